Background: an optimization exercise with open tools, aiming at small area, a short achievable clock period and few clock cycles. Do not read the settings as production practice. Where RTL was checked, it was by simulation tests only, not by an equivalence proof against the original. Runs are listed by start time; runs that overlapped did not see each other's results, and the first one shown may already differ from the original design. Some runs may be left out. An edit can pass the tests and still lose a function that they never use. Function not checked in run 3: the RTL went through the layout flow alone. No activity file was given, so power comes from the tool's default toggle rates.

==> design/flow/design.v <==
package gcr_pkg;
  localparam int unsigned COORD_W        = 16;
  localparam int unsigned COORD_BITS_DEF = 16;
  localparam int unsigned GLYPH_COUNT_DEF = 100;
  localparam int unsigned ROM_GLYPHS     = 100;
  localparam int unsigned NUM_COLS       = 5;
  localparam int unsigned NUM_SLOTS      = NUM_COLS + 1;
  localparam int unsigned ULINE_SLOT     = NUM_COLS;
  localparam int unsigned MODE_FIXED = 0;
  localparam int unsigned MODE_ULINE = 1;
  localparam logic [7:0] CODE_BASE = 8'd32;
  localparam logic [7:0] CODE_A_UML_UC = 8'd196;
  localparam logic [7:0] CODE_O_UML_UC = 8'd214;
  localparam logic [7:0] CODE_O_UML_LC = 8'd246;
  localparam logic [7:0] CODE_U_UML_UC = 8'd220;
  localparam logic [7:0] CODE_U_UML_LC = 8'd252;
  localparam logic [7:0] CODE_A_UML_LC = 8'd228;
  localparam logic [7:0] CODE_SHARP_S  = 8'd223;
  localparam logic [7:0] SLOT_A_UML_UC = 8'd127;
  localparam logic [7:0] SLOT_O_UML    = 8'd128;
  localparam logic [7:0] SLOT_U_UML    = 8'd129;
  localparam logic [7:0] SLOT_A_UML_LC = 8'd130;
  localparam logic [7:0] SLOT_SHARP_S  = 8'd131;
  localparam logic [6:0] GLYPH_ROWS = 7'h7F;
  localparam logic [7:0] ULINE_BIT  = 8'h80;
  typedef struct packed {
    logic                          glyph_ok;
    logic [1:0]                    mode;
    logic [COORD_W-1:0]            px;
    logic [COORD_W-1:0]            py;
    logic [NUM_COLS-1:0][7:0]      cols;
  } glyph_t;
  typedef struct packed {
    logic [COORD_W-1:0] x;
    logic [7:0]         bits;
    logic [7:0]         mask;
    logic [2:0]         width;
  } slot_t;
  localparam int unsigned SLOT_W = COORD_W + 8 + 8 + 3;
  typedef struct packed {
    logic [COORD_W-1:0]               py;
    logic [NUM_SLOTS-1:0]             pend;
    logic [NUM_SLOTS-1:0][SLOT_W-1:0] slot;
  } burst_t;
  function automatic logic [7:0] map_code(input logic [7:0] code);
    logic [7:0] res;
    res = code;
    case (code)
      CODE_A_UML_UC:                 res = SLOT_A_UML_UC;
      CODE_O_UML_UC, CODE_O_UML_LC:  res = SLOT_O_UML;
      CODE_U_UML_UC, CODE_U_UML_LC:  res = SLOT_U_UML;
      CODE_A_UML_LC:                 res = SLOT_A_UML_LC;
      CODE_SHARP_S:                  res = SLOT_SHARP_S;
      default:                       res = code;
    endcase
    map_code = res;
  endfunction
  function automatic logic [39:0] glyph_rom(input logic [6:0] idx);
    logic [39:0] e;
    case (idx)
      7'd0: e = 40'h00_00_00_00_00;
      7'd1: e = 40'h00_00_5F_00_00;
      7'd2: e = 40'h00_03_00_03_00;
      7'd3: e = 40'h14_7F_14_7F_14;
      7'd4: e = 40'h24_2A_7F_2A_12;
      7'd5: e = 40'h26_16_08_34_32;
      7'd6: e = 40'h36_49_55_22_50;
      7'd7: e = 40'h00_00_03_00_00;
      7'd8: e = 40'h00_1C_22_41_00;
      7'd9: e = 40'h00_41_22_1C_00;
      7'd10: e = 40'h22_14_7F_14_22;
      7'd11: e = 40'h08_08_3E_08_08;
      7'd12: e = 40'h00_00_60_30_00;
      7'd13: e = 40'h08_08_08_08_08;
      7'd14: e = 40'h00_00_60_60_00;
      7'd15: e = 40'h20_10_08_04_02;
      7'd16: e = 40'h3E_41_41_41_3E;
      7'd17: e = 40'h00_42_7F_40_00;
      7'd18: e = 40'h42_61_51_49_46;
      7'd19: e = 40'h22_41_49_49_36;
      7'd20: e = 40'h0C_0A_49_7F_48;
      7'd21: e = 40'h2F_49_49_49_31;
      7'd22: e = 40'h3E_49_49_49_32;
      7'd23: e = 40'h01_71_09_05_03;
      7'd24: e = 40'h36_49_49_49_36;
      7'd25: e = 40'h26_49_49_49_3E;
      7'd26: e = 40'h00_00_36_36_00;
      7'd27: e = 40'h00_00_56_36_00;
      7'd28: e = 40'h08_14_22_41_00;
      7'd29: e = 40'h14_14_14_14_14;
      7'd30: e = 40'h41_22_14_08_00;
      7'd31: e = 40'h02_01_51_09_06;
      7'd32: e = 40'h3E_41_5D_55_1E;
      7'd33: e = 40'h7E_09_09_09_7E;
      7'd34: e = 40'h7F_49_49_49_36;
      7'd35: e = 40'h3E_41_41_41_22;
      7'd36: e = 40'h7F_41_41_41_3E;
      7'd37: e = 40'h7F_49_49_49_41;
      7'd38: e = 40'h7F_09_09_09_09;
      7'd39: e = 40'h3E_41_49_49_3A;
      7'd40: e = 40'h7F_08_08_08_7F;
      7'd41: e = 40'h00_41_7F_41_00;
      7'd42: e = 40'h30_40_41_3F_01;
      7'd43: e = 40'h7F_08_08_14_63;
      7'd44: e = 40'h00_7F_40_40_40;
      7'd45: e = 40'h7F_04_08_04_7F;
      7'd46: e = 40'h7F_02_0C_10_7F;
      7'd47: e = 40'h3E_41_41_41_3E;
      7'd48: e = 40'h7F_09_09_09_06;
      7'd49: e = 40'h3E_41_51_61_7E;
      7'd50: e = 40'h7F_09_19_29_46;
      7'd51: e = 40'h26_49_49_49_32;
      7'd52: e = 40'h01_01_7F_01_01;
      7'd53: e = 40'h3F_40_40_40_3F;
      7'd54: e = 40'h07_18_60_18_07;
      7'd55: e = 40'h1F_60_18_60_1F;
      7'd56: e = 40'h63_14_08_14_63;
      7'd57: e = 40'h03_04_78_04_03;
      7'd58: e = 40'h61_51_49_45_43;
      7'd59: e = 40'h00_7F_41_41_00;
      7'd60: e = 40'h02_04_08_10_20;
      7'd61: e = 40'h00_41_41_7F_00;
      7'd62: e = 40'h04_02_01_02_04;
      7'd63: e = 40'h40_40_40_40_40;
      7'd64: e = 40'h00_01_02_00_00;
      7'd65: e = 40'h30_4A_4A_4A_7C;
      7'd66: e = 40'h00_7F_44_44_38;
      7'd67: e = 40'h38_44_44_44_00;
      7'd68: e = 40'h00_38_44_44_7F;
      7'd69: e = 40'h38_54_54_54_18;
      7'd70: e = 40'h08_7E_09_01_00;
      7'd71: e = 40'h0C_52_52_52_3C;
      7'd72: e = 40'h7F_04_04_04_78;
      7'd73: e = 40'h00_00_7A_00_00;
      7'd74: e = 40'h20_40_3A_00_00;
      7'd75: e = 40'h7F_10_28_44_00;
      7'd76: e = 40'h00_00_7F_00_00;
      7'd77: e = 40'h7C_04_18_04_78;
      7'd78: e = 40'h00_78_04_04_78;
      7'd79: e = 40'h38_44_44_44_38;
      7'd80: e = 40'h7C_14_24_24_18;
      7'd81: e = 40'h18_24_24_14_7C;
      7'd82: e = 40'h7C_08_04_04_00;
      7'd83: e = 40'h48_54_54_54_24;
      7'd84: e = 40'h00_02_3F_42_00;
      7'd85: e = 40'h3C_40_40_40_3C;
      7'd86: e = 40'h1C_20_40_20_1C;
      7'd87: e = 40'h3C_40_30_40_3C;
      7'd88: e = 40'h44_28_10_28_44;
      7'd89: e = 40'h0C_50_50_50_3C;
      7'd90: e = 40'h44_64_54_4C_00;
      7'd91: e = 40'h08_36_41_41_00;
      7'd92: e = 40'h00_00_7F_00_00;
      7'd93: e = 40'h41_41_36_08_00;
      7'd94: e = 40'h08_04_08_10_08;
      7'd95: e = 40'h79_14_12_14_79;
      7'd96: e = 40'h39_44_44_44_39;
      7'd97: e = 40'h3D_40_40_40_3D;
      7'd98: e = 40'h31_48_48_48_7D;
      7'd99: e = 40'h7E_01_49_49_36;
      default: e = 40'h00_00_00_00_00;
    endcase
    glyph_rom = e;
  endfunction
endpackage
import gcr_pkg::*;
module gcr_fetch #(
  parameter int unsigned COORD_BITS  = COORD_BITS_DEF,
  parameter int unsigned GLYPH_COUNT = GLYPH_COUNT_DEF
) (
  input  logic               clk_i,
  input  logic               rst_ni,
  input  logic               in_valid_i,
  output logic               in_ready_o,
  input  logic [7:0]         char_code_i,
  input  logic [1:0]         font_mode_i,
  input  logic [COORD_W-1:0] pos_x_i,
  input  logic [COORD_W-1:0] pos_y_i,
  output logic               out_valid_o,
  input  logic               out_ready_i,
  output gcr_pkg::glyph_t             out_o
);
  localparam logic [COORD_W-1:0] CMASK = COORD_W'((32'd1 << COORD_BITS) - 32'd1);
  logic               v1_q, v2_q;
  logic               en1, en2;
  logic [7:0]         idx;
  logic [6:0]         idx1_q;
  logic               ok1_q;
  logic [1:0]         mode1_q;
  logic [COORD_W-1:0] px1_q, py1_q;
  logic [39:0]        entry;
  gcr_pkg::glyph_t             glyph_d, glyph_q;
  assign en2        = !v2_q || out_ready_i;
  assign en1        = !v1_q || en2;
  assign in_ready_o = en1;
  assign idx = gcr_pkg::map_code(char_code_i) - CODE_BASE;
  always_ff @(posedge clk_i or negedge rst_ni) begin
    if (!rst_ni) begin
      v1_q <= 1'b0;
      v2_q <= 1'b0;
    end else begin
      if (en1) v1_q <= in_valid_i;
      if (en2) v2_q <= v1_q;
    end
  end
  always_ff @(posedge clk_i) begin
    if (en1 && in_valid_i) begin
      idx1_q  <= idx[6:0];
      ok1_q   <= (idx < 8'(GLYPH_COUNT));
      mode1_q <= font_mode_i;
      px1_q   <= pos_x_i & CMASK;
      py1_q   <= pos_y_i & CMASK;
    end
  end
  assign entry = ok1_q ? gcr_pkg::glyph_rom(idx1_q) : '0;
  always_comb begin
    glyph_d          = '0;
    glyph_d.glyph_ok = ok1_q;
    glyph_d.mode     = mode1_q;
    glyph_d.px       = px1_q;
    glyph_d.py       = py1_q;
    for (int i = 0; i < NUM_COLS; i++) begin
      glyph_d.cols[i] = entry[39 - 8*i -: 8];
    end
  end
  always_ff @(posedge clk_i) begin
    if (en2 && v1_q) begin
      glyph_q <= glyph_d;
    end
  end
  assign out_valid_o = v2_q;
  assign out_o       = glyph_q;
endmodule
import gcr_pkg::*;
module gcr_shape #(
  parameter int unsigned COORD_BITS = COORD_BITS_DEF
) (
  input  logic   clk_i,
  input  logic   rst_ni,
  input  logic   in_valid_i,
  output logic   in_ready_o,
  input  gcr_pkg::glyph_t in_i,
  output logic   out_valid_o,
  input  logic   out_ready_i,
  output gcr_pkg::burst_t out_o
);
  localparam logic [COORD_W-1:0] CMASK = COORD_W'((32'd1 << COORD_BITS) - 32'd1);
  logic                     v3_q, v4_q;
  logic                     en3, en4;
  logic                     thin;
  logic [2:0]               run;
  logic [NUM_COLS-1:0][7:0] tcol;
  logic [NUM_COLS-1:0]      nz;
  logic [NUM_SLOTS-1:0][2:0] wb;
  logic                      ok3_q;
  logic                      ul3_q;
  logic [COORD_W-1:0]        px3_q, py3_q;
  logic [NUM_COLS-1:0][7:0]  col3_q;
  logic [NUM_SLOTS-1:0][2:0] wb3_q;
  logic [NUM_SLOTS-1:0][COORD_W:0] sum;
  logic [NUM_COLS-1:0]       draw;
  logic [COORD_W:0]          fin_sum;
  logic [2:0]                fin_w;
  gcr_pkg::slot_t                     sl;
  gcr_pkg::burst_t                    burst_d, burst_q;
  assign en4        = !v4_q || out_ready_i;
  assign en3        = !v3_q || en4;
  assign in_ready_o = en3;
  assign thin = !in_i.mode[MODE_FIXED];
  always_comb begin
    run  = '0;
    tcol = in_i.cols;
    for (int i = 0; i < NUM_COLS - 1; i++) begin
      run = run + 3'd1;
      if (in_i.cols[i] != in_i.cols[i+1]) run = '0;
      if (thin && (run == 3'd2 || run == 3'd4)) tcol[i] = '0;
    end
  end
  always_comb begin
    wb[0] = '0;
    for (int i = 0; i < NUM_COLS; i++) begin
      nz[i]   = (tcol[i] != '0) || !thin;
      wb[i+1] = wb[i] + {2'b00, nz[i]};
    end
  end
  always_ff @(posedge clk_i or negedge rst_ni) begin
    if (!rst_ni) begin
      v3_q <= 1'b0;
      v4_q <= 1'b0;
    end else begin
      if (en3) v3_q <= in_valid_i;
      if (en4) v4_q <= v3_q;
    end
  end
  always_ff @(posedge clk_i) begin
    if (en3 && in_valid_i) begin
      ok3_q  <= in_i.glyph_ok;
      ul3_q  <= in_i.mode[MODE_ULINE];
      px3_q  <= in_i.px;
      py3_q  <= in_i.py;
      col3_q <= tcol;
      wb3_q  <= wb;
    end
  end
  always_comb begin
    for (int i = 0; i < NUM_SLOTS; i++) begin
      sum[i] = (COORD_W+1)'(px3_q) + (COORD_W+1)'(wb3_q[i]);
    end
    for (int i = 0; i < NUM_COLS; i++) begin
      if (i == 0) draw[i] = !sum[i][COORD_BITS];
      else        draw[i] = !sum[i][COORD_BITS] && draw[i-1];
    end
    fin_sum = sum[NUM_SLOTS-1];
    fin_w   = wb3_q[NUM_SLOTS-1];
    for (int i = NUM_COLS - 1; i >= 0; i--) begin
      if (!draw[i]) begin
        fin_sum = sum[i];
        fin_w   = wb3_q[i];
      end
    end
  end
  always_comb begin
    burst_d    = '0;
    burst_d.py = py3_q;
    sl         = '0;
    if (ok3_q) begin
      for (int i = 0; i < NUM_COLS; i++) begin
        sl.x     = sum[i][COORD_W-1:0] & CMASK;
        sl.bits  = {ul3_q, col3_q[i][6:0]};
        sl.mask  = {ul3_q, GLYPH_ROWS};
        sl.width = wb3_q[i+1];
        burst_d.slot[i] = sl;
        burst_d.pend[i] = draw[i];
      end
      sl.x     = fin_sum[COORD_W-1:0] & CMASK;
      sl.bits  = ULINE_BIT;
      sl.mask  = ULINE_BIT;
      sl.width = fin_w;
      burst_d.slot[ULINE_SLOT] = sl;
      burst_d.pend[ULINE_SLOT] = ul3_q;
    end else begin
      sl.x            = px3_q;
      burst_d.slot[0] = sl;
      burst_d.pend[0] = 1'b1;
    end
  end
  always_ff @(posedge clk_i) begin
    if (en4 && v3_q) begin
      burst_q <= burst_d;
    end
  end
  assign out_valid_o = v4_q;
  assign out_o       = burst_q;
endmodule
import gcr_pkg::*;
module gcr_emit (
  input  logic               clk_i,
  input  logic               rst_ni,
  input  logic               in_valid_i,
  output logic               in_ready_o,
  input  gcr_pkg::burst_t             in_i,
  output logic               result_valid_o,
  output logic [COORD_W-1:0] column_x_o,
  output logic [COORD_W-1:0] top_y_o,
  output logic [7:0]         row_bits_o,
  output logic [7:0]         row_write_mask_o,
  output logic               last_o,
  output logic [2:0]         char_width_o
);
  logic [NUM_SLOTS-1:0] pend_q;
  logic [NUM_SLOTS-1:0] pick;
  logic                 last;
  logic                 free;
  gcr_pkg::burst_t               burst_q;
  gcr_pkg::slot_t                cur;
  always_comb begin
    pick = '0;
    cur  = '0;
    for (int i = NUM_SLOTS - 1; i >= 0; i--) begin
      if (pend_q[i]) begin
        pick = NUM_SLOTS'(1) << i;
        cur  = burst_q.slot[i];
      end
    end
  end
  assign last       = ((pend_q & ~pick) == '0);
  assign free       = (pend_q == '0) || last;
  assign in_ready_o = free;
  always_ff @(posedge clk_i or negedge rst_ni) begin
    if (!rst_ni) begin
      pend_q <= '0;
    end else if (free) begin
      pend_q <= in_valid_i ? in_i.pend : '0;
    end else begin
      pend_q <= pend_q & ~pick;
    end
  end
  always_ff @(posedge clk_i) begin
    if (free && in_valid_i) begin
      burst_q <= in_i;
    end
  end
  assign result_valid_o   = (pend_q != '0);
  assign column_x_o       = cur.x;
  assign top_y_o          = burst_q.py;
  assign row_bits_o       = cur.bits;
  assign row_write_mask_o = cur.mask;
  assign last_o           = last;
  assign char_width_o     = cur.width;
endmodule
import gcr_pkg::*;
module glyph_column_renderer_5x7 #(
  parameter int unsigned COORD_BITS  = COORD_BITS_DEF,
  parameter int unsigned GLYPH_COUNT = GLYPH_COUNT_DEF
) (
  input  logic               clk_i,
  input  logic               rst_ni,
  input  logic               start_i,
  output logic               busy_o,
  input  logic [7:0]         char_code_i,
  input  logic [1:0]         font_mode_i,
  input  logic [COORD_W-1:0] pos_x_i,
  input  logic [COORD_W-1:0] pos_y_i,
  output logic               result_valid_o,
  output logic [COORD_W-1:0] column_x_o,
  output logic [COORD_W-1:0] top_y_o,
  output logic [7:0]         row_bits_o,
  output logic [7:0]         row_write_mask_o,
  output logic               last_o,
  output logic [2:0]         char_width_o
);
  logic   fetch_ready;
  logic   glyph_valid, shape_ready;
  gcr_pkg::glyph_t glyph;
  logic   burst_valid, emit_ready;
  gcr_pkg::burst_t burst;
  assign busy_o = !fetch_ready;
  gcr_fetch #(
    .COORD_BITS  (COORD_BITS),
    .GLYPH_COUNT (GLYPH_COUNT)
  ) u_fetch (
    .clk_i       (clk_i),
    .rst_ni      (rst_ni),
    .in_valid_i  (start_i),
    .in_ready_o  (fetch_ready),
    .char_code_i (char_code_i),
    .font_mode_i (font_mode_i),
    .pos_x_i     (pos_x_i),
    .pos_y_i     (pos_y_i),
    .out_valid_o (glyph_valid),
    .out_ready_i (shape_ready),
    .out_o       (glyph)
  );
  gcr_shape #(
    .COORD_BITS (COORD_BITS)
  ) u_shape (
    .clk_i       (clk_i),
    .rst_ni      (rst_ni),
    .in_valid_i  (glyph_valid),
    .in_ready_o  (shape_ready),
    .in_i        (glyph),
    .out_valid_o (burst_valid),
    .out_ready_i (emit_ready),
    .out_o       (burst)
  );
  gcr_emit u_emit (
    .clk_i            (clk_i),
    .rst_ni           (rst_ni),
    .in_valid_i       (burst_valid),
    .in_ready_o       (emit_ready),
    .in_i             (burst),
    .result_valid_o   (result_valid_o),
    .column_x_o       (column_x_o),
    .top_y_o          (top_y_o),
    .row_bits_o       (row_bits_o),
    .row_write_mask_o (row_write_mask_o),
    .last_o           (last_o),
    .char_width_o     (char_width_o)
  );
endmodule
==> design/flow/run.sh <==
#!/bin/bash
# synth_recipe.tcl (not shown) runs the flow's synth.tcl, then flattens the netlist and writes it again
# the make line also repeats each setting of config.mk as NAME=value (left out here)
make -C /OpenROAD-flow-scripts/flow DESIGN_CONFIG=/design/flow/config.mk WORK_HOME=/design/flow/orfs CLKGATE_MAP_FILE= SYNTH_SCRIPT=/design/flow/synth_recipe.tcl finish
==> design/flow/config.mk <==
export PLATFORM = sky130hd
export DESIGN_NAME = glyph_column_renderer_5x7
export DESIGN_NICKNAME = glyph_column_renderer_5x7
export VERILOG_FILES = /design/flow/design.v
export SDC_FILE = /design/flow/constraint.sdc
export NUM_CORES = 4
export LEC_CHECK = 0
export CAP_MARGIN = 20
export CORE_MARGIN = 2
export CORE_UTILIZATION = 40
export SLEW_MARGIN = 20
export SYNTH_MEMORY_MAX_BITS = 8192
==> design/flow/constraint.sdc <==
create_clock -name core_clock -period 6.0 [get_ports {clk_i}]
set_input_delay 1.2000 -clock core_clock [delete_from_list [all_inputs] [get_ports {clk_i}]]
set_output_delay 1.2000 -clock core_clock [all_outputs]
set_load 0.01 [all_outputs]
==> flow_metrics.tcl, run 1 <==
set metrics [dict create \
    status "complete, no violations" \
    cts_sinks 535 \
    power.internal_uw 11700 \
    nNetsFinal 2181 \
    final.setup_skew_ns 0.0321 \
    crit_slowest_cell "clkdlybuf4s50_1" \
    slew_headroom_pct 22.4 \
    hold_buffers 0 \
    post-cts-setup-buffers 0 \
    synth_cell_type_count 97 \
    finalSetupViolCount 0 \
    seqPwrFrac_pct 44.2 \
    ir_drop_uv 396 \
    floorplan.initialDensity_pct 40.4 \
    die_h_um 256 \
    period_needed_ns 4.50 \
    use_met2_pct 32.2 \
    area_growth_syn_to_layout_pct 12.7 \
    grt_overflow 0 \
    startpoint "u_emit.pend_q[4]" \
    setup-tns-final_ns 0 \
    cap_violations 0 \
    vias 16900 \
    synth-edff-count 525 \
    drt_iter0_drc 1811 \
    critical_path_buf_inv_count 2 \
    syn-cell-area_um2 25500 \
    worstRegToRegCells 18 \
    grt_max_degree 148 \
    synth_seq_cells 535 \
    root_buffer "clkbuf_16" \
    seq_area_frac_synth_pct 62.9 \
    ys_warn_count 3 \
    period_share_pct 75.0 \
    netSwitchingFraction_pct 38.9 \
    p_leak_uw 0.00968 \
    p_total_uw 19100 \
    ant_nets 0 \
    critPathTopFamily "buffers and inverters" \
    pwr_density_cell_nw_per_um2 666 \
    clk_latency_ns 0.61 \
    avgRoutedWirePerCell_um 23.6 \
    reg2reg_to "u_shape.wb3_q[17]" \
    cp-start-kind "flop" \
    syn_area_per_cell_um2 12.3 \
    worst_hold_slack_ns 0.393 \
    antenna_cells 0 \
    switchingPower_uw 7430 \
    rows 92 \
    mostFrequentLayoutCells "edfxtp_1 (525), nor2_1 (168), nand2_1 (145), o21ai_0 (135), a21oi_1 (99)" \
    drive_above_1_share_pct 7.42 \
    crit_chain "nor2b_2 > buf_4 > a22oi_1 > o21ai_0 > mux2i_1 > o21ai_0 > clkdlybuf4s50_1" \
    grt_use_met1_pct 29.9 \
    cp_max_fo 13 \
    p_comb_share_pct 39.1 \
    critPathMaxStageDelay_ns 0.64 \
    route.detailed.drc 0 \
    die_x_um 256 \
    reg2reg_from "u_fetch.glyph_q[22]" \
    first_global_vias 16400 \
    use_met3_pct 3.59 \
    cp.arrival_ns 3.30 \
    synth_top_flop_cell "edfxtp_1" \
    grt_pass1_wl_um 106000 \
    place_hpwl_um 47800 \
    cts.reportedPaths.clkPinSlew_ns 0.06 \
    h-tree-depth 2 \
    rrSetupSlack_ns 1.87 \
    cp-end-kind "output port" \
    synth_cells 2065 \
    viasPerCell 5.67 \
    holdPathStages 0 \
    critPathRequiredTime_ns 4.80 \
    layout_commonest_cell "edfxtp_1" \
    place.gp.congestion 0.948 \
    cts_tree "built" \
    critPathKind "reg -> out" \
    final.fill_count 5706 \
    grt_setup_unrepaired "no" \
    power_frac_clock_pct 16.7 \
    ys_async_sr_fraction_pct 1.87 \
    antenna_found_initial 2 \
    dieArea_um2 65700 \
    numCtsBuffers 54 \
    grtUsageTotal_pct 21.0 \
    numPortBuffers 98 \
    min_path_type "reg -> reg" \
    clock_path_buffers 3 \
    drv_slew 0 \
    worstSetupPathDepth 7 \
    fmax_ghz 0.222 \
    worst_pin_slew_ns 1.16 \
    hold_viol 0 \
    critPathCapture "column_x_o[13]" \
    synth_nets 2156 \
    drt_first_pass_iters 6 \
    coreArea_um2 63000 \
    top_usage_layer "met2" \
    ios 99 \
    drt-total-wl_um 70100 \
    post_cts_resized 0 \
    critPathMostFrequentCell "o21ai_0" \
]
sequential cells by signal (all words and copies together) (netlist names), 2 cells and up:
name,count
u_fetch.px1_q,16
u_shape.py3_q,16
u_emit.burst_q,164
u_shape.px3_q,16
u_shape.wb3_q,12
u_fetch.mode1_q,2
u_shape.col3_q,35
u_fetch.glyph_q,70
u_emit.pend_q,6
u_shape.burst_q,168
u_fetch.py1_q,16
u_fetch.idx1_q,7
synthesized netlist by cell type (15+ instances only):
cell / number / area share (%)
edfxtp_1: 525 / 62
nor2_1: 168 / 2.5
nand2_1: 145 / 2.1
o21ai_0: 135 / 2.7
a21oi_1: 99 / 1.9
and2_1: 68 / 1.7
clkbuf_1: 67 / 0.99
nor2b_1: 56 / 1.4
buf_2: 55 / 1.1
xnor2_1: 52 / 1.8
nand3_1: 46 / 0.90
nor3_1: 44 / 0.87
xor2_1: 43 / 1.5
ha_1: 40 / 2.0
a22oi_1: 38 / 1.1
inv_1: 34 / 0.50
buf_4: 32 / 0.94
a211oi_1: 28 / 0.83
nand2b_1: 28 / 0.69
o211ai_1: 28 / 0.83
mux2i_1: 27 / 1.1
a31oi_1: 17 / 0.42
o21a_1: 17 / 0.50
or3_1: 15 / 0.37
final cells by class:
class / instances / area [um2] / share of cell area, %
Inverter: 39 / 146 / 0.510
Multi-Input combinational cell: 1323 / 8460 / 29.5
Timing Repair Buffer: 137 / 1320 / 4.62
Clock buffer: 65 / 1390 / 4.86
Tap cell: 846 / 1060 / 3.69
Clock inverter: 30 / 287 / 0.999
Sequential cell: 535 / 16000 / 55.8
stage by stage:
stage | setup slack, ns | util (%) | area [um2] | cells
after CTS | 1.50 | 45.6 | 28700 | 2975
after global routing | 1.37 | 45.6 | 28700 | 2975
after detailed placement | 1.88 | 42.9 | 27000 | 2880
final | 1.50 | 45.6 | 28700 | 2975
after global placement | 1.87 | 42.9 | 27000 | 2880
after floorplan | 0.131 | - | 25500 | 2065
power by group through the flow:
stage / Sequential, uW / Clock [uW] / Combinational (uW)
global placement: 8440 / 0 / 7490
detailed placement: 8530 / 0 / 7490
CTS: 8460 / 3270 / 7520
floorplan: 8060 / 0 / 4660
finish: 8450 / 3190 / 7470
global route: 8660 / 3410 / 8150
metal layers:
layer | part of all wire (%) | vias to the layer above
met4 | 3.9 | 4
met1 | 44 | 8189
met3 | 6.9 | 180
li1 | - | 7744
met5 | 0.039 | -
met2 | 45 | 753
worst min-delay path by stage:
stage	slack, ns	from	to
5_1_grt	0.42	u_shape.burst_q[162]	u_emit.burst_q[162]
3_5_place_dp	0.40	u_shape.burst_q[101]	u_emit.burst_q[101]
6_report	0.39	u_shape.burst_q[121]	u_emit.burst_q[121]
2_1_floorplan	0.40	u_shape.burst_q[0]	u_emit.burst_q[0]
4_1_cts	0.41	u_shape.burst_q[93]	u_emit.burst_q[93]
3_3_place_gp	0.40	u_shape.burst_q[230]	u_emit.burst_q[230]
kinds of logic after synthesis:
family	Yosys count	synth area share [%]
muxes	32	1.46
AOI/OAI and AO/OA	506	13.2
buffers and inverters	207	3.97
and+or+nand+nor	642	12.7
DFF	535	62.9
adders and majority gates	48	2.52
xor gates and xnor gates	95	3.27
Testbench counts, summed over its fixed seeds: cycles 12,858.
==> inputs of run 2 (changes only) <==
==> design/flow/design.v (replaced) <==
package gcr_pkg;
  function automatic logic [7:0] fold_code(input logic [7:0] code);
    logic [7:0] r;
    case (code)
      8'd196:         r = 8'd127;
      8'd214, 8'd246: r = 8'd128;
      8'd220, 8'd252: r = 8'd129;
      8'd228:         r = 8'd130;
      8'd223:         r = 8'd131;
      default:        r = code;
    endcase
    fold_code = r;
  endfunction
  function automatic logic [6:0] col0_of_code(input logic [7:0] code);
    logic [6:0] r;
    case (code)
      8'd35: r = 7'h14;
      8'd36: r = 7'h24;
      8'd37: r = 7'h26;
      8'd38: r = 7'h36;
      8'd42: r = 7'h22;
      8'd43: r = 7'h08;
      8'd45: r = 7'h08;
      8'd47: r = 7'h20;
      8'd48: r = 7'h3E;
      8'd50: r = 7'h42;
      8'd51: r = 7'h22;
      8'd52: r = 7'h0C;
      8'd53: r = 7'h2F;
      8'd54: r = 7'h3E;
      8'd55: r = 7'h01;
      8'd56: r = 7'h36;
      8'd57: r = 7'h26;
      8'd60: r = 7'h08;
      8'd61: r = 7'h14;
      8'd62: r = 7'h41;
      8'd63: r = 7'h02;
      8'd64: r = 7'h3E;
      8'd65: r = 7'h7E;
      8'd66: r = 7'h7F;
      8'd67: r = 7'h3E;
      8'd68: r = 7'h7F;
      8'd69: r = 7'h7F;
      8'd70: r = 7'h7F;
      8'd71: r = 7'h3E;
      8'd72: r = 7'h7F;
      8'd74: r = 7'h30;
      8'd75: r = 7'h7F;
      8'd77: r = 7'h7F;
      8'd78: r = 7'h7F;
      8'd79: r = 7'h3E;
      8'd80: r = 7'h7F;
      8'd81: r = 7'h3E;
      8'd82: r = 7'h7F;
      8'd83: r = 7'h26;
      8'd84: r = 7'h01;
      8'd85: r = 7'h3F;
      8'd86: r = 7'h07;
      8'd87: r = 7'h1F;
      8'd88: r = 7'h63;
      8'd89: r = 7'h03;
      8'd90: r = 7'h61;
      8'd92: r = 7'h02;
      8'd94: r = 7'h04;
      8'd95: r = 7'h40;
      8'd97: r = 7'h30;
      8'd99: r = 7'h38;
      8'd101: r = 7'h38;
      8'd102: r = 7'h08;
      8'd103: r = 7'h0C;
      8'd104: r = 7'h7F;
      8'd106: r = 7'h20;
      8'd107: r = 7'h7F;
      8'd109: r = 7'h7C;
      8'd111: r = 7'h38;
      8'd112: r = 7'h7C;
      8'd113: r = 7'h18;
      8'd114: r = 7'h7C;
      8'd115: r = 7'h48;
      8'd117: r = 7'h3C;
      8'd118: r = 7'h1C;
      8'd119: r = 7'h3C;
      8'd120: r = 7'h44;
      8'd121: r = 7'h0C;
      8'd122: r = 7'h44;
      8'd123: r = 7'h08;
      8'd125: r = 7'h41;
      8'd126: r = 7'h08;
      8'd127: r = 7'h79;
      8'd128: r = 7'h39;
      8'd129: r = 7'h3D;
      8'd130: r = 7'h31;
      8'd131: r = 7'h7E;
      8'd196: r = 7'h79;
      8'd214: r = 7'h39;
      8'd220: r = 7'h3D;
      8'd223: r = 7'h7E;
      8'd228: r = 7'h31;
      8'd246: r = 7'h39;
      8'd252: r = 7'h3D;
      default: r = 7'h00;
    endcase
    col0_of_code = r;
  endfunction
  function automatic logic [7:0] next_col(input logic thin, input logic [1:0] n,
                                          input logic [6:0] g);
    logic [7:0] r;
    case ({thin, n, g})
      10'd0: r = 8'h80;
      10'd1: r = 8'h80;
      10'd2: r = 8'h83;
      10'd3: r = 8'hFF;
      10'd4: r = 8'hAA;
      10'd5: r = 8'h96;
      10'd6: r = 8'hC9;
      10'd7: r = 8'h80;
      10'd8: r = 8'h9C;
      10'd9: r = 8'hC1;
      10'd10: r = 8'h94;
      10'd11: r = 8'h88;
      10'd12: r = 8'h80;
      10'd13: r = 8'h88;
      10'd14: r = 8'h80;
      10'd15: r = 8'h90;
      10'd16: r = 8'hC1;
      10'd17: r = 8'hC2;
      10'd18: r = 8'hE1;
      10'd19: r = 8'hC1;
      10'd20: r = 8'h8A;
      10'd21: r = 8'hC9;
      10'd22: r = 8'hC9;
      10'd23: r = 8'hF1;
      10'd24: r = 8'hC9;
      10'd25: r = 8'hC9;
      10'd26: r = 8'h80;
      10'd27: r = 8'h80;
      10'd28: r = 8'h94;
      10'd29: r = 8'h94;
      10'd30: r = 8'hA2;
      10'd31: r = 8'h81;
      10'd32: r = 8'hC1;
      10'd33: r = 8'h89;
      10'd34: r = 8'hC9;
      10'd35: r = 8'hC1;
      10'd36: r = 8'hC1;
      10'd37: r = 8'hC9;
      10'd38: r = 8'h89;
      10'd39: r = 8'hC1;
      10'd40: r = 8'h88;
      10'd41: r = 8'hC1;
      10'd42: r = 8'hC0;
      10'd43: r = 8'h88;
      10'd44: r = 8'hFF;
      10'd45: r = 8'h84;
      10'd46: r = 8'h82;
      10'd47: r = 8'hC1;
      10'd48: r = 8'h89;
      10'd49: r = 8'hC1;
      10'd50: r = 8'h89;
      10'd51: r = 8'hC9;
      10'd52: r = 8'h81;
      10'd53: r = 8'hC0;
      10'd54: r = 8'h98;
      10'd55: r = 8'hE0;
      10'd56: r = 8'h94;
      10'd57: r = 8'h84;
      10'd58: r = 8'hD1;
      10'd59: r = 8'hFF;
      10'd60: r = 8'h84;
      10'd61: r = 8'hC1;
      10'd62: r = 8'h82;
      10'd63: r = 8'hC0;
      10'd64: r = 8'h81;
      10'd65: r = 8'hCA;
      10'd66: r = 8'hFF;
      10'd67: r = 8'hC4;
      10'd68: r = 8'hB8;
      10'd69: r = 8'hD4;
      10'd70: r = 8'hFE;
      10'd71: r = 8'hD2;
      10'd72: r = 8'h84;
      10'd73: r = 8'h80;
      10'd74: r = 8'hC0;
      10'd75: r = 8'h90;
      10'd76: r = 8'h80;
      10'd77: r = 8'h84;
      10'd78: r = 8'hF8;
      10'd79: r = 8'hC4;
      10'd80: r = 8'h94;
      10'd81: r = 8'hA4;
      10'd82: r = 8'h88;
      10'd83: r = 8'hD4;
      10'd84: r = 8'h82;
      10'd85: r = 8'hC0;
      10'd86: r = 8'hA0;
      10'd87: r = 8'hC0;
      10'd88: r = 8'hA8;
      10'd89: r = 8'hD0;
      10'd90: r = 8'hE4;
      10'd91: r = 8'hB6;
      10'd92: r = 8'h80;
      10'd93: r = 8'hC1;
      10'd94: r = 8'h84;
      10'd95: r = 8'h94;
      10'd96: r = 8'hC4;
      10'd97: r = 8'hC0;
      10'd98: r = 8'hC8;
      10'd99: r = 8'h81;
      10'd128: r = 8'h80;
      10'd129: r = 8'hDF;
      10'd130: r = 8'h80;
      10'd131: r = 8'h94;
      10'd132: r = 8'hFF;
      10'd133: r = 8'h88;
      10'd134: r = 8'hD5;
      10'd135: r = 8'h83;
      10'd136: r = 8'hA2;
      10'd137: r = 8'hA2;
      10'd138: r = 8'hFF;
      10'd139: r = 8'hBE;
      10'd140: r = 8'hE0;
      10'd141: r = 8'h88;
      10'd142: r = 8'hE0;
      10'd143: r = 8'h88;
      10'd144: r = 8'hC1;
      10'd145: r = 8'hFF;
      10'd146: r = 8'hD1;
      10'd147: r = 8'hC9;
      10'd148: r = 8'hC9;
      10'd149: r = 8'hC9;
      10'd150: r = 8'hC9;
      10'd151: r = 8'h89;
      10'd152: r = 8'hC9;
      10'd153: r = 8'hC9;
      10'd154: r = 8'hB6;
      10'd155: r = 8'hD6;
      10'd156: r = 8'hA2;
      10'd157: r = 8'h94;
      10'd158: r = 8'h94;
      10'd159: r = 8'hD1;
      10'd160: r = 8'hDD;
      10'd161: r = 8'h89;
      10'd162: r = 8'hC9;
      10'd163: r = 8'hC1;
      10'd164: r = 8'hC1;
      10'd165: r = 8'hC9;
      10'd166: r = 8'h89;
      10'd167: r = 8'hC9;
      10'd168: r = 8'h88;
      10'd169: r = 8'hFF;
      10'd170: r = 8'hC1;
      10'd171: r = 8'h88;
      10'd172: r = 8'hC0;
      10'd173: r = 8'h88;
      10'd174: r = 8'h8C;
      10'd175: r = 8'hC1;
      10'd176: r = 8'h89;
      10'd177: r = 8'hD1;
      10'd178: r = 8'h99;
      10'd179: r = 8'hC9;
      10'd180: r = 8'hFF;
      10'd181: r = 8'hC0;
      10'd182: r = 8'hE0;
      10'd183: r = 8'h98;
      10'd184: r = 8'h88;
      10'd185: r = 8'hF8;
      10'd186: r = 8'hC9;
      10'd187: r = 8'hC1;
      10'd188: r = 8'h88;
      10'd189: r = 8'hC1;
      10'd190: r = 8'h81;
      10'd191: r = 8'hC0;
      10'd192: r = 8'h82;
      10'd193: r = 8'hCA;
      10'd194: r = 8'hC4;
      10'd195: r = 8'hC4;
      10'd196: r = 8'hC4;
      10'd197: r = 8'hD4;
      10'd198: r = 8'h89;
      10'd199: r = 8'hD2;
      10'd200: r = 8'h84;
      10'd201: r = 8'hFA;
      10'd202: r = 8'hBA;
      10'd203: r = 8'hA8;
      10'd204: r = 8'hFF;
      10'd205: r = 8'h98;
      10'd206: r = 8'h84;
      10'd207: r = 8'hC4;
      10'd208: r = 8'hA4;
      10'd209: r = 8'hA4;
      10'd210: r = 8'h84;
      10'd211: r = 8'hD4;
      10'd212: r = 8'hBF;
      10'd213: r = 8'hC0;
      10'd214: r = 8'hC0;
      10'd215: r = 8'hB0;
      10'd216: r = 8'h90;
      10'd217: r = 8'hD0;
      10'd218: r = 8'hD4;
      10'd219: r = 8'hC1;
      10'd220: r = 8'hFF;
      10'd221: r = 8'hB6;
      10'd222: r = 8'h88;
      10'd223: r = 8'h92;
      10'd224: r = 8'hC4;
      10'd225: r = 8'hC0;
      10'd226: r = 8'hC8;
      10'd227: r = 8'hC9;
      10'd256: r = 8'h80;
      10'd257: r = 8'h80;
      10'd258: r = 8'h83;
      10'd259: r = 8'hFF;
      10'd260: r = 8'hAA;
      10'd261: r = 8'hB4;
      10'd262: r = 8'hA2;
      10'd263: r = 8'h80;
      10'd264: r = 8'hC1;
      10'd265: r = 8'h9C;
      10'd266: r = 8'h94;
      10'd267: r = 8'h88;
      10'd268: r = 8'hB0;
      10'd269: r = 8'h88;
      10'd270: r = 8'hE0;
      10'd271: r = 8'h84;
      10'd272: r = 8'hC1;
      10'd273: r = 8'hC0;
      10'd274: r = 8'hC9;
      10'd275: r = 8'hC9;
      10'd276: r = 8'hFF;
      10'd277: r = 8'hC9;
      10'd278: r = 8'hC9;
      10'd279: r = 8'h85;
      10'd280: r = 8'hC9;
      10'd281: r = 8'hC9;
      10'd282: r = 8'hB6;
      10'd283: r = 8'hB6;
      10'd284: r = 8'hC1;
      10'd285: r = 8'h94;
      10'd286: r = 8'h88;
      10'd287: r = 8'h89;
      10'd288: r = 8'hD5;
      10'd289: r = 8'h89;
      10'd290: r = 8'hC9;
      10'd291: r = 8'hC1;
      10'd292: r = 8'hC1;
      10'd293: r = 8'hC9;
      10'd294: r = 8'h89;
      10'd295: r = 8'hC9;
      10'd296: r = 8'h88;
      10'd297: r = 8'hC1;
      10'd298: r = 8'hBF;
      10'd299: r = 8'h94;
      10'd300: r = 8'hC0;
      10'd301: r = 8'h84;
      10'd302: r = 8'h90;
      10'd303: r = 8'hC1;
      10'd304: r = 8'h89;
      10'd305: r = 8'hE1;
      10'd306: r = 8'hA9;
      10'd307: r = 8'hC9;
      10'd308: r = 8'h81;
      10'd309: r = 8'hC0;
      10'd310: r = 8'h98;
      10'd311: r = 8'hE0;
      10'd312: r = 8'h94;
      10'd313: r = 8'h84;
      10'd314: r = 8'hC5;
      10'd315: r = 8'hC1;
      10'd316: r = 8'h90;
      10'd317: r = 8'hFF;
      10'd318: r = 8'h82;
      10'd319: r = 8'hC0;
      10'd320: r = 8'h80;
      10'd321: r = 8'hCA;
      10'd322: r = 8'hC4;
      10'd323: r = 8'hC4;
      10'd324: r = 8'hC4;
      10'd325: r = 8'hD4;
      10'd326: r = 8'h81;
      10'd327: r = 8'hD2;
      10'd328: r = 8'h84;
      10'd329: r = 8'h80;
      10'd330: r = 8'h80;
      10'd331: r = 8'hC4;
      10'd332: r = 8'h80;
      10'd333: r = 8'h84;
      10'd334: r = 8'h84;
      10'd335: r = 8'hC4;
      10'd336: r = 8'hA4;
      10'd337: r = 8'h94;
      10'd338: r = 8'h84;
      10'd339: r = 8'hD4;
      10'd340: r = 8'hC2;
      10'd341: r = 8'hC0;
      10'd342: r = 8'hA0;
      10'd343: r = 8'hC0;
      10'd344: r = 8'hA8;
      10'd345: r = 8'hD0;
      10'd346: r = 8'hCC;
      10'd347: r = 8'hC1;
      10'd348: r = 8'h80;
      10'd349: r = 8'h88;
      10'd350: r = 8'h90;
      10'd351: r = 8'h94;
      10'd352: r = 8'hC4;
      10'd353: r = 8'hC0;
      10'd354: r = 8'hC8;
      10'd355: r = 8'hC9;
      10'd384: r = 8'h80;
      10'd385: r = 8'h80;
      10'd386: r = 8'h80;
      10'd387: r = 8'h94;
      10'd388: r = 8'h92;
      10'd389: r = 8'hB2;
      10'd390: r = 8'hD0;
      10'd391: r = 8'h80;
      10'd392: r = 8'h80;
      10'd393: r = 8'h80;
      10'd394: r = 8'hA2;
      10'd395: r = 8'h88;
      10'd396: r = 8'h80;
      10'd397: r = 8'h88;
      10'd398: r = 8'h80;
      10'd399: r = 8'h82;
      10'd400: r = 8'hBE;
      10'd401: r = 8'h80;
      10'd402: r = 8'hC6;
      10'd403: r = 8'hB6;
      10'd404: r = 8'hC8;
      10'd405: r = 8'hB1;
      10'd406: r = 8'hB2;
      10'd407: r = 8'h83;
      10'd408: r = 8'hB6;
      10'd409: r = 8'hBE;
      10'd410: r = 8'h80;
      10'd411: r = 8'h80;
      10'd412: r = 8'h80;
      10'd413: r = 8'h94;
      10'd414: r = 8'h80;
      10'd415: r = 8'h86;
      10'd416: r = 8'h9E;
      10'd417: r = 8'hFE;
      10'd418: r = 8'hB6;
      10'd419: r = 8'hA2;
      10'd420: r = 8'hBE;
      10'd421: r = 8'hC1;
      10'd422: r = 8'h89;
      10'd423: r = 8'hBA;
      10'd424: r = 8'hFF;
      10'd425: r = 8'h80;
      10'd426: r = 8'h81;
      10'd427: r = 8'hE3;
      10'd428: r = 8'hC0;
      10'd429: r = 8'hFF;
      10'd430: r = 8'hFF;
      10'd431: r = 8'hBE;
      10'd432: r = 8'h86;
      10'd433: r = 8'hFE;
      10'd434: r = 8'hC6;
      10'd435: r = 8'hB2;
      10'd436: r = 8'h81;
      10'd437: r = 8'hBF;
      10'd438: r = 8'h87;
      10'd439: r = 8'h9F;
      10'd440: r = 8'hE3;
      10'd441: r = 8'h83;
      10'd442: r = 8'hC3;
      10'd443: r = 8'h80;
      10'd444: r = 8'hA0;
      10'd445: r = 8'h80;
      10'd446: r = 8'h84;
      10'd447: r = 8'hC0;
      10'd448: r = 8'h80;
      10'd449: r = 8'hFC;
      10'd450: r = 8'hB8;
      10'd451: r = 8'h80;
      10'd452: r = 8'hFF;
      10'd453: r = 8'h98;
      10'd454: r = 8'h80;
      10'd455: r = 8'hBC;
      10'd456: r = 8'hF8;
      10'd457: r = 8'h80;
      10'd458: r = 8'h80;
      10'd459: r = 8'h80;
      10'd460: r = 8'h80;
      10'd461: r = 8'hF8;
      10'd462: r = 8'hF8;
      10'd463: r = 8'hB8;
      10'd464: r = 8'h98;
      10'd465: r = 8'hFC;
      10'd466: r = 8'h80;
      10'd467: r = 8'hA4;
      10'd468: r = 8'h80;
      10'd469: r = 8'hBC;
      10'd470: r = 8'h9C;
      10'd471: r = 8'hBC;
      10'd472: r = 8'hC4;
      10'd473: r = 8'hBC;
      10'd474: r = 8'h80;
      10'd475: r = 8'h80;
      10'd476: r = 8'h80;
      10'd477: r = 8'h80;
      10'd478: r = 8'h88;
      10'd479: r = 8'hF9;
      10'd480: r = 8'hB9;
      10'd481: r = 8'hBD;
      10'd482: r = 8'hFD;
      10'd483: r = 8'hB6;
      10'd514: r = 8'h83;
      10'd515: r = 8'hFF;
      10'd516: r = 8'hAA;
      10'd517: r = 8'h96;
      10'd518: r = 8'hC9;
      10'd520: r = 8'h9C;
      10'd521: r = 8'hC1;
      10'd522: r = 8'h94;
      10'd523: r = 8'h88;
      10'd527: r = 8'h90;
      10'd528: r = 8'hC1;
      10'd529: r = 8'hC2;
      10'd530: r = 8'hE1;
      10'd531: r = 8'hC1;
      10'd532: r = 8'h8A;
      10'd533: r = 8'hC9;
      10'd534: r = 8'hC9;
      10'd535: r = 8'hF1;
      10'd536: r = 8'hC9;
      10'd537: r = 8'hC9;
      10'd540: r = 8'h94;
      10'd542: r = 8'hA2;
      10'd543: r = 8'h81;
      10'd544: r = 8'hC1;
      10'd545: r = 8'h89;
      10'd546: r = 8'hC9;
      10'd547: r = 8'hC1;
      10'd548: r = 8'hC1;
      10'd549: r = 8'hC9;
      10'd550: r = 8'h89;
      10'd551: r = 8'hC1;
      10'd552: r = 8'h88;
      10'd553: r = 8'hC1;
      10'd554: r = 8'hC0;
      10'd555: r = 8'h88;
      10'd556: r = 8'hFF;
      10'd557: r = 8'h84;
      10'd558: r = 8'h82;
      10'd559: r = 8'hC1;
      10'd560: r = 8'h89;
      10'd561: r = 8'hC1;
      10'd562: r = 8'h89;
      10'd563: r = 8'hC9;
      10'd564: r = 8'h81;
      10'd565: r = 8'hC0;
      10'd566: r = 8'h98;
      10'd567: r = 8'hE0;
      10'd568: r = 8'h94;
      10'd569: r = 8'h84;
      10'd570: r = 8'hD1;
      10'd571: r = 8'hFF;
      10'd572: r = 8'h84;
      10'd573: r = 8'hC1;
      10'd574: r = 8'h82;
      10'd576: r = 8'h81;
      10'd577: r = 8'hCA;
      10'd578: r = 8'hFF;
      10'd579: r = 8'hC4;
      10'd580: r = 8'hB8;
      10'd581: r = 8'hD4;
      10'd582: r = 8'hFE;
      10'd583: r = 8'hD2;
      10'd584: r = 8'h84;
      10'd586: r = 8'hC0;
      10'd587: r = 8'h90;
      10'd589: r = 8'h84;
      10'd590: r = 8'hF8;
      10'd591: r = 8'hC4;
      10'd592: r = 8'h94;
      10'd593: r = 8'hA4;
      10'd594: r = 8'h88;
      10'd595: r = 8'hD4;
      10'd596: r = 8'h82;
      10'd597: r = 8'hC0;
      10'd598: r = 8'hA0;
      10'd599: r = 8'hC0;
      10'd600: r = 8'hA8;
      10'd601: r = 8'hD0;
      10'd602: r = 8'hE4;
      10'd603: r = 8'hB6;
      10'd605: r = 8'hC1;
      10'd606: r = 8'h84;
      10'd607: r = 8'h94;
      10'd608: r = 8'hC4;
      10'd609: r = 8'hC0;
      10'd610: r = 8'hC8;
      10'd611: r = 8'h81;
      10'd641: r = 8'hDF;
      10'd643: r = 8'h94;
      10'd644: r = 8'hFF;
      10'd645: r = 8'h88;
      10'd646: r = 8'hD5;
      10'd647: r = 8'h83;
      10'd648: r = 8'hA2;
      10'd649: r = 8'hA2;
      10'd650: r = 8'hFF;
      10'd651: r = 8'hBE;
      10'd652: r = 8'hE0;
      10'd653: r = 8'h88;
      10'd654: r = 8'hE0;
      10'd655: r = 8'h88;
      10'd657: r = 8'hFF;
      10'd658: r = 8'hD1;
      10'd659: r = 8'hC9;
      10'd660: r = 8'hC9;
      10'd663: r = 8'h89;
      10'd666: r = 8'hB6;
      10'd667: r = 8'hD6;
      10'd668: r = 8'hA2;
      10'd669: r = 8'h94;
      10'd670: r = 8'h94;
      10'd671: r = 8'hD1;
      10'd672: r = 8'hDD;
      10'd679: r = 8'hC9;
      10'd681: r = 8'hFF;
      10'd682: r = 8'hC1;
      10'd683: r = 8'h88;
      10'd684: r = 8'hC0;
      10'd685: r = 8'h88;
      10'd686: r = 8'h8C;
      10'd689: r = 8'hD1;
      10'd690: r = 8'h99;
      10'd692: r = 8'hFF;
      10'd694: r = 8'hE0;
      10'd695: r = 8'h98;
      10'd696: r = 8'h88;
      10'd697: r = 8'hF8;
      10'd698: r = 8'hC9;
      10'd699: r = 8'hC1;
      10'd700: r = 8'h88;
      10'd701: r = 8'hC1;
      10'd702: r = 8'h81;
      10'd703: r = 8'hC0;
      10'd704: r = 8'h82;
      10'd706: r = 8'hC4;
      10'd708: r = 8'hC4;
      10'd710: r = 8'h89;
      10'd713: r = 8'hFA;
      10'd714: r = 8'hBA;
      10'd715: r = 8'hA8;
      10'd716: r = 8'hFF;
      10'd717: r = 8'h98;
      10'd718: r = 8'h84;
      10'd720: r = 8'hA4;
      10'd721: r = 8'hA4;
      10'd722: r = 8'h84;
      10'd724: r = 8'hBF;
      10'd726: r = 8'hC0;
      10'd727: r = 8'hB0;
      10'd728: r = 8'h90;
      10'd730: r = 8'hD4;
      10'd731: r = 8'hC1;
      10'd732: r = 8'hFF;
      10'd733: r = 8'hB6;
      10'd734: r = 8'h88;
      10'd735: r = 8'h92;
      10'd739: r = 8'hC9;
      10'd770: r = 8'h83;
      10'd771: r = 8'hFF;
      10'd772: r = 8'hAA;
      10'd773: r = 8'hB4;
      10'd774: r = 8'hA2;
      10'd776: r = 8'hC1;
      10'd777: r = 8'h9C;
      10'd778: r = 8'h94;
      10'd779: r = 8'h88;
      10'd780: r = 8'hB0;
      10'd782: r = 8'hE0;
      10'd783: r = 8'h84;
      10'd784: r = 8'hC1;
      10'd785: r = 8'hC0;
      10'd786: r = 8'hC9;
      10'd787: r = 8'hC9;
      10'd788: r = 8'hFF;
      10'd789: r = 8'hC9;
      10'd790: r = 8'hC9;
      10'd791: r = 8'h85;
      10'd792: r = 8'hC9;
      10'd793: r = 8'hC9;
      10'd794: r = 8'hB6;
      10'd795: r = 8'hB6;
      10'd796: r = 8'hC1;
      10'd798: r = 8'h88;
      10'd799: r = 8'h89;
      10'd800: r = 8'hD5;
      10'd801: r = 8'h89;
      10'd802: r = 8'hC9;
      10'd803: r = 8'hC1;
      10'd804: r = 8'hC1;
      10'd805: r = 8'hC9;
      10'd806: r = 8'h89;
      10'd807: r = 8'hC9;
      10'd808: r = 8'h88;
      10'd809: r = 8'hC1;
      10'd810: r = 8'hBF;
      10'd811: r = 8'h94;
      10'd813: r = 8'h84;
      10'd814: r = 8'h90;
      10'd815: r = 8'hC1;
      10'd816: r = 8'h89;
      10'd817: r = 8'hE1;
      10'd818: r = 8'hA9;
      10'd819: r = 8'hC9;
      10'd820: r = 8'h81;
      10'd821: r = 8'hC0;
      10'd822: r = 8'h98;
      10'd823: r = 8'hE0;
      10'd824: r = 8'h94;
      10'd825: r = 8'h84;
      10'd826: r = 8'hC5;
      10'd827: r = 8'hC1;
      10'd828: r = 8'h90;
      10'd829: r = 8'hFF;
      10'd830: r = 8'h82;
      10'd833: r = 8'hCA;
      10'd834: r = 8'hC4;
      10'd835: r = 8'hC4;
      10'd836: r = 8'hC4;
      10'd837: r = 8'hD4;
      10'd838: r = 8'h81;
      10'd839: r = 8'hD2;
      10'd840: r = 8'h84;
      10'd843: r = 8'hC4;
      10'd845: r = 8'h84;
      10'd846: r = 8'h84;
      10'd847: r = 8'hC4;
      10'd848: r = 8'hA4;
      10'd849: r = 8'h94;
      10'd850: r = 8'h84;
      10'd851: r = 8'hD4;
      10'd852: r = 8'hC2;
      10'd853: r = 8'hC0;
      10'd854: r = 8'hA0;
      10'd855: r = 8'hC0;
      10'd856: r = 8'hA8;
      10'd857: r = 8'hD0;
      10'd858: r = 8'hCC;
      10'd859: r = 8'hC1;
      10'd861: r = 8'h88;
      10'd862: r = 8'h90;
      10'd863: r = 8'h94;
      10'd864: r = 8'hC4;
      10'd865: r = 8'hC0;
      10'd866: r = 8'hC8;
      10'd867: r = 8'hC9;
      10'd899: r = 8'h94;
      10'd900: r = 8'h92;
      10'd901: r = 8'hB2;
      10'd902: r = 8'hD0;
      10'd906: r = 8'hA2;
      10'd907: r = 8'h88;
      10'd909: r = 8'h88;
      10'd911: r = 8'h82;
      10'd912: r = 8'hBE;
      10'd914: r = 8'hC6;
      10'd915: r = 8'hB6;
      10'd916: r = 8'hC8;
      10'd917: r = 8'hB1;
      10'd918: r = 8'hB2;
      10'd919: r = 8'h83;
      10'd920: r = 8'hB6;
      10'd921: r = 8'hBE;
      10'd925: r = 8'h94;
      10'd927: r = 8'h86;
      10'd928: r = 8'h9E;
      10'd929: r = 8'hFE;
      10'd930: r = 8'hB6;
      10'd931: r = 8'hA2;
      10'd932: r = 8'hBE;
      10'd933: r = 8'hC1;
      10'd934: r = 8'h89;
      10'd935: r = 8'hBA;
      10'd936: r = 8'hFF;
      10'd938: r = 8'h81;
      10'd939: r = 8'hE3;
      10'd940: r = 8'hC0;
      10'd941: r = 8'hFF;
      10'd942: r = 8'hFF;
      10'd943: r = 8'hBE;
      10'd944: r = 8'h86;
      10'd945: r = 8'hFE;
      10'd946: r = 8'hC6;
      10'd947: r = 8'hB2;
      10'd948: r = 8'h81;
      10'd949: r = 8'hBF;
      10'd950: r = 8'h87;
      10'd951: r = 8'h9F;
      10'd952: r = 8'hE3;
      10'd953: r = 8'h83;
      10'd954: r = 8'hC3;
      10'd956: r = 8'hA0;
      10'd958: r = 8'h84;
      10'd959: r = 8'hC0;
      10'd961: r = 8'hFC;
      10'd962: r = 8'hB8;
      10'd964: r = 8'hFF;
      10'd965: r = 8'h98;
      10'd967: r = 8'hBC;
      10'd968: r = 8'hF8;
      10'd973: r = 8'hF8;
      10'd974: r = 8'hF8;
      10'd975: r = 8'hB8;
      10'd976: r = 8'h98;
      10'd977: r = 8'hFC;
      10'd979: r = 8'hA4;
      10'd981: r = 8'hBC;
      10'd982: r = 8'h9C;
      10'd983: r = 8'hBC;
      10'd984: r = 8'hC4;
      10'd985: r = 8'hBC;
      10'd990: r = 8'h88;
      10'd991: r = 8'hF9;
      10'd992: r = 8'hB9;
      10'd993: r = 8'hBD;
      10'd994: r = 8'hFD;
      10'd995: r = 8'hB6;
      default: r = 8'h00;
    endcase
    next_col = r;
  endfunction
endpackage
module glyph_column_renderer_5x7 (
  input  logic        clk_i,
  input  logic        rst_ni,
  input  logic        start_i,
  output logic        busy_o,
  input  logic [7:0]  char_code_i,
  input  logic [1:0]  font_mode_i,
  input  logic [15:0] pos_x_i,
  input  logic [15:0] pos_y_i,
  output logic        result_valid_o,
  output logic [15:0] column_x_o,
  output logic [15:0] top_y_o,
  output logic [7:0]  row_bits_o,
  output logic [7:0]  row_write_mask_o,
  output logic        last_o,
  output logic [2:0]  char_width_o
);
  logic        valid_q;    
  logic [15:0] x_q;        
  logic [15:0] y_q;        
  logic [6:0]  bits_q;     
  logic        ul_q;       
  logic        col_q;      
  logic        last_q;     
  logic [2:0]  width_q;    
  logic [1:0]  n_q;        
  logic        col4_q;     
  logic [6:0]  g_q;        
  logic        thin_q;     
  logic        load;
  logic [7:0]  g_in;
  logic        ok_in, thin_in, ul_in, nz0_in;
  logic [6:0]  col0_in;
  logic        nz_cur;
  logic [16:0] x_nxt;
  logic        clip;
  logic [7:0]  nc;
  logic        x_nxt_max;
  assign load   = !valid_q || last_q;
  assign busy_o = !load;
  assign g_in    = gcr_pkg::fold_code(char_code_i) - 8'd32;
  assign ok_in   = (g_in < 8'd100);
  assign thin_in = !font_mode_i[0];
  assign ul_in   = font_mode_i[1] && ok_in;
  assign col0_in = gcr_pkg::col0_of_code(char_code_i);
  assign nz0_in  = !thin_in || (col0_in != 7'd0);
  assign nz_cur    = !thin_q || (bits_q != 7'd0);
  assign x_nxt     = {1'b0, x_q} + {16'd0, nz_cur};
  assign clip      = x_nxt[16];
  assign x_nxt_max = (x_nxt[15:0] == 16'hFFFF);
  assign nc        = gcr_pkg::next_col(thin_q, n_q, g_q);
  always_ff @(posedge clk_i or negedge rst_ni) begin
    if (!rst_ni) valid_q <= 1'b0;
    else if (load) valid_q <= start_i;
  end
  always_ff @(posedge clk_i) begin
    if (load) begin
      x_q     <= pos_x_i;
      y_q     <= pos_y_i;
      bits_q  <= col0_in;
      ul_q    <= ul_in;
      col_q   <= ok_in;
      last_q  <= !ok_in || (!ul_in && nz0_in && (pos_x_i == 16'hFFFF));
      width_q <= {2'b00, ok_in && nz0_in};
      n_q     <= 2'd0;
      col4_q  <= 1'b0;
      g_q     <= g_in[6:0];
      thin_q  <= thin_in;
    end else if (col4_q || clip) begin
      x_q     <= x_nxt[15:0];
      bits_q  <= 7'd0;
      col_q   <= 1'b0;
      last_q  <= 1'b1;
    end else begin
      x_q     <= x_nxt[15:0];
      bits_q  <= nc[6:0];
      width_q <= width_q + {2'b00, nc[7]};
      last_q  <= !ul_q && ((n_q == 2'd3) || (nc[7] && x_nxt_max));
      n_q     <= n_q + 2'd1;
      col4_q  <= (n_q == 2'd3);
    end
  end
  assign result_valid_o   = valid_q;
  assign column_x_o       = x_q;
  assign top_y_o          = y_q;
  assign row_bits_o       = {ul_q, bits_q};
  assign row_write_mask_o = {ul_q, {7{col_q}}};
  assign last_o           = last_q;
  assign char_width_o     = width_q;
endmodule
==> run 2 against run 1 <==
Total power shrank 76%; die area is 67% lower; core utilization is 1.2 points higher; maximum frequency is 10% lower; sequential power is 91% lower; register-to-register slack improved by 0.05 ns; largest power group is now combinational cells.
==> flow_metrics.tcl, run 2 <==
set metrics [dict create \
    first_global_vias 9447 \
    ys_warn_count 1 \
    route.detailed.drc 0 \
    viasPerCell 7.07 \
    die_h_um 147 \
    finalWorstSetupSlack_ns 1.00 \
    clock_path_buffers 2 \
    yosys.area_share.simple_pct 28.0 \
    floorplan.initialDensity_pct 40.5 \
    antenna_found_initial 1 \
    cp-end-kind "flop" \
    synth_commonest_cells "nand2_1 (120), o21ai_0 (115), nor2_1 (99)" \
    period_needed_ns 5.00 \
    rows 52 \
    clk_latency_ns 0.33 \
    synth_cells 1174 \
    nNetsFinal 1266 \
    hold_buffers 0 \
    synth_top_flop_cell "dfxtp_1" \
    mostFrequentLayoutCells "nand2_1 (120), o21ai_0 (115), nor2_1 (99), clkdlybuf4s50_1 (98), a21oi_1 (93)" \
    synth_nets 1245 \
    p_leak_uw 0.00336 \
    layout_commonest_cell "nand2_1" \
    area_growth_syn_to_layout_pct 15.4 \
    yosysMostFrequentCell "nand2_1" \
    top_regs "x_q: 16 flops, y_q: 16 flops" \
    cts_tree "built" \
    place_hpwl_um 30200 \
    drive_above_1_share_pct 6.50 \
    status "complete, no violations" \
    avgRoutedWirePerCell_um 29.0 \
    fmax_ghz 0.200 \
    grt_setup_unrepaired "no" \
    synth.area.mux_share_pct 2.45 \
    numPortBuffers 98 \
    grt_pass1_wl_um 62500 \
    cp-start-kind "input pin" \
    cp.arrival_ns 5.07 \
    setup-tns-final_ns 0 \
    fin_util_pct 46.8 \
    ys_async_sr_fraction_pct 1.75 \
    slew_headroom_pct 27.8 \
    final.setup_skew_ns 0.00908 \
    ir_drop_uv 228 \
    cts.reportedPaths.clkPinSlew_ns 0.05 \
    hold_viol 0 \
    vias 10400 \
    synth_fa_ha_area_share_pct 3.98 \
    synth_area_leaders "edfxtp_1 (9.9%), dfxtp_1 (7.1%), o21ai_0 (7.0%)" \
    syn_area_per_cell_um2 6.96 \
    ant_nets 0 \
    drt-total-wl_um 42700 \
    place.gp.congestion 1.05 \
    post_cts_resized 0 \
    worst_pin_slew_ns 1.08 \
    grt_max_degree 111 \
    place_ws_ns 0.734 \
    grtUsageTotal_pct 38.1 \
    critPathRequiredTime_ns 6.08 \
    numCtsBuffers 9 \
    seq_area_frac_synth_pct 17.3 \
    synth_seq_cells 57 \
    grt_overflow 0 \
    root_buffer "clkbuf_16" \
    finalSetupViolCount 0 \
    syn-cell-area_um2 8180 \
    synth-xor-area-share_pct 2.14 \
    cp_max_fo 10 \
    critPathKind "in -> reg" \
    cap_violations 0 \
    post-cts-setup-buffers 0 \
    synth-compound-area-share_pct 36.7 \
    die_x_um 147 \
    drt_iter0_drc 1643 \
    synth_cell_type_count 91 \
    period_share_pct 83.3 \
    pwr_density_cell_nw_per_um2 477 \
    yosysTopAreaCell "edfxtp_1" \
    ios 99 \
    synth_top_area_share_pct 9.92 \
    dieArea_um2 21600 \
    finish.instance_area_um2 9440 \
    h-tree-depth 3 \
    synth_comb_area_leader "compound AO/OA/AOI/OAI gates" \
    dpl_cell_area_um2 9110 \
    drt_first_pass_iters 7 \
    cts_sinks 57 \
    drv_slew 0 \
    coreArea_um2 20200 \
    synth-edff-count 27 \
    min_path_type "reg -> reg" \
]
-- run 2: cell count changes after synthesis, moves of 25 or more --
cell,previous run,this run
edfxtp_1,525,27
nor2_1,168,99
and2_1,68,10
xnor2_1,52,8
a22oi_1,38,7
xor2_1,43,12
dfxtp_1,0,29
nor2b_1,56,28
clkbuf_1,67,40
nand2_1,145,120
-- run 2: stage by stage --
stage                     power (uW)  hold slack [ns]  instances
after CTS                       4330            0.486       1470
after floorplan                 2630            0.437       1174
after detailed placement        3790            0.473       1454
final                           4510            0.480       1471
after global routing            4650            0.525       1470
after global placement          3830            0.452       1454
-- run 2: kinds of logic (layout without fill, tap and decap cells) --
family | count (synthesis) | count (layout)
AO/OA/AOI/OAI | 447 | 447
XOR/XNOR | 20 | 20
adder cells (fa/ha/maj) | 26 | 26
buffers and inverters | 152 | 178
flip-flops | 57 | 57
multiplexers | 17 | 17
other | 0 | 1
AND/OR/NAND/NOR | 455 | 455
-- run 2: worst paths after layout --
path                            slack, ns  cells past startpoint         end      startpoint
worst max-delay path                 1.00                     15  width_q[0]  char_code_i[1]
worst min-delay path                 0.48                      2      col4_q          col4_q
worst max register to register       1.92                      9   bits_q[6]          g_q[1]
worst min register to register       0.48                      2      col4_q          col4_q
max in group asynchronous            4.90                      1     valid_q          rst_ni
min in group asynchronous            1.01                      1     valid_q          rst_ni
-- run 2: layout make-up --
class / instances / area, um2
inverters: 29 / 109
diodes: 1 / 2.50
multi-input cells: 965 / 6000
clock inverters: 2 / 13.8
fillers: 2052 / 10700
flip-flops and latches: 57 / 1420
well taps: 270 / 338
repair buffers: 133 / 1260
clock buffers: 14 / 308
-- run 2: worst max-delay path: stages --
cell and delay [ns]:
clkdlybuf4s50_1 0.77, inv_1 0.23, ha_1 0.27, mux2i_1 0.22
nor3_1 0.14, a21oi_1 0.20, a21boi_0 0.35, nand2_1 0.11
ha_1 0.33, a211o_1 0.27, a211oi_1 0.29, a2bb2oi_1 0.18
o32a_1 0.21, nor2_1 0.08, a22o_1 0.21
-- run 2: per-layer routing --
layer	part of all wire, %	global-route usage [%]	vias to the layer above	wire, um
met5	0	0	-	0
met4	6.3	18.8	0	2710
met3	11	7.76	184	4870
met2	43	58.8	878	18600
met1	39	50.8	4858	16600
li1	-	-	4481	-
-- run 2: where the power goes --
group	leakage [uW]	switching, uW	total [uW]	internal [uW]
clock	0.000158	178	533	355
combinational	0.00268	2130	3210	1080
sequential	0.000528	184	764	580
total	0.00336	2490	4510	2010
Testbench counts for the RTL of run 2, summed over its fixed seeds: cycles 12,826.
==> inputs of run 3 (changes only) <==
--- a/design/flow/design.v
+++ b/design/flow/design.v
@@ -13,92 +13,115 @@
   endfunction
-  function automatic logic [6:0] col0_of_code(input logic [7:0] code);
-    logic [6:0] r;
+  function automatic logic [8:0] first_col(input logic [7:0] code);
+    logic [8:0] r;
     case (code)
-      8'd35: r = 7'h14;
-      8'd36: r = 7'h24;
-      8'd37: r = 7'h26;
-      8'd38: r = 7'h36;
-      8'd42: r = 7'h22;
-      8'd43: r = 7'h08;
-      8'd45: r = 7'h08;
-      8'd47: r = 7'h20;
-      8'd48: r = 7'h3E;
-      8'd50: r = 7'h42;
-      8'd51: r = 7'h22;
-      8'd52: r = 7'h0C;
-      8'd53: r = 7'h2F;
-      8'd54: r = 7'h3E;
-      8'd55: r = 7'h01;
-      8'd56: r = 7'h36;
-      8'd57: r = 7'h26;
-      8'd60: r = 7'h08;
-      8'd61: r = 7'h14;
-      8'd62: r = 7'h41;
-      8'd63: r = 7'h02;
-      8'd64: r = 7'h3E;
-      8'd65: r = 7'h7E;
-      8'd66: r = 7'h7F;
-      8'd67: r = 7'h3E;
-      8'd68: r = 7'h7F;
-      8'd69: r = 7'h7F;
-      8'd70: r = 7'h7F;
-      8'd71: r = 7'h3E;
-      8'd72: r = 7'h7F;
-      8'd74: r = 7'h30;
-      8'd75: r = 7'h7F;
-      8'd77: r = 7'h7F;
-      8'd78: r = 7'h7F;
-      8'd79: r = 7'h3E;
-      8'd80: r = 7'h7F;
-      8'd81: r = 7'h3E;
-      8'd82: r = 7'h7F;
-      8'd83: r = 7'h26;
-      8'd84: r = 7'h01;
-      8'd85: r = 7'h3F;
-      8'd86: r = 7'h07;
-      8'd87: r = 7'h1F;
-      8'd88: r = 7'h63;
-      8'd89: r = 7'h03;
-      8'd90: r = 7'h61;
-      8'd92: r = 7'h02;
-      8'd94: r = 7'h04;
-      8'd95: r = 7'h40;
-      8'd97: r = 7'h30;
-      8'd99: r = 7'h38;
-      8'd101: r = 7'h38;
-      8'd102: r = 7'h08;
-      8'd103: r = 7'h0C;
-      8'd104: r = 7'h7F;
-      8'd106: r = 7'h20;
-      8'd107: r = 7'h7F;
-      8'd109: r = 7'h7C;
-      8'd111: r = 7'h38;
-      8'd112: r = 7'h7C;
-      8'd113: r = 7'h18;
-      8'd114: r = 7'h7C;
-      8'd115: r = 7'h48;
-      8'd117: r = 7'h3C;
-      8'd118: r = 7'h1C;
-      8'd119: r = 7'h3C;
-      8'd120: r = 7'h44;
-      8'd121: r = 7'h0C;
-      8'd122: r = 7'h44;
-      8'd123: r = 7'h08;
-      8'd125: r = 7'h41;
-      8'd126: r = 7'h08;
-      8'd127: r = 7'h79;
-      8'd128: r = 7'h39;
-      8'd129: r = 7'h3D;
-      8'd130: r = 7'h31;
-      8'd131: r = 7'h7E;
-      8'd196: r = 7'h79;
-      8'd214: r = 7'h39;
-      8'd220: r = 7'h3D;
-      8'd223: r = 7'h7E;
-      8'd228: r = 7'h31;
-      8'd246: r = 7'h39;
-      8'd252: r = 7'h3D;
-      default: r = 7'h00;
+      8'd32: r = 9'h100;
+      8'd33: r = 9'h100;
+      8'd34: r = 9'h100;
+      8'd35: r = 9'h194;
+      8'd36: r = 9'h1A4;
+      8'd37: r = 9'h1A6;
+      8'd38: r = 9'h1B6;
+      8'd39: r = 9'h100;
+      8'd40: r = 9'h100;
+      8'd41: r = 9'h100;
+      8'd42: r = 9'h1A2;
+      8'd43: r = 9'h188;
+      8'd44: r = 9'h100;
+      8'd45: r = 9'h188;
+      8'd46: r = 9'h100;
+      8'd47: r = 9'h1A0;
+      8'd48: r = 9'h1BE;
+      8'd49: r = 9'h100;
+      8'd50: r = 9'h1C2;
+      8'd51: r = 9'h1A2;
+      8'd52: r = 9'h18C;
+      8'd53: r = 9'h1AF;
+      8'd54: r = 9'h1BE;
+      8'd55: r = 9'h181;
+      8'd56: r = 9'h1B6;
+      8'd57: r = 9'h1A6;
+      8'd58: r = 9'h100;
+      8'd59: r = 9'h100;
+      8'd60: r = 9'h188;
+      8'd61: r = 9'h194;
+      8'd62: r = 9'h1C1;
+      8'd63: r = 9'h182;
+      8'd64: r = 9'h1BE;
+      8'd65: r = 9'h1FE;
+      8'd66: r = 9'h1FF;
+      8'd67: r = 9'h1BE;
+      8'd68: r = 9'h1FF;
+      8'd69: r = 9'h1FF;
+      8'd70: r = 9'h1FF;
+      8'd71: r = 9'h1BE;
+      8'd72: r = 9'h1FF;
+      8'd73: r = 9'h100;
+      8'd74: r = 9'h1B0;
+      8'd75: r = 9'h1FF;
+      8'd76: r = 9'h100;
+      8'd77: r = 9'h1FF;
+      8'd78: r = 9'h1FF;
+      8'd79: r = 9'h1BE;
+      8'd80: r = 9'h1FF;
+      8'd81: r = 9'h1BE;
+      8'd82: r = 9'h1FF;
+      8'd83: r = 9'h1A6;
+      8'd84: r = 9'h181;
+      8'd85: r = 9'h1BF;
+      8'd86: r = 9'h187;
+      8'd87: r = 9'h19F;
+      8'd88: r = 9'h1E3;
+      8'd89: r = 9'h183;
+      8'd90: r = 9'h1E1;
+      8'd91: r = 9'h100;
+      8'd92: r = 9'h182;
+      8'd93: r = 9'h100;
+      8'd94: r = 9'h184;
+      8'd95: r = 9'h1C0;
+      8'd96: r = 9'h100;
+      8'd97: r = 9'h1B0;
+      8'd98: r = 9'h100;
+      8'd99: r = 9'h1B8;
+      8'd100: r = 9'h100;
+      8'd101: r = 9'h1B8;
+      8'd102: r = 9'h188;
+      8'd103: r = 9'h18C;
+      8'd104: r = 9'h1FF;
+      8'd105: r = 9'h100;
+      8'd106: r = 9'h1A0;
+      8'd107: r = 9'h1FF;
+      8'd108: r = 9'h100;
+      8'd109: r = 9'h1FC;
+      8'd110: r = 9'h100;
+      8'd111: r = 9'h1B8;
+      8'd112: r = 9'h1FC;
+      8'd113: r = 9'h198;
+      8'd114: r = 9'h1FC;
+      8'd115: r = 9'h1C8;
+      8'd116: r = 9'h100;
+      8'd117: r = 9'h1BC;
+      8'd118: r = 9'h19C;
+      8'd119: r = 9'h1BC;
+      8'd120: r = 9'h1C4;
+      8'd121: r = 9'h18C;
+      8'd122: r = 9'h1C4;
+      8'd123: r = 9'h188;
+      8'd124: r = 9'h100;
+      8'd125: r = 9'h1C1;
+      8'd126: r = 9'h188;
+      8'd127: r = 9'h1F9;
+      8'd128: r = 9'h1B9;
+      8'd129: r = 9'h1BD;
+      8'd130: r = 9'h1B1;
+      8'd131: r = 9'h1FE;
+      8'd196: r = 9'h1F9;
+      8'd214: r = 9'h1B9;
+      8'd220: r = 9'h1BD;
+      8'd223: r = 9'h1FE;
+      8'd228: r = 9'h1B1;
+      8'd246: r = 9'h1B9;
+      8'd252: r = 9'h1BD;
+      default: r = 9'h000;
     endcase
-    col0_of_code = r;
+    first_col = r;
   endfunction
@@ -848,2 +871,3 @@
   logic [15:0] x_q;        
+  logic        xmax_q;     
   logic [15:0] y_q;        
@@ -854,2 +878,3 @@
   logic [2:0]  width_q;    
+  logic        nz_q;       
   logic [1:0]  n_q;        
@@ -860,9 +885,8 @@
   logic [7:0]  g_in;
+  logic [8:0]  fc;
   logic        ok_in, thin_in, ul_in, nz0_in;
-  logic [6:0]  col0_in;
-  logic        nz_cur;
-  logic [16:0] x_nxt;
-  logic        clip;
-  logic [7:0]  nc;
+  logic        uline;
+  logic [15:0] x_nxt;
   logic        x_nxt_max;
+  logic [7:0]  nc;
   assign load   = !valid_q || last_q;
@@ -870,11 +894,10 @@
   assign g_in    = gcr_pkg::fold_code(char_code_i) - 8'd32;
-  assign ok_in   = (g_in < 8'd100);
+  assign fc      = gcr_pkg::first_col(char_code_i);
+  assign ok_in   = fc[8];
   assign thin_in = !font_mode_i[0];
   assign ul_in   = font_mode_i[1] && ok_in;
-  assign col0_in = gcr_pkg::col0_of_code(char_code_i);
-  assign nz0_in  = !thin_in || (col0_in != 7'd0);
-  assign nz_cur    = !thin_q || (bits_q != 7'd0);
-  assign x_nxt     = {1'b0, x_q} + {16'd0, nz_cur};
-  assign clip      = x_nxt[16];
-  assign x_nxt_max = (x_nxt[15:0] == 16'hFFFF);
+  assign nz0_in  = !thin_in || fc[7];
+  assign uline     = col4_q || (xmax_q && nz_q);
+  assign x_nxt     = x_q + {15'd0, nz_q};
+  assign x_nxt_max = (&x_q[15:1]) && (x_q[0] ^ nz_q);
   assign nc        = gcr_pkg::next_col(thin_q, n_q, g_q);
@@ -887,4 +910,5 @@
       x_q     <= pos_x_i;
+      xmax_q  <= (pos_x_i == 16'hFFFF);
       y_q     <= pos_y_i;
-      bits_q  <= col0_in;
+      bits_q  <= fc[6:0];
       ul_q    <= ul_in;
@@ -893,2 +917,3 @@
       width_q <= {2'b00, ok_in && nz0_in};
+      nz_q    <= nz0_in;
       n_q     <= 2'd0;
@@ -897,4 +922,5 @@
       thin_q  <= thin_in;
-    end else if (col4_q || clip) begin
-      x_q     <= x_nxt[15:0];
+    end else if (uline) begin
+      x_q     <= x_nxt;
+      xmax_q  <= x_nxt_max;
       bits_q  <= 7'd0;
@@ -903,5 +929,7 @@
     end else begin
-      x_q     <= x_nxt[15:0];
+      x_q     <= x_nxt;
+      xmax_q  <= x_nxt_max;
       bits_q  <= nc[6:0];
       width_q <= width_q + {2'b00, nc[7]};
+      nz_q    <= nc[7];
       last_q  <= !ul_q && ((n_q == 2'd3) || (nc[7] && x_nxt_max));
--- a/design/flow/config.mk
+++ b/design/flow/config.mk
@@ -10,2 +10,3 @@
 export CORE_UTILIZATION = 40
+export SETUP_SLACK_MARGIN = 3.8
 export SLEW_MARGIN = 20
==> run 3 against run 2 <==
Still clean; worst hold slack worse by 0.015 ns; synthesized area down 1.8%; maximum frequency up 59%; critical path type is now reg -> reg.
==> flow_metrics.tcl, run 3 <==
set metrics [dict create \
    status "complete, no violations" \
    antenna_found_initial 0 \
    die_h_um 146 \
    cp_max_fo 42 \
    multiInputGateArea_um2 6550 \
    drt_first_pass_iters 8 \
    die_x_um 146 \
    grt_max_degree 117 \
    drive_above_1_share_pct 30.0 \
    synth_nets 1186 \
    yosysMostFrequentCell "nand2_1" \
    root_buffer "clkbuf_16" \
    worst_pin_slew_ns 0.830 \
    ios 99 \
    finalSetupViolCount 0 \
    grtUsageTotal_pct 37.2 \
    rows 51 \
    avgRoutedWirePerCell_um 28.6 \
    worstRegToRegCells 11 \
    dieArea_um2 21200 \
    cp.arrival_ns 3.33 \
    area_growth_syn_to_layout_pct 39.1 \
    cp-end-kind "flop" \
    p_total_uw 5180 \
    p_leak_uw 0.00415 \
    syn-cell-area_um2 8030 \
    viasPerCell 7.12 \
    vias 10600 \
    synth_seq_cells 59 \
    reg2reg_to "width_q[1]" \
    cts.reportedPaths.clkPinSlew_ns 0.05 \
    nNetsFinal 1293 \
    hold_start "col4_q" \
    holdPathStages 2 \
    cts_sinks 59 \
    h-tree-depth 3 \
    coreArea_um2 19600 \
    pwr_density_cell_nw_per_um2 463 \
    yosysTopAreaCell "edfxtp_1" \
    drt-total-wl_um 42500 \
    top_regs "x_q: 16 flops, y_q: 16 flops" \
    use_met2_pct 52.8 \
    clock_path_buffers 2 \
    floorplan.initialDensity_pct 41.0 \
    fmax_ghz 0.318 \
    rrSetupSlack_ns 2.85 \
    first_global_vias 9625 \
    period_needed_ns 3.15 \
    min_to "col4_q" \
    setup-tns-final_ns 0 \
    drv_slew 0 \
    cap_violations 0 \
    place_hpwl_um 26400 \
    hold_viol 0 \
    period_share_pct 52.5 \
    synth_top_area_share_pct 10.5 \
    grt_pass1_wl_um 61100 \
    synth_top_flop_cell "dfxtp_1" \
    register_area_um2 1480 \
    final.setup_skew_ns 0.00851 \
    numCtsBuffers 9 \
    synth-edff-count 28 \
    critPathRequiredTime_ns 6.18 \
    cp-start-kind "flop" \
    ir_drop_uv 300 \
    grt_overflow 0 \
    route.detailed.drc 0 \
    place.gp.congestion 1.06 \
    synth_commonest_cells "nand2_1 (118), a21oi_1 (102), o21ai_0 (93)" \
    seq_area_frac_synth_pct 18.3 \
    drt_iter0_drc 2094 \
    critPathKind "reg -> reg" \
    top_usage_layer "met2" \
    reg2reg_from "g_q[5]" \
    numPortBuffers 98 \
    synth_cell_type_count 104 \
    clk_latency_ns 0.33 \
    synth_area_leaders "edfxtp_1 (10%), dfxtp_1 (7.5%), a21oi_1 (6.4%)" \
    use_met3_pct 13.9 \
    min_path_type "reg -> reg" \
    syn_area_per_cell_um2 7.23 \
    grt_use_met1_pct 49.8 \
    final.fill_count 1791 \
    layout_commonest_cell "nand2_1" \
    mostFrequentLayoutCells "nand2_1 (109), a21oi_1 (85), buf_4 (84), o21ai_0 (76), nor2_1 (67)" \
    cts_tree "built" \
    ys_warn_count 1 \
    antenna_cells 0 \
    ys_async_sr_fraction_pct 1.69 \
    slew_headroom_pct 44.7 \
    ant_nets 0 \
    grt_setup_unrepaired "yes" \
    synth_cells 1111 \
]
## run 3: cell types whose count changed in the layout (fill, tap and decap cells not counted), moves of 18 or more
| cell | delta |
|---|---|
| nand2b_1 | -18 |
| nor2_1 | -32 |
| o21ai_0 | -39 |
| dlygate4sd2_1 | +19 |
| buf_4 | +50 |
| nor2b_1 | -20 |
| buf_6 | +35 |
| nand3_1 | -20 |
| clkdlybuf4s50_1 | -69 |
## run 3: what timing repair did
action,in CTS,in global routing
pin swaps,30,28
gates cloned,6,2
endpoints found under the setup margin,76,53
gates resized for setup,304,94
hold buffers,0,0
endpoints found under the hold margin,0,0
setup buffers,68,26
## run 3: critical path, stage by stage (launching register included)
cell and delay (ns):
edfxtp_1 0.35, buf_6 0.38, clkinv_2 0.37, nor2_4 0.47
a21oi_1 0.12, a31o_1 0.26, o221ai_2 0.27, o31a_1 0.25
ha_4 0.15, ha_4 0.18, mux2i_1 0.13, nor2_1 0.05
## run 3: logic make-up (layout without fill, tap and decap cells)
family,count (synthesis),in the layout,share of synthesized area [%]
muxes,21,21,3.32
buffers and inverters,157,269,10.2
AOI/OAI and AO/OA,433,433,36.9
adders and majority gates,30,30,4.67
and+or+nand+nor,392,392,24.6
xor gates and xnor gates,19,19,2.07
DFF,59,59,18.3
## run 3: power by group
group	switching [uW]	internal [uW]	leakage [uW]
logic	2440	1400	0.00345
clock network	185	404	0.000163
registers	128	615	0.000542
## run 3: worst max path at each step
stage / startpoint / endpoint / slack (ns) / depth (start not counted)
2_1_floorplan: g_q[0] / width_q[1] / 3.02 / 14
3_3_place_gp: char_code_i[0] / bits_q[6] / 1.86 / 9
3_5_place_dp: char_code_i[0] / bits_q[6] / 1.78 / 9
4_1_cts: g_q[0] / width_q[2] / 2.96 / 14
5_1_grt: g_q[5] / width_q[2] / 2.74 / 12
6_report: g_q[5] / width_q[1] / 2.85 / 11
## run 3: final cells by class
class	instances	share of cell area [%]
multi-input cells	895	58.6
clock buffers	9	2.02
flip-flops and latches	59	13.2
clock inverters	7	1.03
inverters	24	1.13
well taps	265	2.97
repair buffers	229	21.0
## run 3: routing by layer
metal | vias up | part of all wire [%]
met2 | 1064 | 39
li1 | 4418 | -
met1 | 4828 | 37
met3 | 283 | 17
met5 | - | 0
met4 | 0 | 6.9
## run 3: per-stage QoR
stage               instances  worst slack [ns]  hold slack (ns)  cell area (um2)  utilization, %
global route             1488              2.74            0.488            11200            57.0
floorplan                1111              3.02            0.438             8370               -
finish                   1488              2.85            0.465            11200            57.0
detailed placement       1370              1.78            0.459             9100            46.5
global placement         1370              1.86            0.460             9100            46.5
CTS                      1460              2.96            0.471            10700            54.6
==> inputs of run 4 (changes only) <==
==> design/flow/design.v (replaced) <==
package gcr_pkg;
  function automatic logic [7:0] fold_code(input logic [7:0] code);
    logic [7:0] r;
    case (code)
      8'd196:         r = 8'd127;
      8'd214, 8'd246: r = 8'd128;
      8'd220, 8'd252: r = 8'd129;
      8'd228:         r = 8'd130;
      8'd223:         r = 8'd131;
      default:        r = code;
    endcase
    fold_code = r;
  endfunction
  function automatic logic [8:0] first_col(input logic [7:0] code);
    logic [8:0] r;
    case (code)
      8'd32: r = 9'h100;
      8'd33: r = 9'h100;
      8'd34: r = 9'h100;
      8'd35: r = 9'h194;
      8'd36: r = 9'h1A4;
      8'd37: r = 9'h1A6;
      8'd38: r = 9'h1B6;
      8'd39: r = 9'h100;
      8'd40: r = 9'h100;
      8'd41: r = 9'h100;
      8'd42: r = 9'h1A2;
      8'd43: r = 9'h188;
      8'd44: r = 9'h100;
      8'd45: r = 9'h188;
      8'd46: r = 9'h100;
      8'd47: r = 9'h1A0;
      8'd48: r = 9'h1BE;
      8'd49: r = 9'h100;
      8'd50: r = 9'h1C2;
      8'd51: r = 9'h1A2;
      8'd52: r = 9'h18C;
      8'd53: r = 9'h1AF;
      8'd54: r = 9'h1BE;
      8'd55: r = 9'h181;
      8'd56: r = 9'h1B6;
      8'd57: r = 9'h1A6;
      8'd58: r = 9'h100;
      8'd59: r = 9'h100;
      8'd60: r = 9'h188;
      8'd61: r = 9'h194;
      8'd62: r = 9'h1C1;
      8'd63: r = 9'h182;
      8'd64: r = 9'h1BE;
      8'd65: r = 9'h1FE;
      8'd66: r = 9'h1FF;
      8'd67: r = 9'h1BE;
      8'd68: r = 9'h1FF;
      8'd69: r = 9'h1FF;
      8'd70: r = 9'h1FF;
      8'd71: r = 9'h1BE;
      8'd72: r = 9'h1FF;
      8'd73: r = 9'h100;
      8'd74: r = 9'h1B0;
      8'd75: r = 9'h1FF;
      8'd76: r = 9'h100;
      8'd77: r = 9'h1FF;
      8'd78: r = 9'h1FF;
      8'd79: r = 9'h1BE;
      8'd80: r = 9'h1FF;
      8'd81: r = 9'h1BE;
      8'd82: r = 9'h1FF;
      8'd83: r = 9'h1A6;
      8'd84: r = 9'h181;
      8'd85: r = 9'h1BF;
      8'd86: r = 9'h187;
      8'd87: r = 9'h19F;
      8'd88: r = 9'h1E3;
      8'd89: r = 9'h183;
      8'd90: r = 9'h1E1;
      8'd91: r = 9'h100;
      8'd92: r = 9'h182;
      8'd93: r = 9'h100;
      8'd94: r = 9'h184;
      8'd95: r = 9'h1C0;
      8'd96: r = 9'h100;
      8'd97: r = 9'h1B0;
      8'd98: r = 9'h100;
      8'd99: r = 9'h1B8;
      8'd100: r = 9'h100;
      8'd101: r = 9'h1B8;
      8'd102: r = 9'h188;
      8'd103: r = 9'h18C;
      8'd104: r = 9'h1FF;
      8'd105: r = 9'h100;
      8'd106: r = 9'h1A0;
      8'd107: r = 9'h1FF;
      8'd108: r = 9'h100;
      8'd109: r = 9'h1FC;
      8'd110: r = 9'h100;
      8'd111: r = 9'h1B8;
      8'd112: r = 9'h1FC;
      8'd113: r = 9'h198;
      8'd114: r = 9'h1FC;
      8'd115: r = 9'h1C8;
      8'd116: r = 9'h100;
      8'd117: r = 9'h1BC;
      8'd118: r = 9'h19C;
      8'd119: r = 9'h1BC;
      8'd120: r = 9'h1C4;
      8'd121: r = 9'h18C;
      8'd122: r = 9'h1C4;
      8'd123: r = 9'h188;
      8'd124: r = 9'h100;
      8'd125: r = 9'h1C1;
      8'd126: r = 9'h188;
      8'd127: r = 9'h1F9;
      8'd128: r = 9'h1B9;
      8'd129: r = 9'h1BD;
      8'd130: r = 9'h1B1;
      8'd131: r = 9'h1FE;
      8'd196: r = 9'h1F9;
      8'd214: r = 9'h1B9;
      8'd220: r = 9'h1BD;
      8'd223: r = 9'h1FE;
      8'd228: r = 9'h1B1;
      8'd246: r = 9'h1B9;
      8'd252: r = 9'h1BD;
      default: r = 9'h000;
    endcase
    first_col = r;
  endfunction
  function automatic logic [7:0] second_col(input logic thin, input logic [7:0] code);
    logic [7:0] r;
    case ({thin, code})
      9'd32: r = 8'h80;
      9'd33: r = 8'h80;
      9'd34: r = 8'h83;
      9'd35: r = 8'hFF;
      9'd36: r = 8'hAA;
      9'd37: r = 8'h96;
      9'd38: r = 8'hC9;
      9'd39: r = 8'h80;
      9'd40: r = 8'h9C;
      9'd41: r = 8'hC1;
      9'd42: r = 8'h94;
      9'd43: r = 8'h88;
      9'd44: r = 8'h80;
      9'd45: r = 8'h88;
      9'd46: r = 8'h80;
      9'd47: r = 8'h90;
      9'd48: r = 8'hC1;
      9'd49: r = 8'hC2;
      9'd50: r = 8'hE1;
      9'd51: r = 8'hC1;
      9'd52: r = 8'h8A;
      9'd53: r = 8'hC9;
      9'd54: r = 8'hC9;
      9'd55: r = 8'hF1;
      9'd56: r = 8'hC9;
      9'd57: r = 8'hC9;
      9'd58: r = 8'h80;
      9'd59: r = 8'h80;
      9'd60: r = 8'h94;
      9'd61: r = 8'h94;
      9'd62: r = 8'hA2;
      9'd63: r = 8'h81;
      9'd64: r = 8'hC1;
      9'd65: r = 8'h89;
      9'd66: r = 8'hC9;
      9'd67: r = 8'hC1;
      9'd68: r = 8'hC1;
      9'd69: r = 8'hC9;
      9'd70: r = 8'h89;
      9'd71: r = 8'hC1;
      9'd72: r = 8'h88;
      9'd73: r = 8'hC1;
      9'd74: r = 8'hC0;
      9'd75: r = 8'h88;
      9'd76: r = 8'hFF;
      9'd77: r = 8'h84;
      9'd78: r = 8'h82;
      9'd79: r = 8'hC1;
      9'd80: r = 8'h89;
      9'd81: r = 8'hC1;
      9'd82: r = 8'h89;
      9'd83: r = 8'hC9;
      9'd84: r = 8'h81;
      9'd85: r = 8'hC0;
      9'd86: r = 8'h98;
      9'd87: r = 8'hE0;
      9'd88: r = 8'h94;
      9'd89: r = 8'h84;
      9'd90: r = 8'hD1;
      9'd91: r = 8'hFF;
      9'd92: r = 8'h84;
      9'd93: r = 8'hC1;
      9'd94: r = 8'h82;
      9'd95: r = 8'hC0;
      9'd96: r = 8'h81;
      9'd97: r = 8'hCA;
      9'd98: r = 8'hFF;
      9'd99: r = 8'hC4;
      9'd100: r = 8'hB8;
      9'd101: r = 8'hD4;
      9'd102: r = 8'hFE;
      9'd103: r = 8'hD2;
      9'd104: r = 8'h84;
      9'd105: r = 8'h80;
      9'd106: r = 8'hC0;
      9'd107: r = 8'h90;
      9'd108: r = 8'h80;
      9'd109: r = 8'h84;
      9'd110: r = 8'hF8;
      9'd111: r = 8'hC4;
      9'd112: r = 8'h94;
      9'd113: r = 8'hA4;
      9'd114: r = 8'h88;
      9'd115: r = 8'hD4;
      9'd116: r = 8'h82;
      9'd117: r = 8'hC0;
      9'd118: r = 8'hA0;
      9'd119: r = 8'hC0;
      9'd120: r = 8'hA8;
      9'd121: r = 8'hD0;
      9'd122: r = 8'hE4;
      9'd123: r = 8'hB6;
      9'd124: r = 8'h80;
      9'd125: r = 8'hC1;
      9'd126: r = 8'h84;
      9'd127: r = 8'h94;
      9'd128: r = 8'hC4;
      9'd129: r = 8'hC0;
      9'd130: r = 8'hC8;
      9'd131: r = 8'h81;
      9'd196: r = 8'h94;
      9'd214: r = 8'hC4;
      9'd220: r = 8'hC0;
      9'd223: r = 8'h81;
      9'd228: r = 8'hC8;
      9'd246: r = 8'hC4;
      9'd252: r = 8'hC0;
      9'd290: r = 8'h83;
      9'd291: r = 8'hFF;
      9'd292: r = 8'hAA;
      9'd293: r = 8'h96;
      9'd294: r = 8'hC9;
      9'd296: r = 8'h9C;
      9'd297: r = 8'hC1;
      9'd298: r = 8'h94;
      9'd299: r = 8'h88;
      9'd303: r = 8'h90;
      9'd304: r = 8'hC1;
      9'd305: r = 8'hC2;
      9'd306: r = 8'hE1;
      9'd307: r = 8'hC1;
      9'd308: r = 8'h8A;
      9'd309: r = 8'hC9;
      9'd310: r = 8'hC9;
      9'd311: r = 8'hF1;
      9'd312: r = 8'hC9;
      9'd313: r = 8'hC9;
      9'd316: r = 8'h94;
      9'd318: r = 8'hA2;
      9'd319: r = 8'h81;
      9'd320: r = 8'hC1;
      9'd321: r = 8'h89;
      9'd322: r = 8'hC9;
      9'd323: r = 8'hC1;
      9'd324: r = 8'hC1;
      9'd325: r = 8'hC9;
      9'd326: r = 8'h89;
      9'd327: r = 8'hC1;
      9'd328: r = 8'h88;
      9'd329: r = 8'hC1;
      9'd330: r = 8'hC0;
      9'd331: r = 8'h88;
      9'd332: r = 8'hFF;
      9'd333: r = 8'h84;
      9'd334: r = 8'h82;
      9'd335: r = 8'hC1;
      9'd336: r = 8'h89;
      9'd337: r = 8'hC1;
      9'd338: r = 8'h89;
      9'd339: r = 8'hC9;
      9'd340: r = 8'h81;
      9'd341: r = 8'hC0;
      9'd342: r = 8'h98;
      9'd343: r = 8'hE0;
      9'd344: r = 8'h94;
      9'd345: r = 8'h84;
      9'd346: r = 8'hD1;
      9'd347: r = 8'hFF;
      9'd348: r = 8'h84;
      9'd349: r = 8'hC1;
      9'd350: r = 8'h82;
      9'd352: r = 8'h81;
      9'd353: r = 8'hCA;
      9'd354: r = 8'hFF;
      9'd355: r = 8'hC4;
      9'd356: r = 8'hB8;
      9'd357: r = 8'hD4;
      9'd358: r = 8'hFE;
      9'd359: r = 8'hD2;
      9'd360: r = 8'h84;
      9'd362: r = 8'hC0;
      9'd363: r = 8'h90;
      9'd365: r = 8'h84;
      9'd366: r = 8'hF8;
      9'd367: r = 8'hC4;
      9'd368: r = 8'h94;
      9'd369: r = 8'hA4;
      9'd370: r = 8'h88;
      9'd371: r = 8'hD4;
      9'd372: r = 8'h82;
      9'd373: r = 8'hC0;
      9'd374: r = 8'hA0;
      9'd375: r = 8'hC0;
      9'd376: r = 8'hA8;
      9'd377: r = 8'hD0;
      9'd378: r = 8'hE4;
      9'd379: r = 8'hB6;
      9'd381: r = 8'hC1;
      9'd382: r = 8'h84;
      9'd383: r = 8'h94;
      9'd384: r = 8'hC4;
      9'd385: r = 8'hC0;
      9'd386: r = 8'hC8;
      9'd387: r = 8'h81;
      9'd452: r = 8'h94;
      9'd470: r = 8'hC4;
      9'd476: r = 8'hC0;
      9'd479: r = 8'h81;
      9'd484: r = 8'hC8;
      9'd502: r = 8'hC4;
      9'd508: r = 8'hC0;
      default: r = 8'h00;
    endcase
    second_col = r;
  endfunction
  function automatic logic [7:0] later_col(input logic thin, input logic [1:0] n,
                                           input logic [6:0] g);
    logic [7:0] r;
    case ({thin, n, g})
      10'd0: r = 8'h80;
      10'd1: r = 8'hDF;
      10'd2: r = 8'h80;
      10'd3: r = 8'h94;
      10'd4: r = 8'hFF;
      10'd5: r = 8'h88;
      10'd6: r = 8'hD5;
      10'd7: r = 8'h83;
      10'd8: r = 8'hA2;
      10'd9: r = 8'hA2;
      10'd10: r = 8'hFF;
      10'd11: r = 8'hBE;
      10'd12: r = 8'hE0;
      10'd13: r = 8'h88;
      10'd14: r = 8'hE0;
      10'd15: r = 8'h88;
      10'd16: r = 8'hC1;
      10'd17: r = 8'hFF;
      10'd18: r = 8'hD1;
      10'd19: r = 8'hC9;
      10'd20: r = 8'hC9;
      10'd21: r = 8'hC9;
      10'd22: r = 8'hC9;
      10'd23: r = 8'h89;
      10'd24: r = 8'hC9;
      10'd25: r = 8'hC9;
      10'd26: r = 8'hB6;
      10'd27: r = 8'hD6;
      10'd28: r = 8'hA2;
      10'd29: r = 8'h94;
      10'd30: r = 8'h94;
      10'd31: r = 8'hD1;
      10'd32: r = 8'hDD;
      10'd33: r = 8'h89;
      10'd34: r = 8'hC9;
      10'd35: r = 8'hC1;
      10'd36: r = 8'hC1;
      10'd37: r = 8'hC9;
      10'd38: r = 8'h89;
      10'd39: r = 8'hC9;
      10'd40: r = 8'h88;
      10'd41: r = 8'hFF;
      10'd42: r = 8'hC1;
      10'd43: r = 8'h88;
      10'd44: r = 8'hC0;
      10'd45: r = 8'h88;
      10'd46: r = 8'h8C;
      10'd47: r = 8'hC1;
      10'd48: r = 8'h89;
      10'd49: r = 8'hD1;
      10'd50: r = 8'h99;
      10'd51: r = 8'hC9;
      10'd52: r = 8'hFF;
      10'd53: r = 8'hC0;
      10'd54: r = 8'hE0;
      10'd55: r = 8'h98;
      10'd56: r = 8'h88;
      10'd57: r = 8'hF8;
      10'd58: r = 8'hC9;
      10'd59: r = 8'hC1;
      10'd60: r = 8'h88;
      10'd61: r = 8'hC1;
      10'd62: r = 8'h81;
      10'd63: r = 8'hC0;
      10'd64: r = 8'h82;
      10'd65: r = 8'hCA;
      10'd66: r = 8'hC4;
      10'd67: r = 8'hC4;
      10'd68: r = 8'hC4;
      10'd69: r = 8'hD4;
      10'd70: r = 8'h89;
      10'd71: r = 8'hD2;
      10'd72: r = 8'h84;
      10'd73: r = 8'hFA;
      10'd74: r = 8'hBA;
      10'd75: r = 8'hA8;
      10'd76: r = 8'hFF;
      10'd77: r = 8'h98;
      10'd78: r = 8'h84;
      10'd79: r = 8'hC4;
      10'd80: r = 8'hA4;
      10'd81: r = 8'hA4;
      10'd82: r = 8'h84;
      10'd83: r = 8'hD4;
      10'd84: r = 8'hBF;
      10'd85: r = 8'hC0;
      10'd86: r = 8'hC0;
      10'd87: r = 8'hB0;
      10'd88: r = 8'h90;
      10'd89: r = 8'hD0;
      10'd90: r = 8'hD4;
      10'd91: r = 8'hC1;
      10'd92: r = 8'hFF;
      10'd93: r = 8'hB6;
      10'd94: r = 8'h88;
      10'd95: r = 8'h92;
      10'd96: r = 8'hC4;
      10'd97: r = 8'hC0;
      10'd98: r = 8'hC8;
      10'd99: r = 8'hC9;
      10'd128: r = 8'h80;
      10'd129: r = 8'h80;
      10'd130: r = 8'h83;
      10'd131: r = 8'hFF;
      10'd132: r = 8'hAA;
      10'd133: r = 8'hB4;
      10'd134: r = 8'hA2;
      10'd135: r = 8'h80;
      10'd136: r = 8'hC1;
      10'd137: r = 8'h9C;
      10'd138: r = 8'h94;
      10'd139: r = 8'h88;
      10'd140: r = 8'hB0;
      10'd141: r = 8'h88;
      10'd142: r = 8'hE0;
      10'd143: r = 8'h84;
      10'd144: r = 8'hC1;
      10'd145: r = 8'hC0;
      10'd146: r = 8'hC9;
      10'd147: r = 8'hC9;
      10'd148: r = 8'hFF;
      10'd149: r = 8'hC9;
      10'd150: r = 8'hC9;
      10'd151: r = 8'h85;
      10'd152: r = 8'hC9;
      10'd153: r = 8'hC9;
      10'd154: r = 8'hB6;
      10'd155: r = 8'hB6;
      10'd156: r = 8'hC1;
      10'd157: r = 8'h94;
      10'd158: r = 8'h88;
      10'd159: r = 8'h89;
      10'd160: r = 8'hD5;
      10'd161: r = 8'h89;
      10'd162: r = 8'hC9;
      10'd163: r = 8'hC1;
      10'd164: r = 8'hC1;
      10'd165: r = 8'hC9;
      10'd166: r = 8'h89;
      10'd167: r = 8'hC9;
      10'd168: r = 8'h88;
      10'd169: r = 8'hC1;
      10'd170: r = 8'hBF;
      10'd171: r = 8'h94;
      10'd172: r = 8'hC0;
      10'd173: r = 8'h84;
      10'd174: r = 8'h90;
      10'd175: r = 8'hC1;
      10'd176: r = 8'h89;
      10'd177: r = 8'hE1;
      10'd178: r = 8'hA9;
      10'd179: r = 8'hC9;
      10'd180: r = 8'h81;
      10'd181: r = 8'hC0;
      10'd182: r = 8'h98;
      10'd183: r = 8'hE0;
      10'd184: r = 8'h94;
      10'd185: r = 8'h84;
      10'd186: r = 8'hC5;
      10'd187: r = 8'hC1;
      10'd188: r = 8'h90;
      10'd189: r = 8'hFF;
      10'd190: r = 8'h82;
      10'd191: r = 8'hC0;
      10'd192: r = 8'h80;
      10'd193: r = 8'hCA;
      10'd194: r = 8'hC4;
      10'd195: r = 8'hC4;
      10'd196: r = 8'hC4;
      10'd197: r = 8'hD4;
      10'd198: r = 8'h81;
      10'd199: r = 8'hD2;
      10'd200: r = 8'h84;
      10'd201: r = 8'h80;
      10'd202: r = 8'h80;
      10'd203: r = 8'hC4;
      10'd204: r = 8'h80;
      10'd205: r = 8'h84;
      10'd206: r = 8'h84;
      10'd207: r = 8'hC4;
      10'd208: r = 8'hA4;
      10'd209: r = 8'h94;
      10'd210: r = 8'h84;
      10'd211: r = 8'hD4;
      10'd212: r = 8'hC2;
      10'd213: r = 8'hC0;
      10'd214: r = 8'hA0;
      10'd215: r = 8'hC0;
      10'd216: r = 8'hA8;
      10'd217: r = 8'hD0;
      10'd218: r = 8'hCC;
      10'd219: r = 8'hC1;
      10'd220: r = 8'h80;
      10'd221: r = 8'h88;
      10'd222: r = 8'h90;
      10'd223: r = 8'h94;
      10'd224: r = 8'hC4;
      10'd225: r = 8'hC0;
      10'd226: r = 8'hC8;
      10'd227: r = 8'hC9;
      10'd256: r = 8'h80;
      10'd257: r = 8'h80;
      10'd258: r = 8'h80;
      10'd259: r = 8'h94;
      10'd260: r = 8'h92;
      10'd261: r = 8'hB2;
      10'd262: r = 8'hD0;
      10'd263: r = 8'h80;
      10'd264: r = 8'h80;
      10'd265: r = 8'h80;
      10'd266: r = 8'hA2;
      10'd267: r = 8'h88;
      10'd268: r = 8'h80;
      10'd269: r = 8'h88;
      10'd270: r = 8'h80;
      10'd271: r = 8'h82;
      10'd272: r = 8'hBE;
      10'd273: r = 8'h80;
      10'd274: r = 8'hC6;
      10'd275: r = 8'hB6;
      10'd276: r = 8'hC8;
      10'd277: r = 8'hB1;
      10'd278: r = 8'hB2;
      10'd279: r = 8'h83;
      10'd280: r = 8'hB6;
      10'd281: r = 8'hBE;
      10'd282: r = 8'h80;
      10'd283: r = 8'h80;
      10'd284: r = 8'h80;
      10'd285: r = 8'h94;
      10'd286: r = 8'h80;
      10'd287: r = 8'h86;
      10'd288: r = 8'h9E;
      10'd289: r = 8'hFE;
      10'd290: r = 8'hB6;
      10'd291: r = 8'hA2;
      10'd292: r = 8'hBE;
      10'd293: r = 8'hC1;
      10'd294: r = 8'h89;
      10'd295: r = 8'hBA;
      10'd296: r = 8'hFF;
      10'd297: r = 8'h80;
      10'd298: r = 8'h81;
      10'd299: r = 8'hE3;
      10'd300: r = 8'hC0;
      10'd301: r = 8'hFF;
      10'd302: r = 8'hFF;
      10'd303: r = 8'hBE;
      10'd304: r = 8'h86;
      10'd305: r = 8'hFE;
      10'd306: r = 8'hC6;
      10'd307: r = 8'hB2;
      10'd308: r = 8'h81;
      10'd309: r = 8'hBF;
      10'd310: r = 8'h87;
      10'd311: r = 8'h9F;
      10'd312: r = 8'hE3;
      10'd313: r = 8'h83;
      10'd314: r = 8'hC3;
      10'd315: r = 8'h80;
      10'd316: r = 8'hA0;
      10'd317: r = 8'h80;
      10'd318: r = 8'h84;
      10'd319: r = 8'hC0;
      10'd320: r = 8'h80;
      10'd321: r = 8'hFC;
      10'd322: r = 8'hB8;
      10'd323: r = 8'h80;
      10'd324: r = 8'hFF;
      10'd325: r = 8'h98;
      10'd326: r = 8'h80;
      10'd327: r = 8'hBC;
      10'd328: r = 8'hF8;
      10'd329: r = 8'h80;
      10'd330: r = 8'h80;
      10'd331: r = 8'h80;
      10'd332: r = 8'h80;
      10'd333: r = 8'hF8;
      10'd334: r = 8'hF8;
      10'd335: r = 8'hB8;
      10'd336: r = 8'h98;
      10'd337: r = 8'hFC;
      10'd338: r = 8'h80;
      10'd339: r = 8'hA4;
      10'd340: r = 8'h80;
      10'd341: r = 8'hBC;
      10'd342: r = 8'h9C;
      10'd343: r = 8'hBC;
      10'd344: r = 8'hC4;
      10'd345: r = 8'hBC;
      10'd346: r = 8'h80;
      10'd347: r = 8'h80;
      10'd348: r = 8'h80;
      10'd349: r = 8'h80;
      10'd350: r = 8'h88;
      10'd351: r = 8'hF9;
      10'd352: r = 8'hB9;
      10'd353: r = 8'hBD;
      10'd354: r = 8'hFD;
      10'd355: r = 8'hB6;
      10'd513: r = 8'hDF;
      10'd515: r = 8'h94;
      10'd516: r = 8'hFF;
      10'd517: r = 8'h88;
      10'd518: r = 8'hD5;
      10'd519: r = 8'h83;
      10'd520: r = 8'hA2;
      10'd521: r = 8'hA2;
      10'd522: r = 8'hFF;
      10'd523: r = 8'hBE;
      10'd524: r = 8'hE0;
      10'd525: r = 8'h88;
      10'd526: r = 8'hE0;
      10'd527: r = 8'h88;
      10'd529: r = 8'hFF;
      10'd530: r = 8'hD1;
      10'd531: r = 8'hC9;
      10'd532: r = 8'hC9;
      10'd535: r = 8'h89;
      10'd538: r = 8'hB6;
      10'd539: r = 8'hD6;
      10'd540: r = 8'hA2;
      10'd541: r = 8'h94;
      10'd542: r = 8'h94;
      10'd543: r = 8'hD1;
      10'd544: r = 8'hDD;
      10'd551: r = 8'hC9;
      10'd553: r = 8'hFF;
      10'd554: r = 8'hC1;
      10'd555: r = 8'h88;
      10'd556: r = 8'hC0;
      10'd557: r = 8'h88;
      10'd558: r = 8'h8C;
      10'd561: r = 8'hD1;
      10'd562: r = 8'h99;
      10'd564: r = 8'hFF;
      10'd566: r = 8'hE0;
      10'd567: r = 8'h98;
      10'd568: r = 8'h88;
      10'd569: r = 8'hF8;
      10'd570: r = 8'hC9;
      10'd571: r = 8'hC1;
      10'd572: r = 8'h88;
      10'd573: r = 8'hC1;
      10'd574: r = 8'h81;
      10'd575: r = 8'hC0;
      10'd576: r = 8'h82;
      10'd578: r = 8'hC4;
      10'd580: r = 8'hC4;
      10'd582: r = 8'h89;
      10'd585: r = 8'hFA;
      10'd586: r = 8'hBA;
      10'd587: r = 8'hA8;
      10'd588: r = 8'hFF;
      10'd589: r = 8'h98;
      10'd590: r = 8'h84;
      10'd592: r = 8'hA4;
      10'd593: r = 8'hA4;
      10'd594: r = 8'h84;
      10'd596: r = 8'hBF;
      10'd598: r = 8'hC0;
      10'd599: r = 8'hB0;
      10'd600: r = 8'h90;
      10'd602: r = 8'hD4;
      10'd603: r = 8'hC1;
      10'd604: r = 8'hFF;
      10'd605: r = 8'hB6;
      10'd606: r = 8'h88;
      10'd607: r = 8'h92;
      10'd611: r = 8'hC9;
      10'd642: r = 8'h83;
      10'd643: r = 8'hFF;
      10'd644: r = 8'hAA;
      10'd645: r = 8'hB4;
      10'd646: r = 8'hA2;
      10'd648: r = 8'hC1;
      10'd649: r = 8'h9C;
      10'd650: r = 8'h94;
      10'd651: r = 8'h88;
      10'd652: r = 8'hB0;
      10'd654: r = 8'hE0;
      10'd655: r = 8'h84;
      10'd656: r = 8'hC1;
      10'd657: r = 8'hC0;
      10'd658: r = 8'hC9;
      10'd659: r = 8'hC9;
      10'd660: r = 8'hFF;
      10'd661: r = 8'hC9;
      10'd662: r = 8'hC9;
      10'd663: r = 8'h85;
      10'd664: r = 8'hC9;
      10'd665: r = 8'hC9;
      10'd666: r = 8'hB6;
      10'd667: r = 8'hB6;
      10'd668: r = 8'hC1;
      10'd670: r = 8'h88;
      10'd671: r = 8'h89;
      10'd672: r = 8'hD5;
      10'd673: r = 8'h89;
      10'd674: r = 8'hC9;
      10'd675: r = 8'hC1;
      10'd676: r = 8'hC1;
      10'd677: r = 8'hC9;
      10'd678: r = 8'h89;
      10'd679: r = 8'hC9;
      10'd680: r = 8'h88;
      10'd681: r = 8'hC1;
      10'd682: r = 8'hBF;
      10'd683: r = 8'h94;
      10'd685: r = 8'h84;
      10'd686: r = 8'h90;
      10'd687: r = 8'hC1;
      10'd688: r = 8'h89;
      10'd689: r = 8'hE1;
      10'd690: r = 8'hA9;
      10'd691: r = 8'hC9;
      10'd692: r = 8'h81;
      10'd693: r = 8'hC0;
      10'd694: r = 8'h98;
      10'd695: r = 8'hE0;
      10'd696: r = 8'h94;
      10'd697: r = 8'h84;
      10'd698: r = 8'hC5;
      10'd699: r = 8'hC1;
      10'd700: r = 8'h90;
      10'd701: r = 8'hFF;
      10'd702: r = 8'h82;
      10'd705: r = 8'hCA;
      10'd706: r = 8'hC4;
      10'd707: r = 8'hC4;
      10'd708: r = 8'hC4;
      10'd709: r = 8'hD4;
      10'd710: r = 8'h81;
      10'd711: r = 8'hD2;
      10'd712: r = 8'h84;
      10'd715: r = 8'hC4;
      10'd717: r = 8'h84;
      10'd718: r = 8'h84;
      10'd719: r = 8'hC4;
      10'd720: r = 8'hA4;
      10'd721: r = 8'h94;
      10'd722: r = 8'h84;
      10'd723: r = 8'hD4;
      10'd724: r = 8'hC2;
      10'd725: r = 8'hC0;
      10'd726: r = 8'hA0;
      10'd727: r = 8'hC0;
      10'd728: r = 8'hA8;
      10'd729: r = 8'hD0;
      10'd730: r = 8'hCC;
      10'd731: r = 8'hC1;
      10'd733: r = 8'h88;
      10'd734: r = 8'h90;
      10'd735: r = 8'h94;
      10'd736: r = 8'hC4;
      10'd737: r = 8'hC0;
      10'd738: r = 8'hC8;
      10'd739: r = 8'hC9;
      10'd771: r = 8'h94;
      10'd772: r = 8'h92;
      10'd773: r = 8'hB2;
      10'd774: r = 8'hD0;
      10'd778: r = 8'hA2;
      10'd779: r = 8'h88;
      10'd781: r = 8'h88;
      10'd783: r = 8'h82;
      10'd784: r = 8'hBE;
      10'd786: r = 8'hC6;
      10'd787: r = 8'hB6;
      10'd788: r = 8'hC8;
      10'd789: r = 8'hB1;
      10'd790: r = 8'hB2;
      10'd791: r = 8'h83;
      10'd792: r = 8'hB6;
      10'd793: r = 8'hBE;
      10'd797: r = 8'h94;
      10'd799: r = 8'h86;
      10'd800: r = 8'h9E;
      10'd801: r = 8'hFE;
      10'd802: r = 8'hB6;
      10'd803: r = 8'hA2;
      10'd804: r = 8'hBE;
      10'd805: r = 8'hC1;
      10'd806: r = 8'h89;
      10'd807: r = 8'hBA;
      10'd808: r = 8'hFF;
      10'd810: r = 8'h81;
      10'd811: r = 8'hE3;
      10'd812: r = 8'hC0;
      10'd813: r = 8'hFF;
      10'd814: r = 8'hFF;
      10'd815: r = 8'hBE;
      10'd816: r = 8'h86;
      10'd817: r = 8'hFE;
      10'd818: r = 8'hC6;
      10'd819: r = 8'hB2;
      10'd820: r = 8'h81;
      10'd821: r = 8'hBF;
      10'd822: r = 8'h87;
      10'd823: r = 8'h9F;
      10'd824: r = 8'hE3;
      10'd825: r = 8'h83;
      10'd826: r = 8'hC3;
      10'd828: r = 8'hA0;
      10'd830: r = 8'h84;
      10'd831: r = 8'hC0;
      10'd833: r = 8'hFC;
      10'd834: r = 8'hB8;
      10'd836: r = 8'hFF;
      10'd837: r = 8'h98;
      10'd839: r = 8'hBC;
      10'd840: r = 8'hF8;
      10'd845: r = 8'hF8;
      10'd846: r = 8'hF8;
      10'd847: r = 8'hB8;
      10'd848: r = 8'h98;
      10'd849: r = 8'hFC;
      10'd851: r = 8'hA4;
      10'd853: r = 8'hBC;
      10'd854: r = 8'h9C;
      10'd855: r = 8'hBC;
      10'd856: r = 8'hC4;
      10'd857: r = 8'hBC;
      10'd862: r = 8'h88;
      10'd863: r = 8'hF9;
      10'd864: r = 8'hB9;
      10'd865: r = 8'hBD;
      10'd866: r = 8'hFD;
      10'd867: r = 8'hB6;
      default: r = 8'h00;
    endcase
    later_col = r;
  endfunction
endpackage
module glyph_column_renderer_5x7 (
  input  logic        clk_i,
  input  logic        rst_ni,
  input  logic        start_i,
  output logic        busy_o,
  input  logic [7:0]  char_code_i,
  input  logic [1:0]  font_mode_i,
  input  logic [15:0] pos_x_i,
  input  logic [15:0] pos_y_i,
  output logic        result_valid_o,
  output logic [15:0] column_x_o,
  output logic [15:0] top_y_o,
  output logic [7:0]  row_bits_o,
  output logic [7:0]  row_write_mask_o,
  output logic        last_o,
  output logic [2:0]  char_width_o
);
  logic        valid_q;    
  logic [15:0] x_q;        
  logic        xmax_q;     
  logic [15:0] y_q;        
  logic [6:0]  bits_q;     
  logic        ul_q;       
  logic        col_q;      
  logic        last_q;     
  logic [2:0]  width_q;    
  logic        nz_q;       
  logic [6:0]  pf_bits_q;  
  logic        pf_nz_q;    
  logic [1:0]  n_q;        
  logic        col4_q;     
  logic [6:0]  g_q;        
  logic        thin_q;     
  logic        load;
  logic [7:0]  g_in;
  logic [8:0]  fc;
  logic [7:0]  sc;
  logic        ok_in, thin_in, ul_in, nz0_in;
  logic        uline;
  logic [15:0] x_nxt;
  logic        x_nxt_max;
  logic [2:0]  width_inc;
  logic [7:0]  lc;
  assign load   = !valid_q || last_q;
  assign busy_o = !load;
  assign g_in    = gcr_pkg::fold_code(char_code_i) - 8'd32;
  assign fc      = gcr_pkg::first_col(char_code_i);
  assign ok_in   = fc[8];
  assign thin_in = !font_mode_i[0];
  assign ul_in   = font_mode_i[1] && ok_in;
  assign nz0_in  = !thin_in || fc[7];
  assign sc      = gcr_pkg::second_col(thin_in, char_code_i);
  assign uline     = col4_q || (xmax_q && nz_q);
  assign x_nxt     = x_q + {15'd0, nz_q};
  assign x_nxt_max = (&x_q[15:1]) && (x_q[0] ^ nz_q);
  assign width_inc = width_q + 3'd1;
  assign lc        = gcr_pkg::later_col(thin_q, n_q, g_q);
  always_ff @(posedge clk_i or negedge rst_ni) begin
    if (!rst_ni) valid_q <= 1'b0;
    else if (load) valid_q <= start_i;
  end
  always_ff @(posedge clk_i) begin
    if (load) begin
      x_q       <= pos_x_i;
      xmax_q    <= (pos_x_i == 16'hFFFF);
      y_q       <= pos_y_i;
      bits_q    <= fc[6:0];
      ul_q      <= ul_in;
      col_q     <= ok_in;
      last_q    <= !ok_in || (!ul_in && nz0_in && (pos_x_i == 16'hFFFF));
      width_q   <= {2'b00, ok_in && nz0_in};
      nz_q      <= nz0_in;
      pf_bits_q <= sc[6:0];
      pf_nz_q   <= sc[7];
      n_q       <= 2'd0;
      col4_q    <= 1'b0;
      g_q       <= g_in[6:0];
      thin_q    <= thin_in;
    end else if (uline) begin
      x_q       <= x_nxt;
      xmax_q    <= x_nxt_max;
      bits_q    <= 7'd0;
      col_q     <= 1'b0;
      last_q    <= 1'b1;
    end else begin
      x_q       <= x_nxt;
      xmax_q    <= x_nxt_max;
      bits_q    <= pf_bits_q;
      width_q   <= pf_nz_q ? width_inc : width_q;
      nz_q      <= pf_nz_q;
      last_q    <= !ul_q && ((n_q == 2'd3) || (pf_nz_q && x_nxt_max));
      pf_bits_q <= lc[6:0];
      pf_nz_q   <= lc[7];
      n_q       <= n_q + 2'd1;
      col4_q    <= (n_q == 2'd3);
    end
  end
  assign result_valid_o   = valid_q;
  assign column_x_o       = x_q;
  assign top_y_o          = y_q;
  assign row_bits_o       = {ul_q, bits_q};
  assign row_write_mask_o = {ul_q, {7{col_q}}};
  assign last_o           = last_q;
  assign char_width_o     = width_q;
endmodule
==> run 4 against run 3 <==
Via count rose by 7.4%; maximum frequency rose by 11%; combinational power fell by about 10%; global-route usage rose by 0.50 points; core utilization barely moved; count of clock-buffer cells in the layout did not move; total power fell by 6.3%; sequential cell count rose by 8.
==> flow_metrics.tcl, run 4 <==
set metrics [dict create \
    floorplan.initialDensity_pct 40.5 \
    synth_area_leaders "edfxtp_1 (13%), dfxtp_1 (7.1%), o21ai_0 (6.9%)" \
    h-tree-depth 3 \
    rows 53 \
    hold_viol 0 \
    synth_top_flop_cell "edfxtp_1" \
    grt_setup_unrepaired "yes" \
    min_path_type "reg -> reg" \
    yosysTopAreaCell "edfxtp_1" \
    cts_sinks 67 \
    synth_commonest_cells "nand2_1 (143), o21ai_0 (117), a21oi_1 (100)" \
    status "complete, no violations" \
    ant_nets 0 \
    syn-cell-area_um2 8460 \
    seqPwrFrac_pct 17.9 \
    root_buffer "clkbuf_16" \
    p_leak_uw 0.00448 \
    hold_start "width_q[1]" \
    drv_slew 0 \
    die_h_um 149 \
    critical_path_buf_inv_count 3 \
    slew_headroom_pct 37.5 \
    worst_pin_slew_ns 0.935 \
    critPathMaxStageDelay_ns 0.51 \
    setup-tns-final_ns 0 \
    multiInputGateArea_um2 6980 \
    route.detailed.drc 0 \
    cts.reportedPaths.clkPinSlew_ns 0.06 \
    critPathRequiredTime_ns 6.07 \
    critPathTopFamily "buffers and inverters" \
    synth_nets 1269 \
    grt_overflow 0 \
    first_global_vias 10400 \
    clock_path_buffers 2 \
    dieArea_um2 22300 \
    finalSetupViolCount 0 \
    min_to "width_q[1]" \
    fmax_ghz 0.351 \
    final.fill_count 1959 \
    netSwitchingFraction_pct 51.1 \
    worstRegToRegCells 10 \
    cp-start-kind "flop" \
    clk_latency_ns 0.34 \
    reg2reg_from "g_q[1]" \
    period_share_pct 47.5 \
    coreArea_um2 20900 \
    drt_iter0_drc 2150 \
    synth_seq_cells 67 \
    cp.arrival_ns 2.92 \
    numCtsBuffers 9 \
    mostFrequentLayoutCells "nand2_1 (133), o21ai_0 (93), buf_4 (92), a21oi_1 (84), nor2_1 (73)" \
    drt-total-wl_um 43800 \
    area_growth_syn_to_layout_pct 40.7 \
    reg2reg_to "pf_bits_q[5]" \
    rrSetupSlack_ns 3.15 \
    antenna_found_initial 0 \
    hold_buffers 0 \
    p_comb_share_pct 71.1 \
    pwr_density_cell_nw_per_um2 408 \
    ys_async_sr_fraction_pct 1.49 \
    ios 99 \
    ys_warn_count 1 \
    place_hpwl_um 27700 \
    critPathKind "reg -> reg" \
    nNetsFinal 1385 \
    vias 11400 \
    grt_pass1_wl_um 64600 \
    avgRoutedWirePerCell_um 27.6 \
    synth-edff-count 36 \
    numPortBuffers 98 \
    power_frac_clock_pct 11.0 \
    grt_max_degree 66 \
    synth_cell_type_count 87 \
    final.setup_skew_ns 0.00716 \
    cp-end-kind "flop" \
    layout_commonest_cell "nand2_1" \
    seq_area_frac_synth_pct 20.2 \
    place.gp.congestion 1.06 \
    period_needed_ns 2.85 \
    yosysMostFrequentCell "nand2_1" \
    worst_hold_slack_ns 0.494 \
    cp_max_fo 11 \
    drt_first_pass_iters 7 \
    cts_tree "built" \
    holdPathStages 2 \
    viasPerCell 7.17 \
    ir_drop_uv 165 \
    crit_chain "clkinvlp_4 > buf_4 > ha_4 > buf_12 > nand2_8 > nand2_2 > mux4_2 > a211o_1 > nand4_1 > o311ai_1" \
    switchingPower_uw 2480 \
    die_x_um 149 \
    synth_cells 1190 \
    power.internal_uw 2370 \
    cap_violations 0 \
    top_regs "x_q: 16 flops, y_q: 16 flops" \
    register_area_um2 1720 \
    synth_top_area_share_pct 12.8 \
    drive_above_1_share_pct 28.4 \
    syn_area_per_cell_um2 7.11 \
    crit_slowest_cell "mux4_2" \
    grtUsageTotal_pct 37.7 \
]
run 4: cell count changes after synthesis, sizes merged, moves of 8 or more:
cell / before / now
a211oi: 28 / 16
buf: 88 / 76
clkbuf: 45 / 53
edfxtp: 28 / 36
nand2: 122 / 144
nand3: 30 / 43
nor2b: 14 / 26
nor3: 38 / 27
o21ai: 100 / 128
run 4: tightest hold or removal path, cell delays in order, from the launching register on:
cell,delay [ns]
dfxtp_1,0.33
nand2_1,0.06
a21oi_1,0.06
run 4: per-stage QoR:
step | power [uW] | instance area (um2) | util (%) | setup slack, ns | instances
floorplan | 2530 | 8660 | - | 3.00 | 1190
global placement | 3540 | 9390 | 44.9 | 1.72 | 1454
detailed placement | 3500 | 9390 | 44.9 | 1.73 | 1454
CTS | 4530 | 11500 | 54.9 | 3.29 | 1568
global route | 5020 | 11900 | 57.0 | 3.17 | 1586
finish | 4850 | 11900 | 57.0 | 3.15 | 1588
run 4: worst max-delay path by stage:
stage | start | slack, ns | cells after the start | endpoint
2_1_floorplan | char_code_i[0] | 3.00 | 11 | pf_bits_q[3]
4_1_cts | g_q[1] | 3.29 | 10 | pf_bits_q[3]
5_1_grt | g_q[1] | 3.17 | 11 | pf_bits_q[2]
6_report | g_q[1] | 3.15 | 10 | pf_bits_q[5]
3_5_place_dp | char_code_i[0] | 1.73 | 9 | nz_q
3_3_place_gp | char_code_i[0] | 1.72 | 9 | nz_q
run 4: timing repair:
action	CTS	global route
pin swaps	59	38
cloned	9	1
endpoints found under the setup margin	88	59
endpoints found under the hold margin	0	0
setup buffers	89	17
resized for setup	375	88
run 4: routing by layer:
metal | routed length, um | global-route usage [%] | part of all wire [%] | up-vias
met2 | 17700 | 54.3 | 40 | 1120
met4 | 2340 | 13.7 | 5.3 | 0
met1 | 17000 | 52.1 | 39 | 5261
met3 | 6780 | 12.8 | 15 | 277
li1 | - | - | - | 4724
met5 | 0 | 0 | 0 | -
run 4: power groups by stage:
stage / clock [uW] / combinational, uW / sequential, uW
after floorplan: 0 / 1650 / 876
after global placement: 0 / 2660 / 873
after detailed placement: 0 / 2630 / 878
after CTS: 542 / 3120 / 868
after global routing: 562 / 3580 / 887
final: 532 / 3450 / 871
run 4: cells by family (layout without fill, tap and decap cells):
kind of cell | count (synthesis) | after routing | synth area share, %
AOI/OAI and AO/OA | 459 | 459 | 35.9
and+or+nand+nor | 437 | 438 | 25.1
buffers and inverters | 155 | 275 | 8.88
DFF | 67 | 67 | 20.2
adders and majority gates | 34 | 34 | 5.03
muxes | 21 | 21 | 3.18
xor gates and xnor gates | 17 | 17 | 1.76
other | 0 | 2 | 0
run 4: area by class of cell:
cell class,count,share of cell area [%]
Clock buffer,9,1.89
Timing Repair inverter,2,0.0841
Sequential cell,67,14.4
Inverter,26,1.20
Tap cell,275,2.89
Timing Repair Buffer,231,20.1
Clock inverter,7,0.652
Multi-Input combinational cell,969,58.7
Antenna cell,2,0.0420
Testbench counts for the RTL of run 4, summed over its fixed seeds: cycles 12,826.
==> inputs of run 5 (changes only) <==
==> design/flow/flow/run.sh (new file) <==
#!/bin/bash
# The standard layout (standard.sh), with two changes to synthesis: ABC maps
# the logic with flow/abc.script (area-oriented mapping, then ABC's own
# buffering and sizing) and Yosys does not extract half/full adder cells.
# Registers, their names and cell types are those of the standard synthesis.
set -u
F=$(cd "$(dirname "$0")" && pwd)
export OWN_ABC_SCRIPT=$F/abc.script
bash standard.sh SYNTH_SCRIPT=$F/synth_own.tcl ADDER_MAP_FILE= finish > standard_make.log 2>&1
==> design/flow/flow/abc.script (new file) <==
strash
dch
amap
topo
buffer -c
upsize -c
dnsize -c
topo
stime -c
==> design/flow/flow/synth_own.tcl (new file) <==
# The standard flow's synthesis (synth_recipe.tcl) with one change: ABC maps the logic with
# the script named by OWN_ABC_SCRIPT instead of ORFS's abc_speed/abc_area script.
proc synth {args} { yosys synth -nofsm -noshare {*}$args }
proc abc {args} {
  set i [lsearch -exact $args -script]
  if {$i >= 0 && [info exists ::env(OWN_ABC_SCRIPT)]} {
    set args [lreplace $args [expr {$i + 1}] [expr {$i + 1}] $::env(OWN_ABC_SCRIPT)]
  }
  yosys abc {*}$args
}
source $::env(SCRIPTS_DIR)/synth.tcl
# left out here: clear keep_hierarchy, flatten, clean up, hide names made inside functions, write 1_2_yosys.v
==> design/flow/standard.sh (new file) <==
#!/bin/bash
# synth_recipe.tcl (not shown) runs the flow's synth.tcl, then flattens the netlist and writes it again
# the make line also repeats each setting of config.mk as NAME=value (left out here)
make -C /OpenROAD-flow-scripts/flow DESIGN_CONFIG=/design/flow/config.mk WORK_HOME=/design/flow/orfs CLKGATE_MAP_FILE= SYNTH_SCRIPT=/design/flow/synth_recipe.tcl "${@:-finish}"
--- a/design/flow/config.mk
+++ b/design/flow/config.mk
@@ -9,3 +9,3 @@
 export CORE_MARGIN = 2
-export CORE_UTILIZATION = 40
+export CORE_UTILIZATION = 30
 export SETUP_SLACK_MARGIN = 3.8
removed: design/flow/run.sh
==> run 5 against run 4 <==
Still clean; setup slack got worse by 0.022 ns; routed wire length decreased by 6.1%; synthesized cell count fell by 6.1%; count of clock-buffer cells in the layout up 2; global-route usage down 5.7 points; sequential cell count did not move; largest power group unchanged; cell count up 3.3%; via count down 7.4%; clock power is 13% higher; sequential power is 0.7% lower.
==> flow_metrics.tcl, run 5 <==
set metrics [dict create \
    viasPerCell 6.42 \
    clock_path_buffers 2 \
    ys_warn_count 1 \
    antenna_cells 0 \
    h-tree-depth 3 \
    seq_area_frac_synth_pct 24.2 \
    synth_seq_cells 67 \
    synth_nets 1162 \
    fin_util_pct 49.3 \
    numPortBuffers 98 \
    p_total_uw 4720 \
    grt_pass1_wl_um 59400 \
    ys_async_sr_fraction_pct 1.49 \
    cts.reportedPaths.clkPinSlew_ns 0.06 \
    critPathKind "reg -> reg" \
    grt_max_degree 52 \
    grtUsageTotal_pct 32.0 \
    cap_violations 0 \
    fin_cells 1641 \
    synth_commonest_cells "nor2_1 (265), o21ai_0 (111), inv_1 (97)" \
    p_leak_uw 0.00432 \
    dieArea_um2 24700 \
    cts_sinks 67 \
    crit_chain "buf_6 > nor2_4 > buf_4 > nor2_1 > nor2_2 > nor2_4 > buf_4 > a211oi_4 > nor4_4 > nor4_4 > a21oi_1 > o21ai_1 > nand2_1 > nand2_1" \
    coreArea_um2 23300 \
    min_path_type "reg -> reg" \
    cp.arrival_ns 3.08 \
    place_inst 1467 \
    synth_cells 1117 \
    ant_nets 0 \
    ios 99 \
    synth-edff-count 36 \
    yosysMostFrequentCell "nor2_1" \
    drv_slew 0 \
    setup-tns-final_ns 0 \
    vias 10500 \
    synth_area_leaders "edfxtp_1 (15%), nor2_1 (14%), dfxtp_1 (8.5%)" \
    grt_overflow 0 \
    ir_drop_uv 198 \
    numCtsBuffers 9 \
    mostFrequentLayoutCells "nor2_1 (169), buf_4 (134), nand2_1 (76), nor2_4 (73), o21ai_0 (67)" \
    fmax_ghz 0.348 \
    antenna_found_initial 2 \
    place.gp.congestion 1.02 \
    yosysTopAreaCell "edfxtp_1" \
    critPathTopFamily "simple AND/OR/NAND/NOR gates" \
    drt_iter0_drc 1426 \
    synth_cell_type_count 62 \
    first_global_vias 9722 \
    root_buffer "clkbuf_16" \
    area_growth_syn_to_layout_pct 62.9 \
    cp-end-kind "flop" \
    nNetsFinal 1362 \
    slew_headroom_pct 53.0 \
    syn-cell-area_um2 7040 \
    clk_latency_ns 0.34 \
    drive_above_1_share_pct 40.9 \
    cts_tree "built" \
    synth_top_area_share_pct 15.3 \
    critPathMaxStageDelay_ns 0.53 \
    die_x_um 157 \
    hold_start "width_q[2]" \
    final.fill_count 2216 \
    period_share_pct 47.8 \
    crit_slowest_cell "nor4_4" \
    drt_first_pass_iters 6 \
    syn_area_per_cell_um2 6.31 \
    status "complete, no violations" \
    synth_top_flop_cell "edfxtp_1" \
    route.detailed.drc 0 \
    top_regs "x_q: 16 flops, y_q: 16 flops" \
    worst_hold_slack_ns 0.479 \
    critical_path_buf_inv_count 3 \
    hold_viol 0 \
    reg2reg_from "g_q[1]" \
    die_h_um 157 \
    pwr_density_cell_nw_per_um2 412 \
    period_needed_ns 2.87 \
    grt_setup_unrepaired "yes" \
    startpoint "g_q[1]" \
    worst_pin_slew_ns 0.704 \
    cp-start-kind "flop" \
    critPathRequiredTime_ns 6.21 \
    avgRoutedWirePerCell_um 25.1 \
    hold_buffers 0 \
    place_hpwl_um 26700 \
    layout_commonest_cell "nor2_1" \
    cp_max_fo 4 \
    rows 56 \
    final.setup_skew_ns 0.0103 \
    drt-total-wl_um 41200 \
    floorplan.initialDensity_pct 30.3 \
    finalSetupViolCount 0 \
]
==> run 5: changes by cell type after synthesis, sizes merged, moves of 32 or more <==
cell / delta
nand3: -32
ha: -34
inv: +81
nand2: -48
buf: -46
nand2b: -36
nor2: +192
==> run 5: cell families after synthesis <==
group	Yosys count	synth area share, %
AOI/OAI and AO/OA	390	36.0
buffers and inverters	190	10.9
DFF	67	24.2
and+or+nand+nor	470	28.9
==> run 5: power breakdown <==
part	total (uW)	switching, uW	internal [uW]
Clock	602	211	391
Combinational	3260	2030	1230
Sequential	865	157	709
==> run 5: worst paths after layout <==
path                                      to  slack [ns]  cells past startpoint
worst max-delay path            pf_bits_q[2]        3.13                     14
worst min-delay path              width_q[2]        0.48                      1
worst max register to register  pf_bits_q[2]        3.13                     14
worst min register to register    width_q[2]        0.48                      1
max in group asynchronous            valid_q        4.91                      1
min in group asynchronous            valid_q        0.99                      1
==> run 5: through the flow <==
step / instance area (um2) / setup WS [ns]
2_1_floorplan: 7400 / 3.26
3_3_place_gp: 8380 / 1.45
3_5_place_dp: 8380 / 1.52
4_1_cts: 10500 / 3.27
5_1_grt: 11500 / 2.98
6_report: 11500 / 3.13
==> run 5: metal layers <==
metal / global-route usage (%) / share of wire, %
met5: 0 / 0.056
met4: 21.3 / 9.5
met3: 10.6 / 12
met2: 48.1 / 43
met1: 38.9 / 35
==> run 5: worst register-to-register path, stage by stage, from the launching register on <==
cell and delay (ns):
edfxtp_1 0.38, buf_6 0.16, nor2_4 0.14, buf_4 0.15, nor2_1 0.06, nor2_2 0.20
nor2_4 0.07, buf_4 0.16, a211oi_4 0.34, nor4_4 0.08, nor4_4 0.53, a21oi_1 0.09
o21ai_1 0.18, nand2_1 0.11, nand2_1 0.08
==> run 5: repair_timing <==
| action | CTS | global route |
|---|---|---|
| gates cloned | 2 | 1 |
| resized for setup | 437 | 183 |
| endpoints found under the setup margin | 84 | 61 |
| setup buffers | 110 | 44 |
| pin swaps | 102 | 77 |
==> run 5: final cells by class <==
| type | count | area [um2] | share of cell area (%) |
|---|---|---|---|
| Tap cell | 319 | 399 | 3.48 |
| Clock buffer | 11 | 254 | 2.21 |
| Inverter | 109 | 551 | 4.80 |
| Multi-Input combinational cell | 860 | 5980 | 52.1 |
| Sequential cell | 67 | 1730 | 15.1 |
| Clock inverter | 5 | 85.1 | 0.742 |
| Timing Repair Buffer | 269 | 2470 | 21.5 |
| Timing Repair inverter | 1 | 11.3 | 0.0982 |
==> inputs of run 6 (changes only) <==
==> design/flow/flow/run.sh (replaced) <==
#!/bin/bash
# The standard layout (standard.sh) with these changes:
# - synthesis: ABC maps the logic with flow/abc.script (delay-oriented
#   mapping with area recovery, then ABC's own buffering and sizing), and
#   Yosys does not extract half/full adder cells. Registers, their names and
#   cell types are those of the standard synthesis.
# - placement: the port buffers are buf_2 cells.
set -u
F=$(cd "$(dirname "$0")" && pwd)
export OWN_ABC_SCRIPT=$F/abc.script
bash standard.sh SYNTH_SCRIPT=$F/synth_own.tcl ADDER_MAP_FILE= \
  "BUFFER_PORTS_ARGS=-buffer_cell sky130_fd_sc_hd__buf_2" finish > standard_make.log 2>&1
==> design/flow/flow/abc.script (replaced) <==
strash
dch
map
topo
buffer -c
upsize -c
dnsize -c
--- a/design/flow/config.mk
+++ b/design/flow/config.mk
@@ -10,3 +10,3 @@
 export CORE_UTILIZATION = 30
-export SETUP_SLACK_MARGIN = 3.8
+export SETUP_SLACK_MARGIN = 3.5
 export SLEW_MARGIN = 20
==> run 6 against run 5 <==
Register-to-register slack improved by 0.30 ns; maximum frequency grew 9.5%; sequential share of layout area increased by 2.5 points; total power is 13% lower; worst hold slack lost 0.014 ns; critical path type is now in -> reg; largest power group unchanged.
==> flow_metrics.tcl, run 6 <==
set metrics [dict create \
    status "complete, no violations" \
    synth_seq_cells 67 \
    synth_commonest_cells "nand2_1 (251), nor2_1 (140), a21oi_1 (109)" \
    place.gp.congestion 1.13 \
    worstRegToRegCells 11 \
    power_frac_clock_pct 13.4 \
    cts_tree "built" \
    switchingPower_uw 2240 \
    worst_pin_slew_ns 0.677 \
    cp-start-kind "input pin" \
    die_h_um 159 \
    layout_commonest_cell "nand2_1" \
    holdPathStages 2 \
    critPathKind "in -> reg" \
    synth_area_leaders "edfxtp_1 (15%), nand2_1 (13%), dfxtp_1 (8.3%)" \
    synth_cell_type_count 60 \
    viasPerCell 6.56 \
    p_leak_uw 0.00390 \
    period_share_pct 43.7 \
    h-tree-depth 3 \
    ant_nets 0 \
    min_path_type "reg -> reg" \
    fmax_ghz 0.381 \
    floorplan.initialDensity_pct 30.7 \
    synth-edff-count 36 \
    cts_sinks 67 \
    power.internal_uw 1840 \
    seq_area_frac_synth_pct 23.5 \
    finalSetupViolCount 0 \
    hold_viol 0 \
    numCtsBuffers 9 \
    finalWorstSetupSlack_ns 3.38 \
    top_regs "x_q: 16 flops, y_q: 16 flops" \
    place_ws_ns 2.18 \
    numPortBuffers 98 \
    dieArea_um2 25400 \
    ys_warn_count 1 \
    first_global_vias 9719 \
    area_growth_syn_to_layout_pct 34.3 \
    grt_overflow 0 \
    synth_nets 1220 \
    ios 99 \
    period_needed_ns 2.62 \
    pwr_density_cell_nw_per_um2 420 \
    mostFrequentLayoutCells "nand2_1 (201), nor2_1 (101), a21oi_1 (96), buf_2 (91), nand3_1 (90)" \
    drt_first_pass_iters 9 \
    cp_max_fo 6 \
    cp.arrival_ns 2.70 \
    seqPwrFrac_pct 20.8 \
    drt-total-wl_um 40600 \
    synth_top_flop_cell "edfxtp_1" \
    yosysTopAreaCell "edfxtp_1" \
    ys_async_sr_fraction_pct 1.49 \
    cp-end-kind "flop" \
    ir_drop_uv 151 \
    synth_cells 1175 \
    yosysMostFrequentCell "nand2_1" \
    grtUsageTotal_pct 29.9 \
    clk_latency_ns 0.34 \
    final.setup_skew_ns 0.00878 \
    coreArea_um2 23600 \
    drt_iter0_drc 1740 \
    die_x_um 159 \
    antenna_found_initial 1 \
    place_hpwl_um 27500 \
    rows 56 \
    vias 10500 \
    drv_slew 0 \
    netSwitchingFraction_pct 54.9 \
    root_buffer "clkbuf_16" \
    clock_path_buffers 2 \
    grt_pass1_wl_um 59100 \
    cap_violations 0 \
    syn-cell-area_um2 7250 \
    route.detailed.drc 0 \
    syn_area_per_cell_um2 6.17 \
    cts.reportedPaths.clkPinSlew_ns 0.06 \
    grt_max_degree 63 \
    setup-tns-final_ns 0 \
    p_comb_share_pct 65.8 \
    slew_headroom_pct 54.8 \
    nNetsFinal 1320 \
    critPathRequiredTime_ns 6.07 \
    grt_setup_unrepaired "yes" \
    synth_top_area_share_pct 14.9 \
    avgRoutedWirePerCell_um 25.4 \
    drive_above_1_share_pct 28.7 \
]
-- run 6: worst max-delay path: stages --
cell,delay (ns)
buf_8,0.11
buf_12,0.14
buf_4,0.16
nand2_1,0.27
o22ai_1,0.15
a32oi_1,0.22
o21ai_1,0.14
a211oi_2,0.26
a21oi_2,0.05
-- run 6: layer usage --
metal / GRT usage (%) / wire length (um) / vias to the layer above / share of wire [%]
li1: - / - / 4447 / -
met1: 36.6 / 14300 / 4749 / 35
met2: 46.0 / 17700 / 997 / 43
met3: 8.15 / 5220 / 307 / 13
met4: 20.2 / 3420 / 0 / 8.4
met5: 0 / 0 / - / 0
-- run 6: final cells by class --
type                            count  area, um2
Tap cell                          319        399
Sequential cell                    67       1710
Clock buffer                        9        225
Inverter                           81        367
Fill cell                        2473      13900
Clock inverter                      7       83.8
Timing Repair inverter              2       15.0
Antenna cell                        1       2.50
Multi-Input combinational cell    945       5620
Timing Repair Buffer              169       1310
-- run 6: path summary, 6_finish.rpt --
| kind | start | to | slack (ns) |
|---|---|---|---|
| setup reg to reg | g_q[0] | pf_bits_q[0] | 3.43 |
| hold reg to reg | col4_q | col4_q | 0.47 |
| setup / recovery | char_code_i[3] | pf_bits_q[3] | 3.38 |
| hold / removal | col4_q | col4_q | 0.47 |
| max in group asynchronous | rst_ni | valid_q | 5.29 |
| min in group asynchronous | rst_ni | valid_q | 0.62 |
-- run 6: power groups by stage --
stage               Clock [uW]  Sequential, uW  Combinational [uW]
finish                     547             852                2690
global route               579             871                2800
CTS                        555             843                2320
detailed placement           0             854                2190
global placement             0             848                2260
floorplan                    0             864                1430
-- run 6: cell families (layout without fill, tap and decap cells) --
| family | count (synthesis) | in the layout | share of synthesized area (%) |
|---|---|---|---|
| AND/OR/NAND/NOR | 547 | 547 | 32.5 |
| multiplexers | 1 | 1 | 0.138 |
| buffers and inverters | 163 | 268 | 10.3 |
| XOR/XNOR | 2 | 2 | 0.242 |
| other | 0 | 1 | 0 |
| flip-flops | 67 | 67 | 23.5 |
| AO/OA/AOI/OAI | 395 | 395 | 33.2 |
-- run 6: repair_timing --
item | in CTS | in global routing
resized for setup | 127 | 156
gates cloned | 4 | 1
hold buffers | 0 | 0
setup buffers | 28 | 27
endpoints found under the setup margin | 39 | 40
pin swaps | 13 | 34
-- run 6: metrics by stage --
step	instance area, um2	instances	hold slack, ns	util [%]	total power (uW)
detailed placement	7840	1523	0.455	33.2	3050
finish	9730	1600	0.466	41.2	4090
global route	9730	1600	0.513	41.2	4250
floorplan	7320	1175	0.419	-	2290
global placement	7840	1523	0.455	33.2	3110
CTS	8870	1571	0.463	37.6	3720
==> inputs of run 7 (changes only) <==
--- a/design/flow/design.v
+++ b/design/flow/design.v
@@ -906,2 +906,3 @@
   logic        thin_q;     
+  logic        busy_q;     
   logic        load;
@@ -914,6 +915,11 @@
   logic        x_nxt_max;
-  logic [2:0]  width_inc;
   logic [7:0]  lc;
+  logic        valid_d, xmax_d, ul_d, col_d, last_d, nz_d, col4_d, thin_d;
+  logic        pf_nz_d;
+  logic [15:0] x_d, y_d;
+  logic [6:0]  bits_d, pf_bits_d, g_d;
+  logic [2:0]  width_d;
+  logic [1:0]  n_d;
   assign load   = !valid_q || last_q;
-  assign busy_o = !load;
+  assign busy_o = busy_q;
   assign g_in    = gcr_pkg::fold_code(char_code_i) - 8'd32;
@@ -928,44 +934,66 @@
   assign x_nxt_max = (&x_q[15:1]) && (x_q[0] ^ nz_q);
-  assign width_inc = width_q + 3'd1;
   assign lc        = gcr_pkg::later_col(thin_q, n_q, g_q);
-  always_ff @(posedge clk_i or negedge rst_ni) begin
-    if (!rst_ni) valid_q <= 1'b0;
-    else if (load) valid_q <= start_i;
-  end
-  always_ff @(posedge clk_i) begin
+  always_comb begin
     if (load) begin
-      x_q       <= pos_x_i;
-      xmax_q    <= (pos_x_i == 16'hFFFF);
-      y_q       <= pos_y_i;
-      bits_q    <= fc[6:0];
-      ul_q      <= ul_in;
-      col_q     <= ok_in;
-      last_q    <= !ok_in || (!ul_in && nz0_in && (pos_x_i == 16'hFFFF));
-      width_q   <= {2'b00, ok_in && nz0_in};
-      nz_q      <= nz0_in;
-      pf_bits_q <= sc[6:0];
-      pf_nz_q   <= sc[7];
-      n_q       <= 2'd0;
-      col4_q    <= 1'b0;
-      g_q       <= g_in[6:0];
-      thin_q    <= thin_in;
-    end else if (uline) begin
-      x_q       <= x_nxt;
-      xmax_q    <= x_nxt_max;
-      bits_q    <= 7'd0;
-      col_q     <= 1'b0;
-      last_q    <= 1'b1;
+      valid_d   = start_i;
+      x_d       = pos_x_i;
+      xmax_d    = (pos_x_i == 16'hFFFF);
+      y_d       = pos_y_i;
+      bits_d    = fc[6:0];
+      ul_d      = ul_in;
+      col_d     = ok_in;
+      last_d    = !ok_in || (!ul_in && nz0_in && (pos_x_i == 16'hFFFF));
+      width_d   = {2'b00, ok_in && nz0_in};
+      nz_d      = nz0_in;
+      pf_bits_d = sc[6:0];
+      pf_nz_d   = sc[7];
+      n_d       = 2'd0;
+      col4_d    = 1'b0;
+      g_d       = g_in[6:0];
+      thin_d    = thin_in;
     end else begin
-      x_q       <= x_nxt;
-      xmax_q    <= x_nxt_max;
-      bits_q    <= pf_bits_q;
-      width_q   <= pf_nz_q ? width_inc : width_q;
-      nz_q      <= pf_nz_q;
-      last_q    <= !ul_q && ((n_q == 2'd3) || (pf_nz_q && x_nxt_max));
-      pf_bits_q <= lc[6:0];
-      pf_nz_q   <= lc[7];
-      n_q       <= n_q + 2'd1;
-      col4_q    <= (n_q == 2'd3);
+      valid_d   = 1'b1;
+      x_d       = x_nxt;
+      xmax_d    = x_nxt_max;
+      y_d       = y_q;
+      bits_d    = uline ? 7'd0 : pf_bits_q;
+      ul_d      = ul_q;
+      col_d     = !uline;
+      last_d    = uline || (!ul_q && ((n_q == 2'd3) || (pf_nz_q && x_nxt_max)));
+      width_d   = width_q + {2'b00, pf_nz_q && !uline};
+      nz_d      = pf_nz_q;
+      pf_bits_d = lc[6:0];
+      pf_nz_d   = lc[7];
+      n_d       = n_q + 2'd1;
+      col4_d    = (n_q == 2'd3);
+      g_d       = g_q;
+      thin_d    = thin_q;
     end
   end
+  always_ff @(posedge clk_i or negedge rst_ni) begin
+    if (!rst_ni) begin
+      valid_q <= 1'b0;
+      busy_q  <= 1'b0;
+    end else begin
+      valid_q <= valid_d;
+      busy_q  <= valid_d && !last_d;
+    end
+  end
+  always_ff @(posedge clk_i) begin
+    x_q       <= x_d;
+    xmax_q    <= xmax_d;
+    y_q       <= y_d;
+    bits_q    <= bits_d;
+    ul_q      <= ul_d;
+    col_q     <= col_d;
+    last_q    <= last_d;
+    width_q   <= width_d;
+    nz_q      <= nz_d;
+    pf_bits_q <= pf_bits_d;
+    pf_nz_q   <= pf_nz_d;
+    n_q       <= n_d;
+    col4_q    <= col4_d;
+    g_q       <= g_d;
+    thin_q    <= thin_d;
+  end
   assign result_valid_o   = valid_q;
--- a/design/flow/flow/run.sh
+++ b/design/flow/flow/run.sh
@@ -3,3 +3,4 @@
 # - synthesis: ABC maps the logic with flow/abc.script (delay-oriented
-#   mapping with area recovery, then ABC's own buffering and sizing), and
+#   mapping with area recovery after choice computation, then ABC's own
+#   buffering and sizing), and
 #   Yosys does not extract half/full adder cells. Registers, their names and
==> design/flow/flow/abc.script (replaced) <==
strash
&get -n
&dch
&put
dch
map
topo
buffer -c
upsize -c
dnsize -c
--- a/design/flow/config.mk
+++ b/design/flow/config.mk
@@ -9,3 +9,3 @@
 export CORE_MARGIN = 2
-export CORE_UTILIZATION = 30
+export CORE_UTILIZATION = 45
 export SETUP_SLACK_MARGIN = 3.5
==> run 7 against run 6 <==
Still clean on timing, DRC and antenna; core utilization rose by 16 points; non-clock buffer count fell by 15; first-iteration DRC count rose by 55%; total power fell by 3.5%; routed wire length fell by 7.8%; critical endpoint is now pf_bits_q[2]; largest power group unchanged.
==> flow_metrics.tcl, run 7 <==
set metrics [dict create \
    register_area_um2 1620 \
    fmax_ghz 0.387 \
    reg2reg_from "g_q[2]" \
    cap_violations 0 \
    drive_above_1_share_pct 25.6 \
    grt_pass1_wl_um 52900 \
    p_leak_uw 0.00359 \
    clock_path_buffers 2 \
    final.fill_count 1499 \
    synth_commonest_cells "nand2_1 (235), nor2_1 (112), nand3_1 (103)" \
    cts_sinks 68 \
    multiInputGateArea_um2 5230 \
    drv_slew 0 \
    avgRoutedWirePerCell_um 25.9 \
    top_regs "x_q: 16 flops, y_q: 16 flops" \
    layout_commonest_cell "nand2_1" \
    area_growth_syn_to_layout_pct 24.3 \
    cts.reportedPaths.clkPinSlew_ns 0.06 \
    fin_util_pct 57.5 \
    slew_headroom_pct 47.4 \
    status "complete, no violations" \
    mostFrequentLayoutCells "nand2_1 (216), buf_2 (91), nand3_1 (89), a21oi_1 (87), nor2_1 (86)" \
    clk_latency_ns 0.34 \
    die_x_um 130 \
    h-tree-depth 3 \
    dieArea_um2 16800 \
    rrSetupSlack_ns 3.42 \
    floorplan.initialDensity_pct 46.3 \
    coreArea_um2 15300 \
    grt_max_degree 42 \
    die_h_um 130 \
    drt-total-wl_um 37400 \
    ys_warn_count 1 \
    yosysTopAreaCell "nand2_1" \
    root_buffer "clkbuf_16" \
    syn-cell-area_um2 7090 \
    cp-start-kind "flop" \
    synth-edff-count 25 \
    min_path_type "reg -> reg" \
    critPathKind "reg -> reg" \
    pwr_density_cell_nw_per_um2 448 \
    cp_max_fo 34 \
    place.gp.congestion 1.19 \
    worstRegToRegCells 10 \
    finish.instance_area_um2 8810 \
    numPortBuffers 98 \
    grt_setup_unrepaired "yes" \
    seq_area_frac_synth_pct 22.9 \
    worst_pin_slew_ns 0.781 \
    synth_top_flop_cell "dfxtp_1" \
    grt_overflow 0 \
    synth_cell_type_count 69 \
    setup-tns-final_ns 0 \
    first_global_vias 9032 \
    synth_area_leaders "nand2_1 (12%), dfxtp_1 (12%), edfxtp_1 (11%)" \
    synth_cells 1133 \
    finalSetupViolCount 0 \
    cp.arrival_ns 2.84 \
    ios 99 \
    hold_viol 0 \
    startpoint "g_q[2]" \
    ir_drop_uv 272 \
    place_hpwl_um 26200 \
    drt_iter0_drc 2690 \
    ant_nets 0 \
    cp-end-kind "flop" \
    viasPerCell 7.24 \
    synth_top_area_share_pct 12.4 \
    period_share_pct 43.0 \
    ys_async_sr_fraction_pct 2.94 \
    syn_area_per_cell_um2 6.26 \
    reg2reg_to "pf_bits_q[2]" \
    drt_first_pass_iters 12 \
    critPathRequiredTime_ns 6.26 \
    vias 10500 \
    cts_tree "built" \
    nNetsFinal 1272 \
    synth_seq_cells 68 \
    synth_nets 1178 \
    grtUsageTotal_pct 41.8 \
    numCtsBuffers 9 \
    final.setup_skew_ns 0.00751 \
    rows 45 \
    period_needed_ns 2.58 \
    dpl_cell_area_um2 7520 \
    route.detailed.drc 0 \
    antenna_found_initial 1 \
    critPathCapture "pf_bits_q[2]" \
    yosysMostFrequentCell "nand2_1" \
]
## run 7: cell families after synthesis
kind of cell / count (synthesis) / synth area share, %
AND/OR/NAND/NOR: 543 / 34.1
AO/OA/AOI/OAI: 366 / 32.5
buffers and inverters: 152 / 10.0
flip-flops: 68 / 22.9
XOR/XNOR: 4 / 0.494
## run 7: report_power, final
group	switching, uW	leakage (uW)	internal (uW)
sequential	150	0.000618	682
combinational	1830	0.00282	751
clock	202	0.000153	331
total	2180	0.00359	1760
## run 7: per-layer routing
layer	part of all wire, %	track usage [%]	routed length [um]
met3	19	19.9	7060
met1	36	55.3	13600
met5	0	0	0
met4	7.3	20.2	2730
met2	38	56.7	14100
## run 7: timing repair
item	CTS	global route
gates resized for setup	63	117
gates cloned	1	0
endpoints found under the hold margin	0	0
setup buffers	14	31
hold buffers	0	0
pin swaps	3	17
endpoints found under the setup margin	28	28
## run 7: layout make-up
type	instances	area share, %
multi-input cells	913	59.4
flip-flops and latches	68	18.4
repair buffers	154	11.3
inverters	80	4.25
clock buffers	12	3.17
well taps	211	3.00
clock inverters	4	0.312
diodes	3	0.0852
repair inverters	1	0.0568
## run 7: worst max-delay path, cell delays in order (launching register included)
cell and delay, ns:
edfxtp_1 0.37, clkbuf_8 0.29, inv_6 0.26, nand2_1 0.29
nor2_4 0.32, nand2_1 0.16, nand3_1 0.11, a21oi_1 0.05
o21ai_1 0.18, nand4_1 0.24, a22oi_1 0.22
## run 7: through the flow
step                hold WS, ns  total power [uW]  worst slack, ns  cells
finish                    0.476              3940             3.42   1446
global placement          0.442              3070             2.57   1381
floorplan                 0.406              2280             3.52   1133
CTS                       0.468              3610             3.46   1412
global route              0.477              4060             3.38   1443
detailed placement        0.455              3010             2.61   1381
## run 7: how the worst min path moves through the flow
stage | depth (start not counted) | endpoint | slack [ns] | from
after floorplan | 2 | bits_q[0] | 0.41 | pf_bits_q[0]
after global placement | 2 | bits_q[6] | 0.44 | pf_bits_q[6]
after detailed placement | 2 | bits_q[6] | 0.46 | pf_bits_q[6]
after CTS | 1 | bits_q[5] | 0.47 | pf_bits_q[5]
after global routing | 1 | bits_q[5] | 0.48 | pf_bits_q[5]
final | 1 | bits_q[5] | 0.48 | pf_bits_q[5]
Testbench counts for the RTL of run 7, summed over its fixed seeds: cycles 12,826.
==> inputs of run 8 (changes only) <==
==> design/flow/flow/run.sh (replaced) <==
#!/bin/bash
# The standard layout (standard.sh) with these changes:
# - synthesis: ABC maps the logic with flow/abc.script (a time-limited
#   deep resynthesis for area, then delay-oriented mapping with area recovery
#   and ABC's own buffering and sizing), and Yosys does not extract half/full
#   adder cells. Registers, their names and cell types are those of the
#   standard synthesis.
# - placement: every port still gets a buffer, buf_2 on the inputs and buf_1
#   on the outputs (flow/outbuf.tcl).
set -u
F=$(cd "$(dirname "$0")" && pwd)
export OWN_ABC_SCRIPT=$F/abc.script
bash standard.sh SYNTH_SCRIPT=$F/synth_own.tcl ADDER_MAP_FILE= \
  "BUFFER_PORTS_ARGS=-inputs -buffer_cell sky130_fd_sc_hd__buf_2" \
  PRE_GLOBAL_PLACE_TCL=$F/outbuf.tcl finish > standard_make.log 2>&1
==> design/flow/flow/abc.script (replaced) <==
strash
&get -n
&deepsyn -T 60
&put
dch
map
topo
buffer -c
upsize -c
dnsize -c
==> design/flow/flow/outbuf.tcl (new file) <==
buffer_ports -outputs -buffer_cell sky130_fd_sc_hd__buf_1
==> run 8 against run 7 <==
Total power is 12% lower; sequential cell count stayed put; critical path depth shrank 1; design area is 6.5% lower; sequential power grew about 10%; first-iteration DRC count is 30% lower.
==> flow_metrics.tcl, run 8 <==
set metrics [dict create \
    status "complete, no violations" \
    worst_pin_slew_ns 0.726 \
    reg2reg_from "g_q[2]" \
    critPathMaxStageDelay_ns 0.44 \
    critPathKind "in -> reg" \
    drt-total-wl_um 34500 \
    setup-tns-final_ns 0 \
    hold_viol 0 \
    min_to "bits_q[2]" \
    period_needed_ns 2.57 \
    die_h_um 128 \
    ios 99 \
    finalWorstSetupSlack_ns 3.43 \
    crit_chain "buf_12 > inv_4 > nor2_1 > nand2_1 > a21oi_1 > nor4_1 > nand3_1 > nand3_2 > nand4_1" \
    routedLengthMet1_um 11500 \
    area_growth_syn_to_layout_pct 18.4 \
    finalSetupViolCount 0 \
    yosysMostFrequentCell "nand2_1" \
    slew_headroom_pct 51.5 \
    place_inst 1234 \
    numCtsBuffers 9 \
    min_path_type "reg -> reg" \
    h-tree-depth 3 \
    fmax_ghz 0.389 \
    synth_cells 1056 \
    cts_tree "built" \
    antenna_cells 0 \
    synth-edff-count 25 \
    grt_max_degree 51 \
    rrSetupSlack_ns 3.48 \
    synth_fa_ha_area_share_pct 0 \
    period_share_pct 42.8 \
    critical_path_buf_inv_count 2 \
    layout_commonest_cell "nand2_1" \
    synth.area.mux_share_pct 0 \
    worstRegToRegCells 8 \
    root_buffer "clkbuf_16" \
    first_global_vias 8187 \
    mostFrequentLayoutCells "nand2_1 (206), nor2_1 (104), a21oi_1 (73), inv_1 (66), o21ai_0 (63)" \
    yosys.area_share.simple_pct 36.2 \
    place_ws_ns 2.64 \
    grt_setup_unrepaired "yes" \
    synth_top_area_share_pct 11.8 \
    synth_seq_cells 68 \
    grtUsageTotal_pct 40.3 \
    hold_start "pf_bits_q[2]" \
    route.detailed.drc 0 \
    numPortBuffers 98 \
    dr_wl_met2_um 14900 \
    p_leak_uw 0.00337 \
    drv_slew 0 \
    drive_above_1_share_pct 23.8 \
    cts.reportedPaths.clkPinSlew_ns 0.06 \
    synth-compound-area-share_pct 28.8 \
    p_total_uw 3450 \
    place.gp.congestion 1.16 \
    ys_warn_count 1 \
    syn-cell-area_um2 6960 \
    ys_async_sr_fraction_pct 2.94 \
    top_regs "x_q: 16 flops, y_q: 16 flops" \
    cp.arrival_ns 2.77 \
    nNetsFinal 1144 \
    cts_sinks 68 \
    ir_drop_uv 247 \
    pwr_density_cell_nw_per_um2 419 \
    place_hpwl_um 24100 \
    holdPathStages 2 \
    dieArea_um2 16500 \
    syn_area_per_cell_um2 6.59 \
    fin_cells 1292 \
    final.setup_skew_ns 0.00548 \
    met3_length_um 4660 \
    drt_iter0_drc 1885 \
    coreArea_um2 15100 \
    synth_top_flop_cell "dfxtp_1" \
    rows 45 \
    crit_slowest_cell "nor4_1" \
    synth_comb_area_leader "simple AND/OR/NAND/NOR gates" \
    synth_cell_type_count 78 \
    cp-start-kind "input pin" \
    cap_violations 0 \
    synth_commonest_cells "nand2_1 (218), nor2_1 (118), a21oi_1 (78)" \
    grt_pass1_wl_um 49800 \
    synth_nets 1101 \
    cp-end-kind "flop" \
    worst_hold_slack_ns 0.466 \
    antenna_found_initial 0 \
    clock_path_buffers 2 \
    floorplan.initialDensity_pct 46.0 \
    clk_latency_ns 0.33 \
    drt_first_pass_iters 11 \
    avgRoutedWirePerCell_um 26.7 \
    seq_area_frac_synth_pct 23.3 \
    die_x_um 128 \
    synth-xor-area-share_pct 0.252 \
    reg2reg_to "pf_bits_q[6]" \
    cp_max_fo 25 \
    viasPerCell 7.06 \
    vias 9124 \
    grt_overflow 0 \
    synth_area_leaders "dfxtp_1 (12%), nand2_1 (12%), edfxtp_1 (11%)" \
    yosysTopAreaCell "dfxtp_1" \
    dr.max_layer_used "met4" \
    critPathRequiredTime_ns 6.20 \
    ant_nets 0 \
    critPathTopFamily "simple AND/OR/NAND/NOR gates" \
]
run 8: cell count changes after synthesis, sizes merged, moves of 11 or more:
cell    delta
o211ai    -13
o21ai     -11
inv       +11
clkbuf    -21
a21oi     -15
nor2      +23
a31oi     -30
nand3     -51
buf       +11
run 8: cell families (layout without fill, tap and decap cells):
logic type,count (synthesis),count (layout)
flip-flops,68,68
buffers and inverters,150,198
XOR/XNOR,2,2
AO/OA/AOI/OAI,312,312
AND/OR/NAND/NOR,524,524
run 8: worst min-delay path: stages (launching register included):
cell	delay (ns)
dfxtp_1	0.31
nand2_1	0.05
o21ai_0	0.07
run 8: power breakdown:
part           internal [uW]  switching (uW)  total (uW)
clock network            366             208         574
registers                681             237         918
logic                    539            1420        1960
total                   1590            1870        3450
run 8: worst max-delay path by stage:
| stage | to | from | depth (start not counted) | slack, ns |
|---|---|---|---|---|
| 3_5_place_dp | pf_bits_q[6] | char_code_i[1] | 9 | 2.64 |
| 3_3_place_gp | pf_bits_q[2] | char_code_i[2] | 10 | 2.51 |
| 2_1_floorplan | busy_q | char_code_i[0] | 10 | 3.50 |
| 6_report | pf_bits_q[0] | char_code_i[4] | 9 | 3.43 |
| 4_1_cts | pf_bits_q[6] | char_code_i[1] | 9 | 3.41 |
| 5_1_grt | pf_bits_q[2] | char_code_i[5] | 9 | 3.42 |
run 8: layer usage:
| metal | vias to the layer above | global-route usage (%) |
|---|---|---|
| li1 | 3861 | - |
| met1 | 3987 | 47.3 |
| met2 | 954 | 61.0 |
| met3 | 322 | 12.3 |
| met4 | 0 | 32.4 |
| met5 | - | 0 |
run 8: through the flow:
| stage | instance area, um2 | util [%] |
|---|---|---|
| 6_report | 8240 | 54.4 |
| 5_1_grt | 8240 | 54.4 |
| 4_1_cts | 7610 | 50.2 |
| 3_5_place_dp | 7040 | 46.5 |
| 3_3_place_gp | 7040 | 46.5 |
| 2_1_floorplan | 6970 | - |
run 8: final cells by class:
cell class / count / area (um2)
well taps: 188 / 235
inverters: 88 / 392
flip-flops and latches: 68 / 1620
fillers: 1490 / 6910
multi-input cells: 838 / 4880
clock inverters: 7 / 97.6
clock buffers: 9 / 225
repair buffers: 94 / 792
run 8: what timing repair did:
item / 4_1_cts / 5_1_grt
cloned: 0 / 2
pin swaps: 3 / 24
gates resized for setup: 44 / 106
hold buffers: 0 / 0
setup buffers: 14 / 26
endpoints found under the setup margin: 27 / 20
==> inputs of run 9 (changes only) <==
--- a/design/flow/flow/run.sh
+++ b/design/flow/flow/run.sh
@@ -12,4 +12,6 @@
 export OWN_ABC_SCRIPT=$F/abc.script
-bash standard.sh SYNTH_SCRIPT=$F/synth_own.tcl ADDER_MAP_FILE= \
-  "BUFFER_PORTS_ARGS=-inputs -buffer_cell sky130_fd_sc_hd__buf_2" \
-  PRE_GLOBAL_PLACE_TCL=$F/outbuf.tcl finish > standard_make.log 2>&1
+ARGS=(SYNTH_SCRIPT=$F/synth_own.tcl ADDER_MAP_FILE=
+  "BUFFER_PORTS_ARGS=-inputs -buffer_cell sky130_fd_sc_hd__buf_2"
+  PRE_GLOBAL_PLACE_TCL=$F/outbuf.tcl)
+bash standard.sh "${ARGS[@]}" cts > standard_make_cts.log 2>&1
+bash standard.sh "${ARGS[@]}" SETUP_SLACK_MARGIN=3.2 finish > standard_make_finish.log 2>&1
==> run 9 against run 8 <==
Sequential power is essentially flat; sequential share of layout area grew 1.6 points; worst hold slack gained 0.0038 ns; cell count shrank 2.1%.
==> flow_metrics.tcl, run 9 <==
set metrics [dict create \
    period_share_pct 46.1 \
    min_path_type "reg -> reg" \
    clock_path_buffers 2 \
    ys_async_sr_fraction_pct 2.94 \
    floorplan.initialDensity_pct 46.0 \
    reg2reg_from "g_q[1]" \
    p_leak_uw 0.00313 \
    numPortBuffers 98 \
    ios 99 \
    synth_nets 1101 \
    rows 45 \
    seq_area_frac_synth_pct 23.3 \
    reg2reg_to "pf_bits_q[1]" \
    die_h_um 128 \
    grtUsageTotal_pct 40.3 \
    synth_seq_cells 68 \
    slew_headroom_pct 48.7 \
    grt_pass1_wl_um 49800 \
    ir_drop_uv 251 \
    drive_above_1_share_pct 17.3 \
    synth_top_area_share_pct 11.8 \
    top_regs "x_q: 16 flops, y_q: 16 flops" \
    min_to "bits_q[1]" \
    grt_overflow 0 \
    coreArea_um2 15100 \
    ys_warn_count 1 \
    grt_max_degree 51 \
    syn-cell-area_um2 6960 \
    place.gp.congestion 1.16 \
    p_total_uw 3330 \
    area_growth_syn_to_layout_pct 9.36 \
    layout_commonest_cell "nand2_1" \
    nNetsFinal 1116 \
    final.setup_skew_ns 0.00596 \
    cap_violations 0 \
    period_needed_ns 2.77 \
    fin_util_pct 50.3 \
    rrSetupSlack_ns 3.23 \
    clk_latency_ns 0.33 \
    setup-tns-final_ns 0 \
    dieArea_um2 16500 \
    yosysTopAreaCell "dfxtp_1" \
    synth-edff-count 25 \
    synth_cell_type_count 78 \
    grt_setup_unrepaired "no" \
    cts.reportedPaths.clkPinSlew_ns 0.06 \
    mostFrequentLayoutCells "nand2_1 (214), nor2_1 (113), a21oi_1 (77), inv_1 (70), o21ai_0 (68)" \
    hold_viol 0 \
    critPathKind "reg -> reg" \
    synth_top_flop_cell "dfxtp_1" \
    finalWorstSetupSlack_ns 3.23 \
    cp_max_fo 20 \
    cp-start-kind "flop" \
    worst_pin_slew_ns 0.762 \
    h-tree-depth 3 \
    drt_iter0_drc 1860 \
    cp.arrival_ns 3.04 \
    status "complete, no violations" \
    finish.instance_area_um2 7610 \
    first_global_vias 8187 \
    ant_nets 0 \
    cp-end-kind "flop" \
    vias 8913 \
    synth_cells 1056 \
    place_hpwl_um 24100 \
    hold_buffers 0 \
    critPathRequiredTime_ns 6.27 \
    drt-total-wl_um 33400 \
    cts_tree "built" \
    syn_area_per_cell_um2 6.59 \
    avgRoutedWirePerCell_um 26.4 \
    hold_start "pf_bits_q[1]" \
    pwr_density_cell_nw_per_um2 437 \
    synth_area_leaders "dfxtp_1 (12%), nand2_1 (12%), edfxtp_1 (11%)" \
    synth_commonest_cells "nand2_1 (218), nor2_1 (118), a21oi_1 (78)" \
    fmax_ghz 0.361 \
    cts_sinks 68 \
    dpl_cell_area_um2 7040 \
    holdPathStages 2 \
    die_x_um 128 \
    route.detailed.drc 0 \
    root_buffer "clkbuf_16" \
    drt_first_pass_iters 9 \
    worstRegToRegCells 10 \
    drv_slew 0 \
    place_ws_ns 2.64 \
    finalSetupViolCount 0 \
    numCtsBuffers 9 \
    viasPerCell 7.05 \
    startpoint "g_q[1]" \
    antenna_found_initial 1 \
    yosysMostFrequentCell "nand2_1" \
]
[run 9: cell count changes in the layout (fill, tap and decap cells not counted), sizes merged]
cell	delta
clkinvlp	-1
clkbuf	-2
clkinv	+1
diode	+1
buf	-26
[run 9: cells by family (layout without fill, tap and decap cells)]
kind of cell              after synthesis  in the layout  share of synthesized area (%)
AOI/OAI and AO/OA                     312            312                           28.8
and+or+nand+nor                       524            524                           36.2
buffers and inverters                 150            170                           11.4
other                                   0              1                              0
DFF                                    68             68                           23.3
xor gates and xnor gates                2              2                          0.252
[run 9: worst max-delay path, stage by stage (launching register included)]
cell	delay (ns)
edfxtp_1	0.36
buf_4	0.26
nand2_1	0.26
inv_1	0.10
nor2_2	0.35
nand3_1	0.37
o21ai_0	0.34
a21oi_1	0.11
a21oi_1	0.29
o21ai_1	0.13
nand3_1	0.11
[run 9: layer usage]
metal  vias up  global-route usage (%)  part of all wire (%)
li1       3813                       -                     -
met1      3884                    47.3                    34
met2       937                    61.0                    43
met3       279                    12.3                    13
met4         0                    32.4                    10
met5         -                       0                     0
[run 9: power breakdown]
part	internal (uW)	switching (uW)	leakage [uW]
clock	366	205	0.000152
sequential	681	240	0.000617
combinational	479	1360	0.00236
total	1520	1800	0.00313
[run 9: worst max-delay path by stage]
| stage | depth (start not counted) | endpoint | slack [ns] |
|---|---|---|---|
| after CTS | 9 | pf_bits_q[6] | 3.41 |
| after floorplan | 10 | busy_q | 3.50 |
| after global routing | 10 | pf_bits_q[3] | 3.21 |
| after detailed placement | 9 | pf_bits_q[6] | 2.64 |
| after global placement | 10 | pf_bits_q[2] | 2.51 |
| final | 10 | pf_bits_q[1] | 3.23 |
[run 9: timing repair]
action	4_1_cts	5_1_grt
setup endpoints to repair	27	5
pin swaps	3	1
setup buffers	14	0
gates resized for setup	44	2
[run 9: area by class of cell]
| class | count | area [um2] |
|---|---|---|
| Clock buffer | 9 | 225 |
| Antenna cell | 1 | 2.50 |
| Tap cell | 188 | 235 |
| Clock inverter | 7 | 97.6 |
| Fill cell | 1581 | 7530 |
| Multi-Input combinational cell | 838 | 4610 |
| Timing Repair Buffer | 66 | 454 |
| Sequential cell | 68 | 1620 |
| Inverter | 88 | 363 |
[run 9: metrics by stage]
stage               hold WS, ns  cells
floorplan                 0.406   1056
global placement          0.457   1234
detailed placement        0.459   1234
CTS                       0.475   1264
global route              0.486   1264
finish                    0.470   1265
==> inputs of run 10 (changes only) <==
==> design/flow/design.v (replaced) <==
package gcr_pkg;
  function automatic logic [7:0] fold_code(input logic [7:0] code);
    logic [7:0] r;
    case (code)
      8'd196:         r = 8'd127;
      8'd214, 8'd246: r = 8'd128;
      8'd220, 8'd252: r = 8'd129;
      8'd228:         r = 8'd130;
      8'd223:         r = 8'd131;
      default:        r = code;
    endcase
    fold_code = r;
  endfunction
  function automatic logic [8:0] first_col(input logic [7:0] code);
    logic [8:0] r;
    case (code)
      8'd32: r = 9'h100;
      8'd33: r = 9'h100;
      8'd34: r = 9'h100;
      8'd35: r = 9'h194;
      8'd36: r = 9'h1A4;
      8'd37: r = 9'h1A6;
      8'd38: r = 9'h1B6;
      8'd39: r = 9'h100;
      8'd40: r = 9'h100;
      8'd41: r = 9'h100;
      8'd42: r = 9'h1A2;
      8'd43: r = 9'h188;
      8'd44: r = 9'h100;
      8'd45: r = 9'h188;
      8'd46: r = 9'h100;
      8'd47: r = 9'h1A0;
      8'd48: r = 9'h1BE;
      8'd49: r = 9'h100;
      8'd50: r = 9'h1C2;
      8'd51: r = 9'h1A2;
      8'd52: r = 9'h18C;
      8'd53: r = 9'h1AF;
      8'd54: r = 9'h1BE;
      8'd55: r = 9'h181;
      8'd56: r = 9'h1B6;
      8'd57: r = 9'h1A6;
      8'd58: r = 9'h100;
      8'd59: r = 9'h100;
      8'd60: r = 9'h188;
      8'd61: r = 9'h194;
      8'd62: r = 9'h1C1;
      8'd63: r = 9'h182;
      8'd64: r = 9'h1BE;
      8'd65: r = 9'h1FE;
      8'd66: r = 9'h1FF;
      8'd67: r = 9'h1BE;
      8'd68: r = 9'h1FF;
      8'd69: r = 9'h1FF;
      8'd70: r = 9'h1FF;
      8'd71: r = 9'h1BE;
      8'd72: r = 9'h1FF;
      8'd73: r = 9'h100;
      8'd74: r = 9'h1B0;
      8'd75: r = 9'h1FF;
      8'd76: r = 9'h100;
      8'd77: r = 9'h1FF;
      8'd78: r = 9'h1FF;
      8'd79: r = 9'h1BE;
      8'd80: r = 9'h1FF;
      8'd81: r = 9'h1BE;
      8'd82: r = 9'h1FF;
      8'd83: r = 9'h1A6;
      8'd84: r = 9'h181;
      8'd85: r = 9'h1BF;
      8'd86: r = 9'h187;
      8'd87: r = 9'h19F;
      8'd88: r = 9'h1E3;
      8'd89: r = 9'h183;
      8'd90: r = 9'h1E1;
      8'd91: r = 9'h100;
      8'd92: r = 9'h182;
      8'd93: r = 9'h100;
      8'd94: r = 9'h184;
      8'd95: r = 9'h1C0;
      8'd96: r = 9'h100;
      8'd97: r = 9'h1B0;
      8'd98: r = 9'h100;
      8'd99: r = 9'h1B8;
      8'd100: r = 9'h100;
      8'd101: r = 9'h1B8;
      8'd102: r = 9'h188;
      8'd103: r = 9'h18C;
      8'd104: r = 9'h1FF;
      8'd105: r = 9'h100;
      8'd106: r = 9'h1A0;
      8'd107: r = 9'h1FF;
      8'd108: r = 9'h100;
      8'd109: r = 9'h1FC;
      8'd110: r = 9'h100;
      8'd111: r = 9'h1B8;
      8'd112: r = 9'h1FC;
      8'd113: r = 9'h198;
      8'd114: r = 9'h1FC;
      8'd115: r = 9'h1C8;
      8'd116: r = 9'h100;
      8'd117: r = 9'h1BC;
      8'd118: r = 9'h19C;
      8'd119: r = 9'h1BC;
      8'd120: r = 9'h1C4;
      8'd121: r = 9'h18C;
      8'd122: r = 9'h1C4;
      8'd123: r = 9'h188;
      8'd124: r = 9'h100;
      8'd125: r = 9'h1C1;
      8'd126: r = 9'h188;
      8'd127: r = 9'h1F9;
      8'd128: r = 9'h1B9;
      8'd129: r = 9'h1BD;
      8'd130: r = 9'h1B1;
      8'd131: r = 9'h1FE;
      8'd196: r = 9'h1F9;
      8'd214: r = 9'h1B9;
      8'd220: r = 9'h1BD;
      8'd223: r = 9'h1FE;
      8'd228: r = 9'h1B1;
      8'd246: r = 9'h1B9;
      8'd252: r = 9'h1BD;
      default: r = 9'h000;
    endcase
    first_col = r;
  endfunction
  function automatic logic [8:0] second_col(input logic [7:0] code);
    logic [8:0] r;
    case (code)
      8'd34: r = 9'h103;
      8'd35: r = 9'h17F;
      8'd36: r = 9'h12A;
      8'd37: r = 9'h116;
      8'd38: r = 9'h149;
      8'd40: r = 9'h11C;
      8'd41: r = 9'h141;
      8'd42: r = 9'h114;
      8'd43: r = 9'h108;
      8'd45: r = 9'h088;
      8'd47: r = 9'h110;
      8'd48: r = 9'h141;
      8'd49: r = 9'h142;
      8'd50: r = 9'h161;
      8'd51: r = 9'h141;
      8'd52: r = 9'h10A;
      8'd53: r = 9'h149;
      8'd54: r = 9'h149;
      8'd55: r = 9'h171;
      8'd56: r = 9'h149;
      8'd57: r = 9'h149;
      8'd60: r = 9'h114;
      8'd61: r = 9'h094;
      8'd62: r = 9'h122;
      8'd63: r = 9'h101;
      8'd64: r = 9'h141;
      8'd65: r = 9'h109;
      8'd66: r = 9'h149;
      8'd67: r = 9'h141;
      8'd68: r = 9'h141;
      8'd69: r = 9'h149;
      8'd70: r = 9'h109;
      8'd71: r = 9'h141;
      8'd72: r = 9'h108;
      8'd73: r = 9'h141;
      8'd74: r = 9'h140;
      8'd75: r = 9'h108;
      8'd76: r = 9'h17F;
      8'd77: r = 9'h104;
      8'd78: r = 9'h102;
      8'd79: r = 9'h141;
      8'd80: r = 9'h109;
      8'd81: r = 9'h141;
      8'd82: r = 9'h109;
      8'd83: r = 9'h149;
      8'd84: r = 9'h101;
      8'd85: r = 9'h140;
      8'd86: r = 9'h118;
      8'd87: r = 9'h160;
      8'd88: r = 9'h114;
      8'd89: r = 9'h104;
      8'd90: r = 9'h151;
      8'd91: r = 9'h17F;
      8'd92: r = 9'h104;
      8'd93: r = 9'h141;
      8'd94: r = 9'h102;
      8'd95: r = 9'h0C0;
      8'd96: r = 9'h101;
      8'd97: r = 9'h14A;
      8'd98: r = 9'h17F;
      8'd99: r = 9'h144;
      8'd100: r = 9'h138;
      8'd101: r = 9'h154;
      8'd102: r = 9'h17E;
      8'd103: r = 9'h152;
      8'd104: r = 9'h104;
      8'd106: r = 9'h140;
      8'd107: r = 9'h110;
      8'd109: r = 9'h104;
      8'd110: r = 9'h178;
      8'd111: r = 9'h144;
      8'd112: r = 9'h114;
      8'd113: r = 9'h124;
      8'd114: r = 9'h108;
      8'd115: r = 9'h154;
      8'd116: r = 9'h102;
      8'd117: r = 9'h140;
      8'd118: r = 9'h120;
      8'd119: r = 9'h140;
      8'd120: r = 9'h128;
      8'd121: r = 9'h150;
      8'd122: r = 9'h164;
      8'd123: r = 9'h136;
      8'd125: r = 9'h141;
      8'd126: r = 9'h104;
      8'd127: r = 9'h114;
      8'd128: r = 9'h144;
      8'd129: r = 9'h140;
      8'd130: r = 9'h148;
      8'd131: r = 9'h101;
      8'd196: r = 9'h114;
      8'd214: r = 9'h144;
      8'd220: r = 9'h140;
      8'd223: r = 9'h101;
      8'd228: r = 9'h148;
      8'd246: r = 9'h144;
      8'd252: r = 9'h140;
      default: r = 9'h000;
    endcase
    second_col = r;
  endfunction
  function automatic logic [8:0] later_col(input logic [1:0] n, input logic [6:0] g);
    logic [8:0] r;
    case ({n, g})
      9'd1: r = 9'h15F;
      9'd3: r = 9'h114;
      9'd4: r = 9'h17F;
      9'd5: r = 9'h108;
      9'd6: r = 9'h155;
      9'd7: r = 9'h103;
      9'd8: r = 9'h122;
      9'd9: r = 9'h122;
      9'd10: r = 9'h17F;
      9'd11: r = 9'h13E;
      9'd12: r = 9'h160;
      9'd13: r = 9'h108;
      9'd14: r = 9'h160;
      9'd15: r = 9'h108;
      9'd16: r = 9'h0C1;
      9'd17: r = 9'h17F;
      9'd18: r = 9'h151;
      9'd19: r = 9'h149;
      9'd20: r = 9'h149;
      9'd21: r = 9'h0C9;
      9'd22: r = 9'h0C9;
      9'd23: r = 9'h109;
      9'd24: r = 9'h0C9;
      9'd25: r = 9'h0C9;
      9'd26: r = 9'h136;
      9'd27: r = 9'h156;
      9'd28: r = 9'h122;
      9'd29: r = 9'h114;
      9'd30: r = 9'h114;
      9'd31: r = 9'h151;
      9'd32: r = 9'h15D;
      9'd33: r = 9'h089;
      9'd34: r = 9'h0C9;
      9'd35: r = 9'h0C1;
      9'd36: r = 9'h0C1;
      9'd37: r = 9'h0C9;
      9'd38: r = 9'h089;
      9'd39: r = 9'h149;
      9'd40: r = 9'h088;
      9'd41: r = 9'h17F;
      9'd42: r = 9'h141;
      9'd43: r = 9'h108;
      9'd44: r = 9'h140;
      9'd45: r = 9'h108;
      9'd46: r = 9'h10C;
      9'd47: r = 9'h0C1;
      9'd48: r = 9'h089;
      9'd49: r = 9'h151;
      9'd50: r = 9'h119;
      9'd51: r = 9'h0C9;
      9'd52: r = 9'h17F;
      9'd53: r = 9'h0C0;
      9'd54: r = 9'h160;
      9'd55: r = 9'h118;
      9'd56: r = 9'h108;
      9'd57: r = 9'h178;
      9'd58: r = 9'h149;
      9'd59: r = 9'h141;
      9'd60: r = 9'h108;
      9'd61: r = 9'h141;
      9'd62: r = 9'h101;
      9'd63: r = 9'h140;
      9'd64: r = 9'h102;
      9'd65: r = 9'h0CA;
      9'd66: r = 9'h144;
      9'd67: r = 9'h0C4;
      9'd68: r = 9'h144;
      9'd69: r = 9'h0D4;
      9'd70: r = 9'h109;
      9'd71: r = 9'h0D2;
      9'd72: r = 9'h084;
      9'd73: r = 9'h17A;
      9'd74: r = 9'h13A;
      9'd75: r = 9'h128;
      9'd76: r = 9'h17F;
      9'd77: r = 9'h118;
      9'd78: r = 9'h104;
      9'd79: r = 9'h0C4;
      9'd80: r = 9'h124;
      9'd81: r = 9'h124;
      9'd82: r = 9'h104;
      9'd83: r = 9'h0D4;
      9'd84: r = 9'h13F;
      9'd85: r = 9'h0C0;
      9'd86: r = 9'h140;
      9'd87: r = 9'h130;
      9'd88: r = 9'h110;
      9'd89: r = 9'h0D0;
      9'd90: r = 9'h154;
      9'd91: r = 9'h141;
      9'd92: r = 9'h17F;
      9'd93: r = 9'h136;
      9'd94: r = 9'h108;
      9'd95: r = 9'h112;
      9'd96: r = 9'h0C4;
      9'd97: r = 9'h0C0;
      9'd98: r = 9'h0C8;
      9'd99: r = 9'h149;
      9'd130: r = 9'h103;
      9'd131: r = 9'h17F;
      9'd132: r = 9'h12A;
      9'd133: r = 9'h134;
      9'd134: r = 9'h122;
      9'd136: r = 9'h141;
      9'd137: r = 9'h11C;
      9'd138: r = 9'h114;
      9'd139: r = 9'h108;
      9'd140: r = 9'h130;
      9'd141: r = 9'h088;
      9'd142: r = 9'h160;
      9'd143: r = 9'h104;
      9'd144: r = 9'h141;
      9'd145: r = 9'h140;
      9'd146: r = 9'h149;
      9'd147: r = 9'h149;
      9'd148: r = 9'h17F;
      9'd149: r = 9'h149;
      9'd150: r = 9'h149;
      9'd151: r = 9'h105;
      9'd152: r = 9'h149;
      9'd153: r = 9'h149;
      9'd154: r = 9'h136;
      9'd155: r = 9'h136;
      9'd156: r = 9'h141;
      9'd157: r = 9'h094;
      9'd158: r = 9'h108;
      9'd159: r = 9'h109;
      9'd160: r = 9'h155;
      9'd161: r = 9'h109;
      9'd162: r = 9'h149;
      9'd163: r = 9'h141;
      9'd164: r = 9'h141;
      9'd165: r = 9'h149;
      9'd166: r = 9'h109;
      9'd167: r = 9'h149;
      9'd168: r = 9'h108;
      9'd169: r = 9'h141;
      9'd170: r = 9'h13F;
      9'd171: r = 9'h114;
      9'd172: r = 9'h0C0;
      9'd173: r = 9'h104;
      9'd174: r = 9'h110;
      9'd175: r = 9'h141;
      9'd176: r = 9'h109;
      9'd177: r = 9'h161;
      9'd178: r = 9'h129;
      9'd179: r = 9'h149;
      9'd180: r = 9'h101;
      9'd181: r = 9'h140;
      9'd182: r = 9'h118;
      9'd183: r = 9'h160;
      9'd184: r = 9'h114;
      9'd185: r = 9'h104;
      9'd186: r = 9'h145;
      9'd187: r = 9'h141;
      9'd188: r = 9'h110;
      9'd189: r = 9'h17F;
      9'd190: r = 9'h102;
      9'd191: r = 9'h0C0;
      9'd193: r = 9'h14A;
      9'd194: r = 9'h144;
      9'd195: r = 9'h144;
      9'd196: r = 9'h144;
      9'd197: r = 9'h154;
      9'd198: r = 9'h101;
      9'd199: r = 9'h152;
      9'd200: r = 9'h104;
      9'd203: r = 9'h144;
      9'd205: r = 9'h104;
      9'd206: r = 9'h104;
      9'd207: r = 9'h144;
      9'd208: r = 9'h124;
      9'd209: r = 9'h114;
      9'd210: r = 9'h104;
      9'd211: r = 9'h154;
      9'd212: r = 9'h142;
      9'd213: r = 9'h140;
      9'd214: r = 9'h120;
      9'd215: r = 9'h140;
      9'd216: r = 9'h128;
      9'd217: r = 9'h150;
      9'd218: r = 9'h14C;
      9'd219: r = 9'h141;
      9'd221: r = 9'h108;
      9'd222: r = 9'h110;
      9'd223: r = 9'h114;
      9'd224: r = 9'h144;
      9'd225: r = 9'h140;
      9'd226: r = 9'h148;
      9'd227: r = 9'h149;
      9'd259: r = 9'h114;
      9'd260: r = 9'h112;
      9'd261: r = 9'h132;
      9'd262: r = 9'h150;
      9'd266: r = 9'h122;
      9'd267: r = 9'h108;
      9'd269: r = 9'h108;
      9'd271: r = 9'h102;
      9'd272: r = 9'h13E;
      9'd274: r = 9'h146;
      9'd275: r = 9'h136;
      9'd276: r = 9'h148;
      9'd277: r = 9'h131;
      9'd278: r = 9'h132;
      9'd279: r = 9'h103;
      9'd280: r = 9'h136;
      9'd281: r = 9'h13E;
      9'd285: r = 9'h114;
      9'd287: r = 9'h106;
      9'd288: r = 9'h11E;
      9'd289: r = 9'h17E;
      9'd290: r = 9'h136;
      9'd291: r = 9'h122;
      9'd292: r = 9'h13E;
      9'd293: r = 9'h141;
      9'd294: r = 9'h109;
      9'd295: r = 9'h13A;
      9'd296: r = 9'h17F;
      9'd298: r = 9'h101;
      9'd299: r = 9'h163;
      9'd300: r = 9'h140;
      9'd301: r = 9'h17F;
      9'd302: r = 9'h17F;
      9'd303: r = 9'h13E;
      9'd304: r = 9'h106;
      9'd305: r = 9'h17E;
      9'd306: r = 9'h146;
      9'd307: r = 9'h132;
      9'd308: r = 9'h101;
      9'd309: r = 9'h13F;
      9'd310: r = 9'h107;
      9'd311: r = 9'h11F;
      9'd312: r = 9'h163;
      9'd313: r = 9'h103;
      9'd314: r = 9'h143;
      9'd316: r = 9'h120;
      9'd318: r = 9'h104;
      9'd319: r = 9'h140;
      9'd321: r = 9'h17C;
      9'd322: r = 9'h138;
      9'd324: r = 9'h17F;
      9'd325: r = 9'h118;
      9'd327: r = 9'h13C;
      9'd328: r = 9'h178;
      9'd333: r = 9'h178;
      9'd334: r = 9'h178;
      9'd335: r = 9'h138;
      9'd336: r = 9'h118;
      9'd337: r = 9'h17C;
      9'd339: r = 9'h124;
      9'd341: r = 9'h13C;
      9'd342: r = 9'h11C;
      9'd343: r = 9'h13C;
      9'd344: r = 9'h144;
      9'd345: r = 9'h13C;
      9'd350: r = 9'h108;
      9'd351: r = 9'h179;
      9'd352: r = 9'h139;
      9'd353: r = 9'h13D;
      9'd354: r = 9'h17D;
      9'd355: r = 9'h136;
      default: r = 9'h000;
    endcase
    later_col = r;
  endfunction
endpackage
module glyph_column_renderer_5x7 (
  input  logic        clk_i,
  input  logic        rst_ni,
  input  logic        start_i,
  output logic        busy_o,
  input  logic [7:0]  char_code_i,
  input  logic [1:0]  font_mode_i,
  input  logic [15:0] pos_x_i,
  input  logic [15:0] pos_y_i,
  output logic        result_valid_o,
  output logic [15:0] column_x_o,
  output logic [15:0] top_y_o,
  output logic [7:0]  row_bits_o,
  output logic [7:0]  row_write_mask_o,
  output logic        last_o,
  output logic [2:0]  char_width_o
);
  logic        valid_q;    
  logic [15:0] x_q;        
  logic        xmax_q;     
  logic [15:0] y_q;        
  logic [6:0]  bits_q;     
  logic        ul_q;       
  logic        col_q;      
  logic        last_q;     
  logic [2:0]  width_q;    
  logic        nz_q;       
  logic [8:0]  pf_q;       
  logic [1:0]  n_q;        
  logic        col4_q;     
  logic [6:0]  g_q;        
  logic        thin_q;     
  logic        busy_q;     
  logic        load;
  logic [7:0]  g_in;
  logic [8:0]  fc;
  logic [8:0]  sc;
  logic [6:0]  nxt_bits;
  logic        nxt_nz;
  logic        ok_in, thin_in, ul_in, nz0_in;
  logic        uline;
  logic [15:0] x_nxt;
  logic        x_nxt_max;
  logic [8:0]  lc;
  logic        valid_d, xmax_d, ul_d, col_d, last_d, nz_d, col4_d, thin_d;
  logic [15:0] x_d, y_d;
  logic [6:0]  bits_d, g_d;
  logic [8:0]  pf_d;
  logic [2:0]  width_d;
  logic [1:0]  n_d;
  assign load   = !valid_q || last_q;
  assign busy_o = busy_q;
  assign g_in    = gcr_pkg::fold_code(char_code_i) - 8'd32;
  assign fc      = gcr_pkg::first_col(char_code_i);
  assign ok_in   = fc[8];
  assign thin_in = !font_mode_i[0];
  assign ul_in   = font_mode_i[1] && ok_in;
  assign nz0_in  = !thin_in || fc[7];
  assign sc      = gcr_pkg::second_col(char_code_i);
  assign uline     = col4_q || (xmax_q && nz_q);
  assign x_nxt     = x_q + {15'd0, nz_q};
  assign x_nxt_max = (&x_q[15:1]) && (x_q[0] ^ nz_q);
  assign nxt_bits  = (thin_q && pf_q[7]) ? 7'd0 : pf_q[6:0];
  assign nxt_nz    = !thin_q || pf_q[8];
  assign lc        = gcr_pkg::later_col(n_q, g_q);
  always_comb begin
    if (load) begin
      valid_d   = start_i;
      x_d       = pos_x_i;
      xmax_d    = (pos_x_i == 16'hFFFF);
      y_d       = pos_y_i;
      bits_d    = fc[6:0];
      ul_d      = ul_in;
      col_d     = ok_in;
      last_d    = !ok_in || (!ul_in && nz0_in && (pos_x_i == 16'hFFFF));
      width_d   = {2'b00, ok_in && nz0_in};
      nz_d      = nz0_in;
      pf_d      = sc;
      n_d       = 2'd0;
      col4_d    = 1'b0;
      g_d       = g_in[6:0];
      thin_d    = thin_in;
    end else begin
      valid_d   = 1'b1;
      x_d       = x_nxt;
      xmax_d    = x_nxt_max;
      y_d       = y_q;
      bits_d    = uline ? 7'd0 : nxt_bits;
      ul_d      = ul_q;
      col_d     = !uline;
      last_d    = uline || (!ul_q && ((n_q == 2'd3) || (nxt_nz && x_nxt_max)));
      width_d   = width_q + {2'b00, nxt_nz && !uline};
      nz_d      = nxt_nz;
      pf_d      = lc;
      n_d       = n_q + 2'd1;
      col4_d    = (n_q == 2'd3);
      g_d       = g_q;
      thin_d    = thin_q;
    end
  end
  always_ff @(posedge clk_i or negedge rst_ni) begin
    if (!rst_ni) begin
      valid_q <= 1'b0;
      busy_q  <= 1'b0;
    end else begin
      valid_q <= valid_d;
      busy_q  <= valid_d && !last_d;
    end
  end
  always_ff @(posedge clk_i) begin
    x_q       <= x_d;
    xmax_q    <= xmax_d;
    y_q       <= y_d;
    bits_q    <= bits_d;
    ul_q      <= ul_d;
    col_q     <= col_d;
    last_q    <= last_d;
    width_q   <= width_d;
    nz_q      <= nz_d;
    pf_q      <= pf_d;
    n_q       <= n_d;
    col4_q    <= col4_d;
    g_q       <= g_d;
    thin_q    <= thin_d;
  end
  assign result_valid_o   = valid_q;
  assign column_x_o       = x_q;
  assign top_y_o          = y_q;
  assign row_bits_o       = {ul_q, bits_q};
  assign row_write_mask_o = {ul_q, {7{col_q}}};
  assign last_o           = last_q;
  assign char_width_o     = width_q;
endmodule
--- a/design/flow/flow/run.sh
+++ b/design/flow/flow/run.sh
@@ -2,6 +2,5 @@
 # The standard layout (standard.sh) with these changes:
-# - synthesis: ABC maps the logic with flow/abc.script (a time-limited
-#   deep resynthesis for area, then delay-oriented mapping with area recovery
-#   and ABC's own buffering and sizing), and Yosys does not extract half/full
-#   adder cells. Registers, their names and cell types are those of the
+# - synthesis: ABC maps the logic with flow/abc.script (structural choices,
+#   then delay-oriented mapping with area recovery and ABC's own buffering
+#   and sizing), and Yosys does not extract half/full adder cells. Registers, their names and cell types are those of the
 #   standard synthesis.
==> design/flow/flow/abc.script (replaced) <==
strash
&get -n
&dch
&put
dch
map
topo
buffer -c
upsize -c
dnsize -c
==> run 10 against run 9 <==
Still clean on timing, DRC and antenna; synthesized cell count fell by 1.3%; maximum frequency rose by 1.4%; via count rose by 0.19%; die area fell by 4.3%; first-iteration DRC count rose by 11%; critical path type unchanged.
==> flow_metrics.tcl, run 10 <==
set metrics [dict create \
    finish.instance_area_um2 7240 \
    drt-total-wl_um 30600 \
    ys_async_sr_fraction_pct 2.90 \
    drt_first_pass_iters 15 \
    status "complete, no violations" \
    synth-edff-count 25 \
    synth_commonest_cells "nand2_1 (208), nor2_1 (103), o21ai_0 (101)" \
    place_ws_ns 2.56 \
    numPortBuffers 98 \
    grt_pass1_wl_um 46200 \
    cp-end-kind "flop" \
    viasPerCell 7.25 \
    pwr_density_cell_nw_per_um2 453 \
    worstSetupPathDepth 9 \
    drv_slew 0 \
    worstRegToRegCells 9 \
    ys_warn_count 1 \
    antenna_cells 0 \
    period_share_pct 45.5 \
    place_hpwl_um 21700 \
    synth_top_flop_cell "dfxtp_1" \
    rows 44 \
    critical_path_buf_inv_count 2 \
    hold_viol 0 \
    grt_max_degree 45 \
    cp.arrival_ns 2.95 \
    holdPathStages 2 \
    coreArea_um2 14500 \
    avgRoutedWirePerCell_um 24.9 \
    drive_above_1_share_pct 14.8 \
    critPathRequiredTime_ns 6.22 \
    die_x_um 126 \
    clk_latency_ns 0.33 \
    cap_violations 0 \
    h-tree-depth 3 \
    register_area_um2 1640 \
    crit_chain "buf_6 > inv_4 > nand2_1 > nor2_1 > o21ai_0 > a21oi_1 > o21ai_1 > a21oi_1 > o21bai_1" \
    final.setup_skew_ns 0.00820 \
    slew_headroom_pct 42.1 \
    dieArea_um2 15800 \
    ios 99 \
    critPathMaxStageDelay_ns 0.48 \
    syn_area_per_cell_um2 6.38 \
    die_h_um 126 \
    hold_start "pf_q[2]" \
    finalWorstSetupSlack_ns 3.27 \
    multiInputGateArea_um2 4410 \
    cp_max_fo 37 \
    hold_buffers 0 \
    syn-cell-area_um2 6650 \
    period_needed_ns 2.73 \
    crit_slowest_cell "nor2_1" \
    dpl_cell_area_um2 6720 \
    cp-start-kind "flop" \
    grt_setup_unrepaired "no" \
    synth_nets 1087 \
    grtUsageTotal_pct 37.1 \
    ant_nets 0 \
    synth_top_area_share_pct 12.6 \
    seq_area_frac_synth_pct 24.7 \
    floorplan.initialDensity_pct 45.9 \
    first_global_vias 8099 \
    setup-tns-final_ns 0 \
    place.gp.congestion 1.18 \
    reg2reg_from "g_q[3]" \
    grt_overflow 0 \
    mostFrequentLayoutCells "nand2_1 (203), o21ai_0 (98), nor2_1 (93), a21oi_1 (89), nand3_1 (71)" \
    root_buffer "clkbuf_16" \
    fmax_ghz 0.366 \
    cts_sinks 69 \
    cts_tree "built" \
    rrSetupSlack_ns 3.27 \
    synth_cell_type_count 63 \
    ir_drop_uv 199 \
    worst_pin_slew_ns 0.865 \
    top_regs "x_q: 16 flops, y_q: 16 flops, pf_q: 9 flops" \
    critPathTopFamily "compound AO/OA/AOI/OAI gates" \
    antenna_found_initial 0 \
    synth_seq_cells 69 \
    cts.reportedPaths.clkPinSlew_ns 0.06 \
    finalSetupViolCount 0 \
    area_growth_syn_to_layout_pct 8.82 \
    min_to "bits_q[2]" \
    yosysTopAreaCell "dfxtp_1" \
    vias 8930 \
    synth_cells 1042 \
    min_path_type "reg -> reg" \
    final.fill_count 1492 \
    worst_hold_slack_ns 0.463 \
    critPathKind "reg -> reg" \
    drt_iter0_drc 2065 \
    reg2reg_to "pf_q[0]" \
    critPathMostFrequentCell "a21oi_1" \
    clock_path_buffers 2 \
    numCtsBuffers 9 \
    layout_commonest_cell "nand2_1" \
    nNetsFinal 1087 \
    p_leak_uw 0.00290 \
    yosysMostFrequentCell "nand2_1" \
    route.detailed.drc 0 \
    synth_area_leaders "dfxtp_1 (13%), nand2_1 (12%), edfxtp_1 (11%)" \
]
[run 10: cell types whose count changed after synthesis, sizes merged, moves of 8 or more]
cell | previous run | this run
a31oi | 13 | 38
nand4 | 38 | 29
a21oi | 80 | 94
nand2 | 236 | 221
nor3 | 28 | 14
o21ai | 93 | 120
nand3 | 55 | 76
clkbuf | 6 | 20
o2111ai | 12 | 4
inv | 86 | 73
o22ai | 19 | 8
nor2 | 146 | 120
[run 10: worst reg2reg max path: cells and delay by family (launching register included)]
kind	cells	cell delay, ns
compound gates	5	0.85
buf+inv	2	0.61
flops	1	0.39
simple gates	2	0.76
[run 10: final cells by class]
type,count,area share [%]
Multi-Input combinational cell,828,60.9
Sequential cell,69,22.7
Timing Repair Buffer,59,4.94
Inverter,74,4.20
Clock buffer,11,3.51
Tap cell,184,3.18
Clock inverter,5,0.467
Timing Repair inverter,1,0.0691
[run 10: worst max path at each step]
stage | start | to
2_1_floorplan | char_code_i[0] | g_q[3]
3_3_place_gp | char_code_i[3] | bits_q[4]
3_5_place_dp | char_code_i[3] | bits_q[4]
4_1_cts | char_code_i[0] | pf_q[6]
5_1_grt | char_code_i[1] | bits_q[3]
6_report | g_q[3] | pf_q[0]
[run 10: what timing repair did]
item                                    4_1_cts  5_1_grt
setup buffers                                 9        0
resized for setup                            52        0
endpoints found under the setup margin       29        0
[run 10: cell families (layout without fill, tap and decap cells)]
family | count (synthesis) | count (layout) | synth area share, %
AOI/OAI and AO/OA | 353 | 353 | 32.3
xor gates and xnor gates | 1 | 1 | 0.132
buffers and inverters | 145 | 150 | 10.7
DFF | 69 | 69 | 24.7
and+or+nand+nor | 474 | 474 | 32.3
[run 10: metal layers]
metal	global-route usage [%]	vias to the layer above	share of wire [%]	routed length [um]
met4	18.4	2	7.4	2270
met2	49.7	966	37	11400
met5	0	-	0.091	28
met1	48.7	3940	37	11300
li1	-	3744	-	-
met3	19.0	278	18	5610
[run 10: per-stage QoR]
stage	util [%]	total power, uW	std cells
final	50.0	3280	1231
after global routing	50.0	3410	1231
after CTS	50.0	3150	1231
after detailed placement	46.4	2600	1205
after global placement	46.4	2650	1205
after floorplan	-	2140	1042
[run 10: power by group]
| part | internal, uW | switching (uW) |
|---|---|---|
| clock | 305 | 199 |
| sequential | 694 | 246 |
| combinational | 490 | 1340 |
Testbench counts for the RTL of run 10, summed over its fixed seeds: cycles 12,826.
==> inputs of run 11 (changes only) <==
--- a/design/flow/flow/run.sh
+++ b/design/flow/flow/run.sh
@@ -15,2 +15,2 @@
 bash standard.sh "${ARGS[@]}" cts > standard_make_cts.log 2>&1
-bash standard.sh "${ARGS[@]}" SETUP_SLACK_MARGIN=3.2 finish > standard_make_finish.log 2>&1
+bash standard.sh "${ARGS[@]}" SETUP_SLACK_MARGIN=3.5 finish > standard_make_finish.log 2>&1
--- a/design/flow/config.mk
+++ b/design/flow/config.mk
@@ -10,3 +10,3 @@
 export CORE_UTILIZATION = 45
-export SETUP_SLACK_MARGIN = 3.5
+export SETUP_SLACK_MARGIN = 3.8
 export SLEW_MARGIN = 20
==> run 11 against run 10 <==
Still clean; total power is 4.2% higher; synthesized area stayed put; global-route usage is 1.5 points higher.
==> flow_metrics.tcl, run 11 <==
set metrics [dict create \
    critical_path_buf_inv_count 1 \
    finalWorstSetupSlack_ns 3.47 \
    drv_slew 0 \
    first_global_vias 8205 \
    synth_top_area_share_pct 12.6 \
    period_needed_ns 2.53 \
    final.setup_skew_ns 0.0154 \
    fin_util_pct 55.1 \
    grt_setup_unrepaired "no" \
    place_ws_ns 2.63 \
    ir_drop_uv 214 \
    place.gp.congestion 1.14 \
    numCtsBuffers 9 \
    syn-cell-area_um2 6650 \
    pwr_density_cell_nw_per_um2 428 \
    cp-end-kind "flop" \
    grt_overflow 0 \
    nNetsFinal 1114 \
    ios 99 \
    cp.arrival_ns 2.81 \
    synth_cells 1042 \
    layout_commonest_cell "nand2_1" \
    min_to "bits_q[0]" \
    hold_start "pf_q[0]" \
    die_x_um 126 \
    ys_warn_count 1 \
    yosysTopAreaCell "dfxtp_1" \
    cap_violations 0 \
    reg2reg_to "pf_q[2]" \
    area_growth_syn_to_layout_pct 19.9 \
    period_share_pct 42.2 \
    yosysMostFrequentCell "nand2_1" \
    root_buffer "clkbuf_16" \
    synth_area_leaders "dfxtp_1 (13%), nand2_1 (12%), edfxtp_1 (11%)" \
    coreArea_um2 14500 \
    worstRegToRegCells 8 \
    drive_above_1_share_pct 22.0 \
    cts_tree "built" \
    vias 9150 \
    seq_area_frac_synth_pct 24.7 \
    cp-start-kind "flop" \
    status "complete, no violations" \
    synth_commonest_cells "nand2_1 (208), nor2_1 (103), o21ai_0 (101)" \
    numPortBuffers 98 \
    synth_cell_type_count 63 \
    antenna_found_initial 1 \
    worst_pin_slew_ns 0.711 \
    critPathTopFamily "simple AND/OR/NAND/NOR gates" \
    min_path_type "reg -> reg" \
    die_h_um 126 \
    crit_slowest_cell "nor2_1" \
    rows 44 \
    critPathRequiredTime_ns 6.27 \
    drt-total-wl_um 32000 \
    cp_max_fo 37 \
    dieArea_um2 15800 \
    critPathMaxStageDelay_ns 0.43 \
    rrSetupSlack_ns 3.47 \
    syn_area_per_cell_um2 6.38 \
    setup-tns-final_ns 0 \
    grtUsageTotal_pct 38.7 \
    grt_max_degree 56 \
    synth-edff-count 25 \
    crit_chain "buf_8 > nor2_1 > nand2_1 > nor2_1 > nand2_1 > a31oi_1 > o21ai_1 > a21oi_1" \
    drt_first_pass_iters 12 \
    holdPathStages 2 \
    clock_path_buffers 2 \
    grt_pass1_wl_um 47600 \
    clk_latency_ns 0.34 \
    top_regs "x_q: 16 flops, y_q: 16 flops, pf_q: 9 flops" \
    ant_nets 0 \
    cts_sinks 69 \
    drt_iter0_drc 1706 \
    reg2reg_from "g_q[3]" \
    ys_async_sr_fraction_pct 2.90 \
    synth_top_flop_cell "dfxtp_1" \
    cts.reportedPaths.clkPinSlew_ns 0.07 \
    hold_viol 0 \
    floorplan.initialDensity_pct 45.9 \
    hold_buffers 0 \
    mostFrequentLayoutCells "nand2_1 (187), o21ai_0 (90), nor2_1 (84), a21oi_1 (84), nand3_1 (63)" \
    fmax_ghz 0.395 \
    route.detailed.drc 0 \
    critPathKind "reg -> reg" \
    h-tree-depth 3 \
    avgRoutedWirePerCell_um 25.4 \
    antenna_cells 0 \
    synth_nets 1087 \
    p_leak_uw 0.00320 \
    slew_headroom_pct 52.5 \
    finalSetupViolCount 0 \
    viasPerCell 7.27 \
    synth_seq_cells 69 \
    worstSetupPathDepth 8 \
    place_hpwl_um 22200 \
]
[run 11: cell counts after synthesis]
No cell type changed its count.
[run 11: power breakdown]
group / internal [uW] / total [uW] / switching [uW]
clock network: 307 / 528 / 221
logic: 544 / 1970 / 1430
registers: 695 / 915 / 220
[run 11: kinds of logic after synthesis]
logic type	share of synthesized area, %
and+or+nand+nor	32.3
AOI/OAI and AO/OA	32.3
buffers and inverters	10.7
DFF	24.7
xor gates and xnor gates	0.132
[run 11: worst max-delay path by stage]
stage                              start  slack [ns]  endpoint
final                             g_q[3]        3.47   pf_q[2]
after global routing              g_q[3]        3.53   pf_q[1]
after CTS                 char_code_i[0]        3.74   pf_q[8]
after detailed placement  char_code_i[3]        2.63   pf_q[3]
after global placement    char_code_i[3]        2.59   pf_q[8]
after floorplan           char_code_i[1]        3.63   pf_q[3]
[run 11: cell type report]
class / count / area (um2)
tap: 184 / 230
inverter: 74 / 369
clock inverter: 6 / 42.5
sequential: 69 / 1640
timing repair buffer: 86 / 721
timing repair inverter: 1 / 8.76
multi-input combinational: 828 / 4710
clock buffer: 10 / 250
fill: 1394 / 6500
[run 11: metrics by stage]
stage | instance area (um2) | total power, uW | instances | hold WS, ns
global route | 7980 | 3530 | 1258 | 0.480
finish | 7980 | 3420 | 1258 | 0.443
global placement | 6940 | 2690 | 1208 | 0.463
floorplan | 6940 | 2160 | 1042 | 0.406
CTS | 7980 | 3260 | 1258 | 0.446
detailed placement | 6940 | 2630 | 1208 | 0.435
[run 11: timing repair]
item,CTS,global route
setup buffers,32,0
gates resized for setup,121,0
setup endpoints to repair,36,0
[run 11: layer usage]
layer | up-vias | global-route usage (%) | wire, um
met4 | 0 | 19.4 | 2220
met2 | 1000 | 51.7 | 12200
met3 | 250 | 20.0 | 5870
met1 | 4098 | 50.5 | 11700
li1 | 3802 | - | -
met5 | - | 0 | 0
[run 11: tightest hold or removal path: cells and delay by family (launching register included)]
family / cells / cell delay, ns
AOI/OAI and AO/OA: 1 / 0.06
DFF: 1 / 0.31
and+or+nand+nor: 1 / 0.05
==> inputs of run 12 (changes only) <==
--- a/design/flow/flow/run.sh
+++ b/design/flow/flow/run.sh
@@ -14,3 +14,2 @@
   PRE_GLOBAL_PLACE_TCL=$F/outbuf.tcl)
-bash standard.sh "${ARGS[@]}" cts > standard_make_cts.log 2>&1
-bash standard.sh "${ARGS[@]}" SETUP_SLACK_MARGIN=3.5 finish > standard_make_finish.log 2>&1
+bash standard.sh "${ARGS[@]}" finish > standard_make.log 2>&1
--- a/design/flow/config.mk
+++ b/design/flow/config.mk
@@ -10,3 +10,3 @@
 export CORE_UTILIZATION = 45
-export SETUP_SLACK_MARGIN = 3.8
+export SETUP_SLACK_MARGIN = 3.5
 export SLEW_MARGIN = 20
==> run 12 against run 11 <==
Still clean on timing, DRC and antenna; clock skew down 0.0071 ns; cell count down 0.48%; combinational power down 4%; critical path type is now in -> reg; largest cell class unchanged.
==> flow_metrics.tcl, run 12 <==
set metrics [dict create \
    p_leak_uw 0.00303 \
    grt_overflow 0 \
    viasPerCell 7.25 \
    synth-compound-area-share_pct 32.3 \
    synth_seq_cells 69 \
    nNetsFinal 1108 \
    critPathMaxStageDelay_ns 0.26 \
    period_needed_ns 2.58 \
    layout_commonest_cell "nand2_1" \
    pwr_density_cell_nw_per_um2 440 \
    crit_slowest_cell "o221ai_1" \
    grtUsageTotal_pct 37.1 \
    synth-xor-area-share_pct 0.132 \
    hold_viol 0 \
    ys_warn_count 1 \
    fmax_ghz 0.387 \
    final.fill_count 1458 \
    grt_max_degree 45 \
    cp-start-kind "input pin" \
    syn-cell-area_um2 6650 \
    drt_first_pass_iters 13 \
    floorplan.initialDensity_pct 45.9 \
    ios 99 \
    root_buffer "clkbuf_16" \
    worst_pin_slew_ns 0.858 \
    grt_setup_unrepaired "yes" \
    vias 9076 \
    worst_hold_slack_ns 0.463 \
    synth_cells 1042 \
    critPathRequiredTime_ns 6.21 \
    synth_top_flop_cell "dfxtp_1" \
    cts_tree "built" \
    yosysMostFrequentCell "nand2_1" \
    antenna_found_initial 0 \
    drt-total-wl_um 30900 \
    place.gp.congestion 1.18 \
    critPathKind "in -> reg" \
    yosysTopAreaCell "dfxtp_1" \
    place_hpwl_um 21700 \
    drive_above_1_share_pct 18.3 \
    top_regs "x_q: 16 flops, y_q: 16 flops, pf_q: 9 flops" \
    rows 44 \
    synth.area.mux_share_pct 0 \
    coreArea_um2 14500 \
    synth_commonest_cells "nand2_1 (208), nor2_1 (103), o21ai_0 (101)" \
    h-tree-depth 3 \
    finalSetupViolCount 0 \
    die_x_um 126 \
    use_met2_pct 49.7 \
    antenna_cells 0 \
    synth_cell_type_count 63 \
    cp_max_fo 31 \
    clock_path_buffers 2 \
    slew_headroom_pct 42.6 \
    cp-end-kind "flop" \
    synth_comb_area_leader "simple AND/OR/NAND/NOR gates" \
    die_h_um 126 \
    area_growth_syn_to_layout_pct 13.5 \
    syn_area_per_cell_um2 6.38 \
    clk_latency_ns 0.33 \
    ant_nets 0 \
    final.setup_skew_ns 0.00828 \
    cp.arrival_ns 2.79 \
    synth-edff-count 25 \
    seq_area_frac_synth_pct 24.7 \
    synth_nets 1087 \
    crit_chain "buf_8 > inv_8 > nand2_2 > nand2_2 > nand2_1 > o221ai_1 > nand2_1 > o21ai_0 > o211a_1 > nand3_1" \
    synth_area_leaders "dfxtp_1 (13%), nand2_1 (12%), edfxtp_1 (11%)" \
    drv_slew 0 \
    ir_drop_uv 194 \
    yosys.area_share.simple_pct 32.3 \
    cts.reportedPaths.clkPinSlew_ns 0.06 \
    status "complete, no violations" \
    numPortBuffers 98 \
    cap_violations 0 \
    setup-tns-final_ns 0 \
    mostFrequentLayoutCells "nand2_1 (196), o21ai_0 (94), nor2_1 (92), a21oi_1 (84), nand3_1 (70)" \
    grt_pass1_wl_um 46200 \
    use_met3_pct 19.0 \
    min_path_type "reg -> reg" \
    first_global_vias 8099 \
    avgRoutedWirePerCell_um 24.7 \
    top_usage_layer "met2" \
    dieArea_um2 15800 \
    grt_use_met1_pct 48.7 \
    synth_top_area_share_pct 12.6 \
    route.detailed.drc 0 \
    synth_fa_ha_area_share_pct 0 \
    period_share_pct 43.0 \
    numCtsBuffers 9 \
    drt_iter0_drc 1944 \
    cts_sinks 69 \
    ys_async_sr_fraction_pct 2.90 \
]
-- run 12: cell counts after synthesis --
Identical to the previous run, type by type.
-- run 12: layout make-up --
type | instances | area (um2) | share of cell area (%)
repair buffers | 79 | 542 | 7.17
clock buffers | 11 | 254 | 3.36
clock inverters | 5 | 33.8 | 0.447
well taps | 184 | 230 | 3.05
multi-input cells | 828 | 4520 | 59.8
inverters | 74 | 318 | 4.21
repair inverters | 2 | 12.5 | 0.166
flip-flops and latches | 69 | 1640 | 21.7
-- run 12: timing repair --
action | 4_1_cts | 5_1_grt
setup buffers | 9 | 20
endpoints found under the setup margin | 29 | 26
pin swaps | 2 | 9
gates resized for setup | 52 | 46
gates cloned | 1 | 1
hold buffers | 0 | 0
-- run 12: where the power goes --
group	total [uW]	internal [uW]	leakage, uW	switching [uW]
clock	506	305	0.000145	201
combinational	1890	521	0.00226	1370
sequential	931	694	0.000626	237
-- run 12: logic make-up after synthesis --
| group | count (synthesis) |
|---|---|
| xor+xnor | 1 |
| flops | 69 |
| simple gates | 474 |
| compound gates | 353 |
| buf+inv | 145 |
-- run 12: path summary, 6_finish.rpt --
check / from / end / slack [ns] / depth (start not counted)
max: char_code_i[3] / pf_q[8] / 3.42 / 10
min: pf_q[2] / bits_q[2] / 0.46 / 2
max reg2reg: g_q[2] / pf_q[1] / 3.49 / 10
min reg2reg: pf_q[2] / bits_q[2] / 0.46 / 2
max in group asynchronous: rst_ni / busy_q / 5.26 / 1
min in group asynchronous: rst_ni / valid_q / 0.64 / 1
-- run 12: worst max-delay path: cells and delay by family --
family	cells	cell delay, ns
compound gates	3	0.58
buf+inv	2	0.35
simple gates	5	0.64
-- run 12: per-stage QoR --
step                util, %  cell area [um2]  power (uW)  worst slack [ns]  std cells
floorplan                 -             6660        2140              3.51       1042
global placement       46.4             6720        2650              2.34       1205
detailed placement     46.4             6720        2600              2.56       1205
CTS                    50.0             7240        3150              3.50       1231
global route           52.2             7550        3460              3.47       1252
finish                 52.2             7550        3330              3.42       1252
-- run 12: routing by layer --
layer	up-vias	routed length [um]
met5	-	0
met3	271	5670
li1	3795	-
met2	992	11600
met1	4018	11400
met4	0	2330

==> what the ideal ports hide <==
The flow's constraints put no driver on any port. The routed layouts listed below were extracted and timed again, unchanged, in two steps.
Step 1 assumes that a clkbuf_16 drives the clock port and a buf_2 every other input.
Step 2 also shifts input and output timing later by t, the mid clock arrival at the registers, as if the neighbouring blocks saw the same clock.
a / b / c = ideal / step 1 / step 2; a / b = the first two.
run	shift t [ns]	slack for setup (ns)	hold WS [ns]
run 1	0.663	1.501 / 1.438 / 1.872	0.393 / 0.393 / 0.393
run 2	0.354	1.004 / 1.012 / 0.658	0.480 / 0.480 / 0.480
run 3	0.366	2.853 / 2.853 / 2.685	0.465 / 0.465 / 0.465
run 4	0.369	3.152 / 3.152 / 2.789	0.494 / 0.494 / 0.494
run 5	0.379	3.130 / 3.130 / 2.769	0.479 / 0.479 / 0.479
run 6	0.376	3.379 / 3.342 / 2.967	0.466 / 0.466 / 0.466
run 7	0.381	3.418 / 3.418 / 3.059	0.476 / 0.476 / 0.476
run 8	0.376	3.432 / 3.409 / 3.033	0.466 / 0.466 / 0.466
run 9	0.375	3.232 / 3.232 / 2.914	0.470 / 0.470 / 0.470
run 10	0.376	3.270 / 3.270 / 2.932	0.463 / 0.463 / 0.463
run 11	0.381	3.467 / 3.467 / 3.228	0.443 / 0.443 / 0.443
run 12	0.373	3.418 / 3.427 / 3.054	0.463 / 0.463 / 0.463
After both steps setup and hold are still met in every run listed. For run 6, which loses most, drivers alone change the setup slack by -0.037 ns; drivers and shift together by -0.412 ns.
